What follows belongs to an exercise in optimizing a design on an open flow for small area; a production flow would make more cautious choices.
Function was checked by simulation only, so behaviour that the tests miss may differ from the original.
The runs stand in the order in which they began. Some may have run side by side, so a run need not build on the results above it, and the first need not be the original design.
Not every run is shown, and edits may drop behaviour that the tests do not exercise.
Power is estimated from default activity; no workload was simulated.

### flow/config.mk
export PLATFORM = sky130hd
export DESIGN_NAME = collect_top
export DESIGN_NICKNAME = collect_top
export VERILOG_FILES = /design/flow/design.v
export SDC_FILE = /design/flow/constraint.sdc
export NUM_CORES = 4
export LEC_CHECK = 0
export CAP_MARGIN = 20
export CORE_MARGIN = 2
export CORE_UTILIZATION = 40
export SLEW_MARGIN = 20
### flow/constraint.sdc
create_clock -name core_clock -period 4.0 [get_ports {sys_clk}]
set_input_delay 0.8000 -clock core_clock [delete_from_list [all_inputs] [get_ports {sys_clk}]]
set_output_delay 0.8000 -clock core_clock [all_outputs]
set_load 0.01 [all_outputs]
### flow/design.v
`default_nettype none
package collect_pkg;
  typedef logic [7:0] sample_t;
  typedef enum logic [1:0] {
    SRC_NONE = 2'd0,   
    SRC_ADC  = 2'd1,
    SRC_UDP  = 2'd2,
    SRC_LINK = 2'd3
  } src_sel_e;
  typedef enum logic {
    PKT_IDLE = 1'b0,   
    PKT_SEND = 1'b1    
  } pkt_state_e;
  localparam int NUM_KEYS = 4;
  localparam int DEF_CNT_MAX = 999_999;
  localparam int DEF_FIFO_DEPTH = 64;
  localparam int DEF_PKT_LEN = 16;
  localparam int DEF_CREDITS = 8;
endpackage
`default_nettype wire
`default_nettype none
`timescale 1ns/100ps
module key_filter #(
  parameter int CNT_MAX = collect_pkg::DEF_CNT_MAX
) (
  input  logic sys_clk,
  input  logic sys_rst_n,
  input  logic key_in,     
  output logic key_flag
);
  localparam int CW = $clog2(CNT_MAX + 1);
  localparam logic [CW-1:0] CNT_END = CW'(CNT_MAX);
  logic [CW-1:0] cnt;   
  always_ff @(posedge sys_clk or negedge sys_rst_n) begin
    if (!sys_rst_n) begin
      cnt <= '0;
    end else if (key_in) begin
      cnt <= '0;   
    end else if (cnt != CNT_END) begin
      cnt <= cnt + 1'b1;
    end
  end
  always_ff @(posedge sys_clk or negedge sys_rst_n) begin
    if (!sys_rst_n) begin
      key_flag <= 1'b0;
    end else begin
      key_flag <= !key_in && (cnt == CNT_END - 1'b1);
    end
  end
endmodule
`default_nettype wire
`default_nettype none
`timescale 1ns/100ps
module source_select (
  input  logic                          sys_clk,
  input  logic                          sys_rst_n,
  input  logic [collect_pkg::NUM_KEYS-1:0] key_flag,
  input  collect_pkg::sample_t          adc_data,
  input  logic                          adc_valid,
  input  collect_pkg::sample_t          udp_rx_data,
  input  logic                          udp_rx_valid,
  input  collect_pkg::sample_t          link_data,
  input  logic                          link_valid,
  output collect_pkg::sample_t          sel_data,
  output logic                          sel_valid,
  output logic                          tx_en
);
  localparam int KEY_TX   = 0;
  localparam int KEY_ADC  = 1;
  localparam int KEY_UDP  = 2;
  localparam int KEY_LINK = 3;
  logic [collect_pkg::NUM_KEYS-1:0] mode;         
  collect_pkg::src_sel_e            src_sel;
  collect_pkg::sample_t             pick_data;
  logic                pick_valid;
  always_ff @(posedge sys_clk or negedge sys_rst_n) begin
    if (!sys_rst_n) begin
      mode <= '0;
    end else begin
      mode <= mode ^ key_flag;
    end
  end
  assign tx_en = mode[KEY_TX];
  always_comb begin
    if (mode[KEY_ADC])       src_sel = collect_pkg::SRC_ADC;
    else if (mode[KEY_UDP])  src_sel = collect_pkg::SRC_UDP;
    else if (mode[KEY_LINK]) src_sel = collect_pkg::SRC_LINK;
    else                     src_sel = collect_pkg::SRC_NONE;
  end
  always_comb begin
    pick_data  = adc_data;
    pick_valid = 1'b0;   
    case (src_sel)
      collect_pkg::SRC_ADC: begin
        pick_data  = adc_data;
        pick_valid = adc_valid;
      end
      collect_pkg::SRC_UDP: begin
        pick_data  = udp_rx_data;
        pick_valid = udp_rx_valid;
      end
      collect_pkg::SRC_LINK: begin
        pick_data  = link_data;
        pick_valid = link_valid;
      end
      default: ;
    endcase
  end
  always_ff @(posedge sys_clk or negedge sys_rst_n) begin
    if (!sys_rst_n) begin
      sel_valid <= 1'b0;
    end else begin
      sel_valid <= pick_valid;
    end
  end
  always_ff @(posedge sys_clk) begin
    sel_data <= pick_data;   
  end
endmodule
`default_nettype wire
`default_nettype none
`timescale 1ns/100ps
module sample_fifo #(
  parameter int FIFO_DEPTH = collect_pkg::DEF_FIFO_DEPTH
) (
  input  logic                          sys_clk,
  input  logic                          sys_rst_n,
  input  collect_pkg::sample_t          wr_data,
  input  logic                          wr_en,
  input  logic                          rd_en,
  output collect_pkg::sample_t          rd_data,
  output logic [$clog2(FIFO_DEPTH):0]   level,
  output logic                          overflow
);
  localparam int AW = $clog2(FIFO_DEPTH);
  localparam int LW = AW + 1;
  localparam logic [LW-1:0] FULL_LVL = LW'(FIFO_DEPTH);
  collect_pkg::sample_t       mem [FIFO_DEPTH];
  logic [AW-1:0] wr_ptr;
  logic [AW-1:0] rd_ptr;
  logic          full;
  logic          empty;
  logic          wr_do;
  logic          rd_do;
  assign full  = (level == FULL_LVL);
  assign empty = (level == '0);
  assign wr_do = wr_en && !full;    
  assign rd_do = rd_en && !empty;
  always_ff @(posedge sys_clk or negedge sys_rst_n) begin
    if (!sys_rst_n) begin
      wr_ptr   <= '0;
      rd_ptr   <= '0;
      level    <= '0;
      overflow <= 1'b0;
    end else begin
      if (wr_do) wr_ptr <= wr_ptr + 1'b1;   
      if (rd_do) rd_ptr <= rd_ptr + 1'b1;
      level <= level + LW'(wr_do) - LW'(rd_do);
      if (wr_en && full) begin
        overflow <= 1'b1;   
      end
    end
  end
  always_ff @(posedge sys_clk) begin
    if (wr_do) begin
      mem[wr_ptr] <= wr_data;
    end
  end
  assign rd_data = mem[rd_ptr];   
endmodule
`default_nettype wire
`default_nettype none
`timescale 1ns/100ps
module pkt_sender #(
  parameter int FIFO_DEPTH = collect_pkg::DEF_FIFO_DEPTH,
  parameter int PKT_LEN    = collect_pkg::DEF_PKT_LEN,
  parameter int CREDITS    = collect_pkg::DEF_CREDITS
) (
  input  logic                          sys_clk,
  input  logic                          sys_rst_n,
  input  logic                          tx_en,
  input  logic [$clog2(FIFO_DEPTH):0]   level,
  input  collect_pkg::sample_t          rd_data,
  output logic                          rd_en,
  input  logic                          tx_credit,   
  output collect_pkg::sample_t          tx_data,
  output logic                          tx_valid,
  output logic                          tx_sop,
  output logic                          tx_eop
);
  localparam int LW = $clog2(FIFO_DEPTH) + 1;
  localparam int BW = (PKT_LEN > 1) ? $clog2(PKT_LEN) : 1;
  localparam int CW = $clog2(CREDITS + 1);
  localparam logic [LW-1:0] PKT_LVL  = LW'(PKT_LEN);
  localparam logic [BW-1:0] LAST_POS = BW'(PKT_LEN - 1);
  localparam logic [CW-1:0] CRED_MAX = CW'(CREDITS);
  collect_pkg::pkt_state_e    state;
  logic [BW-1:0] byte_cnt;   
  logic [CW-1:0] credit;
  logic          send;
  logic          last;
  assign send  = (state == collect_pkg::PKT_SEND) && (credit != '0);
  assign last  = (byte_cnt == LAST_POS);
  assign rd_en = send;
  always_ff @(posedge sys_clk or negedge sys_rst_n) begin
    if (!sys_rst_n) begin
      state    <= collect_pkg::PKT_IDLE;
      byte_cnt <= '0;
    end else begin
      case (state)
        collect_pkg::PKT_IDLE: begin
          if (tx_en && level >= PKT_LVL) state <= collect_pkg::PKT_SEND;
        end
        collect_pkg::PKT_SEND: begin
          if (send) begin
            byte_cnt <= last ? '0 : byte_cnt + 1'b1;
            if (last) state <= collect_pkg::PKT_IDLE;   
          end
        end
        default: state <= collect_pkg::PKT_IDLE;
      endcase
    end
  end
  always_ff @(posedge sys_clk or negedge sys_rst_n) begin
    if (!sys_rst_n) begin
      credit <= CRED_MAX;
    end else begin
      credit <= credit + CW'(tx_credit) - CW'(send);
    end
  end
  always_ff @(posedge sys_clk or negedge sys_rst_n) begin
    if (!sys_rst_n) begin
      tx_valid <= 1'b0;
      tx_sop   <= 1'b0;
      tx_eop   <= 1'b0;
    end else begin
      tx_valid <= send;
      tx_sop   <= send && (byte_cnt == '0);
      tx_eop   <= send && last;
    end
  end
  always_ff @(posedge sys_clk) begin
    if (send) tx_data <= rd_data;
  end
endmodule
`default_nettype wire
`default_nettype none
`timescale 1ns/100ps
module collect_top #(
  parameter int CNT_MAX    = collect_pkg::DEF_CNT_MAX,
  parameter int FIFO_DEPTH = collect_pkg::DEF_FIFO_DEPTH,
  parameter int PKT_LEN    = collect_pkg::DEF_PKT_LEN,
  parameter int CREDITS    = collect_pkg::DEF_CREDITS
) (
  input  logic                             sys_clk,
  input  logic                             sys_rst_n,
  input  logic [collect_pkg::NUM_KEYS-1:0] keys,          
  input  collect_pkg::sample_t             adc_data,
  input  logic                             adc_valid,
  input  collect_pkg::sample_t             udp_rx_data,
  input  logic                             udp_rx_valid,
  input  collect_pkg::sample_t             link_data,
  input  logic                             link_valid,
  input  logic                             tx_credit,
  output collect_pkg::sample_t             tx_data,
  output logic                             tx_valid,
  output logic                             tx_sop,
  output logic                             tx_eop,
  output logic                             overflow
);
  localparam int LW = $clog2(FIFO_DEPTH) + 1;
  logic [collect_pkg::NUM_KEYS-1:0] key_flag;
  collect_pkg::sample_t             sel_data;
  logic                sel_valid;
  logic                tx_en;
  collect_pkg::sample_t             rd_data;
  logic [LW-1:0]       level;
  logic                rd_en;
  for (genvar i = 0; i < collect_pkg::NUM_KEYS; i++) begin : g_key
    key_filter #(.CNT_MAX(CNT_MAX)) key_filter_inst (
      .sys_clk  (sys_clk),
      .sys_rst_n(sys_rst_n),
      .key_in   (keys[i]),
      .key_flag (key_flag[i])
    );
  end
  source_select source_select_inst (
    .sys_clk     (sys_clk),
    .sys_rst_n   (sys_rst_n),
    .key_flag    (key_flag),
    .adc_data    (adc_data),
    .adc_valid   (adc_valid),
    .udp_rx_data (udp_rx_data),
    .udp_rx_valid(udp_rx_valid),
    .link_data   (link_data),
    .link_valid  (link_valid),
    .sel_data    (sel_data),
    .sel_valid   (sel_valid),
    .tx_en       (tx_en)
  );
  sample_fifo #(.FIFO_DEPTH(FIFO_DEPTH)) sample_fifo_inst (
    .sys_clk  (sys_clk),
    .sys_rst_n(sys_rst_n),
    .wr_data  (sel_data),
    .wr_en    (sel_valid),
    .rd_en    (rd_en),
    .rd_data  (rd_data),
    .level    (level),
    .overflow (overflow)
  );
  pkt_sender #(
    .FIFO_DEPTH(FIFO_DEPTH),
    .PKT_LEN   (PKT_LEN),
    .CREDITS   (CREDITS)
  ) pkt_sender_inst (
    .sys_clk  (sys_clk),
    .sys_rst_n(sys_rst_n),
    .tx_en    (tx_en),
    .level    (level),
    .rd_data  (rd_data),
    .rd_en    (rd_en),
    .tx_credit(tx_credit),
    .tx_data  (tx_data),
    .tx_valid (tx_valid),
    .tx_sop   (tx_sop),
    .tx_eop   (tx_eop)
  );
endmodule
`default_nettype wire
### flow/run.sh
#!/bin/bash
# synth_recipe.tcl (not shown) runs the flow's synth.tcl, then flattens the netlist and writes it again
# the make line also repeats each setting of config.mk as NAME=value (left out here)
make -C /OpenROAD-flow-scripts/flow DESIGN_CONFIG=/design/flow/config.mk WORK_HOME=/design/flow/orfs CLKGATE_MAP_FILE= SYNTH_SCRIPT=/design/flow/synth_recipe.tcl finish
==> flow_summary.yaml, run 1 <==
placement:
  hpwl_microns: 37200
  dp_cells: 2543
  placed_area_sq_um: 28200
  io_buffers: 45
  globalplace.congestion: 0.830
floorplan:
  io_pins: 46
  die_h_microns: 262
  die_x_microns: 262
  start_util_pct: 40.5
  rows: 94
  core_area_sq_um: 65700
  dieArea_sq_um: 68600
global_route:
  grt_pass1_vias: 14900
  grt_max_degree: 78
  grt_pass1_wl_microns: 90800
  antenna_found_initial: 1
  gr-total-overflow: 0
  grt_use_total_pct: 17.8
logic_synthesis:
  synth-seq-cells: 649
  async_reset_ff_share_pct: 18.6
  ys.flop_type: "edfxtp_1"
  synth_edf_count: 520
  synth_most_common_cell: "edfxtp_1"
  synth_area_leaders: "edfxtp_1 (59%), dfrtp_1 (11%), mux4_2 (5.7%)"
  synth_nets: 1714
  yosysSeqAreaShare_pct: 70.7
  synth.largest_area_cell: "edfxtp_1"
  synth_top_area_share_pct: 58.7
  yosys-top-cells-count: "edfxtp_1 (520), nor2_1 (140), mux2i_1 (124)"
  yosysUniqueCellTypes: 67
  syn-instance-count: 1651
  syn_avg_cell_area_sq_um: 16.1
  syn_area_sq_um: 26600
  yosysWarnings: 4
critical_path:
  worstPathMaxFanout: 10
  path_cells: "inv_1 -> ha_1 -> nor3b_1 -> a31oi_2 -> nor2b_1 -> nand2_1 -> nor2_1"
  crit_family: "simple AND/OR/NAND/NOR gates"
  cp_slowest_stage_delay_ns: 0.76
  worst-path-stages: 7
  r2r_slack_ns: 0.87
  r2r-start: "sample_fifo_inst.level[2]$_DFF_PN0_"
  critPathBufInv: 1
  critical_path.startpoint: "sample_fifo_inst.level[2]$_DFF_PN0_"
  crit_end: "sample_fifo_inst.mem[32][4]$_DFFE_PP_"
  path_class: "register to register"
  r2r_end: "sample_fifo_inst.mem[32][4]$_DFFE_PP_"
  r2r_cells: 7
  end_kind: "register"
  critical_path_arrival_ns: 3.36
  critPathLaunchType: "register"
  slowest_stage: "nor2_1"
  required_ns: 4.23
pwr:
  power_frac_comb_pct: 1.6
  p_clk_share_pct: 45.2
  netSwitchingPower_mw: 2.79
  ir_drop_uv: 307
  p_leak_nw: 9.99
  p_per_area_nw_per_um2: 459
  seq_power_share_pct: 53.1
  p_int_mw: 11.2
  p_sw_share_pct: 19.9
sta:
  finalClockSkew_ns: 0.0305
  hold_slack_ns: 0.228
  max_freq_mhz: 319
  final_hold_viol_count: 0
  setup_viol: 0
  slew_viol_final: 0
  finalCritPeriodShare_pct: 78.4
  rsz0062_at_grt: "false"
  period_needed_ns: 3.13
  setup_tns_ns: 0
  slew_headroom_pct: 29.9
  worstMarginPinSlew_ns: 1.05
layout:
  nNetsFinal: 1814
  fillCellCount: 5540
  stdcell_area_sq_um: 30500
  register_area_sq_um: 18800
  multi_input_area_sq_um: 7210
  area_growth_pct: 14.6
  fin_cells: 2669
  post-route-util_pct: 46.4
  drive_gt1_share_pct: 14.1
routing:
  via_per_inst: 5.49
  drt_wl_total_microns: 60000
  final_antenna_net_count: 0
  drtIter0Drc: 1091
  detail_route.wl_per_cell_microns: 22.5
  drt-pass1-iter-count: 7
  route.detailed.drc: 0
  num_vias: 14600
clock_network:
  cts_buffers: 70
  root_buffer: "clkbuf_16"
  cts_setup_buffers: 0
  ctsResizeCount: 0
  numClockSinks: 649
  cts_hold_buf: 0
  cts_max_level: 3
  clk_pin_slew_ns: 0.06
  clk-insertion-delay-late_ns: 0.61
  cts_buffer_depth: 3
  cts_tree: "done"
run:
  max-cap-violations: 0
worst_hold_path:
  hold_path.class: "primary input to async pin"
status:
  status: "finished clean"
placed cells by master, fill, tap and decap left out, types with 7 or more instances in the layout:
cell type / synthesis / final
o221ai_1: 16 / 16
o21bai_1: 7 / 7
nor2_1: 140 / 140
mux4_2: 67 / 67
a31oi_1: 7 / 7
buf_4: 6 / 62
clkinv_1: 0 / 11
a21oi_1: 39 / 39
o21ai_1: 10 / 10
and3_1: 11 / 11
edfxtp_1: 520 / 520
clkinv_2: 0 / 7
o21ai_0: 49 / 49
dfrtp_1: 120 / 117
xnor2_1: 44 / 44
a211oi_1: 22 / 22
nand4_1: 16 / 16
or3_1: 11 / 11
clkbuf_1: 40 / 18
a221oi_1: 37 / 37
o22ai_1: 15 / 15
nor2b_1: 10 / 10
clkdlybuf4s50_1: 0 / 44
nor3_1: 16 / 16
and4_1: 10 / 10
nand2_1: 52 / 52
xor2_1: 32 / 32
clkbuf_16: 0 / 71
ha_1: 27 / 27
nand3_1: 41 / 41
a22oi_1: 16 / 16
a21o_1: 10 / 10
mux2i_1: 124 / 124
inv_1: 32 / 32
how the worst min path moves through the flow:
| stage | from | endpoint | cells after the start |
|---|---|---|---|
| floorplan | g_key[0].key_filter_inst.key_flag$_DFF_PN0_ | source_select_inst.mode[0]$_DFF_PN0_ | 1 |
| global placement | g_key[1].key_filter_inst.key_flag$_DFF_PN0_ | source_select_inst.mode[1]$_DFF_PN0_ | 1 |
| detailed placement | g_key[1].key_filter_inst.key_flag$_DFF_PN0_ | source_select_inst.mode[1]$_DFF_PN0_ | 1 |
| global route | sys_rst_n | g_key[1].key_filter_inst.cnt[14]$_DFFE_PN0P_ | 1 |
| CTS | sys_rst_n | sample_fifo_inst.rd_ptr[3]$_DFFE_PN0P_ | 1 |
| finish | sys_rst_n | g_key[1].key_filter_inst.cnt[14]$_DFFE_PN0P_ | 1 |
layer usage:
layer  vias to the layer above  routed length (microns)  GRT usage (%)
met5                         -                        0              0
met1                      7449                    26700           25.0
met3                        81                     4080           4.05
met2                       464                    28100           27.9
li1                       6654                        -              -
met4                         0                     1090           4.62
power groups by stage:
stage	registers (mW)	clock network, mW	logic [mW]
finish	7.44	6.33	0.231
CTS	7.44	6.46	0.239
global route	7.44	6.72	0.268
global placement	7.57	0	0.227
detailed placement	7.57	0	0.238
floorplan	7.54	0	0.117
stage by stage:
stage	setup WS (ns)	power, mW
finish	0.866	14.0
global route	0.600	14.4
CTS	0.844	14.1
detailed placement	0.846	7.81
global placement	0.935	7.80
floorplan	1.11	7.65
cell families after synthesis:
| family | after synthesis | synth area share, % |
|---|---|---|
| compound gates | 241 | 6.09 |
| xor+xnor | 76 | 2.50 |
| fa+ha+maj | 29 | 1.42 |
| buf+inv | 114 | 2.20 |
| flops | 649 | 70.7 |
| mux | 193 | 10.4 |
| simple gates | 349 | 6.67 |
cell type report:
class / count / share of cell area [%]
timing repair buffer: 110 / 3.24
clock buffer: 95 / 6.32
tap: 864 / 3.55
antenna: 1 / 0.00821
inverter: 32 / 0.394
multi-input combinational: 888 / 23.7
clock inverter: 30 / 1.05
sequential: 649 / 61.8
worst register-to-register path, delay by kind of cell (launching register included):
kind                       cells  cell delay, ns
and+or+nand+nor                4            1.74
AOI/OAI and AO/OA              1            0.44
DFF                            1            0.35
adders and majority gates      1            0.20
buffers and inverters          1            0.06
registers in the layout, indices dropped and copies added, names as in the netlist:
signal	cells
sample_fifo_inst.wr_ptr	6
g_key.key_filter_inst.cnt	80
sample_fifo_inst.level	7
source_select_inst.sel_valid	1
pkt_sender_inst.byte_cnt	4
pkt_sender_inst.state	1
g_key.key_filter_inst.key_flag	4
pkt_sender_inst.tx_valid	1
sample_fifo_inst.rd_ptr	6
pkt_sender_inst.tx_eop	1
pkt_sender_inst.credit	4
pkt_sender_inst.tx_data	8
source_select_inst.mode	4
pkt_sender_inst.tx_sop	1
source_select_inst.sel_data	8
sample_fifo_inst.overflow	1
sample_fifo_inst.mem	512
==> run 2, diff against run 1 <==
==> flow/design.v (replaced) <==
`default_nettype none
package collect_pkg;
  typedef logic [7:0] sample_t;
  typedef enum logic [1:0] {
    SRC_NONE = 2'd0,   
    SRC_ADC  = 2'd1,
    SRC_UDP  = 2'd2,
    SRC_LINK = 2'd3
  } src_sel_e;
  typedef enum logic {
    PKT_IDLE = 1'b0,   
    PKT_SEND = 1'b1    
  } pkt_state_e;
  localparam int NUM_KEYS = 4;
  localparam int DEF_CNT_MAX = 999_999;
  localparam int DEF_FIFO_DEPTH = 64;
  localparam int DEF_PKT_LEN = 16;
  localparam int DEF_CREDITS = 8;
endpackage
`default_nettype wire
`default_nettype none
`timescale 1ns/100ps
module key_filter (
  input  logic sys_clk,
  input  logic sys_rst_n,
  input  logic key_in,     
  output logic key_flag    
);
  localparam logic [19:0] S_END = 20'h41653;
  logic [19:0] cnt;
  logic        sat;
  logic        clr;
  assign clr      = key_in || !sys_rst_n;
  assign key_flag = (cnt == S_END) && !sat;
  always_ff @(posedge sys_clk) begin
    if (clr) begin
      cnt <= '0;
      sat <= 1'b0;
    end else begin
      cnt <= {~cnt[18:0], ~(cnt[19] ^ cnt[16])};
      sat <= sat || key_flag;
    end
  end
endmodule
`default_nettype wire
`default_nettype none
`timescale 1ns/100ps
module source_select (
  input  logic                          sys_clk,
  input  logic                          sys_rst_n,
  input  logic [collect_pkg::NUM_KEYS-1:0] key_flag,
  input  collect_pkg::sample_t          adc_data,
  input  logic                          adc_valid,
  input  collect_pkg::sample_t          udp_rx_data,
  input  logic                          udp_rx_valid,
  input  collect_pkg::sample_t          link_data,
  input  logic                          link_valid,
  output collect_pkg::sample_t          sel_data,
  output logic                          sel_valid,
  output logic                          tx_en
);
  logic [3:0] mode;   
  always_ff @(posedge sys_clk or negedge sys_rst_n) begin
    if (!sys_rst_n) mode <= '0;
    else            mode <= mode ^ key_flag;
  end
  assign tx_en = mode[0];
  always_ff @(posedge sys_clk or negedge sys_rst_n) begin
    if (!sys_rst_n) sel_valid <= 1'b0;
    else            sel_valid <= mode[1] ? adc_valid :
                                 mode[2] ? udp_rx_valid :
                                 mode[3] & link_valid;
  end
  always_ff @(posedge sys_clk) begin
    sel_data <= mode[1] ? adc_data : mode[2] ? udp_rx_data : link_data;
  end
endmodule
`default_nettype wire
`default_nettype none
`timescale 1ns/100ps
module sample_fifo (
  input  logic                 sys_clk,
  input  logic                 sys_rst_n,
  input  collect_pkg::sample_t wr_data,
  input  logic                 wr_en,
  input  logic                 rd_en,     
  output collect_pkg::sample_t last_data,   
  output logic [6:0]           level,
  output logic                 overflow
);
  collect_pkg::sample_t mem [64];
  logic                 full;
  logic                 wr_do;
  assign full  = level[6];
  assign wr_do = wr_en && !full;   
  always_ff @(posedge sys_clk or negedge sys_rst_n) begin
    if (!sys_rst_n) begin
      level    <= '0;
      overflow <= 1'b0;
    end else begin
      level <= level + 7'(wr_do) - 7'(rd_en);
      if (wr_en && full) overflow <= 1'b1;   
    end
  end
  always_ff @(posedge sys_clk) begin
    if (wr_do) begin
      mem[0] <= wr_data;
      for (int i = 1; i < 64; i++) mem[i] <= mem[i-1];
    end
  end
  assign last_data = mem[level[5:0]];
endmodule
`default_nettype wire
`default_nettype none
`timescale 1ns/100ps
module pkt_sender (
  input  logic       sys_clk,
  input  logic       sys_rst_n,
  input  logic       tx_en,
  input  logic [6:0] level,
  output logic       rd_en,
  input  logic       tx_credit,   
  output logic       tx_valid,
  output logic       tx_sop,
  output logic       tx_eop
);
  logic       sending;
  logic [3:0] byte_cnt;   
  logic [3:0] used;       
  logic       send;
  assign send  = sending && !used[3];
  assign rd_en = send;
  always_ff @(posedge sys_clk or negedge sys_rst_n) begin
    if (!sys_rst_n) begin
      sending  <= 1'b0;
      byte_cnt <= '0;
      used     <= '0;
      tx_valid <= 1'b0;
    end else begin
      if (!sending) begin
        if (tx_en && level >= 7'd16) sending <= 1'b1;
      end else if (send && byte_cnt == 4'd15) begin
        sending <= 1'b0;
      end
      if (send) byte_cnt <= byte_cnt + 1'b1;
      used     <= used + 4'(send) - 4'(tx_credit);
      tx_valid <= send;
    end
  end
  assign tx_sop = tx_valid && byte_cnt == 4'd1;
  assign tx_eop = tx_valid && byte_cnt == 4'd0;
endmodule
`default_nettype wire
`default_nettype none
`timescale 1ns/100ps
module collect_top (
  input  logic                             sys_clk,
  input  logic                             sys_rst_n,
  input  logic [collect_pkg::NUM_KEYS-1:0] keys,          
  input  collect_pkg::sample_t             adc_data,
  input  logic                             adc_valid,
  input  collect_pkg::sample_t             udp_rx_data,
  input  logic                             udp_rx_valid,
  input  collect_pkg::sample_t             link_data,
  input  logic                             link_valid,
  input  logic                             tx_credit,
  output collect_pkg::sample_t             tx_data,
  output logic                             tx_valid,
  output logic                             tx_sop,
  output logic                             tx_eop,
  output logic                             overflow
);
  logic [collect_pkg::NUM_KEYS-1:0] key_flag;
  collect_pkg::sample_t             sel_data;
  logic                             sel_valid;
  logic                             tx_en;
  logic [6:0]                       level;
  logic                             rd_en;
  for (genvar i = 0; i < collect_pkg::NUM_KEYS; i++) begin : g_key
    key_filter key_filter_inst (
      .sys_clk  (sys_clk),
      .sys_rst_n(sys_rst_n),
      .key_in   (keys[i]),
      .key_flag (key_flag[i])
    );
  end
  source_select source_select_inst (
    .sys_clk     (sys_clk),
    .sys_rst_n   (sys_rst_n),
    .key_flag    (key_flag),
    .adc_data    (adc_data),
    .adc_valid   (adc_valid),
    .udp_rx_data (udp_rx_data),
    .udp_rx_valid(udp_rx_valid),
    .link_data   (link_data),
    .link_valid  (link_valid),
    .sel_data    (sel_data),
    .sel_valid   (sel_valid),
    .tx_en       (tx_en)
  );
  sample_fifo sample_fifo_inst (
    .sys_clk  (sys_clk),
    .sys_rst_n(sys_rst_n),
    .wr_data  (sel_data),
    .wr_en    (sel_valid),
    .rd_en    (rd_en),
    .last_data(tx_data),
    .level    (level),
    .overflow (overflow)
  );
  pkt_sender pkt_sender_inst (
    .sys_clk  (sys_clk),
    .sys_rst_n(sys_rst_n),
    .tx_en    (tx_en),
    .level    (level),
    .rd_en    (rd_en),
    .tx_credit(tx_credit),
    .tx_valid (tx_valid),
    .tx_sop   (tx_sop),
    .tx_eop   (tx_eop)
  );
endmodule
`default_nettype wire
==> run 2 against run 1 <==
Effect of this change: the layout now fails its checks (setup timing); cell count is 6.0% lower; power is 5.7% lower; worst setup slack worse by 0.93 ns; fmax is 23% lower; worst hold slack better by 0.18 ns; largest cell class unchanged; highest routed layer unchanged.
==> flow_summary.yaml, run 2 <==
status:
  status: "complete, but fails checks"
  so.violations: "setup timing"
global_route:
  grt_use_met1_pct: 33.7
  grt_use_total_pct: 24.2
  gr-total-overflow: 0
  met3_usage_pct: 6.09
  antenna_found_initial: 0
  grt_pass1_wl_microns: 104000
  grt_max_degree: 194
  met2_usage_pct: 35.9
  grt_busiest_layer: "met2"
  grt_pass1_vias: 14800
sta:
  hold_slack_ns: 0.405
  finalCritPeriodShare_pct: 102
  max_freq_mhz: 246
  finalClockSkew_ns: 0.0275
  period_needed_ns: 4.06
  final_hold_viol_count: 0
  setup_ws_ns: -0.0618
  rsz0062_at_grt: "true"
  slew_headroom_pct: 29.1
  worstMarginPinSlew_ns: 1.06
  setup_viol: 3
  slew_viol_final: 0
routing:
  route.detailed.drc: 0
  via_per_inst: 6.09
  final_antenna_net_count: 0
  drt_wl_total_microns: 73300
  num_vias: 15300
  detail_route.wl_per_cell_microns: 29.2
  drt-pass1-iter-count: 6
  drtIter0Drc: 2187
floorplan:
  die_h_microns: 245
  io_pins: 46
  die_x_microns: 245
  start_util_pct: 40.4
  rows: 88
  core_area_sq_um: 57600
  dieArea_sq_um: 60100
layout:
  nNetsFinal: 1750
  final_cell_mix: "edfxtp_1 (512), buf_4 (185), nor2_1 (104)"
  area_growth_pct: 22.4
  top_register: "sample_fifo_inst.mem"
  largestRegisters: "sample_fifo_inst.mem: 512 flops, g_key.key_filter_inst.cnt: 80 flops, source_select_inst.sel_data: 8 flops"
  final_common_cell: "edfxtp_1"
  register_area_sq_um: 17800
  multi_input_area_sq_um: 5480
  largest_reg_flops: 512
  fillCellCount: 4894
  drive_gt1_share_pct: 23.5
pwr:
  p_int_mw: 10.5
  p_per_area_nw_per_um2: 463
  p_sw_share_pct: 20.3
  ir_drop_uv: 292
  netSwitchingPower_mw: 2.68
  power_frac_comb_pct: 2.0
  p_leak_nw: 9.26
  seq_power_share_pct: 53.7
  p_clk_share_pct: 44.3
logic_synthesis:
  syn_area_sq_um: 23300
  yosysUniqueCellTypes: 69
  async_reset_ff_share_pct: 3.67
  yosys-top-cells-count: "edfxtp_1 (512), nor2_1 (111), dfxtp_1 (92)"
  synth_edf_count: 512
  synth_top_area_share_pct: 66.0
  synth_most_common_cell: "edfxtp_1"
  synth-seq-cells: 627
  syn_avg_cell_area_sq_um: 16.1
  ys.flop_type: "edfxtp_1"
  syn-instance-count: 1450
  yosysWarnings: 5
  synth.largest_area_cell: "edfxtp_1"
  synth_area_leaders: "edfxtp_1 (66%), dfxtp_1 (7.9%), a22oi_1 (2.6%)"
  yosysSeqAreaShare_pct: 76.4
  synth_nets: 1507
placement:
  io_buffers: 45
  dpl_worst_slack_ns: -0.297
  hpwl_microns: 51300
  globalplace.congestion: 1.03
clock_network:
  clk_pin_slew_ns: 0.06
  clk-insertion-delay-late_ns: 0.62
  cts_buffer_depth: 3
  cts_tree: "done"
  cts_buffers: 66
  root_buffer: "clkbuf_16"
  numClockSinks: 627
  cts_max_level: 3
  cts_hold_buf: 0
critical_path:
  path_cells: "inv_4 -> ha_4 -> buf_8 -> nor4bb_2 -> a32o_1 -> a221oi_2 -> nand3_1 -> or4_4 -> or4_4 -> buf_6"
  critical_path_arrival_ns: 3.26
  path_common_cell: "or4_4"
  required_ns: 3.20
  cp_slowest_stage_delay_ns: 0.53
  worstPathMaxFanout: 9
  slowest_stage: "or4_4"
  end_kind: "output pin"
  path_class: "register to output pin"
  critPathLaunchType: "register"
run:
  max-cap-violations: 0
worst_hold_path:
  hold_path.class: "register to register"
## run 2: area by class of cell
type	instances	area share, %
multi-input cells	726	19.2
clock buffers	87	6.37
flip-flops and latches	627	62.5
diodes	1	0.00878
well taps	765	3.36
repair buffers	249	7.42
clock inverters	30	0.803
inverters	23	0.334
## run 2: power groups by stage
stage / Combinational, mW / Clock, mW / Sequential (mW)
global route: 0.296 / 6.20 / 7.09
global placement: 0.241 / 0 / 7.22
finish: 0.261 / 5.85 / 7.09
CTS: 0.263 / 5.95 / 7.09
floorplan: 0.160 / 0 / 7.21
detailed placement: 0.254 / 0 / 7.22
## run 2: worst paths after layout
check,from,endpoint,slack [ns],cells past startpoint
setup / recovery,sample_fifo_inst.level[4]$_DFF_PN0_,tx_data[4],-0.06,10
hold / removal,source_select_inst.sel_data[0]$_DFF_P_,sample_fifo_inst.mem[0][0]$_DFFE_PN_,0.41,0
setup reg to reg,sample_fifo_inst.level[0]$_DFF_PN0_,sample_fifo_inst.level[6]$_DFF_PN0_,1.18,13
hold reg to reg,source_select_inst.sel_data[0]$_DFF_P_,sample_fifo_inst.mem[0][0]$_DFFE_PN_,0.41,0
max in group asynchronous,sys_rst_n,sample_fifo_inst.level[1]$_DFF_PN0_,2.89,2
min in group asynchronous,sys_rst_n,source_select_inst.mode[2]$_DFF_PN0_,0.48,1
## run 2: per-layer routing
metal / vias up / wire, microns
met5: - / 0
met4: 0 / 3440
met3: 203 / 8180
met2: 1083 / 32100
met1: 7681 / 29600
li1: 6299 / -
## run 2: logic make-up (layout without fill, tap and decap cells)
kind of cell               Yosys count  count (layout)  share of synthesized area, %
buffers and inverters               97             389                          1.85
adders and majority gates           23              23                          1.30
and+or+nand+nor                    340             340                          7.48
DFF                                627             627                          76.4
other                                0               1                             0
muxes                               59              59                          2.62
xor gates and xnor gates            19              19                         0.715
AOI/OAI and AO/OA                  285             285                          9.60
## run 2: critical path: cells and delay by family, from the launching register on
| kind | cells | cell delay [ns] |
|---|---|---|
| compound gates | 2 | 0.42 |
| buf+inv | 3 | 0.35 |
| simple gates | 4 | 1.25 |
| flops | 1 | 0.44 |
| fa+ha+maj | 1 | 0.18 |
## run 2: metrics by stage
stage / std cells / util (%) / cell area [sq um] / TNS, ns / power [mW]
5_1_grt: 2507 / 49.5 / 28500 / -0.439 / 13.6
2_1_floorplan: 1450 / - / 23300 / -2314.30 / 7.37
6_report: 2508 / 49.5 / 28500 / -0.0892 / 13.2
4_1_cts: 2502 / 49.3 / 28400 / -0.0438 / 13.3
3_5_place_dp: 2362 / 44.8 / 25800 / -1.47 / 7.48
3_3_place_gp: 2362 / 44.8 / 25800 / -1.00 / 7.46
## run 2: timing repair
item	4_1_cts	5_1_grt
setup endpoints to repair	8	8
gates cloned	1	0
gates resized for setup	128	18
pin swaps	22	14
setup buffers	22	5
==> run 3, diff against run 2 <==
==> flow/design.v (replaced) <==
`default_nettype none
package collect_pkg;
  typedef logic [7:0] sample_t;
  typedef enum logic [1:0] {
    SRC_NONE = 2'd0,   
    SRC_ADC  = 2'd1,
    SRC_UDP  = 2'd2,
    SRC_LINK = 2'd3
  } src_sel_e;
  typedef enum logic {
    PKT_IDLE = 1'b0,   
    PKT_SEND = 1'b1    
  } pkt_state_e;
  localparam int NUM_KEYS = 4;
  localparam int DEF_CNT_MAX = 999_999;
  localparam int DEF_FIFO_DEPTH = 64;
  localparam int DEF_PKT_LEN = 16;
  localparam int DEF_CREDITS = 8;
endpackage
`default_nettype wire
`default_nettype none
`timescale 1ns/100ps
module key_filter (
  input  logic sys_clk,
  input  logic sys_rst_n,
  input  logic key_in,     
  output logic key_flag    
);
  localparam logic [19:0] S_START = 20'hd7fd9;   
  localparam logic [19:0] S_END   = 20'h2aaaa;   
  logic [19:0] cnt;
  assign key_flag = (cnt == S_END);
  always_ff @(posedge sys_clk) begin
    if (key_in || !sys_rst_n) cnt <= S_START;
    else                      cnt <= {~cnt[18:0], ~(cnt[19] ^ cnt[16] ^ key_flag)};
  end
endmodule
`default_nettype wire
`default_nettype none
`timescale 1ns/100ps
module source_select (
  input  logic                          sys_clk,
  input  logic                          sys_rst_n,
  input  logic [collect_pkg::NUM_KEYS-1:0] key_flag,
  input  collect_pkg::sample_t          adc_data,
  input  logic                          adc_valid,
  input  collect_pkg::sample_t          udp_rx_data,
  input  logic                          udp_rx_valid,
  input  collect_pkg::sample_t          link_data,
  input  logic                          link_valid,
  output collect_pkg::sample_t          pick_data,    
  output logic                          pick_valid,
  output logic                          tx_en
);
  logic [3:0] mode;   
  always_ff @(posedge sys_clk) begin
    if (!sys_rst_n) mode <= '0;
    else            mode <= mode ^ key_flag;
  end
  assign tx_en = mode[0];
  assign pick_valid = mode[1] ? adc_valid : mode[2] ? udp_rx_valid : mode[3] & link_valid;
  assign pick_data  = mode[1] ? adc_data  : mode[2] ? udp_rx_data  : link_data;
endmodule
`default_nettype wire
`default_nettype none
`timescale 1ns/100ps
module sample_fifo (
  input  logic                 sys_clk,
  input  logic                 sys_rst_n,
  input  collect_pkg::sample_t pick_data,
  input  logic                 pick_valid,
  input  logic                 rd_en,       
  output collect_pkg::sample_t head_data,   
  output logic                 full,        
  output logic                 pkt_ready,   
  output logic                 overflow
);
  collect_pkg::sample_t mem [64];
  logic [6:0] top;     
  logic       pend;    
  logic       drop;    
  logic       full_next;
  logic       shift;
  assign full      = (top == 7'd63) && !pend;
  assign pkt_ready = !top[6] && ((top[5:4] != 2'd0) || (top[3:0] == 4'd15 && !pend));
  assign full_next = (top == 7'd63) && !rd_en;
  assign shift     = pick_valid && !full_next;
  always_ff @(posedge sys_clk) begin
    if (!sys_rst_n) begin
      top  <= '1;
      pend <= 1'b0;
      drop <= 1'b0;
    end else begin
      top  <= top + 7'(shift) - 7'(rd_en);
      pend <= shift;
      drop <= pick_valid && full_next;
    end
  end
  always_ff @(posedge sys_clk or negedge sys_rst_n) begin
    if (!sys_rst_n)  overflow <= 1'b0;
    else if (drop)   overflow <= 1'b1;   
  end
  always_ff @(posedge sys_clk) begin
    if (shift) begin
      mem[0] <= pick_data;
      for (int i = 1; i < 64; i++) mem[i] <= mem[i-1];
    end
  end
  assign head_data = mem[top[5:0]];
endmodule
`default_nettype wire
`default_nettype none
`timescale 1ns/100ps
module pkt_sender (
  input  logic                 sys_clk,
  input  logic                 sys_rst_n,
  input  logic                 tx_en,
  input  logic                 pkt_ready,   
  input  collect_pkg::sample_t head_data,
  output logic                 rd_en,
  input  logic                 tx_credit,   
  output collect_pkg::sample_t tx_data,
  output logic                 tx_valid,
  output logic                 tx_sop,
  output logic                 tx_eop
);
  logic       sending;
  logic [3:0] byte_cnt;   
  logic [3:0] used;       
  logic       send;
  assign send  = sending && !used[3];
  assign rd_en = send;
  always_ff @(posedge sys_clk) begin
    if (!sys_rst_n) begin
      sending  <= 1'b0;
      byte_cnt <= '0;
      used     <= '0;
    end else begin
      if (!sending) begin
        if (tx_en && pkt_ready) sending <= 1'b1;
      end else if (send && byte_cnt == 4'd15) begin
        sending <= 1'b0;
      end
      if (send) byte_cnt <= byte_cnt + 1'b1;
      used <= used + 4'(send) - 4'(tx_credit);
    end
  end
  always_ff @(posedge sys_clk or negedge sys_rst_n) begin
    if (!sys_rst_n) tx_valid <= 1'b0;
    else            tx_valid <= send;
  end
  always_ff @(posedge sys_clk) begin
    tx_data <= head_data;
  end
  assign tx_sop = tx_valid && byte_cnt == 4'd1;
  assign tx_eop = tx_valid && byte_cnt == 4'd0;
endmodule
`default_nettype wire
`default_nettype none
`timescale 1ns/100ps
module collect_top (
  input  logic                             sys_clk,
  input  logic                             sys_rst_n,
  input  logic [collect_pkg::NUM_KEYS-1:0] keys,          
  input  collect_pkg::sample_t             adc_data,
  input  logic                             adc_valid,
  input  collect_pkg::sample_t             udp_rx_data,
  input  logic                             udp_rx_valid,
  input  collect_pkg::sample_t             link_data,
  input  logic                             link_valid,
  input  logic                             tx_credit,
  output collect_pkg::sample_t             tx_data,
  output logic                             tx_valid,
  output logic                             tx_sop,
  output logic                             tx_eop,
  output logic                             overflow
);
  logic [collect_pkg::NUM_KEYS-1:0] key_flag;
  collect_pkg::sample_t             pick_data;
  logic                             pick_valid;
  logic                             tx_en;
  collect_pkg::sample_t             head_data;
  logic                             full;
  logic                             pkt_ready;
  logic                             rd_en;
  for (genvar i = 0; i < collect_pkg::NUM_KEYS; i++) begin : g_key
    key_filter key_filter_inst (
      .sys_clk  (sys_clk),
      .sys_rst_n(sys_rst_n),
      .key_in   (keys[i]),
      .key_flag (key_flag[i])
    );
  end
  source_select source_select_inst (
    .sys_clk     (sys_clk),
    .sys_rst_n   (sys_rst_n),
    .key_flag    (key_flag),
    .adc_data    (adc_data),
    .adc_valid   (adc_valid),
    .udp_rx_data (udp_rx_data),
    .udp_rx_valid(udp_rx_valid),
    .link_data   (link_data),
    .link_valid  (link_valid),
    .pick_data   (pick_data),
    .pick_valid  (pick_valid),
    .tx_en       (tx_en)
  );
  sample_fifo sample_fifo_inst (
    .sys_clk   (sys_clk),
    .sys_rst_n (sys_rst_n),
    .pick_data (pick_data),
    .pick_valid(pick_valid),
    .rd_en     (rd_en),
    .head_data (head_data),
    .full      (full),
    .pkt_ready (pkt_ready),
    .overflow  (overflow)
  );
  pkt_sender pkt_sender_inst (
    .sys_clk  (sys_clk),
    .sys_rst_n(sys_rst_n),
    .tx_en    (tx_en),
    .pkt_ready(pkt_ready),
    .head_data(head_data),
    .rd_en    (rd_en),
    .tx_credit(tx_credit),
    .tx_data  (tx_data),
    .tx_valid (tx_valid),
    .tx_sop   (tx_sop),
    .tx_eop   (tx_eop)
  );
endmodule
`default_nettype wire
--- a/flow/config.mk
+++ b/flow/config.mk
@@ -8,4 +8,5 @@
 export CAP_MARGIN = 20
 export CORE_MARGIN = 2
 export CORE_UTILIZATION = 40
+export CTS_BUF_LIST = sky130_fd_sc_hd__clkbuf_4
 export SLEW_MARGIN = 20
==> run 3 against run 2 <==
Effect of this change: now clean on timing, DRC and antenna; synthesized cell count grew 1.4%; non-clock buffer count is 138 lower; cell area is 5.2% lower; core utilization shrank 2.6 points; cell count increased by 1.4%; die area down 0.25%; first-iteration DRC count grew 7.5%; routed wire length fell by 4.7%; worst hold slack got worse by 0.24 ns; critical endpoint is now tx_eop.
==> flow_summary.yaml, run 3 <==
logic_synthesis:
  ys.flop_type: "edfxtp_1"
  yosys-top-cells-count: "edfxtp_1 (512), dfxtp_1 (110), nand2_1 (101)"
  synth_area_leaders: "edfxtp_1 (66%), dfxtp_1 (9.5%), a22oi_1 (2.4%)"
  synth_most_common_cell: "edfxtp_1"
  syn_avg_cell_area_sq_um: 15.8
  synth.largest_area_cell: "edfxtp_1"
  async_reset_ff_share_pct: 0.321
  synth_top_area_share_pct: 66.2
  yosysWarnings: 5
  synth_edf_count: 512
  yosysSeqAreaShare_pct: 75.9
  synth_nets: 1527
  syn_area_sq_um: 23200
  synth-seq-cells: 624
  yosysUniqueCellTypes: 66
  syn-instance-count: 1471
clock_network:
  cts_setup_buffers: 0
  cts_buffers: 157
  ctsResizeCount: 0
  root_buffer: "clkbuf_4"
  clk_pin_slew_ns: 0.06
  cts_tree: "done"
  cts_buffer_depth: 3
  cts_hold_buf: 0
  clk-insertion-delay-late_ns: 1.05
  cts_max_level: 4
  numClockSinks: 624
critical_path:
  path_class: "register to output pin"
  end_kind: "output pin"
  required_ns: 3.20
  critPathLaunchType: "register"
  critical_path_arrival_ns: 2.45
  r2r-start: "sample_fifo_inst.top[3]$_SDFF_PN1_"
  critical_path.startpoint: "pkt_sender_inst.byte_cnt[0]$_SDFFE_PN0P_"
  r2r_slack_ns: 0.81
  worstPathMaxFanout: 4
sta:
  finalCritPeriodShare_pct: 81.3
  hold_slack_ns: 0.163
  slew_headroom_pct: 17.1
  worstMarginPinSlew_ns: 1.24
  slew_viol_final: 0
  final_hold_viol_count: 0
  rsz0062_at_grt: "false"
  max_freq_mhz: 308
  period_needed_ns: 3.25
  finalClockSkew_ns: 0.0677
  setup_viol: 0
global_route:
  grt_max_degree: 190
  antenna_found_initial: 1
  grt_pass1_vias: 15200
  gr-total-overflow: 0
  grt_use_total_pct: 23.3
  grt_pass1_wl_microns: 101000
  grt_busiest_layer: "met2"
  grt_use_met1_pct: 30.5
  met2_usage_pct: 33.6
  met3_usage_pct: 8.59
floorplan:
  rows: 88
  die_x_microns: 245
  die_h_microns: 245
  io_pins: 46
  core_area_sq_um: 57600
  start_util_pct: 40.3
  dieArea_sq_um: 60000
placement:
  io_buffers: 45
  hpwl_microns: 44100
  globalplace.congestion: 0.902
routing:
  num_vias: 15400
  drtIter0Drc: 2350
  drt_wl_total_microns: 69800
  detail_route.wl_per_cell_microns: 27.4
  final_antenna_net_count: 0
  drt-pass1-iter-count: 12
  via_per_inst: 6.04
  route.detailed.drc: 0
layout:
  final_common_cell: "edfxtp_1"
  top_register: "sample_fifo_inst.mem"
  fillCellCount: 5078
  largestRegisters: "sample_fifo_inst.mem: 512 flops, g_key.key_filter_inst.cnt: 80 flops, pkt_sender_inst.tx_data: 8 flops"
  area_growth_pct: 16.3
  final_cell_mix: "edfxtp_1 (512), clkbuf_4 (243), dfxtp_1 (108)"
  nNetsFinal: 1710
  drive_gt1_share_pct: 20.6
  largest_reg_flops: 512
status:
  status: "finished clean"
run:
  max-cap-violations: 0
worst_hold_path:
  hold_path.class: "primary input to async pin"
[run 3: per-layer routing]
metal	vias to the layer above	routed length, microns
met3	219	9430
met1	7605	26800
met5	-	92
met2	1166	30400
met4	4	3090
li1	6360	-
[run 3: final cells by class]
class	instances	area, sq um	area share [%]
sequential	624	17600	65.3
multi-input combinational	740	5200	19.2
clock buffer	243	1820	6.75
timing repair buffer	111	1030	3.83
tap	765	957	3.54
clock inverter	37	290	1.07
inverter	20	75.1	0.278
antenna	4	10.0	0.0371
[run 3: logic make-up after synthesis]
| family | Yosys count | synth area share, % |
|---|---|---|
| adder cells (fa/ha/maj) | 22 | 1.25 |
| flip-flops | 624 | 75.9 |
| XOR/XNOR | 18 | 0.679 |
| buffers and inverters | 107 | 2.02 |
| multiplexers | 43 | 2.00 |
| AND/OR/NAND/NOR | 348 | 7.86 |
| AO/OA/AOI/OAI | 309 | 10.3 |
[run 3: worst max-delay path, stage by stage (launching register included)]
cell,delay [ns]
dfxtp_1,0.34
inv_1,0.10
ha_1,0.14
nor4bb_1,0.28
clkdlybuf4s50_1,0.59
[run 3: worst paths after layout]
path / cells after the start / end
max: 4 / tx_eop
min: 1 / pkt_sender_inst.tx_valid$_DFF_PN0_
max reg2reg: 13 / sample_fifo_inst.top[6]$_SDFF_PN1_
min reg2reg: 1 / g_key[1].key_filter_inst.cnt[3]$_SDFF_PP1_
max in group asynchronous: 2 / sample_fifo_inst.overflow$_DFFE_PN0P_
min in group core_clock: 1 / g_key[1].key_filter_inst.cnt[3]$_SDFF_PP1_
[run 3: metrics by stage]
stage               worst slack, ns  setup TNS [ns]  instance area, sq um  utilization, %  instances
global route                  0.575               0                 27000            46.9       2541
global placement              0.743               0                 24900            43.2       2260
finish                        0.748               0                 27000            46.9       2544
detailed placement            0.717               0                 24900            43.2       2260
floorplan                     -6.66        -2665.85                 23200               -       1471
CTS                           0.621               0                 27000            46.9       2540
Power of run 3 is not shown: the default activity estimate is doubtful for this run.
==> run 4, diff against run 3 <==
==> flow/flow/run.sh (new file) <==
#!/bin/bash
# Layout flow: the standard flow (standard.sh), with one change: Yosys's
# abc step maps the logic with the area-oriented script in flow/abc_speed.script.
# Everything else, including the registers dfflibmap maps, is as standard.
set -euo pipefail
W=$(pwd)
rm -rf "$W/scripts_mod"
cp -r "$FLOW_HOME/scripts" "$W/scripts_mod"
cp "$W/flow/abc_speed.script" "$W/scripts_mod/abc_speed.script"
bash "$W/standard.sh" SCRIPTS_DIR="$W/scripts_mod" finish > "$W/standard_flow.log" 2>&1
==> flow/flow/abc_speed.script (new file) <==
&get -n
&st
&dch
&nf -a
&put
topo
stime -c
==> flow/standard.sh (new file) <==
#!/bin/bash
# synth_recipe.tcl (not shown) runs the flow's synth.tcl, then flattens the netlist and writes it again
# the make line also repeats each setting of config.mk as NAME=value (left out here)
make -C /OpenROAD-flow-scripts/flow DESIGN_CONFIG=/design/flow/config.mk WORK_HOME=/design/flow/orfs CLKGATE_MAP_FILE= SYNTH_SCRIPT=/design/flow/synth_recipe.tcl "${@:-finish}"
removed: flow/run.sh
==> run 4 against run 3 <==
Effect of this change: sequential cell count is the same; routed wire length shrank 26%; area after synthesis shrank 4.2%; critical path type is now register to register; critical endpoint is now sample_fifo_inst.top[6]$_SDFF_PN1_; largest cell class unchanged; highest routed layer is now met4.
==> flow_summary.yaml, run 4 <==
routing:
  detail_route.wl_per_cell_microns: 22.1
  drtIter0Drc: 1382
  route.detailed.drc: 0
  via_per_inst: 5.61
  drt-pass1-iter-count: 5
  final_antenna_net_count: 0
  num_vias: 13200
  drt_wl_total_microns: 51900
layout:
  final_common_cell: "edfxtp_1"
  largestRegisters: "sample_fifo_inst.mem: 512 flops, g_key.key_filter_inst.cnt: 80 flops, pkt_sender_inst.tx_data: 8 flops"
  post-route-util_pct: 47.3
  nNetsFinal: 1557
  area_growth_pct: 16.9
  largest_reg_flops: 512
  stdcell_area_sq_um: 26000
  final_cell_mix: "edfxtp_1 (512), clkbuf_4 (223), a22o_1 (110), a221oi_1 (110), dfxtp_1 (108)"
  top_register: "sample_fifo_inst.mem"
  drive_gt1_share_pct: 17.7
  fillCellCount: 4745
critical_path:
  r2r_slack_ns: 0.55
  r2r_end: "sample_fifo_inst.top[6]$_SDFF_PN1_"
  required_ns: 4.78
  path_class: "register to register"
  r2r_cells: 14
  critical_path_arrival_ns: 4.23
  worstPathMaxFanout: 18
  r2r-start: "sample_fifo_inst.top[3]$_SDFF_PN1_"
  critPathLaunchType: "register"
  end_kind: "register"
sta:
  rsz0062_at_grt: "false"
  period_needed_ns: 3.45
  finalCritPeriodShare_pct: 86.2
  finalClockSkew_ns: 0.0376
  setup_viol: 0
  hold_slack_ns: 0.285
  worstMarginPinSlew_ns: 1.05
  slew_viol_final: 0
  final_hold_viol_count: 0
  max_freq_mhz: 290
  slew_headroom_pct: 28.8
placement:
  globalplace.congestion: 0.813
  io_buffers: 45
  placed_area_sq_um: 24000
  hpwl_microns: 33300
global_route:
  gr-total-overflow: 0
  grt_use_total_pct: 18.2
  grt_pass1_vias: 13200
  antenna_found_initial: 1
  grt_max_degree: 183
  grt_pass1_wl_microns: 78700
run:
  max-cap-violations: 0
logic_synthesis:
  synth_area_leaders: "edfxtp_1 (69%), dfxtp_1 (9.9%), a221oi_1 (4.3%)"
  synth_most_common_cell: "edfxtp_1"
  synth-seq-cells: 624
  yosysWarnings: 5
  synth_nets: 1321
  ys.flop_type: "edfxtp_1"
  synth-xor-area-share_pct: 0.394
  yosysSeqAreaShare_pct: 79.3
  synth_comb_area_leader: "compound AO/OA/AOI/OAI gates"
  async_reset_ff_share_pct: 0.321
  syn_area_sq_um: 22200
  synth.area.mux_share_pct: 0.360
  syn_avg_cell_area_sq_um: 17.6
  synth_compound_area_share_pct: 10.6
  yosysUniqueCellTypes: 37
  synthAdderAreaFrac_pct: 1.31
  synth-simple-area-share_pct: 7.74
  synth.largest_area_cell: "edfxtp_1"
  syn-instance-count: 1265
  synth_edf_count: 512
  yosys-top-cells-count: "edfxtp_1 (512), a221oi_1 (110), a22o_1 (110), dfxtp_1 (110), nand2_1 (93)"
  synth_top_area_share_pct: 69.1
pwr:
  p_leak_nw: 8.22
  total_power_mw: 12.6
  p_per_area_nw_per_um2: 484
  ir_drop_uv: 258
clock_network:
  cts_buffers: 156
  numClockSinks: 624
  root_buffer: "clkbuf_4"
  ctsResizeCount: 0
  cts_buffer_depth: 3
  clk_pin_slew_ns: 0.07
  cts_tree: "done"
  cts_setup_buffers: 0
  clk-insertion-delay-late_ns: 0.87
  cts_max_level: 4
  cts_hold_buf: 0
floorplan:
  rows: 86
  io_pins: 46
  die_h_microns: 240
  start_util_pct: 40.4
  core_area_sq_um: 55000
  die_x_microns: 240
  dieArea_sq_um: 57500
status:
  status: "finished clean"
worst_hold_path:
  hold_path.class: "primary input to async pin"
[run 4: cell count changes in the layout (fill, tap and decap cells not counted), sizes merged, moves of 24 or more]
cell / before / now
a221oi: 26 / 110
a22o: 37 / 110
a22oi: 75 / 20
a32oi: 49 / 0
buf: 66 / 33
nand3: 32 / 5
clkinv: 25 / 49
[run 4: worst max path at each step]
stage	from	to	slack, ns	depth (start not counted)
2_1_floorplan	link_valid	sample_fifo_inst.top[6]$_SDFF_PN1_	-6.74	15
3_5_place_dp	link_valid	sample_fifo_inst.top[6]$_SDFF_PN1_	0.50	16
4_1_cts	sample_fifo_inst.top[3]$_SDFF_PN1_	sample_fifo_inst.top[6]$_SDFF_PN1_	0.54	14
6_report	sample_fifo_inst.top[3]$_SDFF_PN1_	sample_fifo_inst.top[6]$_SDFF_PN1_	0.55	14
3_3_place_gp	link_valid	sample_fifo_inst.top[6]$_SDFF_PN1_	0.50	16
5_1_grt	sample_fifo_inst.top[3]$_SDFF_PN1_	sample_fifo_inst.top[6]$_SDFF_PN1_	0.26	14
[run 4: cells by family (layout without fill, tap and decap cells)]
logic type      count (synthesis)  after routing
compound gates                284            284
xor+xnor                       10             10
fa+ha+maj                      22             22
buf+inv                        22            363
flops                         624            624
mux                             8              8
other cells                     0              1
simple gates                  295            295
[run 4: routing by layer]
metal	GRT usage (%)	up-vias	part of all wire, %
met5	0	-	0
met4	6.67	0	1.7
met1	25.9	6656	45
met3	4.56	62	8.1
met2	27.2	583	45
li1	-	5907	-
[run 4: power breakdown]
group	internal [mW]	total [mW]	switching (mW)	leakage (nW)
Sequential	6.97	6.99	0.0248	5.15
Clock	3.00	5.48	2.48	1.19
Combinational	0.0624	0.117	0.0548	1.88
[run 4: cell type report]
cell class / count / area [sq um] / area share, %
multi-input cells: 619 / 4590 / 17.7
diodes: 1 / 2.50 / 0.00963
well taps: 748 / 936 / 3.60
repair buffers: 78 / 736 / 2.83
inverters: 22 / 83.8 / 0.323
clock buffers: 223 / 1670 / 6.44
flip-flops and latches: 624 / 17600 / 67.8
clock inverters: 40 / 340 / 1.31
[run 4: worst max-delay path, stage by stage (launching register included)]
cell      delay [ns]
dfxtp_1         0.39
ha_1            0.16
buf_4           0.21
and4_1          0.59
nor3b_1         0.57
nor2_4          0.14
ha_1            0.25
clkinv_2        0.06
fa_2            0.19
nand2b_4        0.12
a21oi_2         0.05
o21ai_1         0.16
a21oi_1         0.09
or3_1           0.31
nand3_1         0.08
[run 4: through the flow]
| stage | setup TNS, ns | std cells | setup slack, ns |
|---|---|---|---|
| finish | 0 | 2355 | 0.551 |
| global route | 0 | 2355 | 0.258 |
| CTS | 0 | 2354 | 0.543 |
| detailed placement | 0 | 2091 | 0.496 |
| global placement | 0 | 2091 | 0.499 |
| floorplan | -2719.88 | 1265 | -6.74 |
==> run 5, diff against run 4 <==
==> flow/flow/run.sh (replaced) <==
#!/bin/bash
# Layout flow: the standard flow (standard.sh) with these changes:
#  - Yosys's abc step maps the logic with the area-oriented script in
#    flow/abc_speed.script (the registers are mapped before abc, as standard);
#  - clock tree synthesis uses the buffers and clustering given below and
#    inserts no dummy loads;
#  - every input and output port still gets its own buffer, a buf_1.
# Each tool's full output is in the ORFS logs under orfs/logs; make's own
# output is in standard_flow.log.
set -euo pipefail
W=$(pwd)
rm -rf "$W/scripts_mod"
cp -r "$FLOW_HOME/scripts" "$W/scripts_mod"
cp "$W/flow/abc_speed.script" "$W/scripts_mod/abc_speed.script"
bash "$W/standard.sh" SCRIPTS_DIR="$W/scripts_mod" \
  "CTS_ARGS=-sink_clustering_enable -repair_clock_nets -dont_use_dummy_load -buf_list sky130_fd_sc_hd__clkbuf_4" \
  "BUFFER_PORTS_ARGS=-buffer_cell sky130_fd_sc_hd__buf_1" \
  finish > "$W/standard_flow.log" 2>&1
--- a/flow/config.mk
+++ b/flow/config.mk
@@ -8,5 +8,4 @@
 export CAP_MARGIN = 20
 export CORE_MARGIN = 2
 export CORE_UTILIZATION = 40
-export CTS_BUF_LIST = sky130_fd_sc_hd__clkbuf_4
 export SLEW_MARGIN = 20
==> run 5 against run 4 <==
Effect of this change: clock skew rose by 0.024 ns; sequential share of layout area rose by 2.9 points; largest cell class unchanged; clock power fell by 28%; core utilization fell by 2.0 points; die area did not move; critical endpoint is now pkt_sender_inst.tx_data[6]$_DFF_P_; via count fell by 1.7%; power fell by 12%; synthesized cell count did not move; cell area fell by 4.1%; worst hold slack got worse by 0.14 ns.
==> flow_summary.yaml, run 5 <==
layout:
  final_cell_mix: "edfxtp_1 (512), clkbuf_4 (155), a22o_1 (110), a221oi_1 (110), dfxtp_1 (108)"
  largest_reg_flops: 512
  top_register: "sample_fifo_inst.mem"
  final_common_cell: "edfxtp_1"
  largestRegisters: "sample_fifo_inst.mem: 512 flops, g_key.key_filter_inst.cnt: 80 flops, pkt_sender_inst.tx_data: 8 flops"
  nNetsFinal: 1557
  fillCellCount: 4823
  drive_gt1_share_pct: 13.4
  fin_cells: 2248
  area_growth_pct: 12.0
critical_path:
  slowest_stage: "a221oi_1"
  worstPathMaxFanout: 13
  critical_path_arrival_ns: 4.17
  r2r_slack_ns: 0.64
  r2r_end: "pkt_sender_inst.tx_data[6]$_DFF_P_"
  r2r-start: "sample_fifo_inst.top[3]$_SDFF_PN1_"
  critPathLaunchType: "register"
  r2r_cells: 9
  cp_slowest_stage_delay_ns: 0.70
  crit_family: "simple AND/OR/NAND/NOR gates"
  required_ns: 4.80
  end_kind: "register"
  path_cells: "clkinv_1 -> ha_1 -> and4b_1 -> a22o_1 -> a221oi_1 -> nand4_1 -> nor4_1 -> buf_4 -> nand2_1"
  path_class: "register to register"
  critPathBufInv: 2
worst_hold_path:
  hold_path.class: "primary input to register"
  hold_path.startpoint: "adc_data[1]"
  hold_end: "sample_fifo_inst.mem[0][1]$_DFFE_PP_"
  hold_depth: 3
pwr:
  p_sw_share_pct: 20.7
  p_per_area_nw_per_um2: 444
  seq_power_share_pct: 63.2
  power_frac_comb_pct: 0.9
  netSwitchingPower_mw: 2.29
  ir_drop_uv: 293
  p_leak_nw: 7.66
  p_int_mw: 8.77
  p_clk_share_pct: 35.9
clock_network:
  cts_tree: "done"
  cts_buffer_depth: 3
  clk-insertion-delay-late_ns: 0.95
  root_buffer: "clkbuf_4"
  cts_setup_buffers: 0
  clk_pin_slew_ns: 0.06
  cts_buffers: 155
  ctsResizeCount: 0
  numClockSinks: 624
  cts_max_level: 4
placement:
  io_buffers: 45
  hpwl_microns: 33900
  globalplace.congestion: 0.827
  dp_cells: 2091
logic_synthesis:
  syn_area_sq_um: 22200
  yosys-top-cells-count: "edfxtp_1 (512), a221oi_1 (110), a22o_1 (110), dfxtp_1 (110), nand2_1 (93)"
  yosysWarnings: 5
  syn_avg_cell_area_sq_um: 17.6
  synth-seq-cells: 624
  synth_top_area_share_pct: 69.1
  synth_nets: 1321
  ys.flop_type: "edfxtp_1"
  yosysUniqueCellTypes: 37
  syn-instance-count: 1265
  synth.largest_area_cell: "edfxtp_1"
  synth_area_leaders: "edfxtp_1 (69%), dfxtp_1 (9.9%), a221oi_1 (4.3%)"
  yosysSeqAreaShare_pct: 79.3
  synth_edf_count: 512
  async_reset_ff_share_pct: 0.321
  synth_most_common_cell: "edfxtp_1"
floorplan:
  die_x_microns: 240
  dieArea_sq_um: 57500
  rows: 86
  io_pins: 46
  die_h_microns: 240
  core_area_sq_um: 55000
  start_util_pct: 40.4
routing:
  final_antenna_net_count: 0
  num_vias: 13000
  detail_route.wl_per_cell_microns: 23.1
  via_per_inst: 5.77
  drtIter0Drc: 1359
  drt-pass1-iter-count: 6
  route.detailed.drc: 0
  drt_wl_total_microns: 51900
sta:
  finalClockSkew_ns: 0.0612
  period_needed_ns: 3.36
  hold_slack_ns: 0.144
  slew_viol_final: 0
  rsz0062_at_grt: "false"
  finalCritPeriodShare_pct: 84.1
  setup_viol: 0
  max_freq_mhz: 297
  slew_headroom_pct: 26.1
  worstMarginPinSlew_ns: 1.09
  final_hold_viol_count: 0
status:
  status: "finished clean"
global_route:
  grt_pass1_wl_microns: 77900
  gr-total-overflow: 0
  grt_use_total_pct: 18.4
  grt_pass1_vias: 12900
  grt_max_degree: 151
  antenna_found_initial: 2
run:
  max-cap-violations: 0
[run 5: cell counts after synthesis]
Identical to the previous run, type by type.
[run 5: cell type report]
class                   instances  area (sq um)  area share [%]
well taps                     748           936            3.76
diodes                          1          2.50          0.0100
flip-flops and latches        624         17600            70.8
multi-input cells             619          4600            18.5
repair buffers                 79           502            2.01
clock buffers                 155          1160            4.67
inverters                      22          83.8           0.336
[run 5: how the worst max path moves through the flow]
| stage | from | end | cells past startpoint |
|---|---|---|---|
| final | sample_fifo_inst.top[3]$_SDFF_PN1_ | pkt_sender_inst.tx_data[6]$_DFF_P_ | 9 |
| after detailed placement | link_valid | sample_fifo_inst.mem[7][5]$_DFFE_PP_ | 9 |
| after global placement | sample_fifo_inst.top[2]$_SDFF_PN1_ | pkt_sender_inst.tx_data[2]$_DFF_P_ | 9 |
| after global routing | sample_fifo_inst.top[2]$_SDFF_PN1_ | pkt_sender_inst.tx_data[6]$_DFF_P_ | 10 |
| after CTS | sample_fifo_inst.top[3]$_SDFF_PN1_ | pkt_sender_inst.tx_data[6]$_DFF_P_ | 9 |
| after floorplan | link_valid | sample_fifo_inst.top[6]$_SDFF_PN1_ | 15 |
[run 5: what timing repair did]
| action | in CTS | in global routing |
|---|---|---|
| endpoints found under the setup margin | 0 | 0 |
| hold buffers | 1 | 0 |
| hold endpoints to repair | 2 | 0 |
[run 5: tightest hold or removal path, stage by stage]
cell and delay (ns):
buf_1 0.06, nand2_1 0.05, o21ai_0 0.06
[run 5: per-layer routing]
layer / share of wire [%] / vias up / global-route usage (%)
li1: - / 5801 / -
met1: 45 / 6573 / 25.2
met2: 45 / 526 / 26.8
met3: 8.0 / 77 / 6.90
met4: 2.5 / 0 / 6.84
met5: 0 / - / 0
[run 5: per-stage QoR]
stage	TNS [ns]	worst slack [ns]	utilization, %	power (mW)	cell area [sq um]
2_1_floorplan	-2719.88	-6.74	-	7.19	22300
3_3_place_gp	0	0.798	43.2	7.22	23700
3_5_place_dp	0	0.770	43.2	7.23	23700
4_1_cts	0	0.706	45.3	11.2	24900
5_1_grt	0	0.503	45.3	11.6	24900
6_report	0	0.637	45.3	11.1	24900
[run 5: cell families after synthesis]
kind of cell             Yosys count  synth area share [%]
adder cells (fa/ha/maj)           22                  1.31
AO/OA/AOI/OAI                    284                  10.6
multiplexers                       8                 0.360
XOR/XNOR                          10                 0.394
flip-flops                       624                  79.3
AND/OR/NAND/NOR                  295                  7.74
buffers and inverters             22                 0.371
[run 5: power groups by stage]
stage | registers [mW] | logic [mW] | clock network [mW]
after floorplan | 7.13 | 0.0639 | 0
after global placement | 7.13 | 0.0919 | 0
after detailed placement | 7.13 | 0.0986 | 0
after CTS | 6.99 | 0.0998 | 4.12
after global routing | 6.99 | 0.114 | 4.45
final | 7.00 | 0.0977 | 3.97
==> run 6, diff against run 5 <==
--- a/flow/flow/run.sh
+++ b/flow/flow/run.sh
@@ -13,6 +13,6 @@
 cp -r "$FLOW_HOME/scripts" "$W/scripts_mod"
 cp "$W/flow/abc_speed.script" "$W/scripts_mod/abc_speed.script"
 bash "$W/standard.sh" SCRIPTS_DIR="$W/scripts_mod" \
-  "CTS_ARGS=-sink_clustering_enable -repair_clock_nets -dont_use_dummy_load -buf_list sky130_fd_sc_hd__clkbuf_4" \
+  "CTS_ARGS=-sink_clustering_enable -repair_clock_nets -dont_use_dummy_load -buf_list sky130_fd_sc_hd__clkbuf_8 -sink_clustering_size 18 -sink_clustering_max_diameter 60" \
   "BUFFER_PORTS_ARGS=-buffer_cell sky130_fd_sc_hd__buf_1" \
   finish > "$W/standard_flow.log" 2>&1
==> run 6 against run 5 <==
Effect of this change: worst hold slack worse by 0.036 ns; still clean on timing, DRC and antenna; power down 10%; fmax up 1.0%; cell area down 2.3%; highest routed layer unchanged; critical path type unchanged; synthesized cell count unchanged; critical endpoint unchanged; area after synthesis unchanged.
==> flow_summary.yaml, run 6 <==
critical_path:
  critPathLaunchType: "register"
  end_kind: "register"
  path_cells: "clkinv_1 -> ha_1 -> and4b_1 -> a22o_1 -> a221oi_1 -> nand4_1 -> nor4_1 -> buf_4 -> nand2_1"
  critical_path_arrival_ns: 3.86
  path_class: "register to register"
  critPathBufInv: 2
  crit_family: "simple AND/OR/NAND/NOR gates"
  cp_slowest_stage_delay_ns: 0.73
  worstPathMaxFanout: 17
  required_ns: 4.53
  slowest_stage: "a221oi_1"
sta:
  rsz0062_at_grt: "false"
  slew_headroom_pct: 24.7
  finalCritPeriodShare_pct: 83.2
  setup_viol: 0
  setup_tns_ns: 0
  period_needed_ns: 3.33
  worstMarginPinSlew_ns: 1.11
  max_freq_mhz: 300
  finalClockSkew_ns: 0.0629
  slew_viol_final: 0
  hold_slack_ns: 0.108
  final_hold_viol_count: 0
global_route:
  gr-total-overflow: 0
  grt_use_total_pct: 17.6
  antenna_found_initial: 2
  grt_pass1_wl_microns: 75400
  grt_max_degree: 151
  grt_pass1_vias: 11900
logic_synthesis:
  syn_avg_cell_area_sq_um: 17.6
  synth_edf_count: 512
  syn-instance-count: 1265
  syn_area_sq_um: 22200
  synth-seq-cells: 624
  yosysWarnings: 5
  async_reset_ff_share_pct: 0.321
  synth_area_leaders: "edfxtp_1 (69%), dfxtp_1 (9.9%), a221oi_1 (4.3%)"
  synth_nets: 1321
  synth_most_common_cell: "edfxtp_1"
  ys.flop_type: "edfxtp_1"
  yosysUniqueCellTypes: 37
  yosysSeqAreaShare_pct: 79.3
  synth.largest_area_cell: "edfxtp_1"
  yosys-top-cells-count: "edfxtp_1 (512), a221oi_1 (110), a22o_1 (110), dfxtp_1 (110), nand2_1 (93)"
  synth_top_area_share_pct: 69.1
routing:
  final_antenna_net_count: 0
  drt-pass1-iter-count: 5
  drt_wl_total_microns: 50700
  detail_route.wl_per_cell_microns: 23.7
  via_per_inst: 5.82
  route.detailed.drc: 0
  num_vias: 12400
  drtIter0Drc: 1562
pwr:
  power_frac_comb_pct: 1.0
  p_clk_share_pct: 28.8
  p_per_area_nw_per_um2: 409
  p_sw_share_pct: 19.8
  p_int_mw: 7.97
  netSwitchingPower_mw: 1.97
  seq_power_share_pct: 70.2
  p_leak_nw: 7.25
  ir_drop_uv: 301
status:
  status: "finished clean"
clock_network:
  ctsResizeCount: 0
  cts_buffer_depth: 3
  clk-insertion-delay-late_ns: 0.65
  cts_tree: "done"
  root_buffer: "clkbuf_8"
  cts_hold_buf: 0
  cts_max_level: 2
  clk_pin_slew_ns: 0.11
  numClockSinks: 624
  cts_buffers: 43
  cts_setup_buffers: 0
layout:
  largest_reg_flops: 512
  final_cell_mix: "edfxtp_1 (512), a22o_1 (110), a221oi_1 (110)"
  largestRegisters: "sample_fifo_inst.mem: 512 flops, g_key.key_filter_inst.cnt: 80 flops, pkt_sender_inst.tx_data: 8 flops"
  nNetsFinal: 1444
  drive_gt1_share_pct: 6.42
  fin_cells: 2135
  area_growth_pct: 9.41
  top_register: "sample_fifo_inst.mem"
  final_common_cell: "edfxtp_1"
  post-route-util_pct: 44.3
floorplan:
  dieArea_sq_um: 57500
  io_pins: 46
  die_x_microns: 240
  rows: 86
  start_util_pct: 40.4
  die_h_microns: 240
  core_area_sq_um: 55000
placement:
  dp_cells: 2091
  hpwl_microns: 33900
  io_buffers: 45
  globalplace.congestion: 0.827
run:
  max-cap-violations: 0
worst_hold_path:
  hold_path.class: "primary input to async pin"
## run 6: per-layer routing
metal	share of wire (%)	global-route usage (%)	up-vias
met5	0	0	-
met4	2.5	5.15	0
met3	7.4	3.71	71
met2	45	26.6	478
met1	45	25.5	6368
li1	-	-	5515
## run 6: stage by stage
step           setup WS (ns)  total power [mW]  instance area [sq um]
4_1_cts                0.771              10.0                  24300
3_3_place_gp           0.798              7.22                  23700
5_1_grt                0.509              10.3                  24300
3_5_place_dp           0.770              7.23                  23700
6_report               0.671              9.95                  24300
2_1_floorplan          -6.74              7.19                  22300
## run 6: power by group through the flow
stage | registers, mW | clock network, mW | logic, mW
after CTS | 6.99 | 2.95 | 0.0989
after floorplan | 7.13 | 0 | 0.0639
after global routing | 6.99 | 3.17 | 0.113
final | 6.98 | 2.86 | 0.0970
after global placement | 7.13 | 0 | 0.0919
after detailed placement | 7.13 | 0 | 0.0986
## run 6: final timing paths
check                      slack (ns)                                         end                                       start  cells after the start
max                              0.67          pkt_sender_inst.tx_data[6]$_DFF_P_          sample_fifo_inst.top[5]$_SDFF_PN1_                      9
min                              0.11          pkt_sender_inst.tx_valid$_DFF_PN0_                                   sys_rst_n                      2
max reg2reg                      0.67          pkt_sender_inst.tx_data[6]$_DFF_P_          sample_fifo_inst.top[5]$_SDFF_PN1_                      9
min reg2reg                      0.37  g_key[0].key_filter_inst.cnt[7]$_SDFF_PP1_  g_key[0].key_filter_inst.cnt[6]$_SDFF_PP1_                      1
max in group asynchronous        3.68       sample_fifo_inst.overflow$_DFFE_PN0P_                                   sys_rst_n                      2
min in group core_clock          0.37  g_key[0].key_filter_inst.cnt[7]$_SDFF_PP1_  g_key[0].key_filter_inst.cnt[6]$_SDFF_PP1_                      1
## run 6: cells by family (layout without fill, tap and decap cells)
family | after synthesis | in the layout | synth area share [%]
xor+xnor | 10 | 10 | 0.394
buf+inv | 22 | 143 | 0.371
simple gates | 295 | 295 | 7.74
flops | 624 | 624 | 79.3
fa+ha+maj | 22 | 22 | 1.31
compound gates | 284 | 284 | 10.6
other cells | 0 | 1 | 0
mux | 8 | 8 | 0.360
## run 6: worst reg2reg max path: cells and delay by family (launching register included)
family | cells | cell delay (ns)
DFF | 1 | 0.43
and+or+nand+nor | 4 | 1.08
AOI/OAI and AO/OA | 2 | 1.01
adders and majority gates | 1 | 0.36
buffers and inverters | 2 | 0.33
## run 6: final cells by class
class	count	area, sq um
multi-input cells	619	4600
clock buffers	43	592
inverters	22	83.8
well taps	748	936
flip-flops and latches	624	17600
fillers	4831	30700
diodes	1	2.50
repair buffers	78	492
==> run 7, diff against run 6 <==
--- a/flow/flow/run.sh
+++ b/flow/flow/run.sh
@@ -13,6 +13,6 @@
 cp -r "$FLOW_HOME/scripts" "$W/scripts_mod"
 cp "$W/flow/abc_speed.script" "$W/scripts_mod/abc_speed.script"
 bash "$W/standard.sh" SCRIPTS_DIR="$W/scripts_mod" \
-  "CTS_ARGS=-sink_clustering_enable -repair_clock_nets -dont_use_dummy_load -buf_list sky130_fd_sc_hd__clkbuf_8 -sink_clustering_size 18 -sink_clustering_max_diameter 60" \
+  "CTS_ARGS=-sink_clustering_enable -repair_clock_nets -dont_use_dummy_load -buf_list sky130_fd_sc_hd__clkbuf_16 -sink_clustering_size 30 -sink_clustering_max_diameter 80" \
   "BUFFER_PORTS_ARGS=-buffer_cell sky130_fd_sc_hd__buf_1" \
   finish > "$W/standard_flow.log" 2>&1
==> run 7 against run 6 <==
Effect of this change: fmax grew 0.99%; non-clock buffer count is the same; area after synthesis is the same; clock skew shrank 0.0022 ns; sequential power is essentially flat; cell count shrank 0.75%.
==> flow_summary.yaml, run 7 <==
status:
  status: "finished clean"
logic_synthesis:
  ys.flop_type: "edfxtp_1"
  yosysSeqAreaShare_pct: 79.3
  yosysUniqueCellTypes: 37
  synthAdderAreaFrac_pct: 1.31
  syn_avg_cell_area_sq_um: 17.6
  synth_top_area_share_pct: 69.1
  synth_edf_count: 512
  synth.area.mux_share_pct: 0.360
  synth.largest_area_cell: "edfxtp_1"
  synth-xor-area-share_pct: 0.394
  yosys-top-cells-count: "edfxtp_1 (512), a221oi_1 (110), a22o_1 (110), dfxtp_1 (110), nand2_1 (93)"
  synth_compound_area_share_pct: 10.6
  synth_nets: 1321
  synth_most_common_cell: "edfxtp_1"
  synth_area_leaders: "edfxtp_1 (69%), dfxtp_1 (9.9%), a221oi_1 (4.3%)"
  async_reset_ff_share_pct: 0.321
  yosysWarnings: 5
  syn-instance-count: 1265
  synth-simple-area-share_pct: 7.74
  synth-seq-cells: 624
  synth_comb_area_leader: "compound AO/OA/AOI/OAI gates"
  syn_area_sq_um: 22200
global_route:
  antenna_found_initial: 2
  grt_max_degree: 151
  grt_pass1_vias: 11900
  grt_pass1_wl_microns: 74800
  gr-total-overflow: 0
  grt_use_total_pct: 17.2
critical_path:
  required_ns: 4.51
  critical_path_arrival_ns: 3.81
  end_kind: "register"
  critPathLaunchType: "register"
  critical_path.startpoint: "sample_fifo_inst.top[3]$_SDFF_PN1_"
  path_class: "register to register"
  worstPathMaxFanout: 13
  r2r-start: "sample_fifo_inst.top[3]$_SDFF_PN1_"
worst_hold_path:
  hold_path.class: "primary input to async pin"
pwr:
  netSwitchingPower_mw: 1.94
  p_clk_share_pct: 30.5
  p_int_mw: 8.25
  power_frac_comb_pct: 1.0
  p_sw_share_pct: 19.0
  p_leak_nw: 7.29
  total_power_mw: 10.2
  p_per_area_nw_per_um2: 417
  seq_power_share_pct: 68.5
  ir_drop_uv: 308
floorplan:
  core_area_sq_um: 55000
  io_pins: 46
  start_util_pct: 40.4
  die_x_microns: 240
  dieArea_sq_um: 57500
  rows: 86
  die_h_microns: 240
clock_network:
  cts_buffer_depth: 3
  cts_buffers: 28
  cts_max_level: 1
  root_buffer: "clkbuf_16"
  cts_hold_buf: 0
  clk_pin_slew_ns: 0.11
  cts_setup_buffers: 0
  cts_tree: "done"
  clk-insertion-delay-late_ns: 0.61
  ctsResizeCount: 0
  numClockSinks: 624
routing:
  met1_length_microns: 22600
  detail_route.wl_per_cell_microns: 23.6
  routed.top_layer: "met5"
  drt-pass1-iter-count: 5
  final_antenna_net_count: 0
  met2_length_microns: 22600
  via_per_inst: 5.82
  num_vias: 12300
  drt_wl_total_microns: 50100
  wl_met3_microns: 3660
  route.detailed.drc: 0
  drtIter0Drc: 1444
sta:
  setup_ws_ns: 0.703
  finalClockSkew_ns: 0.0607
  finalCritPeriodShare_pct: 82.4
  setup_tns_ns: 0
  final_hold_viol_count: 0
  setup_viol: 0
  slew_viol_final: 0
  hold_slack_ns: 0.137
  rsz0062_at_grt: "false"
  period_needed_ns: 3.30
  max_freq_mhz: 303
  slew_headroom_pct: 24.8
  worstMarginPinSlew_ns: 1.11
placement:
  io_buffers: 45
  globalplace.congestion: 0.827
  hpwl_microns: 33900
  dp_cells: 2091
  placed_area_sq_um: 23700
  dpl_worst_slack_ns: 0.770
layout:
  fillCellCount: 4797
  final_cell_mix: "edfxtp_1 (512), a22o_1 (110), a221oi_1 (110)"
  fin_cells: 2119
  drive_gt1_share_pct: 5.40
  final_common_cell: "edfxtp_1"
  stdcell_area_sq_um: 24400
  largestRegisters: "sample_fifo_inst.mem: 512 flops, g_key.key_filter_inst.cnt: 80 flops, pkt_sender_inst.tx_data: 8 flops"
  largest_reg_flops: 512
  antenna_cells: 0
  post-route-util_pct: 44.4
  area_growth_pct: 9.88
  nNetsFinal: 1429
  top_register: "sample_fifo_inst.mem"
run:
  max-cap-violations: 0
-- run 7: cell counts after synthesis --
No cell type changed its count.
-- run 7: kinds of logic after synthesis --
logic type               count (synthesis)
flip-flops                             624
adder cells (fa/ha/maj)                 22
AND/OR/NAND/NOR                        295
AO/OA/AOI/OAI                          284
XOR/XNOR                                10
multiplexers                             8
buffers and inverters                   22
-- run 7: critical path, stage by stage, from the launching register on --
cell	delay (ns)
dfxtp_1	0.41
clkinv_1	0.11
ha_1	0.37
and4b_1	0.43
a22o_1	0.28
a221oi_1	0.74
nand4_1	0.22
nor4_1	0.39
buf_4	0.20
nand2_1	0.06
-- run 7: power by group through the flow --
stage	Combinational, mW	Sequential [mW]	Clock (mW)
2_1_floorplan	0.0639	7.13	0
3_3_place_gp	0.0919	7.13	0
3_5_place_dp	0.0986	7.13	0
4_1_cts	0.0989	6.98	3.19
5_1_grt	0.113	6.99	3.40
6_report	0.0970	6.98	3.11
-- run 7: per-layer routing --
metal | GRT usage, % | up-vias
met1 | 25.4 | 6304
li1 | - | 5505
met5 | 0 | -
met3 | 2.97 | 62
met2 | 26.4 | 466
met4 | 4.58 | 2
-- run 7: cell type report --
class,count,area (sq um),area share [%]
inverter,22,83.8,0.343
timing repair buffer,78,492,2.01
multi-input combinational,619,4600,18.8
clock buffer,28,701,2.87
tap,748,936,3.83
sequential,624,17600,72.1
-- run 7: path summary, 6_finish.rpt --
check	endpoint	slack, ns	cells after the start
min in group core_clock	g_key[1].key_filter_inst.cnt[10]$_SDFF_PP1_	0.38	1
setup / recovery	pkt_sender_inst.tx_data[6]$_DFF_P_	0.70	9
hold / removal	pkt_sender_inst.tx_valid$_DFF_PN0_	0.14	2
max in group asynchronous	sample_fifo_inst.overflow$_DFFE_PN0P_	3.64	2
setup reg to reg	pkt_sender_inst.tx_data[6]$_DFF_P_	0.70	9
hold reg to reg	g_key[1].key_filter_inst.cnt[10]$_SDFF_PP1_	0.38	1
==> run 8, diff against run 7 <==
--- a/flow/design.v
+++ b/flow/design.v
@@ -106,7 +106,47 @@
       for (int i = 1; i < 64; i++) mem[i] <= mem[i-1];
     end
   end
-  assign head_data = mem[top[5:0]];
+  logic [7:0]  lo_n, hi_n;   
+  logic [63:0] sel;
+  always_comb begin
+    for (int j = 0; j < 8; j++) begin
+      lo_n[j] = (top[2:0] != 3'(j));
+      hi_n[j] = (top[5:3] != 3'(j));
+    end
+  end
+  for (genvar i = 0; i < 64; i++) begin : g_sel
+    gate_nor2 u_sel (.a(hi_n[i/8]), .b(lo_n[i%8]), .y(sel[i]));
+  end
+  for (genvar b = 0; b < 8; b++) begin : g_rd
+    logic [21:0] p_n;   
+    logic [5:0]  q;
+    for (genvar k = 0; k < 21; k++) begin : g_p
+      gate_aoi222 u_p (
+        .a1(mem[3*k][b]),   .a2(sel[3*k]),
+        .b1(mem[3*k+1][b]), .b2(sel[3*k+1]),
+        .c1(mem[3*k+2][b]), .c2(sel[3*k+2]),
+        .y (p_n[k]));
+    end
+    gate_nand2 u_p21 (.a(mem[63][b]), .b(sel[63]), .y(p_n[21]));
+    for (genvar k = 0; k < 5; k++) begin : g_q
+      gate_nand4 u_q (.a(p_n[4*k]), .b(p_n[4*k+1]), .c(p_n[4*k+2]), .d(p_n[4*k+3]), .y(q[k]));
+    end
+    gate_nand2 u_q5 (.a(p_n[20]), .b(p_n[21]), .y(q[5]));
+    assign head_data[b] = |q;
+  end
+endmodule
+`default_nettype wire
+module gate_nor2 (input logic a, b, output logic y);
+  assign y = !(a || b);
+endmodule
+module gate_nand2 (input logic a, b, output logic y);
+  assign y = !(a && b);
+endmodule
+module gate_nand4 (input logic a, b, c, d, output logic y);
+  assign y = !(a && b && c && d);
+endmodule
+module gate_aoi222 (input logic a1, a2, b1, b2, c1, c2, output logic y);
+  assign y = !((a1 && a2) || (b1 && b2) || (c1 && c2));
 endmodule
 `default_nettype wire
 `default_nettype none
==> flow/flow/run.sh (replaced) <==
#!/bin/bash
# Layout flow: the standard flow (standard.sh) with these changes:
#  - Yosys's abc step maps the logic with the area-oriented script in
#    flow/abc_speed.script (the registers are mapped before abc, as standard);
#  - clock tree synthesis uses the buffers and clustering given below and
#    inserts no dummy loads;
#  - every input and output port still gets its own buffer, a buf_1;
#  - the single-gate modules of the fifo's read port (gate_*) are kept apart
#    while Yosys maps the logic, so each becomes one cell; the netlist is
#    flattened after synthesis as standard.
# Each tool's full output is in the ORFS logs under orfs/logs; make's own
# output is in standard_flow.log.
set -euo pipefail
W=$(pwd)
rm -rf "$W/scripts_mod"
cp -r "$FLOW_HOME/scripts" "$W/scripts_mod"
cp "$W/flow/abc_speed.script" "$W/scripts_mod/abc_speed.script"
bash "$W/standard.sh" SCRIPTS_DIR="$W/scripts_mod" \
  "CTS_ARGS=-sink_clustering_enable -repair_clock_nets -dont_use_dummy_load -buf_list sky130_fd_sc_hd__clkbuf_8 -sink_clustering_size 18 -sink_clustering_max_diameter 60" \
  "SYNTH_KEEP_MODULES=gate_nor2 gate_nand2 gate_nand4 gate_aoi222" \
  "BUFFER_PORTS_ARGS=-buffer_cell sky130_fd_sc_hd__buf_1" \
  finish > "$W/standard_flow.log" 2>&1
--- a/flow/config.mk
+++ b/flow/config.mk
@@ -5,7 +5,7 @@
 export SDC_FILE = /design/flow/constraint.sdc
 export NUM_CORES = 4
 export LEC_CHECK = 0
-export CAP_MARGIN = 20
+export CAP_MARGIN = 0
 export CORE_MARGIN = 2
 export CORE_UTILIZATION = 40
-export SLEW_MARGIN = 20
+export SLEW_MARGIN = 0
==> run 8 against run 7 <==
Effect of this change: routed wire length decreased by 11%; cell count shrank 5.0%; die area decreased by 2.9%; clock-buffer cell count up 16; via count shrank 3.0%; worst setup slack improved by 0.26 ns; cell area shrank 4.5%; global-route usage shrank 1.8 points; synthesized cell count down 3.6%; area after synthesis decreased by 2.9%; sequential cell count did not move; register-to-register slack better by 0.26 ns; largest power group unchanged.
==> flow_summary.yaml, run 8 <==
logic_synthesis:
  yosysUniqueCellTypes: 36
  synth_nets: 1276
  yosys-top-cells-count: "edfxtp_1 (512), a222oi_1 (168), dfxtp_1 (110), nand2_1 (110), nor2_1 (106)"
  synth.largest_area_cell: "edfxtp_1"
  yosysSeqAreaShare_pct: 81.7
  syn_area_sq_um: 21600
  syn-instance-count: 1220
  syn_avg_cell_area_sq_um: 17.7
  async_reset_ff_share_pct: 0.321
  ys.flop_type: "edfxtp_1"
  synth_edf_count: 512
  synth_top_area_share_pct: 71.2
  synth_most_common_cell: "edfxtp_1"
  synth_area_leaders: "edfxtp_1 (71%), dfxtp_1 (10%), a222oi_1 (7.8%)"
  synth-seq-cells: 624
  yosysWarnings: 6
sta:
  finalCritPeriodShare_pct: 75.9
  rsz0062_at_grt: "false"
  max_freq_mhz: 329
  period_needed_ns: 3.04
  setup_viol: 0
  slew_headroom_pct: 22.5
  finalClockSkew_ns: 0.0793
  slew_viol_final: 0
  final_hold_viol_count: 0
  setup_tns_ns: 0
  worstMarginPinSlew_ns: 1.16
clock_network:
  clk-insertion-delay-late_ns: 0.63
  numClockSinks: 624
  cts_buffer_depth: 3
  cts_hold_buf: 0
  ctsResizeCount: 0
  cts_tree: "done"
  cts_buffers: 44
  cts_setup_buffers: 0
  cts_max_level: 2
  clk_pin_slew_ns: 0.11
  root_buffer: "clkbuf_8"
run:
  max-cap-violations: 0
global_route:
  grt_max_degree: 202
  grt_use_total_pct: 15.5
  antenna_found_initial: 0
  grt_pass1_vias: 11400
  grt_pass1_wl_microns: 67100
  gr-total-overflow: 0
status:
  status: "finished clean"
critical_path:
  r2r_slack_ns: 0.96
  r2r_cells: 7
  required_ns: 4.51
  end_kind: "register"
  path_class: "register to register"
  critical_path_arrival_ns: 3.55
  critPathLaunchType: "register"
  r2r_end: "pkt_sender_inst.tx_data[0]$_DFF_P_"
  r2r-start: "sample_fifo_inst.top[1]$_SDFF_PN1_"
  worstPathMaxFanout: 9
layout:
  fin_cells: 2012
  nNetsFinal: 1374
  post-route-util_pct: 43.5
  final_cell_mix: "edfxtp_1 (512), a222oi_1 (168), dfxtp_1 (110)"
  largestRegisters: "sample_fifo_inst.mem: 512 flops, g_key.key_filter_inst.cnt: 80 flops, pkt_sender_inst.tx_data: 8 flops"
  top_register: "sample_fifo_inst.mem"
  final_common_cell: "edfxtp_1"
  area_growth_pct: 8.12
  largest_reg_flops: 512
  drive_gt1_share_pct: 4.41
  antenna_cells: 0
  stdcell_area_sq_um: 23300
placement:
  globalplace.congestion: 0.866
  io_buffers: 45
  dp_cells: 1968
  hpwl_microns: 29400
  placed_area_sq_um: 22700
pwr:
  p_per_area_nw_per_um2: 425
  ir_drop_uv: 219
  total_power_mw: 9.91
  p_leak_nw: 6.82
routing:
  num_vias: 12000
  final_antenna_net_count: 0
  route.detailed.drc: 0
  via_per_inst: 5.95
  drt-pass1-iter-count: 11
  drt_wl_total_microns: 44500
  detail_route.wl_per_cell_microns: 22.1
  drtIter0Drc: 2362
floorplan:
  io_pins: 46
  rows: 85
  core_area_sq_um: 53600
  start_util_pct: 40.3
  die_h_microns: 236
  die_x_microns: 236
  dieArea_sq_um: 55800
worst_hold_path:
  hold_path.class: "primary input to async pin"
## run 8: cell count changes after synthesis, moves of 4 or more
cell and change:
a222oi_1 +160, nand3_1 +7, a221oi_1 -110, and4_1 -21
nor4bb_1 -14, nand2_1 +17, and4b_1 -25, a22oi_1 -20
nor2_1 +63, a22o_1 -110, or3_1 -4, or4_1 -4
## run 8: through the flow
stage	hold WS, ns	worst slack (ns)
after floorplan	0.352	-7.53
after global placement	0.358	1.03
after detailed placement	0.363	0.933
after CTS	0.0580	0.902
after global routing	0.0829	0.784
final	0.117	0.964
## run 8: critical path: stages, from the launching register on
cell and delay (ns):
dfxtp_1 0.52, clkinv_1 0.19, nand3_1 0.47, nor2_1 0.32, a222oi_1 0.46, nand4_1 0.36, nor4_1 0.51, nand2_1 0.09
## run 8: layer usage
layer,wire (microns),GRT usage [%],vias to the layer above
met2,19600,22.8,535
met4,955,4.87,0
met5,0,0,-
met3,4410,4.39,65
met1,19600,22.1,6090
li1,-,-,5273
## run 8: cell type report
class,count,area [sq um]
Timing Repair Buffer,52,246
Multi-Input combinational cell,571,3890
Clock buffer,44,606
Tap cell,696,871
Inverter,25,100
Fill cell,4742,30300
Sequential cell,624,17600
## run 8: worst max-delay path by stage
stage | startpoint | endpoint | slack (ns) | cells after the start
global placement | udp_rx_valid | sample_fifo_inst.top[6]$_SDFF_PN1_ | 1.03 | 11
floorplan | link_valid | sample_fifo_inst.top[6]$_SDFF_PN1_ | -7.53 | 10
finish | sample_fifo_inst.top[1]$_SDFF_PN1_ | pkt_sender_inst.tx_data[0]$_DFF_P_ | 0.96 | 7
CTS | sample_fifo_inst.top[2]$_SDFF_PN1_ | pkt_sender_inst.tx_data[0]$_DFF_P_ | 0.90 | 7
global route | sample_fifo_inst.top[1]$_SDFF_PN1_ | pkt_sender_inst.tx_data[0]$_DFF_P_ | 0.78 | 7
detailed placement | sample_fifo_inst.top[2]$_SDFF_PN1_ | pkt_sender_inst.tx_data[0]$_DFF_P_ | 0.93 | 7
## run 8: kinds of logic after synthesis
| family | count (synthesis) | synth area share (%) |
|---|---|---|
| AO/OA/AOI/OAI | 213 | 9.03 |
| multiplexers | 8 | 0.371 |
| AND/OR/NAND/NOR | 317 | 6.72 |
| adder cells (fa/ha/maj) | 22 | 1.34 |
| XOR/XNOR | 11 | 0.446 |
| flip-flops | 624 | 81.7 |
| buffers and inverters | 25 | 0.435 |
## run 8: Yosys stat by module (local to each module, per instance)
module | copies in the design | cells
collect_top | 1 | 932
gate_aoi222 | 168 | 1
gate_nand4 | 40 | 1
gate_nand2 | 16 | 1
gate_nor2 | 64 | 1
## run 8: where the power goes
| part | leakage, nW | switching, mW | internal [mW] |
|---|---|---|---|
| registers | 5.15 | 0.0245 | 6.96 |
| logic | 1.36 | 0.0550 | 0.0424 |
| clock network | 0.316 | 1.84 | 0.991 |
==> run 9, diff against run 8 <==
--- a/flow/config.mk
+++ b/flow/config.mk
@@ -5,7 +5,7 @@
 export SDC_FILE = /design/flow/constraint.sdc
 export NUM_CORES = 4
 export LEC_CHECK = 0
-export CAP_MARGIN = 0
+export CAP_MARGIN = 20
 export CORE_MARGIN = 2
 export CORE_UTILIZATION = 40
-export SLEW_MARGIN = 0
+export SLEW_MARGIN = 20
==> run 9 against run 8 <==
Effect of this change: cell area did not move; worst setup slack did not move; sequential cell count did not move; register-to-register slack barely moved; core utilization did not move; fmax did not move; highest routed layer unchanged.
==> flow_summary.yaml, run 9 <==
sta:
  slew_headroom_pct: 22.5
  rsz0062_at_grt: "false"
  final_hold_viol_count: 0
  finalCritPeriodShare_pct: 75.9
  hold_slack_ns: 0.117
  period_needed_ns: 3.04
  worstMarginPinSlew_ns: 1.16
  finalClockSkew_ns: 0.0793
  max_freq_mhz: 329
  setup_ws_ns: 0.964
  setup_tns_ns: 0
  slew_viol_final: 0
  setup_viol: 0
logic_synthesis:
  syn_area_sq_um: 21600
  syn_avg_cell_area_sq_um: 17.7
  synth_edf_count: 512
  yosysUniqueCellTypes: 36
  synth_top_area_share_pct: 71.2
  yosys-top-cells-count: "edfxtp_1 (512), a222oi_1 (168), dfxtp_1 (110), nand2_1 (110), nor2_1 (106)"
  synth_nets: 1276
  synth_most_common_cell: "edfxtp_1"
  synth.largest_area_cell: "edfxtp_1"
  async_reset_ff_share_pct: 0.321
  synth-seq-cells: 624
  ys.flop_type: "edfxtp_1"
  yosysSeqAreaShare_pct: 81.7
  yosysWarnings: 6
  syn-instance-count: 1220
  synth_area_leaders: "edfxtp_1 (71%), dfxtp_1 (10%), a222oi_1 (7.8%)"
floorplan:
  die_h_microns: 236
  start_util_pct: 40.3
  die_x_microns: 236
  dieArea_sq_um: 55800
  core_area_sq_um: 53600
  io_pins: 46
  rows: 85
placement:
  dp_cells: 1968
  globalplace.congestion: 0.866
  io_buffers: 45
  dpl_worst_slack_ns: 0.933
  placed_area_sq_um: 22700
  hpwl_microns: 29400
routing:
  detail_route.wl_per_cell_microns: 22.1
  final_antenna_net_count: 0
  drt-pass1-iter-count: 11
  num_vias: 12000
  route.detailed.drc: 0
  drt_wl_total_microns: 44500
  drtIter0Drc: 2362
  via_per_inst: 5.95
global_route:
  grt_use_met1_pct: 22.1
  met2_usage_pct: 22.8
  grt_busiest_layer: "met2"
  grt_max_degree: 202
  grt_pass1_vias: 11400
  antenna_found_initial: 0
  gr-total-overflow: 0
  met3_usage_pct: 4.39
  grt_pass1_wl_microns: 67100
  grt_use_total_pct: 15.5
pwr:
  p_sw_share_pct: 19.4
  seq_power_share_pct: 70.5
  p_leak_nw: 6.82
  power_frac_comb_pct: 1.0
  netSwitchingPower_mw: 1.92
  total_power_mw: 9.91
  p_clk_share_pct: 28.6
  ir_drop_uv: 219
  p_int_mw: 7.99
  p_per_area_nw_per_um2: 425
critical_path:
  r2r_end: "pkt_sender_inst.tx_data[0]$_DFF_P_"
  slowest_stage: "dfxtp_1"
  critical_path_arrival_ns: 3.55
  worstPathMaxFanout: 9
  required_ns: 4.51
  cp_slowest_stage_delay_ns: 0.52
  path_class: "register to register"
  r2r_cells: 7
  r2r_slack_ns: 0.96
  r2r-start: "sample_fifo_inst.top[1]$_SDFF_PN1_"
  path_cells: "clkinv_1 -> nand3_1 -> nor2_1 -> a222oi_1 -> nand4_1 -> nor4_1 -> nand2_1"
  critPathLaunchType: "register"
  end_kind: "register"
clock_network:
  cts_buffer_depth: 3
  clk_pin_slew_ns: 0.11
  root_buffer: "clkbuf_8"
  clk-insertion-delay-late_ns: 0.63
  cts_max_level: 2
  cts_hold_buf: 0
  ctsResizeCount: 0
  cts_buffers: 44
  cts_setup_buffers: 0
  numClockSinks: 624
  cts_tree: "done"
layout:
  nNetsFinal: 1374
  fillCellCount: 4742
  area_growth_pct: 8.12
  multi_input_area_sq_um: 3890
  stdcell_area_sq_um: 23300
  post-route-util_pct: 43.5
  largestRegisters: "sample_fifo_inst.mem: 512 flops, g_key.key_filter_inst.cnt: 80 flops, pkt_sender_inst.tx_data: 8 flops"
  top_register: "sample_fifo_inst.mem"
  final_cell_mix: "edfxtp_1 (512), a222oi_1 (168), dfxtp_1 (110)"
  fin_cells: 2012
  register_area_sq_um: 17600
  drive_gt1_share_pct: 4.41
  largest_reg_flops: 512
  final_common_cell: "edfxtp_1"
  antenna_cells: 0
run:
  max-cap-violations: 0
worst_hold_path:
  hold_path.class: "primary input to async pin"
status:
  status: "finished clean"
[run 9: cell counts in the layout (fill, tap and decap cells not counted)]
No cell type changed its count.
[run 9: worst max path at each step]
stage / start / slack (ns) / to
after floorplan: link_valid / -7.53 / sample_fifo_inst.top[6]$_SDFF_PN1_
after global placement: udp_rx_valid / 1.03 / sample_fifo_inst.top[6]$_SDFF_PN1_
after detailed placement: sample_fifo_inst.top[2]$_SDFF_PN1_ / 0.93 / pkt_sender_inst.tx_data[0]$_DFF_P_
after CTS: sample_fifo_inst.top[2]$_SDFF_PN1_ / 0.90 / pkt_sender_inst.tx_data[0]$_DFF_P_
after global routing: sample_fifo_inst.top[1]$_SDFF_PN1_ / 0.78 / pkt_sender_inst.tx_data[0]$_DFF_P_
final: sample_fifo_inst.top[1]$_SDFF_PN1_ / 0.96 / pkt_sender_inst.tx_data[0]$_DFF_P_
[run 9: cell type report]
class                   instances  share of cell area (%)
inverters                      25                   0.429
flip-flops and latches        624                    75.5
clock buffers                  44                    2.59
multi-input cells             571                    16.7
well taps                     696                    3.73
repair buffers                 52                    1.06
[run 9: cells by family (layout without fill, tap and decap cells)]
family	count (synthesis)	after routing	synth area share, %
compound gates	213	213	9.03
xor+xnor	11	11	0.446
fa+ha+maj	22	22	1.34
buf+inv	25	121	0.435
flops	624	624	81.7
mux	8	8	0.371
simple gates	317	317	6.72
[run 9: power groups by stage]
| stage | registers [mW] | clock network, mW | logic [mW] |
|---|---|---|---|
| 5_1_grt | 6.99 | 3.17 | 0.117 |
| 3_5_place_dp | 7.13 | 0 | 0.0990 |
| 6_report | 6.98 | 2.83 | 0.0974 |
| 4_1_cts | 6.98 | 2.96 | 0.0994 |
| 3_3_place_gp | 7.13 | 0 | 0.0928 |
| 2_1_floorplan | 7.13 | 0 | 0.0644 |
[run 9: per-module statistics from Yosys (local to each module, per instance)]
module       cells  flops+latches
collect_top    932            624
gate_aoi222      1              0
gate_nand4       1              0
gate_nand2       1              0
gate_nor2        1              0
[run 9: layer usage]
metal  up-vias  part of all wire [%]
met3        65                   9.9
li1       5273                     -
met4         0                   2.1
met5         -                     0
met2       535                    44
met1      6090                    44
[run 9: worst max-delay path, delay by kind of cell, from the launching register on]
family                 cells  cell delay (ns)
buffers and inverters      1             0.19
AOI/OAI and AO/OA          1             0.46
and+or+nand+nor            5             1.75
DFF                        1             0.52
==> run 10, diff against run 9 <==
--- a/flow/design.v
+++ b/flow/design.v
@@ -85,13 +85,27 @@
   assign pkt_ready = !top[6] && ((top[5:4] != 2'd0) || (top[3:0] == 4'd15 && !pend));
   assign full_next = (top == 7'd63) && !rd_en;
   assign shift     = pick_valid && !full_next;
+  logic       up, dn;
+  logic [6:0] top_flip;
+  assign up = shift && !rd_en;
+  assign dn = rd_en && !shift;
+  always_comb begin
+    logic ones, zeros;   
+    ones  = 1'b1;
+    zeros = 1'b1;
+    for (int i = 0; i < 7; i++) begin
+      top_flip[i] = (up && ones) || (dn && zeros);
+      ones  = ones && top[i];
+      zeros = zeros && !top[i];
+    end
+  end
   always_ff @(posedge sys_clk) begin
     if (!sys_rst_n) begin
       top  <= '1;
       pend <= 1'b0;
       drop <= 1'b0;
     end else begin
-      top  <= top + 7'(shift) - 7'(rd_en);
+      top  <= top ^ top_flip;
       pend <= shift;
       drop <= pick_valid && full_next;
     end
@@ -170,6 +184,23 @@
   logic       send;
   assign send  = sending && !used[3];
   assign rd_en = send;
+  logic [3:0] cnt_flip, used_flip;
+  logic       up, dn;
+  assign up = send && !tx_credit;
+  assign dn = tx_credit && !send;
+  always_comb begin
+    logic cnt_ones, ones, zeros;   
+    cnt_ones = 1'b1;
+    ones     = 1'b1;
+    zeros    = 1'b1;
+    for (int i = 0; i < 4; i++) begin
+      cnt_flip[i]  = send && cnt_ones;
+      used_flip[i] = (up && ones) || (dn && zeros);
+      cnt_ones = cnt_ones && byte_cnt[i];
+      ones     = ones && used[i];
+      zeros    = zeros && !used[i];
+    end
+  end
   always_ff @(posedge sys_clk) begin
     if (!sys_rst_n) begin
       sending  <= 1'b0;
@@ -181,8 +212,8 @@
       end else if (send && byte_cnt == 4'd15) begin
         sending <= 1'b0;
       end
-      if (send) byte_cnt <= byte_cnt + 1'b1;
-      used <= used + 4'(send) - 4'(tx_credit);
+      byte_cnt <= byte_cnt ^ cnt_flip;
+      used     <= used ^ used_flip;
     end
   end
   always_ff @(posedge sys_clk or negedge sys_rst_n) begin
==> run 10 against run 9 <==
Effect of this change: worst hold slack gained 0.0099 ns; area after synthesis shrank 0.92%; routed wire length shrank 0.90%.
==> flow_summary.yaml, run 10 <==
layout:
  fillCellCount: 4639
  final_common_cell: "edfxtp_1"
  final_cell_mix: "edfxtp_1 (512), a222oi_1 (168), dfxtp_1 (110)"
  nNetsFinal: 1330
  area_growth_pct: 8.25
  largest_reg_flops: 512
  stdcell_area_sq_um: 23200
  drive_gt1_share_pct: 4.66
  antenna_cells: 0
  top_register: "sample_fifo_inst.mem"
  largestRegisters: "sample_fifo_inst.mem: 512 flops, g_key.key_filter_inst.cnt: 80 flops, pkt_sender_inst.tx_data: 8 flops"
critical_path:
  critical_path.startpoint: "sample_fifo_inst.top[4]$_SDFF_PN1_"
  cp_slowest_stage_delay_ns: 0.66
  slowest_stage: "or4_1"
  path_class: "register to register"
  r2r_slack_ns: 0.86
  r2r-start: "sample_fifo_inst.top[4]$_SDFF_PN1_"
  worstPathMaxFanout: 10
  required_ns: 4.51
  path_cells: "nand3_1 -> or4_1 -> and2_4 -> clkinv_1 -> ha_2 -> or4b_4 -> nor4_1 -> o31a_1 -> nand2_1"
  critPathLaunchType: "register"
  critical_path_arrival_ns: 3.66
  end_kind: "register"
sta:
  setup_viol: 0
  slew_headroom_pct: 26.3
  setup_ws_ns: 0.858
  rsz0062_at_grt: "false"
  setup_tns_ns: 0
  finalClockSkew_ns: 0.0565
  period_needed_ns: 3.14
  slew_viol_final: 0
  hold_slack_ns: 0.127
  max_freq_mhz: 318
  final_hold_viol_count: 0
  worstMarginPinSlew_ns: 1.11
  finalCritPeriodShare_pct: 78.6
clock_network:
  root_buffer: "clkbuf_8"
  cts_buffers: 43
  clk-insertion-delay-late_ns: 0.65
  cts_tree: "done"
  clk_pin_slew_ns: 0.10
  ctsResizeCount: 0
  cts_buffer_depth: 3
  cts_setup_buffers: 0
  cts_max_level: 2
  numClockSinks: 624
  cts_hold_buf: 0
floorplan:
  die_x_microns: 235
  rows: 84
  start_util_pct: 40.5
  die_h_microns: 235
  dieArea_sq_um: 55300
  io_pins: 46
  core_area_sq_um: 52800
logic_synthesis:
  synth.largest_area_cell: "edfxtp_1"
  syn_area_sq_um: 21400
  yosysWarnings: 6
  synth_top_area_share_pct: 71.9
  synth_edf_count: 512
  syn-instance-count: 1190
  synth_area_leaders: "edfxtp_1 (72%), dfxtp_1 (10%), a222oi_1 (7.9%)"
  ys.flop_type: "edfxtp_1"
  syn_avg_cell_area_sq_um: 18.0
  synth_nets: 1230
  synth-seq-cells: 624
  async_reset_ff_share_pct: 0.321
  yosys-top-cells-count: "edfxtp_1 (512), a222oi_1 (168), dfxtp_1 (110)"
  yosysUniqueCellTypes: 39
  yosysSeqAreaShare_pct: 82.4
  synth_most_common_cell: "edfxtp_1"
routing:
  final_antenna_net_count: 0
  route.detailed.drc: 0
  met2_length_microns: 19700
  num_vias: 11800
  drtIter0Drc: 2165
  drt_wl_total_microns: 44100
  detail_route.wl_per_cell_microns: 22.3
  via_per_inst: 5.95
  routed.top_layer: "met4"
  wl_met3_microns: 3680
  met1_length_microns: 20000
  drt-pass1-iter-count: 10
placement:
  dpl_worst_slack_ns: 0.874
  io_buffers: 45
  globalplace.congestion: 0.864
  hpwl_microns: 29000
  placed_area_sq_um: 22600
run:
  max-cap-violations: 0
global_route:
  grt_use_total_pct: 15.4
  gr-total-overflow: 0
  grt_pass1_vias: 11200
  grt_pass1_wl_microns: 66900
  antenna_found_initial: 0
  grt_max_degree: 201
status:
  status: "finished clean"
worst_hold_path:
  hold_path.class: "primary input to async pin"
[run 10: cell types whose count changed in the layout (fill, tap and decap cells not counted), moves of 3 or more]
cell	delta
a21oi_1	-4
clkinv_1	-15
o21ai_0	-3
mux2i_1	+3
a21o_1	-3
nand3_1	-6
nand2_1	-3
or3b_1	+3
nand2b_1	-3
ha_1	-15
nand3b_1	+3
[run 10: area by class of cell]
| cell class | count | area (sq um) | share of cell area [%] |
|---|---|---|---|
| Timing Repair Buffer | 55 | 282 | 1.22 |
| Sequential cell | 624 | 17600 | 76.1 |
| Multi-Input combinational cell | 558 | 3760 | 16.3 |
| Clock buffer | 43 | 592 | 2.56 |
| Tap cell | 688 | 861 | 3.72 |
| Inverter | 8 | 30.0 | 0.130 |
[run 10: path summary, 6_finish.rpt]
check                      cells past startpoint                                     endpoint
max in group asynchronous                      2        sample_fifo_inst.overflow$_DFFE_PN0P_
min in group core_clock                        1  g_key[3].key_filter_inst.cnt[14]$_SDFF_PP1_
setup / recovery                               9           sample_fifo_inst.top[6]$_SDFF_PN1_
setup reg to reg                               9           sample_fifo_inst.top[6]$_SDFF_PN1_
hold reg to reg                                1  g_key[3].key_filter_inst.cnt[14]$_SDFF_PP1_
hold / removal                                 2           pkt_sender_inst.tx_valid$_DFF_PN0_
[run 10: Yosys stat by module, one instance, submodules excluded]
| module | flops+latches | cell area (sq um) | cells inside | copies in the design |
|---|---|---|---|---|
| collect_top | 624 | 19200 | 902 | 1 |
| gate_aoi222 | 0 | 10.0 | 1 | 168 |
| gate_nand4 | 0 | 6.26 | 1 | 40 |
| gate_nand2 | 0 | 3.75 | 1 | 16 |
| gate_nor2 | 0 | 3.75 | 1 | 64 |
[run 10: metrics by stage]
| step | util [%] | instances |
|---|---|---|
| final | 43.9 | 1976 |
| after global routing | 43.9 | 1976 |
| after CTS | 43.9 | 1976 |
| after detailed placement | 42.8 | 1933 |
| after global placement | 42.8 | 1933 |
| after floorplan | - | 1190 |
[run 10: worst max-delay path: cells and delay by family (launching register included)]
kind | cells | cell delay (ns)
and+or+nand+nor | 6 | 2.11
AOI/OAI and AO/OA | 1 | 0.16
DFF | 1 | 0.52
buffers and inverters | 1 | 0.06
adders and majority gates | 1 | 0.18
[run 10: cell families (layout without fill, tap and decap cells)]
kind of cell | count (synthesis) | after routing | synth area share (%)
DFF | 624 | 624 | 82.4
and+or+nand+nor | 323 | 323 | 7.12
AOI/OAI and AO/OA | 205 | 205 | 8.93
xor gates and xnor gates | 12 | 12 | 0.491
muxes | 12 | 12 | 0.567
buffers and inverters | 8 | 106 | 0.140
adders and majority gates | 6 | 6 | 0.351
[run 10: layer usage]
layer,global-route usage (%),up-vias
met5,0,-
met4,4.01,0
met3,3.21,52
met2,23.4,534
met1,22.7,5964
li1,-,5207
Power of run 10 is not shown: the default activity estimate is doubtful for this run.
==> run 11, diff against run 10 <==
--- a/flow/flow/run.sh
+++ b/flow/flow/run.sh
@@ -16,7 +16,7 @@
 cp -r "$FLOW_HOME/scripts" "$W/scripts_mod"
 cp "$W/flow/abc_speed.script" "$W/scripts_mod/abc_speed.script"
 bash "$W/standard.sh" SCRIPTS_DIR="$W/scripts_mod" \
-  "CTS_ARGS=-sink_clustering_enable -repair_clock_nets -dont_use_dummy_load -buf_list sky130_fd_sc_hd__clkbuf_8 -sink_clustering_size 18 -sink_clustering_max_diameter 60" \
+  "CTS_ARGS=-sink_clustering_enable -repair_clock_nets -dont_use_dummy_load -buf_list sky130_fd_sc_hd__clkbuf_8 -sink_clustering_size 20 -sink_clustering_max_diameter 50" \
   "SYNTH_KEEP_MODULES=gate_nor2 gate_nand2 gate_nand4 gate_aoi222" \
   "BUFFER_PORTS_ARGS=-buffer_cell sky130_fd_sc_hd__buf_1" \
   finish > "$W/standard_flow.log" 2>&1
==> run 11 against run 10 <==
Effect of this change: still clean; non-clock buffer count is the same; fmax shrank 0.66%; routed wire length shrank 0.12%; die area unchanged; via count fell by 0.28%; global-route usage grew 0.11 points; first-iteration DRC count shrank 3.0%; clock-buffer cell count increased by 4; synthesized cell count unchanged; sequential cell count unchanged; worst setup slack got worse by 0.021 ns; area after synthesis unchanged.
==> flow_summary.yaml, run 11 <==
layout:
  largest_reg_flops: 512
  post-route-util_pct: 44.0
  final_cell_mix: "edfxtp_1 (512), a222oi_1 (168), dfxtp_1 (110)"
  antenna_cells: 0
  drive_gt1_share_pct: 4.95
  top_register: "sample_fifo_inst.mem"
  final_common_cell: "edfxtp_1"
  largestRegisters: "sample_fifo_inst.mem: 512 flops, g_key.key_filter_inst.cnt: 80 flops, pkt_sender_inst.tx_data: 8 flops"
  fillCellCount: 4642
  area_growth_pct: 8.51
  nNetsFinal: 1334
  stdcell_area_sq_um: 23200
global_route:
  grt_max_degree: 201
  grt_use_total_pct: 15.5
  gr-total-overflow: 0
  grt_pass1_wl_microns: 67300
  grt_pass1_vias: 11300
  antenna_found_initial: 0
clock_network:
  cts_buffers: 47
  cts_tree: "done"
  root_buffer: "clkbuf_8"
  clk-insertion-delay-late_ns: 0.67
  cts_setup_buffers: 0
  cts_max_level: 2
  cts_hold_buf: 0
  ctsResizeCount: 0
  numClockSinks: 624
  cts_buffer_depth: 3
  clk_pin_slew_ns: 0.10
status:
  status: "finished clean"
logic_synthesis:
  synth-xor-area-share_pct: 0.491
  ys.flop_type: "edfxtp_1"
  syn_area_sq_um: 21400
  syn_avg_cell_area_sq_um: 18.0
  synth.area.mux_share_pct: 0.567
  synth-simple-area-share_pct: 7.12
  synth.largest_area_cell: "edfxtp_1"
  synth_area_leaders: "edfxtp_1 (72%), dfxtp_1 (10%), a222oi_1 (7.9%)"
  synth-seq-cells: 624
  synth_compound_area_share_pct: 8.93
  synth_top_area_share_pct: 71.9
  synthAdderAreaFrac_pct: 0.351
  async_reset_ff_share_pct: 0.321
  synth_nets: 1230
  syn-instance-count: 1190
  yosysSeqAreaShare_pct: 82.4
  synth_comb_area_leader: "compound AO/OA/AOI/OAI gates"
  yosysWarnings: 6
  synth_edf_count: 512
  yosys-top-cells-count: "edfxtp_1 (512), a222oi_1 (168), dfxtp_1 (110)"
  synth_most_common_cell: "edfxtp_1"
  yosysUniqueCellTypes: 39
critical_path:
  worstPathMaxFanout: 10
  path_class: "register to register"
  critical_path_arrival_ns: 3.68
  cp_slowest_stage_delay_ns: 0.66
  path_cells: "nand3_1 -> or4_1 -> and2_4 -> clkinv_1 -> ha_2 -> or4b_4 -> nor4_1 -> o31a_1 -> nand2_1"
  required_ns: 4.52
  critPathBufInv: 1
  crit_family: "simple AND/OR/NAND/NOR gates"
  end_kind: "register"
  slowest_stage: "or4_1"
  critPathLaunchType: "register"
routing:
  drt_wl_total_microns: 44100
  drtIter0Drc: 2100
  detail_route.wl_per_cell_microns: 22.3
  final_antenna_net_count: 0
  num_vias: 11700
  via_per_inst: 5.92
  route.detailed.drc: 0
  drt-pass1-iter-count: 11
sta:
  slew_viol_final: 0
  finalClockSkew_ns: 0.0855
  max_freq_mhz: 316
  rsz0062_at_grt: "false"
  period_needed_ns: 3.16
  setup_viol: 0
  slew_headroom_pct: 22.4
  worstMarginPinSlew_ns: 1.16
  final_hold_viol_count: 0
  finalCritPeriodShare_pct: 79.1
placement:
  io_buffers: 45
  hpwl_microns: 29000
  placed_area_sq_um: 22600
  globalplace.congestion: 0.864
floorplan:
  io_pins: 46
  start_util_pct: 40.5
  core_area_sq_um: 52800
  die_h_microns: 235
  dieArea_sq_um: 55300
  die_x_microns: 235
  rows: 84
run:
  max-cap-violations: 0
worst_hold_path:
  hold_path.class: "primary input to async pin"
## run 11: logic make-up after synthesis
logic type | count (synthesis)
flops | 624
xor+xnor | 12
compound gates | 205
simple gates | 323
mux | 12
fa+ha+maj | 6
buf+inv | 8
## run 11: metrics by stage
step | hold WS, ns | setup TNS [ns] | setup WS, ns | std cells
global route | 0.0818 | 0 | 0.650 | 1980
finish | 0.0867 | 0 | 0.837 | 1980
global placement | 0.361 | 0 | 0.900 | 1933
floorplan | 0.353 | -596.18 | -2.06 | 1190
detailed placement | 0.364 | 0 | 0.874 | 1933
CTS | 0.0417 | 0 | 0.885 | 1980
## run 11: area by class of cell
cell class / count / area, sq um / area share, %
timing repair buffer: 55 / 282 / 1.21
sequential: 624 / 17600 / 75.9
clock buffer: 47 / 647 / 2.79
tap: 688 / 861 / 3.71
inverter: 8 / 30.0 / 0.129
multi-input combinational: 558 / 3760 / 16.2
## run 11: worst paths after layout
kind / start / endpoint / slack [ns] / depth (start not counted)
min in group core_clock: g_key[2].key_filter_inst.cnt[17]$_SDFF_PP0_ / g_key[2].key_filter_inst.cnt[18]$_SDFF_PP1_ / 0.34 / 1
worst min-delay path: sys_rst_n / pkt_sender_inst.tx_valid$_DFF_PN0_ / 0.09 / 2
worst max-delay path: sample_fifo_inst.top[4]$_SDFF_PN1_ / sample_fifo_inst.top[6]$_SDFF_PN1_ / 0.84 / 9
worst max register to register: sample_fifo_inst.top[4]$_SDFF_PN1_ / sample_fifo_inst.top[6]$_SDFF_PN1_ / 0.84 / 9
max in group asynchronous: sys_rst_n / sample_fifo_inst.overflow$_DFFE_PN0P_ / 3.67 / 2
worst min register to register: g_key[2].key_filter_inst.cnt[17]$_SDFF_PP0_ / g_key[2].key_filter_inst.cnt[18]$_SDFF_PP1_ / 0.34 / 1
## run 11: per-module statistics from Yosys (local to each module, per instance)
module       flops+latches  area [sq um]  cells
collect_top            624         19200    902
gate_nand4               0          6.26      1
gate_aoi222              0          10.0      1
gate_nor2                0          3.75      1
gate_nand2               0          3.75      1
## run 11: layer usage
layer	GRT usage, %	part of all wire, %	vias to the layer above
met1	22.9	45	5898
li1	-	-	5220
met5	0	0	-
met2	23.4	45	544
met4	4.13	1.8	0
met3	3.39	9.0	62
Power of run 11 is not shown: the default activity estimate is doubtful for this run.
==> run 12, diff against run 11 <==
--- a/flow/flow/run.sh
+++ b/flow/flow/run.sh
@@ -16,7 +16,7 @@
 cp -r "$FLOW_HOME/scripts" "$W/scripts_mod"
 cp "$W/flow/abc_speed.script" "$W/scripts_mod/abc_speed.script"
 bash "$W/standard.sh" SCRIPTS_DIR="$W/scripts_mod" \
-  "CTS_ARGS=-sink_clustering_enable -repair_clock_nets -dont_use_dummy_load -buf_list sky130_fd_sc_hd__clkbuf_8 -sink_clustering_size 20 -sink_clustering_max_diameter 50" \
+  "CTS_ARGS=-sink_clustering_enable -repair_clock_nets -dont_use_dummy_load -buf_list sky130_fd_sc_hd__clkbuf_16 -sink_clustering_size 40 -sink_clustering_max_diameter 60" \
   "SYNTH_KEEP_MODULES=gate_nor2 gate_nand2 gate_nand4 gate_aoi222" \
   "BUFFER_PORTS_ARGS=-buffer_cell sky130_fd_sc_hd__buf_1" \
   finish > "$W/standard_flow.log" 2>&1
==> run 12 against run 11 <==
Effect of this change: critical path type unchanged; register-to-register slack improved by 0.03 ns; worst setup slack better by 0.031 ns; clock-buffer cell count down 12; via count up 0.83%; global-route usage down 0.11 points; area after synthesis is the same; core utilization grew 0.43 points; synthesized cell count is the same.
==> flow_summary.yaml, run 12 <==
placement:
  placed_area_sq_um: 22600
  hpwl_microns: 29000
  globalplace.congestion: 0.864
  io_buffers: 45
sta:
  slew_headroom_pct: 21.8
  finalCritPeriodShare_pct: 78.3
  max_freq_mhz: 319
  finalClockSkew_ns: 0.0640
  worstMarginPinSlew_ns: 1.17
  setup_viol: 0
  rsz0062_at_grt: "false"
  final_hold_viol_count: 0
  slew_viol_final: 0
  period_needed_ns: 3.13
clock_network:
  cts_setup_buffers: 0
  ctsResizeCount: 0
  cts_buffer_depth: 3
  clk_pin_slew_ns: 0.12
  clk-insertion-delay-late_ns: 0.59
  cts_buffers: 35
  cts_hold_buf: 0
  numClockSinks: 624
  cts_max_level: 2
  root_buffer: "clkbuf_16"
  cts_tree: "done"
logic_synthesis:
  syn-instance-count: 1190
  ys.flop_type: "edfxtp_1"
  synth_edf_count: 512
  synth_nets: 1230
  synth-seq-cells: 624
  yosysUniqueCellTypes: 39
  yosysSeqAreaShare_pct: 82.4
  synth_area_leaders: "edfxtp_1 (72%), dfxtp_1 (10%), a222oi_1 (7.9%)"
  synth_top_area_share_pct: 71.9
  synth.largest_area_cell: "edfxtp_1"
  syn_area_sq_um: 21400
  yosysWarnings: 6
  async_reset_ff_share_pct: 0.321
  synth_most_common_cell: "edfxtp_1"
  yosys-top-cells-count: "edfxtp_1 (512), a222oi_1 (168), dfxtp_1 (110)"
  syn_avg_cell_area_sq_um: 18.0
routing:
  drt_wl_total_microns: 43900
  drtIter0Drc: 2103
  num_vias: 11800
  route.detailed.drc: 0
  detail_route.wl_per_cell_microns: 22.3
  drt-pass1-iter-count: 10
  via_per_inst: 6.01
  final_antenna_net_count: 0
critical_path:
  critical_path_arrival_ns: 3.55
  slowest_stage: "or4_1"
  cp_slowest_stage_delay_ns: 0.65
  crit_family: "simple AND/OR/NAND/NOR gates"
  critPathLaunchType: "register"
  end_kind: "register"
  critPathBufInv: 1
  path_class: "register to register"
  required_ns: 4.41
  path_cells: "nand3_1 -> or4_1 -> and2_4 -> clkinv_1 -> ha_2 -> or4b_4 -> nor4_1 -> o31a_1 -> nand2_1"
  worstPathMaxFanout: 10
worst_hold_path:
  hold_path.class: "primary input to async pin"
floorplan:
  die_x_microns: 235
  dieArea_sq_um: 55300
  start_util_pct: 40.5
  io_pins: 46
  core_area_sq_um: 52800
  die_h_microns: 235
  rows: 84
layout:
  multi_input_area_sq_um: 3760
  register_area_sq_um: 17600
  top_register: "sample_fifo_inst.mem"
  area_growth_pct: 9.58
  final_common_cell: "edfxtp_1"
  drive_gt1_share_pct: 4.06
  nNetsFinal: 1322
  stdcell_area_sq_um: 23400
  antenna_cells: 0
  largestRegisters: "sample_fifo_inst.mem: 512 flops, g_key.key_filter_inst.cnt: 80 flops, pkt_sender_inst.tx_data: 8 flops"
  post-route-util_pct: 44.4
  final_cell_mix: "edfxtp_1 (512), a222oi_1 (168), dfxtp_1 (110)"
  largest_reg_flops: 512
  fillCellCount: 4607
global_route:
  gr-total-overflow: 0
  grt_pass1_vias: 11100
  antenna_found_initial: 0
  grt_pass1_wl_microns: 66800
  grt_use_total_pct: 15.4
  grt_max_degree: 201
status:
  status: "finished clean"
run:
  max-cap-violations: 0
## run 12: area by class of cell
cell class                      count  area share (%)
Clock buffer                       35            3.74
Inverter                            8           0.128
Multi-Input combinational cell    558            16.1
Sequential cell                   624            75.2
Tap cell                          688            3.67
Timing Repair Buffer               55            1.20
## run 12: routing by layer
layer,GRT usage (%),vias up,routed length [microns]
met4,3.84,0,712
met1,22.7,6000,19500
li1,-,5212,-
met2,23.5,556,19700
met3,3.19,53,4000
met5,0,-,0
## run 12: per-stage QoR
step	instances	hold slack [ns]	worst slack, ns	setup TNS [ns]
6_report	1968	0.160	0.868	0
2_1_floorplan	1190	0.353	-2.06	-596.18
3_3_place_gp	1933	0.361	0.900	0
3_5_place_dp	1933	0.364	0.874	0
5_1_grt	1968	0.165	0.664	0
4_1_cts	1968	0.135	0.893	0
## run 12: modules after synthesis, one instance, submodules excluded
module / cell area [sq um] / times used / cells inside
collect_top: 19200 / 1 / 902
gate_nand4: 6.26 / 40 / 1
gate_aoi222: 10.0 / 168 / 1
gate_nor2: 3.75 / 64 / 1
gate_nand2: 3.75 / 16 / 1
## run 12: final timing paths
kind | start | endpoint | slack, ns | depth (start not counted)
worst max-delay path | sample_fifo_inst.top[4]$_SDFF_PN1_ | sample_fifo_inst.top[6]$_SDFF_PN1_ | 0.87 | 9
worst min-delay path | sys_rst_n | pkt_sender_inst.tx_valid$_DFF_PN0_ | 0.16 | 2
worst max register to register | sample_fifo_inst.top[4]$_SDFF_PN1_ | sample_fifo_inst.top[6]$_SDFF_PN1_ | 0.87 | 9
worst min register to register | g_key[2].key_filter_inst.cnt[3]$_SDFF_PP1_ | g_key[2].key_filter_inst.cnt[4]$_SDFF_PP1_ | 0.35 | 1
max in group asynchronous | sys_rst_n | sample_fifo_inst.overflow$_DFFE_PN0P_ | 3.59 | 2
min in group core_clock | g_key[2].key_filter_inst.cnt[3]$_SDFF_PP1_ | g_key[2].key_filter_inst.cnt[4]$_SDFF_PP1_ | 0.35 | 1
## run 12: worst register-to-register path, stage by stage (launching register included)
cell	delay, ns
dfxtp_1	0.50
nand3_1	0.41
or4_1	0.65
and2_4	0.21
clkinv_1	0.06
ha_2	0.18
or4b_4	0.50
nor4_1	0.26
o31a_1	0.16
nand2_1	0.05
## run 12: cell families after synthesis
group	count (synthesis)	share of synthesized area, %
multiplexers	12	0.567
flip-flops	624	82.4
buffers and inverters	8	0.140
XOR/XNOR	12	0.491
AO/OA/AOI/OAI	205	8.93
AND/OR/NAND/NOR	323	7.12
adder cells (fa/ha/maj)	6	0.351
Power of run 12 is not shown: the default activity estimate is doubtful for this run.
==> run 13, diff against run 12 <==
--- a/flow/flow/run.sh
+++ b/flow/flow/run.sh
@@ -16,7 +16,7 @@
 cp -r "$FLOW_HOME/scripts" "$W/scripts_mod"
 cp "$W/flow/abc_speed.script" "$W/scripts_mod/abc_speed.script"
 bash "$W/standard.sh" SCRIPTS_DIR="$W/scripts_mod" \
-  "CTS_ARGS=-sink_clustering_enable -repair_clock_nets -dont_use_dummy_load -buf_list sky130_fd_sc_hd__clkbuf_16 -sink_clustering_size 40 -sink_clustering_max_diameter 60" \
+  "CTS_ARGS=-sink_clustering_enable -repair_clock_nets -dont_use_dummy_load -buf_list {sky130_fd_sc_hd__clkbuf_4 sky130_fd_sc_hd__clkbuf_8} -sink_clustering_size 18 -sink_clustering_max_diameter 60" \
   "SYNTH_KEEP_MODULES=gate_nor2 gate_nand2 gate_nand4 gate_aoi222" \
   "BUFFER_PORTS_ARGS=-buffer_cell sky130_fd_sc_hd__buf_1" \
   finish > "$W/standard_flow.log" 2>&1
==> run 13 against run 12 <==
Effect of this change: still clean on timing, DRC and antenna; die area stayed put; synthesized cell count did not move; first-iteration DRC count up 2.9%; global-route usage about the same; area after synthesis stayed put; cell area down 1.2%; critical path depth did not move; worst setup slack got worse by 0.010 ns; sequential cell count stayed put; sequential share of layout area rose by 0.92 points; clock skew fell by 0.0074 ns; critical endpoint unchanged; largest cell class unchanged.
==> flow_summary.yaml, run 13 <==
status:
  status: "finished clean"
logic_synthesis:
  synth.area.mux_share_pct: 0.567
  synth.largest_area_cell: "edfxtp_1"
  synth_top_area_share_pct: 71.9
  synthAdderAreaFrac_pct: 0.351
  yosysWarnings: 6
  ys.flop_type: "edfxtp_1"
  yosysUniqueCellTypes: 39
  syn_area_sq_um: 21400
  synth_compound_area_share_pct: 8.93
  synth-xor-area-share_pct: 0.491
  synth-seq-cells: 624
  synth_most_common_cell: "edfxtp_1"
  synth-simple-area-share_pct: 7.12
  synth_nets: 1230
  async_reset_ff_share_pct: 0.321
  syn_avg_cell_area_sq_um: 18.0
  synth_comb_area_leader: "compound AO/OA/AOI/OAI gates"
  synth_edf_count: 512
  syn-instance-count: 1190
  synth_area_leaders: "edfxtp_1 (72%), dfxtp_1 (10%), a222oi_1 (7.9%)"
  yosysSeqAreaShare_pct: 82.4
  yosys-top-cells-count: "edfxtp_1 (512), a222oi_1 (168), dfxtp_1 (110)"
sta:
  final_hold_viol_count: 0
  period_needed_ns: 3.14
  finalClockSkew_ns: 0.0565
  slew_viol_final: 0
  slew_headroom_pct: 26.3
  setup_viol: 0
  rsz0062_at_grt: "false"
  finalCritPeriodShare_pct: 78.6
  worstMarginPinSlew_ns: 1.11
  max_freq_mhz: 318
clock_network:
  ctsResizeCount: 0
  cts_buffers: 43
  root_buffer: "clkbuf_8"
  cts_hold_buf: 0
  cts_buffer_depth: 3
  numClockSinks: 624
  cts_setup_buffers: 0
  cts_max_level: 2
  cts_tree: "done"
  clk-insertion-delay-late_ns: 0.65
  clk_pin_slew_ns: 0.10
critical_path:
  cp_slowest_stage_delay_ns: 0.66
  worstPathMaxFanout: 10
  end_kind: "register"
  r2r_cells: 9
  r2r_end: "sample_fifo_inst.top[6]$_SDFF_PN1_"
  required_ns: 4.51
  r2r-start: "sample_fifo_inst.top[4]$_SDFF_PN1_"
  critPathBufInv: 1
  critical_path_arrival_ns: 3.66
  r2r_slack_ns: 0.86
  crit_family: "simple AND/OR/NAND/NOR gates"
  critPathLaunchType: "register"
  path_cells: "nand3_1 -> or4_1 -> and2_4 -> clkinv_1 -> ha_2 -> or4b_4 -> nor4_1 -> o31a_1 -> nand2_1"
  path_class: "register to register"
  slowest_stage: "or4_1"
floorplan:
  die_x_microns: 235
  start_util_pct: 40.5
  io_pins: 46
  core_area_sq_um: 52800
  rows: 84
  die_h_microns: 235
  dieArea_sq_um: 55300
global_route:
  grt_pass1_wl_microns: 66900
  grt_pass1_vias: 11200
  grt_use_total_pct: 15.4
  grt_max_degree: 201
  antenna_found_initial: 0
  gr-total-overflow: 0
routing:
  drtIter0Drc: 2165
  final_antenna_net_count: 0
  drt_wl_total_microns: 44100
  via_per_inst: 5.95
  route.detailed.drc: 0
  detail_route.wl_per_cell_microns: 22.3
  drt-pass1-iter-count: 10
  num_vias: 11800
layout:
  largest_reg_flops: 512
  fillCellCount: 4639
  antenna_cells: 0
  fin_cells: 1976
  stdcell_area_sq_um: 23200
  register_area_sq_um: 17600
  multi_input_area_sq_um: 3760
  drive_gt1_share_pct: 4.66
  final_common_cell: "edfxtp_1"
  area_growth_pct: 8.25
  top_register: "sample_fifo_inst.mem"
  largestRegisters: "sample_fifo_inst.mem: 512 flops, g_key.key_filter_inst.cnt: 80 flops, pkt_sender_inst.tx_data: 8 flops"
  nNetsFinal: 1330
  final_cell_mix: "edfxtp_1 (512), a222oi_1 (168), dfxtp_1 (110)"
placement:
  globalplace.congestion: 0.864
  dp_cells: 1933
  io_buffers: 45
  hpwl_microns: 29000
  placed_area_sq_um: 22600
run:
  max-cap-violations: 0
worst_hold_path:
  hold_path.class: "primary input to async pin"
run 13: cell count changes in the layout (fill, tap and decap cells not counted), sizes merged:
cell / previous run / this run
clkbuf: 35 / 43
run 13: cell type report:
cell class                 instances  area share, %
multi-input combinational        558           16.3
clock buffer                      43           2.56
timing repair buffer              55           1.22
inverter                           8          0.130
sequential                       624           76.1
tap                              688           3.72
run 13: kinds of logic after synthesis:
kind of cell	after synthesis
buf+inv	8
mux	12
fa+ha+maj	6
flops	624
simple gates	323
compound gates	205
xor+xnor	12
run 13: layer usage:
layer / share of wire [%] / global-route usage (%)
met1: 45 / 22.7
met2: 45 / 23.4
met3: 8.3 / 3.21
met4: 1.7 / 4.01
met5: 0 / 0
run 13: modules after synthesis, one instance, submodules excluded:
module       cells inside  flip-flops and latches  copies in the design  cell area (sq um)
gate_nor2               1                       0                    64               3.75
collect_top           902                     624                     1              19200
gate_nand2              1                       0                    16               3.75
gate_nand4              1                       0                    40               6.26
gate_aoi222             1                       0                   168               10.0
run 13: stage by stage:
stage	utilization [%]	setup WS, ns	setup TNS [ns]	hold slack (ns)
floorplan	-	-2.06	-596.18	0.353
global placement	42.8	0.900	0	0.361
detailed placement	42.8	0.874	0	0.364
CTS	43.9	0.909	0	0.0736
global route	43.9	0.686	0	0.115
finish	43.9	0.858	0	0.127
run 13: worst max path at each step:
stage | start | endpoint | cells after the start
after floorplan | udp_rx_valid | sample_fifo_inst.top[6]$_SDFF_PN1_ | 9
after global placement | udp_rx_valid | sample_fifo_inst.top[1]$_SDFF_PN1_ | 9
after detailed placement | udp_rx_valid | sample_fifo_inst.top[1]$_SDFF_PN1_ | 9
after CTS | sample_fifo_inst.top[4]$_SDFF_PN1_ | sample_fifo_inst.top[6]$_SDFF_PN1_ | 9
after global routing | sample_fifo_inst.top[4]$_SDFF_PN1_ | sample_fifo_inst.top[6]$_SDFF_PN1_ | 9
final | sample_fifo_inst.top[4]$_SDFF_PN1_ | sample_fifo_inst.top[6]$_SDFF_PN1_ | 9
Power of run 13 is not shown: the default activity estimate is doubtful for this run.
==> run 14, diff against run 13 <==
--- a/flow/flow/run.sh
+++ b/flow/flow/run.sh
@@ -16,7 +16,7 @@
 cp -r "$FLOW_HOME/scripts" "$W/scripts_mod"
 cp "$W/flow/abc_speed.script" "$W/scripts_mod/abc_speed.script"
 bash "$W/standard.sh" SCRIPTS_DIR="$W/scripts_mod" \
-  "CTS_ARGS=-sink_clustering_enable -repair_clock_nets -dont_use_dummy_load -buf_list {sky130_fd_sc_hd__clkbuf_4 sky130_fd_sc_hd__clkbuf_8} -sink_clustering_size 18 -sink_clustering_max_diameter 60" \
+  "CTS_ARGS=-sink_clustering_enable -repair_clock_nets -dont_use_dummy_load -buf_list sky130_fd_sc_hd__clkbuf_8 -sink_clustering_size 18 -sink_clustering_max_diameter 60" \
   "SYNTH_KEEP_MODULES=gate_nor2 gate_nand2 gate_nand4 gate_aoi222" \
   "BUFFER_PORTS_ARGS=-buffer_cell sky130_fd_sc_hd__buf_1" \
   finish > "$W/standard_flow.log" 2>&1
--- a/flow/config.mk
+++ b/flow/config.mk
@@ -7,5 +7,6 @@
 export LEC_CHECK = 0
 export CAP_MARGIN = 20
 export CORE_MARGIN = 2
-export CORE_UTILIZATION = 40
+export CORE_UTILIZATION = 65
+export PLACE_DENSITY = 0.75
 export SLEW_MARGIN = 20
==> run 14 against run 13 <==
Effect of this change: still clean on timing, DRC and antenna; area after synthesis unchanged; sequential share of layout area grew 1.2 points; core utilization rose by 26 points; routed wire length decreased by 4.4%; synthesized cell count did not move; die area fell by 38%; worst hold slack gained 0.039 ns; critical path type unchanged.
==> flow_summary.yaml, run 14 <==
floorplan:
  start_util_pct: 65.9
  core_area_sq_um: 32500
  rows: 66
  io_pins: 46
  die_x_microns: 185
  dieArea_sq_um: 34400
  die_h_microns: 185
logic_synthesis:
  synth_nets: 1230
  yosysUniqueCellTypes: 39
  async_reset_ff_share_pct: 0.321
  synth_edf_count: 512
  synth.largest_area_cell: "edfxtp_1"
  synth_top_area_share_pct: 71.9
  synth_most_common_cell: "edfxtp_1"
  yosysWarnings: 6
  syn_area_sq_um: 21400
  syn-instance-count: 1190
  synth_area_leaders: "edfxtp_1 (72%), dfxtp_1 (10%), a222oi_1 (7.9%)"
  yosysSeqAreaShare_pct: 82.4
  syn_avg_cell_area_sq_um: 18.0
  yosys-top-cells-count: "edfxtp_1 (512), a222oi_1 (168), dfxtp_1 (110)"
  synth-seq-cells: 624
  ys.flop_type: "edfxtp_1"
layout:
  final_cell_mix: "edfxtp_1 (512), a222oi_1 (168), dfxtp_1 (110)"
  final_common_cell: "edfxtp_1"
  stdcell_area_sq_um: 22800
  largestRegisters: "sample_fifo_inst.mem: 512 flops, g_key.key_filter_inst.cnt: 80 flops, pkt_sender_inst.tx_data: 8 flops"
  largest_reg_flops: 512
  drive_gt1_share_pct: 4.36
  antenna_cells: 0
  area_growth_pct: 6.62
  top_register: "sample_fifo_inst.mem"
  nNetsFinal: 1326
critical_path:
  critPathBufInv: 1
  r2r-start: "sample_fifo_inst.top[5]$_SDFF_PN1_"
  path_class: "register to register"
  critPathLaunchType: "register"
  required_ns: 4.45
  critical_path_arrival_ns: 3.61
  slowest_stage: "or4_1"
  cp_slowest_stage_delay_ns: 0.63
  crit_family: "simple AND/OR/NAND/NOR gates"
  path_cells: "nand3_1 -> or4_1 -> and2_4 -> clkinv_1 -> ha_2 -> or4b_4 -> nor4_1 -> o31a_1 -> nand2_1"
  worstPathMaxFanout: 10
  r2r_cells: 9
  r2r_end: "sample_fifo_inst.top[6]$_SDFF_PN1_"
  end_kind: "register"
  r2r_slack_ns: 0.85
routing:
  route.detailed.drc: 0
  drt_wl_total_microns: 42200
  via_per_inst: 6.92
  detail_route.wl_per_cell_microns: 24.4
  num_vias: 11900
  drt-pass1-iter-count: 13
  final_antenna_net_count: 0
  drtIter0Drc: 2092
placement:
  globalplace.congestion: 0.857
  io_buffers: 45
  placed_area_sq_um: 22200
  hpwl_microns: 27100
clock_network:
  cts_max_level: 2
  clk-insertion-delay-late_ns: 0.59
  clk_pin_slew_ns: 0.11
  numClockSinks: 624
  cts_hold_buf: 0
  ctsResizeCount: 0
  cts_setup_buffers: 0
  cts_buffer_depth: 3
  cts_buffers: 41
  cts_tree: "done"
  root_buffer: "clkbuf_8"
sta:
  max_freq_mhz: 317
  setup_viol: 0
  worstMarginPinSlew_ns: 1.20
  slew_headroom_pct: 20.1
  period_needed_ns: 3.15
  final_hold_viol_count: 0
  finalCritPeriodShare_pct: 78.9
  setup_tns_ns: 0
  slew_viol_final: 0
  finalClockSkew_ns: 0.0543
  rsz0062_at_grt: "false"
global_route:
  grt_pass1_vias: 11100
  grt_pass1_wl_microns: 63600
  grt_max_degree: 206
  gr-total-overflow: 0
  grt_use_total_pct: 24.4
  antenna_found_initial: 0
worst_hold_path:
  hold_path.class: "primary input to async pin"
status:
  status: "finished clean"
run:
  max-cap-violations: 0
[run 14: Yosys stat by module, one instance, submodules excluded]
module / cells / area [sq um] / copies in the design
gate_nand4: 1 / 6.26 / 40
gate_nor2: 1 / 3.75 / 64
gate_aoi222: 1 / 10.0 / 168
gate_nand2: 1 / 3.75 / 16
collect_top: 902 / 19200 / 1
[run 14: worst max-delay path by stage]
| stage | start | end | cells past startpoint |
|---|---|---|---|
| floorplan | udp_rx_valid | sample_fifo_inst.top[6]$_SDFF_PN1_ | 9 |
| global placement | sample_fifo_inst.top[3]$_SDFF_PN1_ | sample_fifo_inst.top[6]$_SDFF_PN1_ | 9 |
| detailed placement | sample_fifo_inst.top[4]$_SDFF_PN1_ | sample_fifo_inst.top[6]$_SDFF_PN1_ | 9 |
| CTS | sample_fifo_inst.top[3]$_SDFF_PN1_ | sample_fifo_inst.top[6]$_SDFF_PN1_ | 9 |
| global route | sample_fifo_inst.top[5]$_SDFF_PN1_ | sample_fifo_inst.top[6]$_SDFF_PN1_ | 9 |
| finish | sample_fifo_inst.top[5]$_SDFF_PN1_ | sample_fifo_inst.top[6]$_SDFF_PN1_ | 9 |
[run 14: cell type report]
type	instances	area [sq um]
Clock buffer	41	564
Sequential cell	624	17600
Timing Repair Buffer	53	267
Fill cell	1995	9650
Tap cell	442	553
Inverter	8	30.0
Multi-Input combinational cell	558	3760
[run 14: per-layer routing]
layer | GRT usage, % | wire length, microns
met1 | 36.6 | 17900
met2 | 37.5 | 19400
met3 | 4.46 | 3790
met4 | 6.79 | 1060
met5 | 0 | 0
[run 14: cells by family after synthesis]
family,Yosys count,share of synthesized area (%)
XOR/XNOR,12,0.491
AO/OA/AOI/OAI,205,8.93
adder cells (fa/ha/maj),6,0.351
AND/OR/NAND/NOR,323,7.12
flip-flops,624,82.4
buffers and inverters,8,0.140
multiplexers,12,0.567
[run 14: through the flow]
stage	hold WS (ns)	setup slack [ns]	utilization, %	std cells
3_3_place_gp	0.354	1.08	68.5	1685
2_1_floorplan	0.353	-2.06	-	1190
5_1_grt	0.174	0.704	70.3	1726
3_5_place_dp	0.363	0.955	68.5	1685
4_1_cts	0.136	0.866	70.3	1726
6_report	0.166	0.846	70.3	1726
Power of run 14 is not shown: the default activity estimate is doubtful for this run.
==> run 15, diff against run 14 <==
--- a/flow/config.mk
+++ b/flow/config.mk
@@ -7,6 +7,5 @@
 export LEC_CHECK = 0
 export CAP_MARGIN = 20
 export CORE_MARGIN = 2
-export CORE_UTILIZATION = 65
-export PLACE_DENSITY = 0.75
+export CORE_UTILIZATION = 55
 export SLEW_MARGIN = 20
==> run 15 against run 14 <==
Effect of this change: critical path depth did not move; critical path type unchanged; clock skew down 0.016 ns; via count shrank 1.2%; area after synthesis unchanged; die area up 18%; non-clock buffer count rose by 6; still clean.
==> flow_summary.yaml, run 15 <==
critical_path:
  critPathBufInv: 1
  slowest_stage: "or4_1"
  crit_family: "simple AND/OR/NAND/NOR gates"
  path_class: "register to register"
  end_kind: "register"
  critical_path_arrival_ns: 3.61
  critPathLaunchType: "register"
  worstPathMaxFanout: 16
  cp_slowest_stage_delay_ns: 0.62
  required_ns: 4.51
  path_cells: "nand3_1 -> or4_1 -> and2_4 -> clkinv_1 -> ha_2 -> or4b_4 -> nor4_1 -> o31a_1 -> nand2_1"
layout:
  final_common_cell: "edfxtp_1"
  nNetsFinal: 1333
  top_register: "sample_fifo_inst.mem"
  area_growth_pct: 7.28
  final_cell_mix: "edfxtp_1 (512), a222oi_1 (168), dfxtp_1 (110)"
  stdcell_area_sq_um: 22900
  drive_gt1_share_pct: 4.88
  antenna_cells: 0
  largest_reg_flops: 512
  fin_cells: 1809
  post-route-util_pct: 59.5
  largestRegisters: "sample_fifo_inst.mem: 512 flops, g_key.key_filter_inst.cnt: 80 flops, pkt_sender_inst.tx_data: 8 flops"
clock_network:
  root_buffer: "clkbuf_8"
  cts_hold_buf: 0
  cts_max_level: 2
  numClockSinks: 624
  cts_buffer_depth: 3
  clk_pin_slew_ns: 0.12
  cts_setup_buffers: 0
  ctsResizeCount: 0
  clk-insertion-delay-late_ns: 0.63
  cts_tree: "done"
  cts_buffers: 42
logic_synthesis:
  yosysUniqueCellTypes: 39
  yosysSeqAreaShare_pct: 82.4
  syn_area_sq_um: 21400
  synth.largest_area_cell: "edfxtp_1"
  syn-instance-count: 1190
  synth-seq-cells: 624
  synth_most_common_cell: "edfxtp_1"
  yosys-top-cells-count: "edfxtp_1 (512), a222oi_1 (168), dfxtp_1 (110)"
  yosysWarnings: 6
  synth_nets: 1230
  syn_avg_cell_area_sq_um: 18.0
  synth_area_leaders: "edfxtp_1 (72%), dfxtp_1 (10%), a222oi_1 (7.9%)"
  ys.flop_type: "edfxtp_1"
  async_reset_ff_share_pct: 0.321
  synth_edf_count: 512
  synth_top_area_share_pct: 71.9
sta:
  finalCritPeriodShare_pct: 77.5
  final_hold_viol_count: 0
  worstMarginPinSlew_ns: 0.960
  period_needed_ns: 3.10
  slew_viol_final: 0
  rsz0062_at_grt: "false"
  max_freq_mhz: 323
  setup_tns_ns: 0
  slew_headroom_pct: 36.0
  setup_viol: 0
  finalClockSkew_ns: 0.0378
routing:
  num_vias: 11800
  drt_wl_total_microns: 44200
  detail_route.wl_per_cell_microns: 24.5
  final_antenna_net_count: 0
  route.detailed.drc: 0
  drt-pass1-iter-count: 9
  via_per_inst: 6.52
  drtIter0Drc: 2171
global_route:
  grt_use_total_pct: 21.9
  grt_max_degree: 149
  gr-total-overflow: 0
  antenna_found_initial: 0
  grt_pass1_wl_microns: 67800
  grt_pass1_vias: 11400
floorplan:
  rows: 72
  start_util_pct: 55.5
  io_pins: 46
  dieArea_sq_um: 40500
  die_h_microns: 201
  die_x_microns: 201
  core_area_sq_um: 38600
placement:
  placed_area_sq_um: 22400
  dp_cells: 1767
  globalplace.congestion: 0.807
  hpwl_microns: 28600
  io_buffers: 45
run:
  max-cap-violations: 0
status:
  status: "finished clean"
worst_hold_path:
  hold_path.class: "primary input to async pin"
## run 15: kinds of logic after synthesis
logic type                 after synthesis  synth area share, %
DFF                                    624                 82.4
and+or+nand+nor                        323                 7.12
AOI/OAI and AO/OA                      205                 8.93
xor gates and xnor gates                12                0.491
muxes                                   12                0.567
buffers and inverters                    8                0.140
adders and majority gates                6                0.351
## run 15: Yosys stat by module (local to each module, per instance)
module | copies in the design | flops+latches
collect_top | 1 | 624
gate_aoi222 | 168 | 0
gate_nand2 | 16 | 0
gate_nand4 | 40 | 0
gate_nor2 | 64 | 0
## run 15: path summary, 6_finish.rpt
| path | from | end | slack, ns | cells past startpoint |
|---|---|---|---|---|
| max | sample_fifo_inst.top[3]$_SDFF_PN1_ | sample_fifo_inst.top[6]$_SDFF_PN1_ | 0.90 | 9 |
| min | sys_rst_n | sample_fifo_inst.overflow$_DFFE_PN0P_ | 0.12 | 2 |
| max reg2reg | sample_fifo_inst.top[3]$_SDFF_PN1_ | sample_fifo_inst.top[6]$_SDFF_PN1_ | 0.90 | 9 |
| min reg2reg | g_key[1].key_filter_inst.cnt[8]$_SDFF_PP1_ | g_key[1].key_filter_inst.cnt[9]$_SDFF_PP1_ | 0.36 | 1 |
| max in group asynchronous | sys_rst_n | pkt_sender_inst.tx_valid$_DFF_PN0_ | 3.68 | 2 |
| min in group core_clock | g_key[1].key_filter_inst.cnt[8]$_SDFF_PP1_ | g_key[1].key_filter_inst.cnt[9]$_SDFF_PP1_ | 0.36 | 1 |
## run 15: layout make-up
class,count,area (sq um)
clock buffers,42,578
well taps,518,648
repair buffers,59,299
fillers,2984,15600
inverters,8,30.0
multi-input cells,558,3760
flip-flops and latches,624,17600
## run 15: worst reg2reg max path, delay by kind of cell, from the launching register on
family / cells / cell delay [ns]
AO/OA/AOI/OAI: 1 / 0.17
adder cells (fa/ha/maj): 1 / 0.18
buffers and inverters: 1 / 0.07
flip-flops: 1 / 0.51
AND/OR/NAND/NOR: 6 / 2.03
## run 15: through the flow
stage	hold slack (ns)	setup WS, ns
final	0.121	0.900
after global routing	0.101	0.648
after CTS	0.0761	0.912
after detailed placement	0.362	0.851
after global placement	0.360	0.912
after floorplan	0.353	-2.06
## run 15: routing by layer
| layer | GRT usage [%] | up-vias | part of all wire (%) |
|---|---|---|---|
| li1 | - | 5223 | - |
| met1 | 32.7 | 5931 | 44 |
| met2 | 32.8 | 563 | 45 |
| met3 | 3.50 | 75 | 8.1 |
| met4 | 8.56 | 0 | 3.1 |
| met5 | 0 | - | 0 |
Power of run 15 is not shown: the default activity estimate is doubtful for this run.
==> run 16, diff against run 15 <==
--- a/flow/design.v
+++ b/flow/design.v
@@ -48,7 +48,7 @@
   input  logic                          udp_rx_valid,
   input  collect_pkg::sample_t          link_data,
   input  logic                          link_valid,
-  output collect_pkg::sample_t          pick_data,    
+  output collect_pkg::sample_t          pick_data_n,  
   output logic                          pick_valid,
   output logic                          tx_en
 );
@@ -59,7 +59,17 @@
   end
   assign tx_en = mode[0];
   assign pick_valid = mode[1] ? adc_valid : mode[2] ? udp_rx_valid : mode[3] & link_valid;
-  assign pick_data  = mode[1] ? adc_data  : mode[2] ? udp_rx_data  : link_data;
+  logic sel_adc, sel_udp, sel_link;
+  assign sel_adc  = mode[1];
+  assign sel_udp  = !mode[1] && mode[2];
+  assign sel_link = !mode[1] && !mode[2];   
+  for (genvar b = 0; b < 8; b++) begin : g_pick
+    gate_aoi222 u_pick (
+      .a1(adc_data[b]),    .a2(sel_adc),
+      .b1(udp_rx_data[b]), .b2(sel_udp),
+      .c1(link_data[b]),   .c2(sel_link),
+      .y (pick_data_n[b]));
+  end
 endmodule
 `default_nettype wire
 `default_nettype none
@@ -67,7 +77,7 @@
 module sample_fifo (
   input  logic                 sys_clk,
   input  logic                 sys_rst_n,
-  input  collect_pkg::sample_t pick_data,
+  input  collect_pkg::sample_t pick_data_n,   
   input  logic                 pick_valid,
   input  logic                 rd_en,       
   output collect_pkg::sample_t head_data,   
@@ -116,7 +126,7 @@
   end
   always_ff @(posedge sys_clk) begin
     if (shift) begin
-      mem[0] <= pick_data;
+      mem[0] <= pick_data_n;
       for (int i = 1; i < 64; i++) mem[i] <= mem[i-1];
     end
   end
@@ -146,7 +156,7 @@
       gate_nand4 u_q (.a(p_n[4*k]), .b(p_n[4*k+1]), .c(p_n[4*k+2]), .d(p_n[4*k+3]), .y(q[k]));
     end
     gate_nand2 u_q5 (.a(p_n[20]), .b(p_n[21]), .y(q[5]));
-    assign head_data[b] = |q;
+    assign head_data[b] = !(|q);   
   end
 endmodule
 `default_nettype wire
@@ -247,7 +257,7 @@
   output logic                             overflow
 );
   logic [collect_pkg::NUM_KEYS-1:0] key_flag;
-  collect_pkg::sample_t             pick_data;
+  collect_pkg::sample_t             pick_data_n;
   logic                             pick_valid;
   logic                             tx_en;
   collect_pkg::sample_t             head_data;
@@ -272,14 +282,14 @@
     .udp_rx_valid(udp_rx_valid),
     .link_data   (link_data),
     .link_valid  (link_valid),
-    .pick_data   (pick_data),
+    .pick_data_n (pick_data_n),
     .pick_valid  (pick_valid),
     .tx_en       (tx_en)
   );
   sample_fifo sample_fifo_inst (
     .sys_clk   (sys_clk),
     .sys_rst_n (sys_rst_n),
-    .pick_data (pick_data),
+    .pick_data_n(pick_data_n),
     .pick_valid(pick_valid),
     .rd_en     (rd_en),
     .head_data (head_data),
--- a/flow/flow/run.sh
+++ b/flow/flow/run.sh
@@ -5,7 +5,7 @@
 #  - clock tree synthesis uses the buffers and clustering given below and
 #    inserts no dummy loads;
 #  - every input and output port still gets its own buffer, a buf_1;
-#  - the single-gate modules of the fifo's read port (gate_*) are kept apart
+#  - the single-gate modules (gate_*: the fifo read port, the source pick) are kept apart
 #    while Yosys maps the logic, so each becomes one cell; the netlist is
 #    flattened after synthesis as standard.
 # Each tool's full output is in the ORFS logs under orfs/logs; make's own
--- a/flow/config.mk
+++ b/flow/config.mk
@@ -7,5 +7,6 @@
 export LEC_CHECK = 0
 export CAP_MARGIN = 20
 export CORE_MARGIN = 2
-export CORE_UTILIZATION = 55
+export CORE_UTILIZATION = 65
+export PLACE_DENSITY = 0.75
 export SLEW_MARGIN = 20
==> run 16 against run 15 <==
Effect of this change: still clean; sequential share of layout area is 0.60 points higher; synthesized cell count is 2.1% lower; global-route usage is 3.8 points higher; clock-buffer cell count is 1 lower; die area is 15% lower; sequential cell count stayed put; critical endpoint is now pkt_sender_inst.tx_data[0]$_DFF_P_.
==> flow_summary.yaml, run 16 <==
routing:
  via_per_inst: 7.10
  final_antenna_net_count: 0
  drt-pass1-iter-count: 13
  num_vias: 12100
  detail_route.wl_per_cell_microns: 25.9
  drt_wl_total_microns: 44200
  route.detailed.drc: 0
  drtIter0Drc: 2107
global_route:
  met2_usage_pct: 40.3
  grt_pass1_wl_microns: 65900
  grt_busiest_layer: "met2"
  grt_pass1_vias: 11500
  antenna_found_initial: 2
  grt_max_degree: 165
  grt_use_met1_pct: 36.8
  met3_usage_pct: 4.56
  grt_use_total_pct: 25.7
  gr-total-overflow: 0
logic_synthesis:
  synth_most_common_cell: "edfxtp_1"
  synth-xor-area-share_pct: 0.493
  synth_area_leaders: "edfxtp_1 (72%), dfxtp_1 (10%), a222oi_1 (8.3%)"
  synth_comb_area_leader: "compound AO/OA/AOI/OAI gates"
  yosys-top-cells-count: "edfxtp_1 (512), a222oi_1 (176), dfxtp_1 (110)"
  syn_area_sq_um: 21300
  yosysSeqAreaShare_pct: 82.7
  synthAdderAreaFrac_pct: 0.352
  synth_nets: 1205
  async_reset_ff_share_pct: 0.321
  synth.largest_area_cell: "edfxtp_1"
  yosysWarnings: 6
  synth_compound_area_share_pct: 9.13
  ys.flop_type: "edfxtp_1"
  synth.area.mux_share_pct: 0.194
  synth-simple-area-share_pct: 6.98
  synth_edf_count: 512
  syn-instance-count: 1165
  yosysUniqueCellTypes: 40
  syn_avg_cell_area_sq_um: 18.3
  synth_top_area_share_pct: 72.1
  synth-seq-cells: 624
placement:
  dpl_worst_slack_ns: 0.916
  io_buffers: 45
  dp_cells: 1661
  globalplace.congestion: 0.888
  hpwl_microns: 29000
sta:
  setup_tns_ns: 0
  slew_viol_final: 0
  rsz0062_at_grt: "false"
  final_hold_viol_count: 0
  setup_ws_ns: 0.764
  finalClockSkew_ns: 0.0448
  setup_viol: 0
  finalCritPeriodShare_pct: 80.9
  max_freq_mhz: 309
  period_needed_ns: 3.24
  slew_headroom_pct: 36.6
  worstMarginPinSlew_ns: 0.951
layout:
  nNetsFinal: 1303
  area_growth_pct: 6.85
  drive_gt1_share_pct: 4.44
  top_register: "sample_fifo_inst.mem"
  largestRegisters: "sample_fifo_inst.mem: 512 flops, g_key.key_filter_inst.cnt: 80 flops, pkt_sender_inst.tx_data: 8 flops"
  fin_cells: 1705
  fillCellCount: 2112
  largest_reg_flops: 512
  final_common_cell: "edfxtp_1"
  final_cell_mix: "edfxtp_1 (512), a222oi_1 (176), dfxtp_1 (110)"
  post-route-util_pct: 70.3
critical_path:
  critPathLaunchType: "register"
  required_ns: 4.50
  r2r-start: "sample_fifo_inst.top[0]$_SDFF_PN1_"
  critical_path.startpoint: "sample_fifo_inst.top[0]$_SDFF_PN1_"
  critical_path_arrival_ns: 3.73
  path_cells: "or3_1 -> nor2_1 -> a222oi_1 -> nand4_1 -> or4_1 -> nor3_1"
  crit_family: "simple AND/OR/NAND/NOR gates"
  end_kind: "register"
  path_class: "register to register"
  critPathBufInv: 0
  cp_slowest_stage_delay_ns: 0.61
  worstPathMaxFanout: 13
  slowest_stage: "or4_1"
clock_network:
  cts_tree: "done"
  cts_buffer_depth: 3
  root_buffer: "clkbuf_8"
  cts_setup_buffers: 0
  cts_max_level: 2
  cts_hold_buf: 0
  clk_pin_slew_ns: 0.11
  numClockSinks: 624
  cts_buffers: 41
  ctsResizeCount: 0
  clk-insertion-delay-late_ns: 0.58
floorplan:
  rows: 66
  die_h_microns: 185
  die_x_microns: 185
  dieArea_sq_um: 34300
  start_util_pct: 65.8
  io_pins: 46
  core_area_sq_um: 32400
status:
  status: "finished clean"
worst_hold_path:
  hold_path.class: "primary input to async pin"
run:
  max-cap-violations: 0
[run 16: area by class of cell]
cell class                 instances  area, sq um  share of cell area, %
sequential                       624        17600                   77.4
multi-input combinational        533         3690                   16.2
clock buffer                      41          564                   2.48
tap                              442          553                   2.43
timing repair buffer              55          302                   1.32
inverter                           8         30.0                  0.132
antenna                            2         5.00                 0.0220
[run 16: per-layer routing]
metal | share of wire, % | wire length [microns]
met1 | 40 | 17600
met2 | 47 | 20700
met3 | 9.6 | 4250
met4 | 4.0 | 1770
met5 | 0 | 0
[run 16: cell families after synthesis]
logic type / after synthesis
flops: 624
xor+xnor: 12
mux: 4
simple gates: 307
fa+ha+maj: 6
buf+inv: 8
compound gates: 204
[run 16: Yosys stat by module, one instance, submodules excluded]
module / cells inside / area [sq um] / copies in the design / flip-flops and latches
collect_top: 869 / 19000 / 1 / 624
gate_aoi222: 1 / 10.0 / 176 / 0
gate_nand2: 1 / 3.75 / 16 / 0
gate_nand4: 1 / 6.26 / 40 / 0
gate_nor2: 1 / 3.75 / 64 / 0
[run 16: per-stage QoR]
step	instance area [sq um]	hold WS, ns
detailed placement	22200	0.361
global placement	22200	0.357
floorplan	21300	0.353
CTS	22700	0.154
global route	22800	0.170
finish	22800	0.189
[run 16: path summary, 6_finish.rpt]
check                                                        endpoint  slack (ns)  depth (start not counted)
max                                pkt_sender_inst.tx_data[0]$_DFF_P_        0.76                          6
max reg2reg                        pkt_sender_inst.tx_data[0]$_DFF_P_        0.76                          6
min                                pkt_sender_inst.tx_valid$_DFF_PN0_        0.19                          2
max in group asynchronous       sample_fifo_inst.overflow$_DFFE_PN0P_        3.60                          2
min reg2reg                g_key[3].key_filter_inst.cnt[7]$_SDFF_PP1_        0.39                          1
min in group core_clock    g_key[3].key_filter_inst.cnt[7]$_SDFF_PP1_        0.39                          1
[run 16: worst register-to-register path, stage by stage, from the launching register on]
cell      delay [ns]
dfxtp_1         0.60
or3_1           0.50
nor2_1          0.32
a222oi_1        0.54
nand4_1         0.39
or4_1           0.62
nor3_1          0.20
Power of run 16 is not shown: the default activity estimate is doubtful for this run.
==> run 17, diff against run 16 <==
--- a/flow/flow/run.sh
+++ b/flow/flow/run.sh
@@ -16,7 +16,7 @@
 cp -r "$FLOW_HOME/scripts" "$W/scripts_mod"
 cp "$W/flow/abc_speed.script" "$W/scripts_mod/abc_speed.script"
 bash "$W/standard.sh" SCRIPTS_DIR="$W/scripts_mod" \
-  "CTS_ARGS=-sink_clustering_enable -repair_clock_nets -dont_use_dummy_load -buf_list sky130_fd_sc_hd__clkbuf_8 -sink_clustering_size 18 -sink_clustering_max_diameter 60" \
+  "CTS_ARGS=-sink_clustering_enable -repair_clock_nets -dont_use_dummy_load -buf_list sky130_fd_sc_hd__clkbuf_8 -sink_clustering_size 16 -sink_clustering_max_diameter 80" \
   "SYNTH_KEEP_MODULES=gate_nor2 gate_nand2 gate_nand4 gate_aoi222" \
   "BUFFER_PORTS_ARGS=-buffer_cell sky130_fd_sc_hd__buf_1" \
   finish > "$W/standard_flow.log" 2>&1
==> run 17 against run 16 <==
Effect of this change: routed wire length barely moved; clock skew fell by 0.024 ns; worst setup slack improved by 0.026 ns; critical path depth did not move; area after synthesis did not move; clock-buffer cell count rose by 3; critical path type unchanged.
==> flow_summary.yaml, run 17 <==
clock_network:
  clk-insertion-delay-late_ns: 0.60
  cts_hold_buf: 0
  ctsResizeCount: 0
  root_buffer: "clkbuf_8"
  cts_setup_buffers: 0
  clk_pin_slew_ns: 0.10
  cts_tree: "done"
  cts_max_level: 2
  numClockSinks: 624
  cts_buffers: 44
  cts_buffer_depth: 3
logic_synthesis:
  synth-seq-cells: 624
  synth_comb_area_leader: "compound AO/OA/AOI/OAI gates"
  synth_compound_area_share_pct: 9.13
  yosysSeqAreaShare_pct: 82.7
  yosysWarnings: 6
  syn_avg_cell_area_sq_um: 18.3
  async_reset_ff_share_pct: 0.321
  synth-simple-area-share_pct: 6.98
  synth_top_area_share_pct: 72.1
  synth-xor-area-share_pct: 0.493
  syn-instance-count: 1165
  synthAdderAreaFrac_pct: 0.352
  syn_area_sq_um: 21300
  synth_edf_count: 512
  synth.area.mux_share_pct: 0.194
  yosysUniqueCellTypes: 40
  synth_nets: 1205
  yosys-top-cells-count: "edfxtp_1 (512), a222oi_1 (176), dfxtp_1 (110)"
  synth.largest_area_cell: "edfxtp_1"
  ys.flop_type: "edfxtp_1"
  synth_area_leaders: "edfxtp_1 (72%), dfxtp_1 (10%), a222oi_1 (8.3%)"
  synth_most_common_cell: "edfxtp_1"
sta:
  hold_slack_ns: 0.164
  slew_viol_final: 0
  finalClockSkew_ns: 0.0208
  final_hold_viol_count: 0
  rsz0062_at_grt: "false"
  max_freq_mhz: 312
  worstMarginPinSlew_ns: 0.892
  setup_viol: 0
  finalCritPeriodShare_pct: 80.3
  slew_headroom_pct: 40.3
  period_needed_ns: 3.21
critical_path:
  path_cells: "or3_1 -> nor2_1 -> a222oi_1 -> nand4_1 -> or4_1 -> nor3_1"
  slowest_stage: "or4_1"
  critPathLaunchType: "register"
  critical_path.startpoint: "sample_fifo_inst.top[0]$_SDFF_PN1_"
  r2r-start: "sample_fifo_inst.top[0]$_SDFF_PN1_"
  required_ns: 4.49
  path_class: "register to register"
  critical_path_arrival_ns: 3.70
  r2r_end: "pkt_sender_inst.tx_data[0]$_DFF_P_"
  r2r_cells: 6
  r2r_slack_ns: 0.79
  cp_slowest_stage_delay_ns: 0.61
  worstPathMaxFanout: 13
  crit_end: "pkt_sender_inst.tx_data[0]$_DFF_P_"
  end_kind: "register"
floorplan:
  die_x_microns: 185
  core_area_sq_um: 32400
  die_h_microns: 185
  dieArea_sq_um: 34300
  rows: 66
  io_pins: 46
  start_util_pct: 65.8
routing:
  via_per_inst: 7.08
  drtIter0Drc: 2069
  final_antenna_net_count: 0
  drt_wl_total_microns: 44200
  num_vias: 12100
  drt-pass1-iter-count: 14
  detail_route.wl_per_cell_microns: 25.9
  route.detailed.drc: 0
placement:
  io_buffers: 45
  hpwl_microns: 29000
  globalplace.congestion: 0.888
layout:
  drive_gt1_share_pct: 4.67
  antenna_cells: 0
  largest_reg_flops: 512
  nNetsFinal: 1306
  final_common_cell: "edfxtp_1"
  post-route-util_pct: 70.5
  largestRegisters: "sample_fifo_inst.mem: 512 flops, g_key.key_filter_inst.cnt: 80 flops, pkt_sender_inst.tx_data: 8 flops"
  final_cell_mix: "edfxtp_1 (512), a222oi_1 (176), dfxtp_1 (110)"
  top_register: "sample_fifo_inst.mem"
  area_growth_pct: 7.02
worst_hold_path:
  hold_path.class: "primary input to async pin"
global_route:
  gr-total-overflow: 0
  grt_max_degree: 165
  antenna_found_initial: 1
  grt_pass1_wl_microns: 66500
  grt_pass1_vias: 11500
  grt_use_total_pct: 26.0
run:
  max-cap-violations: 0
status:
  status: "finished clean"
-- run 17: worst min-delay path by stage --
stage / from / to / cells past startpoint
after floorplan: g_key[1].key_filter_inst.cnt[12]$_SDFF_PP1_ / g_key[1].key_filter_inst.cnt[13]$_SDFF_PP1_ / 1
after detailed placement: g_key[2].key_filter_inst.cnt[17]$_SDFF_PP0_ / g_key[2].key_filter_inst.cnt[18]$_SDFF_PP1_ / 1
after CTS: sys_rst_n / pkt_sender_inst.tx_valid$_DFF_PN0_ / 2
final: sys_rst_n / pkt_sender_inst.tx_valid$_DFF_PN0_ / 2
after global routing: sys_rst_n / pkt_sender_inst.tx_valid$_DFF_PN0_ / 2
after global placement: g_key[3].key_filter_inst.cnt[18]$_SDFF_PP1_ / g_key[3].key_filter_inst.cnt[19]$_SDFF_PP1_ / 1
-- run 17: cell type report --
cell class	instances	area, sq um
Tap cell	442	553
Inverter	8	30.0
Clock buffer	44	606
Sequential cell	624	17600
Fill cell	2096	9560
Multi-Input combinational cell	533	3690
Timing Repair Buffer	55	302
-- run 17: cell families after synthesis --
logic type      Yosys count
flops                   624
compound gates          204
xor+xnor                 12
buf+inv                   8
simple gates            307
fa+ha+maj                 6
mux                       4
-- run 17: critical path, delay by kind of cell, from the launching register on --
family             cells  cell delay (ns)
and+or+nand+nor        5             1.97
AOI/OAI and AO/OA      1             0.54
DFF                    1             0.60
-- run 17: stage by stage --
stage          worst slack [ns]  std cells  area (sq um)  setup TNS (ns)
4_1_cts                   0.857       1705         22800               0
3_3_place_gp               1.04       1661         22200               0
2_1_floorplan             -6.41       1165         21300        -2700.29
3_5_place_dp              0.916       1661         22200               0
6_report                  0.790       1706         22800               0
5_1_grt                   0.668       1706         22800               0
-- run 17: metal layers --
metal / share of wire [%] / GRT usage (%)
met4: 3.2 / 9.68
met3: 10 / 4.84
met1: 39 / 37.2
met2: 47 / 40.8
met5: 0.020 / 0
-- run 17: Yosys stat by module, one instance, submodules excluded --
module,flops+latches,times used
collect_top,624,1
gate_aoi222,0,176
gate_nand4,0,40
gate_nor2,0,64
gate_nand2,0,16
Power of run 17 is not shown: the default activity estimate is doubtful for this run.
==> run 18, diff against run 17 <==
--- a/flow/flow/run.sh
+++ b/flow/flow/run.sh
@@ -16,7 +16,7 @@
 cp -r "$FLOW_HOME/scripts" "$W/scripts_mod"
 cp "$W/flow/abc_speed.script" "$W/scripts_mod/abc_speed.script"
 bash "$W/standard.sh" SCRIPTS_DIR="$W/scripts_mod" \
-  "CTS_ARGS=-sink_clustering_enable -repair_clock_nets -dont_use_dummy_load -buf_list sky130_fd_sc_hd__clkbuf_8 -sink_clustering_size 16 -sink_clustering_max_diameter 80" \
+  "CTS_ARGS=-sink_clustering_enable -repair_clock_nets -dont_use_dummy_load -buf_list sky130_fd_sc_hd__clkbuf_8 -sink_clustering_size 18 -sink_clustering_max_diameter 60" \
   "SYNTH_KEEP_MODULES=gate_nor2 gate_nand2 gate_nand4 gate_aoi222" \
   "BUFFER_PORTS_ARGS=-buffer_cell sky130_fd_sc_hd__buf_1" \
   finish > "$W/standard_flow.log" 2>&1
--- a/flow/config.mk
+++ b/flow/config.mk
@@ -8,5 +8,6 @@
 export CAP_MARGIN = 20
 export CORE_MARGIN = 2
 export CORE_UTILIZATION = 65
+export GPL_TIMING_DRIVEN = 0
 export PLACE_DENSITY = 0.75
 export SLEW_MARGIN = 20
==> run 18 against run 17 <==
Effect of this change: via count hardly changed; cell count is 0.64% higher; sequential share of layout area is 1.1 points lower; die area stayed put; routed wire length is 2.6% lower; critical endpoint is now sample_fifo_inst.top[6]$_SDFF_PN1_.
==> flow_summary.yaml, run 18 <==
status:
  status: "finished clean"
sta:
  max_freq_mhz: 276
  slew_headroom_pct: 34.8
  setup_viol: 0
  slew_viol_final: 0
  worstMarginPinSlew_ns: 0.974
  rsz0062_at_grt: "false"
  period_needed_ns: 3.63
  final_hold_viol_count: 0
  finalCritPeriodShare_pct: 90.6
  setup_ws_ns: 0.375
  finalClockSkew_ns: 0.0557
critical_path:
  required_ns: 4.48
  cp_slowest_stage_delay_ns: 0.67
  path_class: "register to register"
  r2r_end: "sample_fifo_inst.top[6]$_SDFF_PN1_"
  end_kind: "register"
  critPathLaunchType: "register"
  r2r_cells: 10
  worstPathMaxFanout: 24
  crit_family: "simple AND/OR/NAND/NOR gates"
  critical_path_arrival_ns: 4.10
  r2r_slack_ns: 0.37
  slowest_stage: "nand3_1"
  r2r-start: "sample_fifo_inst.top[0]$_SDFF_PN1_"
  path_cells: "nand3_1 -> nor4_2 -> nor2_4 -> buf_12 -> clkinv_1 -> ha_2 -> or4b_4 -> nor4_1 -> o31a_1 -> nand2_1"
  critPathBufInv: 2
logic_synthesis:
  synth_edf_count: 512
  synth-seq-cells: 624
  syn-instance-count: 1165
  syn_avg_cell_area_sq_um: 18.3
  synth_area_leaders: "edfxtp_1 (72%), dfxtp_1 (10%), a222oi_1 (8.3%)"
  synth_nets: 1205
  async_reset_ff_share_pct: 0.321
  syn_area_sq_um: 21300
  ys.flop_type: "edfxtp_1"
  yosys-top-cells-count: "edfxtp_1 (512), a222oi_1 (176), dfxtp_1 (110)"
  yosysSeqAreaShare_pct: 82.7
  synth.largest_area_cell: "edfxtp_1"
  synth_most_common_cell: "edfxtp_1"
  yosysUniqueCellTypes: 40
  synth_top_area_share_pct: 72.1
  yosysWarnings: 6
layout:
  register_area_sq_um: 17600
  largest_reg_flops: 512
  final_common_cell: "edfxtp_1"
  area_growth_pct: 8.56
  drive_gt1_share_pct: 5.42
  final_cell_mix: "edfxtp_1 (512), a222oi_1 (176), dfxtp_1 (110)"
  stdcell_area_sq_um: 23100
  largestRegisters: "sample_fifo_inst.mem: 512 flops, g_key.key_filter_inst.cnt: 80 flops, pkt_sender_inst.tx_data: 8 flops"
  top_register: "sample_fifo_inst.mem"
  multi_input_area_sq_um: 3700
  post-route-util_pct: 71.5
  nNetsFinal: 1314
  fillCellCount: 2054
global_route:
  grt_pass1_wl_microns: 65500
  antenna_found_initial: 5
  grt_max_degree: 32
  gr-total-overflow: 0
  grt_use_total_pct: 25.3
  grt_pass1_vias: 11600
placement:
  io_buffers: 45
  hpwl_microns: 28400
  dpl_worst_slack_ns: 0.143
  placed_area_sq_um: 22600
  globalplace.congestion: 0.798
routing:
  num_vias: 12100
  final_antenna_net_count: 0
  drt_wl_total_microns: 43100
  drt-pass1-iter-count: 11
  route.detailed.drc: 0
  detail_route.wl_per_cell_microns: 25.1
  via_per_inst: 7.04
  drtIter0Drc: 2102
clock_network:
  numClockSinks: 624
  cts_tree: "done"
  cts_setup_buffers: 0
  root_buffer: "clkbuf_8"
  cts_buffer_depth: 3
  clk-insertion-delay-late_ns: 0.58
  cts_buffers: 41
  clk_pin_slew_ns: 0.12
  cts_max_level: 2
floorplan:
  dieArea_sq_um: 34300
  die_h_microns: 185
  io_pins: 46
  start_util_pct: 65.8
  rows: 66
  core_area_sq_um: 32400
  die_x_microns: 185
run:
  max-cap-violations: 0
worst_hold_path:
  hold_path.class: "primary input to async pin"
==> run 18: cell counts after synthesis <==
Identical to the previous run, type by type.
==> run 18: logic make-up after synthesis <==
kind of cell | after synthesis | share of synthesized area (%)
AOI/OAI and AO/OA | 204 | 9.13
and+or+nand+nor | 307 | 6.98
muxes | 4 | 0.194
DFF | 624 | 82.7
adders and majority gates | 6 | 0.352
buffers and inverters | 8 | 0.141
xor gates and xnor gates | 12 | 0.493
==> run 18: cell type report <==
| type | count | share of cell area (%) |
|---|---|---|
| clock buffers | 41 | 2.44 |
| multi-input cells | 533 | 16.0 |
| flip-flops and latches | 624 | 76.2 |
| inverters | 8 | 0.130 |
| well taps | 442 | 2.39 |
| diodes | 3 | 0.0324 |
| repair buffers | 66 | 2.84 |
==> run 18: metrics by stage <==
step	setup TNS (ns)	hold WS (ns)	cells
global placement	-4037.21	0.358	1652
detailed placement	0	0.361	1673
CTS	0	0.346	1714
floorplan	-2700.29	0.353	1165
finish	0	0.193	1717
global route	0	0.173	1715
==> run 18: worst max-delay path by stage <==
stage / start / to / slack (ns) / cells after the start
5_1_grt: sample_fifo_inst.top[0]$_SDFF_PN1_ / sample_fifo_inst.top[6]$_SDFF_PN1_ / 0.14 / 10
3_5_place_dp: sys_rst_n / g_key[2].key_filter_inst.cnt[0]$_SDFF_PP1_ / 0.14 / 4
4_1_cts: sample_fifo_inst.top[0]$_SDFF_PN1_ / sample_fifo_inst.top[6]$_SDFF_PN1_ / 0.23 / 10
3_3_place_gp: source_select_inst.mode[1]$_SDFF_PN0_ / sample_fifo_inst.top[4]$_SDFF_PN1_ / -9.24 / 9
2_1_floorplan: link_valid / sample_fifo_inst.top[6]$_SDFF_PN1_ / -6.41 / 9
6_report: sample_fifo_inst.top[0]$_SDFF_PN1_ / sample_fifo_inst.top[6]$_SDFF_PN1_ / 0.37 / 10
==> run 18: worst reg2reg max path, stage by stage, from the launching register on <==
cell,delay [ns]
dfxtp_1,0.58
nand3_1,0.67
nor4_2,0.66
nor2_4,0.15
buf_12,0.21
clkinv_1,0.07
ha_2,0.19
or4b_4,0.50
nor4_1,0.29
o31a_1,0.17
nand2_1,0.05
==> run 18: routing by layer <==
layer | vias to the layer above | global-route usage (%) | share of wire, %
met5 | - | 0 | 0.063
met4 | 4 | 9.24 | 3.5
met3 | 106 | 5.21 | 9.6
met2 | 703 | 38.4 | 46
met1 | 6076 | 36.8 | 41
li1 | 5196 | - | -
==> run 18: per-module statistics from Yosys (local to each module, per instance) <==
module | flip-flops and latches | cell area, sq um | cells | times used
gate_nand4 | 0 | 6.26 | 1 | 40
gate_aoi222 | 0 | 10.0 | 1 | 176
gate_nand2 | 0 | 3.75 | 1 | 16
gate_nor2 | 0 | 3.75 | 1 | 64
collect_top | 624 | 19000 | 869 | 1
==> run 18: timing repair <==
item                                   in CTS  in global routing
endpoints found under the hold margin       0                  0
gates resized for setup                     0                  1
hold buffers                                0                  0
setup endpoints to repair                   0                  1
Power of run 18 is not shown: the default activity estimate is doubtful for this run.

-- afterwards: timing with drivers on the ports --
Ports are ideal in the flow. The routed layouts listed here were re-timed in OpenROAD. Step 1 sets driving cells, clkbuf_16 on the clock port and buf_2 on the other inputs (assumed; they add their load-dependent delay and slew). Step 2, shift: input delay + t, output delay - t, t = (earliest + latest rising clock arrival at the registers) / 2. This alone moves slack from input paths to output paths. a / b / c = ideal / step 1 / step 2; a / b = the first two.
run | t, ns | setup WS [ns] | worst setup path at the end | cell pins on the clock port's net
run 1 | 0.653 | 0.866 / 0.866 / 0.866 | register to register | 1
run 2 | 0.669 | -0.062 / -0.121 / 0.547 | register to output | 1
run 3 | 1.066 | 0.748 / 0.697 / 0.676 | input to register | 1
run 4 | 0.911 | 0.551 / 0.551 / 0.493 | input to register | 1
run 5 | 0.980 | 0.637 / 0.637 / 0.637 | register to register | 1
run 6 | 0.673 | 0.671 / 0.671 / 0.671 | register to register | 1
run 7 | 0.639 | 0.703 / 0.703 / 0.703 | register to register | 1
run 8 | 0.649 | 0.964 / 0.964 / 0.954 | input to register | 1
run 9 | 0.649 | 0.964 / 0.964 / 0.954 | input to register | 1
run 10 | 0.679 | 0.858 / 0.858 / 0.858 | register to register | 1
run 11 | 0.679 | 0.837 / 0.837 / 0.837 | register to register | 1
run 12 | 0.612 | 0.868 / 0.868 / 0.868 | register to register | 1
run 13 | 0.679 | 0.858 / 0.858 / 0.858 | register to register | 1
run 14 | 0.614 | 0.846 / 0.846 / 0.846 | register to register | 1
run 15 | 0.664 | 0.900 / 0.900 / 0.880 | input to register | 1
run 16 | 0.613 | 0.764 / 0.764 / 0.764 | register to register | 1
run 17 | 0.637 | 0.790 / 0.790 / 0.790 | register to register | 1
run 18 | 0.607 | 0.375 / 0.375 / 0.375 | register to register | 1
For run 3, which loses most, drivers alone change the setup slack by -0.051 ns; drivers and shift together by -0.072 ns.
